This design comes from an exercise in tuning for small area on the open sky130 flow, not from production work.
In this exercise RTL edits were held to simulation tests only and were not proved equivalent to the original.
Runs are listed by start time; runs that overlapped did not see each other's results, and the first one shown may already differ from the original design.
Not every run is shown, and edits may drop behaviour that the tests do not exercise.
Power and IR drop assume default switching activity.

[flow/design.v]
package la_pkg;
  typedef enum logic [1:0] {
    TRIG_IMMEDIATE = 2'b00,
    TRIG_RISING    = 2'b01,
    TRIG_FALLING   = 2'b10,
    TRIG_LEVEL     = 2'b11
  } trig_mode_e;
  typedef enum logic [2:0] {
    CAP_IDLE = 3'd0,
    CAP_PRE  = 3'd1,
    CAP_WAIT = 3'd2,
    CAP_POST = 3'd3,
    CAP_DONE = 3'd4
  } cap_state_e;
endpackage
module la_sample_ram #(
  parameter int unsigned DEPTH = 160,
  parameter int unsigned WIDTH = 10,
  parameter int unsigned AW    = $clog2(DEPTH)
) (
  input  logic             clk,
  input  logic             reset,
  input  logic             we,
  input  logic [AW-1:0]    waddr,
  input  logic [WIDTH-1:0] wdata,
  input  logic [AW-1:0]    raddr,
  input  logic             rclr,
  output logic [WIDTH-1:0] rdata
);
  logic [WIDTH-1:0] mem [DEPTH];
  always_ff @(posedge clk) begin
    if (we) mem[waddr] <= wdata;
  end
  always_ff @(posedge clk) begin
    if (reset || rclr) rdata <= '0;
    else               rdata <= mem[raddr];
  end
endmodule
module la_capture_engine #(
  parameter int unsigned CHANNEL_COUNT  = 10,
  parameter int unsigned SAMPLE_DEPTH   = 160,
  parameter int unsigned PRESCALE_WIDTH = 16,
  localparam int unsigned AW = $clog2(SAMPLE_DEPTH),
  localparam int unsigned TW = (CHANNEL_COUNT > 1) ? $clog2(CHANNEL_COUNT) : 1
) (
  input  logic                      clk,
  input  logic                      reset,
  input  logic [CHANNEL_COUNT-1:0]  chan_in,
  input  logic [CHANNEL_COUNT-1:0]  chan_enable,
  input  logic                      arm,
  input  logic [TW-1:0]             trig_channel,
  input  logic [1:0]                trig_mode,
  input  logic [PRESCALE_WIDTH-1:0] prescale,
  input  logic [AW-1:0]             pretrig_count,
  input  logic [AW-1:0]             rd_addr,
  output logic [CHANNEL_COUNT-1:0]  rd_data,
  output logic [2:0]                cap_state,
  output logic                      done
);
  localparam int unsigned SELW = 1 << TW;
  localparam logic [AW-1:0] LAST = AW'(SAMPLE_DEPTH - 1);
  localparam logic [AW:0]   DEPTH_X = (AW+1)'(SAMPLE_DEPTH);
  la_pkg::cap_state_e               state;
  la_pkg::trig_mode_e               mode_q;
  logic [TW-1:0]            trig_ch_q;
  logic [PRESCALE_WIDTH-1:0] prescale_q;
  logic [PRESCALE_WIDTH-1:0] ps_cnt;
  logic [AW-1:0]            pretrig_q;
  logic [AW-1:0]            wr_ptr;
  logic [AW-1:0]            pre_cnt;
  logic [AW-1:0]            post_cnt;
  logic [AW-1:0]            start_ptr;
  logic                     prev_valid;
  logic                     prev_bit;
  logic [CHANNEL_COUNT-1:0] chan_s;
  logic [CHANNEL_COUNT-1:0] sample_c;
  logic [SELW-1:0]          sel_ext_c;
  logic                     cur_bit_c;
  logic                     active_c;
  logic                     tick_c;
  logic                     wr_en_c;
  logic                     trig_hit_c;
  logic [AW-1:0]            wr_ptr_inc_c;
  logic [AW:0]              rd_sum_c;
  logic [AW-1:0]            rd_idx_c;
  logic                     rd_oob_c;
  assign chan_s = chan_in;
  assign sample_c  = chan_s & chan_enable;
  assign sel_ext_c = SELW'(sample_c);
  assign cur_bit_c = sel_ext_c[trig_ch_q];
  assign active_c  = (state == la_pkg::CAP_PRE) || (state == la_pkg::CAP_WAIT) || (state == la_pkg::CAP_POST);
  assign tick_c    = active_c && (ps_cnt == prescale_q);
  assign wr_en_c   = tick_c && !arm && !((state == la_pkg::CAP_POST) && (post_cnt == '0));
  assign wr_ptr_inc_c = (wr_ptr == LAST) ? '0 : wr_ptr + AW'(1);
  assign rd_sum_c = {1'b0, start_ptr} + {1'b0, rd_addr};
  assign rd_idx_c = (rd_sum_c >= DEPTH_X) ? AW'(rd_sum_c - DEPTH_X) : AW'(rd_sum_c);
  assign rd_oob_c = ({1'b0, rd_addr} >= DEPTH_X);
  always_comb begin
    trig_hit_c = 1'b0;
    case (mode_q)
      la_pkg::TRIG_IMMEDIATE: trig_hit_c = 1'b1;
      la_pkg::TRIG_RISING:    trig_hit_c = prev_valid && !prev_bit && cur_bit_c;
      la_pkg::TRIG_FALLING:   trig_hit_c = prev_valid && prev_bit && !cur_bit_c;
      la_pkg::TRIG_LEVEL:     trig_hit_c = cur_bit_c;
      default:        trig_hit_c = 1'b0;
    endcase
  end
  always_ff @(posedge clk) begin
    if (reset) begin
      state      <= la_pkg::CAP_IDLE;
      done       <= 1'b0;
      mode_q     <= la_pkg::TRIG_IMMEDIATE;
      trig_ch_q  <= '0;
      prescale_q <= '0;
      pretrig_q  <= '0;
      ps_cnt     <= '0;
      wr_ptr     <= '0;
      pre_cnt    <= '0;
      post_cnt   <= '0;
      start_ptr  <= '0;
      prev_valid <= 1'b0;
      prev_bit   <= 1'b0;
    end else if (arm) begin
      mode_q     <= la_pkg::trig_mode_e'(trig_mode);
      trig_ch_q  <= trig_channel;
      prescale_q <= prescale;
      pretrig_q  <= pretrig_count;
      ps_cnt     <= '0;
      wr_ptr     <= '0;
      pre_cnt    <= '0;
      prev_valid <= 1'b0;
      prev_bit   <= 1'b0;
      done       <= 1'b0;
      state      <= (pretrig_count == '0) ? la_pkg::CAP_WAIT : la_pkg::CAP_PRE;
    end else begin
      if (active_c) ps_cnt <= tick_c ? '0 : ps_cnt + PRESCALE_WIDTH'(1);
      if (wr_en_c) begin
        wr_ptr     <= wr_ptr_inc_c;
        prev_bit   <= cur_bit_c;
        prev_valid <= 1'b1;
      end
      case (state)
        la_pkg::CAP_PRE: begin
          if (tick_c) begin
            pre_cnt <= pre_cnt + AW'(1);
            if (pre_cnt + AW'(1) == pretrig_q) state <= la_pkg::CAP_WAIT;
          end
        end
        la_pkg::CAP_WAIT: begin
          if (tick_c && trig_hit_c) begin
            state    <= la_pkg::CAP_POST;
            post_cnt <= LAST - pretrig_q;
          end
        end
        la_pkg::CAP_POST: begin
          if (post_cnt == '0) begin
            state     <= la_pkg::CAP_DONE;
            done      <= 1'b1;
            start_ptr <= wr_ptr;
          end else if (tick_c) begin
            post_cnt <= post_cnt - AW'(1);
            if (post_cnt == AW'(1)) begin
              state     <= la_pkg::CAP_DONE;
              done      <= 1'b1;
              start_ptr <= wr_ptr_inc_c;
            end
          end
        end
        default: ;
      endcase
    end
  end
  assign cap_state = state;
  la_sample_ram #(
    .DEPTH (SAMPLE_DEPTH),
    .WIDTH (CHANNEL_COUNT),
    .AW    (AW)
  ) u_ram (
    .clk   (clk),
    .reset (reset),
    .we    (wr_en_c),
    .waddr (wr_ptr),
    .wdata (sample_c),
    .raddr (rd_idx_c),
    .rclr  (rd_oob_c),
    .rdata (rd_data)
  );
endmodule
[flow/run.sh]
#!/bin/bash
# synth_recipe.tcl (not shown) runs the flow's synth.tcl, then flattens the netlist and writes it again
# the make line also repeats each setting of config.mk as NAME=value (left out here)
make -C /OpenROAD-flow-scripts/flow DESIGN_CONFIG=/design/flow/config.mk WORK_HOME=/design/flow/orfs CLKGATE_MAP_FILE= SYNTH_SCRIPT=/design/flow/synth_recipe.tcl finish
[flow/constraint.sdc]
create_clock -name core_clock -period 4.4 [get_ports {clk}]
set_input_delay 0.8800 -clock core_clock [delete_from_list [all_inputs] [get_ports {clk}]]
set_output_delay 0.8800 -clock core_clock [all_outputs]
set_load 0.01 [all_outputs]
[flow/config.mk]
export PLATFORM = sky130hd
export DESIGN_NAME = la_capture_engine
export DESIGN_NICKNAME = la_capture_engine
export VERILOG_FILES = /design/flow/design.v
export SDC_FILE = /design/flow/constraint.sdc
export NUM_CORES = 4
export LEC_CHECK = 0
export CAP_MARGIN = 20
export CORE_MARGIN = 2
export CORE_UTILIZATION = 45
export PLACE_DENSITY = 0.6
export SLEW_MARGIN = 20
==> results of run 1 <==
[logic make-up (layout without fill, tap and decap cells)]
kind of cell	Yosys count	count (layout)	share of synthesized area [%]
buf+inv	214	881	1.37
flops	1694	1694	73.7
xor+xnor	58	58	0.816
simple gates	580	580	3.93
fa+ha+maj	20	20	0.380
compound gates	207	207	2.09
mux	675	675	17.8
[power by group through the flow]
| stage | registers [uW] | logic [uW] | clock network (uW) |
|---|---|---|---|
| 2_1_floorplan | 18000 | 1140 | 0 |
| 3_3_place_gp | 18000 | 2120 | 0 |
| 3_5_place_dp | 18000 | 2140 | 0 |
| 4_1_cts | 17700 | 2140 | 14600 |
| 5_1_grt | 17700 | 2240 | 15200 |
| 6_report | 17700 | 2110 | 14300 |
[registers in the layout, indices dropped and copies added (netlist names), 8 cells and up]
| signal | count |
|---|---|
| post_cnt | 8 |
| prescale_q | 16 |
| u_ram.rdata | 10 |
| pretrig_q | 8 |
| pre_cnt | 8 |
| u_ram.mem | 1600 |
| ps_cnt | 16 |
| wr_ptr | 8 |
| start_ptr | 8 |
[stage by stage]
| stage | hold WS [ns] | TNS (ns) | cell area (um^2) | utilization, % |
|---|---|---|---|---|
| floorplan | 0.447 | 0 | 67800 | - |
| finish | 0.494 | 0 | 80200 | 53.5 |
| CTS | 0.490 | 0 | 80200 | 53.5 |
| detailed placement | 0.475 | -5.94 | 74600 | 49.8 |
| global placement | 0.473 | -5.34 | 74600 | 49.8 |
| global route | 0.510 | 0 | 80200 | 53.5 |
[cells in the final DEF, fill, tap and decap left out, types with 17 or more instances in the layout]
master,count
sky130_fd_sc_hd__clkbuf_16,177
sky130_fd_sc_hd__edfxtp_1,1600
sky130_fd_sc_hd__nand2_1,128
sky130_fd_sc_hd__nor2_1,261
sky130_fd_sc_hd__and3_1,18
sky130_fd_sc_hd__clkinv_2,29
sky130_fd_sc_hd__o21ai_0,43
sky130_fd_sc_hd__nor3_1,33
sky130_fd_sc_hd__mux2i_1,250
sky130_fd_sc_hd__buf_4,397
sky130_fd_sc_hd__buf_12,65
sky130_fd_sc_hd__clkinv_1,38
sky130_fd_sc_hd__nand3_1,36
sky130_fd_sc_hd__inv_1,17
sky130_fd_sc_hd__clkbuf_1,46
sky130_fd_sc_hd__a21oi_1,30
sky130_fd_sc_hd__xnor2_1,31
sky130_fd_sc_hd__clkdlybuf4s50_1,72
sky130_fd_sc_hd__ha_1,18
sky130_fd_sc_hd__mux4_2,422
sky130_fd_sc_hd__a211oi_1,46
sky130_fd_sc_hd__a31oi_1,21
sky130_fd_sc_hd__xor2_1,21
sky130_fd_sc_hd__dfxtp_1,94
[layer usage]
| layer | track usage [%] | part of all wire (%) |
|---|---|---|
| met5 | 0 | 0.0067 |
| met4 | 6.03 | 2.4 |
| met3 | 3.15 | 5.6 |
| met2 | 35.1 | 49 |
| met1 | 31.1 | 43 |
[worst max path at each step]
stage and endpoint:
6_report u_ram.rdata[7]$_SDFF_PP0_, 3_5_place_dp u_ram.rdata[9]$_SDFF_PP0_, 2_1_floorplan u_ram.rdata[6]$_SDFF_PP0_, 3_3_place_gp u_ram.rdata[0]$_SDFF_PP0_, 5_1_grt u_ram.rdata[9]$_SDFF_PP0_, 4_1_cts u_ram.rdata[7]$_SDFF_PP0_
[final cells by class]
cell class                      count  area [um^2]  share of cell area (%)
Sequential cell                  1694        49900                    62.3
Multi-Input combinational cell   1540        17000                    21.2
Timing Repair Buffer              536         5010                    6.25
Clock buffer                      225         4630                    5.77
Tap cell                         2016         2520                    3.15
Clock inverter                     95          918                    1.15
Inverter                           25          134                   0.167
[worst min-delay path, stage by stage, from the launching register on]
cell and delay (ns):
sky130_fd_sc_hd__dfxtp_1 0.34, sky130_fd_sc_hd__nor2_1 0.05, sky130_fd_sc_hd__nor2_1 0.07
[timing repair]
item	4_1_cts	5_1_grt
gates resized for setup	0	1
setup endpoints to repair	0	10
hold buffers	0	0
==> results_tabular.tex, run 1 <==
\begin{tabular}{lr}
\hline
Metric & Value \\
\hline
\multicolumn{2}{l}{\textbf{STA}} \\
Slew at the pin closest to its max-slew limit & 1.12 ns \\
Number of pins exceeding their max-slew limit in the final report & 0 \\
Headroom to the max-slew limit & about a quarter \\
Fmax & $\sim$240 MHz \\
Setup WS post-layout & 0.224 ns \\
Crit share post-route & a little over nine tenths \\
Min cycle time layout & between 4 and 5 ns \\
Hold Vio Cnt, Final & 0 \\
Worst setup skew after layout & roughly 0.032 ns \\
\# setup viols final & 0 \\
Setup repair after global routing missed its margin & false \\
\multicolumn{2}{l}{\textbf{Logic synthesis}} \\
Yosys cell types & 74 \\
Leading cell type by number of instances after synthesis & sky130\_fd\_sc\_hd\_\_edfxtp\_1 \\
Commonest register cell after synthesis & sky130\_fd\_sc\_hd\_\_edfxtp\_1 \\
Synth area leaders & sky130\_fd\_sc\_hd\_\_edfxtp\_1 71\%, sky130\_fd\_sc\_hd\_\_mux4\_2 14\%, sky130\_fd\_sc\_hd\_\_mux2i\_1 3.7\%, sky130\_fd\_sc\_hd\_\_dfxtp\_1 2.8\%, sky130\_fd\_sc\_hd\_\_nor2\_1 1.5\% \\
Post-synth EDFFs & 1600 \\
Post-synthesis cell area & $\sim$0.068 mm\^{}2 \\
Avg Cell Area, Syn & 19.7 um\^{}2 \\
Number of warnings printed during yosys synthesis & 2 \\
Most numerous cell types in the synthesized netlist & 1600 x sky130\_fd\_sc\_hd\_\_edfxtp\_1, 422 x sky130\_fd\_sc\_hd\_\_mux4\_2, 263 x sky130\_fd\_sc\_hd\_\_nor2\_1, 250 x sky130\_fd\_sc\_hd\_\_mux2i\_1, 128 x sky130\_fd\_sc\_hd\_\_nand2\_1 \\
Portion of the post-synthesis area used by sequential elements & between 70 and 80\% \\
Cell taking the most area after synthesis & sky130\_fd\_sc\_hd\_\_edfxtp\_1 \\
Cell count after synthesis & about 3400 \\
Flip-flop and latch count after synthesis & 1694 \\
Area share of the largest cell type after synthesis & between 70\% and 80\% \\
Post-synth ARST share & 0\% \\
\multicolumn{2}{l}{\textbf{Placement}} \\
Total half-perimeter wirelength after legalization and detailed placement & 105000 um \\
Port Buf Inserts & 74 \\
Dpl cells & about 5800 \\
Final weighted congestion of routability-driven global placement & around 0.87 \\
Pre-CTS WS & -0.629 ns \\
\multicolumn{2}{l}{\textbf{Setup path}} \\
Register-to-Register Setup Slack & approximately 0.46 ns \\
Launch point of the critical path & rd\_addr[0] \\
Classification of the worst setup path & in2reg \\
Count of cells along the worst register-to-register path & 7 \\
Required time of the worst setup path & 5.10 ns \\
Sort of element at the start of the critical path & input pin \\
Capture point of the worst reg-to-reg path & u\_ram.mem[147][7]\$\_DFFE\_PP\_ \\
WP data arrival & around 4.9 ns \\
Biggest cell delay along the critical path & between 0.5 and 0.6 ns \\
Critical-path cell list & clkdlybuf4s50\_1 -> ha\_4 -> inv\_1 -> fa\_4 -> nand2b\_1 -> a21o\_1 -> a21oi\_1 -> nor2\_1 -> inv\_1 -> ha\_1 -> nor2b\_1 -> a21oi\_2 -> a211o\_2 -> buf\_4 -> xnor2\_4 -> buf\_12 -> a211oi\_1 -> a311oi\_1 -> nor4bb\_1 \\
Buffer and inverter count on the worst path & 5 \\
Total number of cells along the worst setup path & 19 \\
Cell repeated most along the worst path & sky130\_fd\_sc\_hd\_\_inv\_1 \\
Worst path top cell family by delay & compound AO/OA/AOI/OAI gates \\
Kind of end point of the critical path & flip-flop \\
Worst-path cell with the longest stage delay & sky130\_fd\_sc\_hd\_\_clkdlybuf4s50\_1 \\
Start of the worst register-to-register path & ps\_cnt[1]\$\_SDFFE\_PP0P\_ \\
Worst-path fanout max & 25 \\
\multicolumn{2}{l}{\textbf{Worst hold path}} \\
WHS Endpoint & prev\_valid\$\_SDFFE\_PP0P\_ \\
Type of the worst min-delay path & reg2reg \\
Hold\_sp & prev\_valid\$\_SDFFE\_PP0P\_ \\
Min-Delay Path Depth & 2 \\
\multicolumn{2}{l}{\textbf{CTS}} \\
Sink count of the clock tree & between 1500 and 2000 \\
Setup repair bufs after CTS & 0 \\
Maximum clock insertion buffer count & 3 \\
TritonCTS clock tree & built \\
Buffer cell driving the clock tree root & sky130\_fd\_sc\_hd\_\_clkbuf\_16 \\
CTS H-tree lvls & 4 \\
Worst skew pair latency & $\sim$0.82 ns \\
CTS clk-pin slew, worst paths & 0.06 ns \\
Number of buffers created by CTS & roughly 170 \\
\multicolumn{2}{l}{\textbf{Floorplanning}} \\
Standard-cell rows & roughly 140 \\
Die width & between 300 and 400 um \\
Core Box Area & between 0.1 and 0.15 mm\^{}2 \\
Effective utilization at floorplan & between 40\% and 50\% \\
Vertical extent of the die & 392 um \\
Total die area & 0.154 mm\^{}2 \\
Boundary pin count & 75 \\
\multicolumn{2}{l}{\textbf{Cells and area}} \\
Layout filler cell count & between 10000 and 15000 \\
Synthesis-to-layout area growth & 18.3\% \\
Proportion of layout cells with a drive suffix above 1 & between 20 and 30\% \\
Count of non-filler cells in the finished layout & roughly 6000 \\
\# nets final & 4052 \\
Antenna diode count & 0 \\
\multicolumn{2}{l}{\textbf{Power and ir drop}} \\
Total power draw & approximately 34000 uW \\
Pwr Density & 425 mW/mm\^{}2 \\
Internal & 26700 uW \\
NetSw & between 7000 and 8000 uW \\
Combinational cell fraction of total power & 6.2\% \\
Switching Share & 21.7\% \\
Proportion of power drawn by flip-flops and latches & approximately 52\% \\
Static leakage power & roughly 0.027 uW \\
Max rail drop VDD & about 330 uV \\
Relative contribution of the clock network to total power & about two fifths \\
\multicolumn{2}{l}{\textbf{Global route}} \\
Leftover overflow at the end of global routing & 0 \\
Maximum number of pins on one net before global-route repair & 161 \\
Antenna violations before repair & 4 \\
Global-route wire length before repair & between 200000 and 250000 um \\
Via count of the first global-routing pass & around 35000 \\
GR Util All Layers & between 20\% and 30\% \\
\multicolumn{2}{l}{\textbf{Route}} \\
Antenna-violating nets left & 0 \\
Vias per Instance & 5.66 \\
DRT Pass-1 Iters & 5 \\
Routed via count & about 35000 \\
Remaining design rule violation count & 0 \\
Detail-routed net length per standard cell & between 20 and 30 um \\
Starting DRC count in detailed routing & between 3000 and 4000 \\
Final WL & approximately 160000 um \\
\multicolumn{2}{l}{\textbf{Flow run}} \\
Maximum Capacitance Violations & 0 \\
\multicolumn{2}{l}{\textbf{Run status}} \\
Result of the run & no timing/DRC/antenna violations \\
\hline
\end{tabular}
==> run 2, diff against run 1 <==
==> flow/design.v (replaced) <==
package la_pkg;
  typedef enum logic [1:0] {
    TRIG_IMMEDIATE = 2'b00,
    TRIG_RISING    = 2'b01,
    TRIG_FALLING   = 2'b10,
    TRIG_LEVEL     = 2'b11
  } trig_mode_e;
  typedef enum logic [2:0] {
    CAP_IDLE = 3'd0,
    CAP_PRE  = 3'd1,
    CAP_WAIT = 3'd2,
    CAP_POST = 3'd3,
    CAP_DONE = 3'd4
  } cap_state_e;
endpackage
module la_rd_aoi3 (
  input  logic [2:0] d,
  input  logic [2:0] s,
  output logic       y_n
);
  assign y_n = ~|(d & s);
endmodule
module la_rd_nand4 (
  input  logic [3:0] a_n,
  output logic       y
);
  assign y = ~&a_n;
endmodule
module la_rd_nor4 (
  input  logic [3:0] a,
  output logic       y_n
);
  assign y_n = ~|a;
endmodule
module la_rd_bit #(
  parameter int unsigned DEPTH = 160
) (
  input  logic [DEPTH-1:0] d,
  input  logic [DEPTH-1:0] s,
  output logic             y
);
  localparam int unsigned N1 = (DEPTH + 2) / 3;      
  localparam int unsigned N2 = (N1 + 3) / 4;         
  localparam int unsigned N3 = (N2 + 3) / 4;         
  logic [3*N1-1:0] dp, sp;
  logic [4*N2-1:0] t1;
  logic [4*N3-1:0] t2;
  logic [3:0]      t3;
  assign dp = (3*N1)'(d);
  assign sp = (3*N1)'(s);
  for (genvar i = 0; i < 4*N2; i++) begin : g_l1
    if (i < N1) begin : g_a
      la_rd_aoi3 u (.d(dp[3*i +: 3]), .s(sp[3*i +: 3]), .y_n(t1[i]));
    end else begin : g_pad
      assign t1[i] = 1'b1;
    end
  end
  for (genvar i = 0; i < 4*N3; i++) begin : g_l2
    if (i < N2) begin : g_a
      la_rd_nand4 u (.a_n(t1[4*i +: 4]), .y(t2[i]));
    end else begin : g_pad
      assign t2[i] = 1'b0;
    end
  end
  for (genvar i = 0; i < 4; i++) begin : g_l3
    if (i < N3) begin : g_a
      la_rd_nor4 u (.a(t2[4*i +: 4]), .y_n(t3[i]));
    end else begin : g_pad
      assign t3[i] = 1'b1;
    end
  end
  assign y = ~&t3;
endmodule
module la_capture_engine #(
  parameter int unsigned CHANNEL_COUNT  = 10,
  parameter int unsigned SAMPLE_DEPTH   = 160,
  parameter int unsigned PRESCALE_WIDTH = 16,
  localparam int unsigned AW = $clog2(SAMPLE_DEPTH),
  localparam int unsigned TW = (CHANNEL_COUNT > 1) ? $clog2(CHANNEL_COUNT) : 1
) (
  input  logic                      clk,
  input  logic                      reset,
  input  logic [CHANNEL_COUNT-1:0]  chan_in,
  input  logic [CHANNEL_COUNT-1:0]  chan_enable,
  input  logic                      arm,
  input  logic [TW-1:0]             trig_channel,
  input  logic [1:0]                trig_mode,
  input  logic [PRESCALE_WIDTH-1:0] prescale,
  input  logic [AW-1:0]             pretrig_count,
  input  logic [AW-1:0]             rd_addr,
  output logic [CHANNEL_COUNT-1:0]  rd_data,
  output logic [2:0]                cap_state,
  output logic                      done
);
  localparam int unsigned SELW = 1 << TW;
  localparam logic [AW-1:0] LAST = AW'(SAMPLE_DEPTH - 1);
  la_pkg::cap_state_e        state;
  la_pkg::trig_mode_e        mode_q;
  logic [TW-1:0]             trig_ch_q;
  logic [PRESCALE_WIDTH-1:0] prescale_q;
  logic [PRESCALE_WIDTH-1:0] ps_cnt;
  logic [AW-1:0]             post_len_q;    
  logic [AW-1:0]             cnt;           
  logic                      prev_valid;
  logic                      prev_bit;
  logic [CHANNEL_COUNT-1:0] sample_c;
  logic [SELW-1:0]          sel_ext_c;
  logic                     cur_bit_c;
  logic                     active_c;
  logic                     tick_c;
  logic                     wr_en_c;
  logic                     trig_hit_c;
  logic                     cnt_zero_c;
  assign sample_c   = chan_in & chan_enable;
  assign sel_ext_c  = SELW'(sample_c);
  assign cur_bit_c  = sel_ext_c[trig_ch_q];
  assign active_c   = (state == la_pkg::CAP_PRE) || (state == la_pkg::CAP_WAIT) || (state == la_pkg::CAP_POST);
  assign tick_c     = active_c && (ps_cnt == prescale_q);
  assign cnt_zero_c = (cnt == '0);
  assign wr_en_c    = tick_c && !arm && !((state == la_pkg::CAP_POST) && cnt_zero_c);
  always_comb begin
    trig_hit_c = 1'b0;
    case (mode_q)
      la_pkg::TRIG_IMMEDIATE: trig_hit_c = 1'b1;
      la_pkg::TRIG_RISING:    trig_hit_c = prev_valid && !prev_bit && cur_bit_c;
      la_pkg::TRIG_FALLING:   trig_hit_c = prev_valid && prev_bit && !cur_bit_c;
      la_pkg::TRIG_LEVEL:     trig_hit_c = cur_bit_c;
      default:                trig_hit_c = 1'b0;
    endcase
  end
  always_ff @(posedge clk) begin
    if (arm) begin
      mode_q     <= la_pkg::trig_mode_e'(trig_mode);
      trig_ch_q  <= trig_channel;
      prescale_q <= prescale;
      post_len_q <= LAST - pretrig_count;
      ps_cnt     <= '0;
      cnt        <= pretrig_count;
      prev_valid <= 1'b0;
      prev_bit   <= 1'b0;
    end else begin
      if (active_c) ps_cnt <= tick_c ? '0 : ps_cnt + PRESCALE_WIDTH'(1);
      if (wr_en_c) begin
        prev_bit   <= cur_bit_c;
        prev_valid <= 1'b1;
      end
      case (state)
        la_pkg::CAP_PRE:  if (tick_c) cnt <= cnt - AW'(1);
        la_pkg::CAP_WAIT: if (tick_c && trig_hit_c) cnt <= post_len_q;
        la_pkg::CAP_POST: if (tick_c && !cnt_zero_c) cnt <= cnt - AW'(1);
        default: ;
      endcase
    end
  end
  always_ff @(posedge clk) begin
    if (reset) begin
      state <= la_pkg::CAP_IDLE;
    end else if (arm) begin
      state <= (pretrig_count == '0) ? la_pkg::CAP_WAIT : la_pkg::CAP_PRE;
    end else begin
      case (state)
        la_pkg::CAP_PRE:  if (tick_c && cnt == AW'(1)) state <= la_pkg::CAP_WAIT;
        la_pkg::CAP_WAIT: if (tick_c && trig_hit_c) state <= la_pkg::CAP_POST;
        la_pkg::CAP_POST: if (cnt_zero_c || (tick_c && cnt == AW'(1))) state <= la_pkg::CAP_DONE;
        default: ;
      endcase
    end
  end
  assign cap_state = state;
  assign done      = (state == la_pkg::CAP_DONE);
  logic [CHANNEL_COUNT-1:0] sr [SAMPLE_DEPTH];
  always_ff @(posedge clk) begin
    if (wr_en_c) begin
      sr[0] <= sample_c;
      for (int i = 1; i < SAMPLE_DEPTH; i++) sr[i] <= sr[i-1];
    end
  end
  logic [SAMPLE_DEPTH-1:0]  rd_sel_c;
  logic [CHANNEL_COUNT-1:0] rd_c;
  for (genvar k = 0; k < SAMPLE_DEPTH; k++) begin : g_sel
    assign rd_sel_c[k] = !reset && (rd_addr == AW'(k));
  end
  for (genvar b = 0; b < CHANNEL_COUNT; b++) begin : g_rd
    logic [SAMPLE_DEPTH-1:0] col;
    for (genvar k = 0; k < SAMPLE_DEPTH; k++) begin : g_col
      assign col[k] = sr[SAMPLE_DEPTH-1-k][b];
    end
    la_rd_bit #(.DEPTH(SAMPLE_DEPTH)) u_bit (.d(col), .s(rd_sel_c), .y(rd_c[b]));
  end
  always_ff @(posedge clk) rd_data <= rd_c;
endmodule
--- a/flow/config.mk
+++ b/flow/config.mk
@@ -11,2 +11,3 @@
 export PLACE_DENSITY = 0.6
 export SLEW_MARGIN = 20
+export SYNTH_HIERARCHICAL = 1
==> results_tabular.tex, run 2 <==
\begin{tabular}{lr}
\hline
Metric & Value \\
\hline
\multicolumn{2}{l}{\textbf{Global route}} \\
Via count of the first global-routing pass & $\sim$32000 \\
Antenna violations before repair & 4 \\
Leftover overflow at the end of global routing & 0 \\
Maximum number of pins on one net before global-route repair & between 100 and 150 \\
GR Util All Layers & 20.2\% \\
Global-route wire length before repair & just over 200000 um \\
\multicolumn{2}{l}{\textbf{Cells and area}} \\
\# nets final & 3351 \\
Most common cell after layout, fill and taps aside & sky130\_fd\_sc\_hd\_\_edfxtp\_1 \\
Synthesis-to-layout area growth & 16.2\% \\
Proportion of layout cells with a drive suffix above 1 & roughly an eighth \\
Commonest cells after routing, fill and taps aside & 1638 x sky130\_fd\_sc\_hd\_\_edfxtp\_1, 540 x sky130\_fd\_sc\_hd\_\_a222oi\_1, 192 x sky130\_fd\_sc\_hd\_\_nor2\_1 \\
Registers with the highest flip-flop counts & sr (1600), prescale\_q (16), ps\_cnt (16) \\
Antenna diode count & 0 \\
Final standard cell utilization of the core & around 53\% \\
Reg with most FFs & sr \\
Number of flip-flops in the largest register & 1600 \\
\multicolumn{2}{l}{\textbf{Logic synthesis}} \\
Most numerous cell types in the synthesized netlist & 1638 x sky130\_fd\_sc\_hd\_\_edfxtp\_1, 540 x sky130\_fd\_sc\_hd\_\_a222oi\_1, 193 x sky130\_fd\_sc\_hd\_\_nor2\_1, 156 x sky130\_fd\_sc\_hd\_\_nand4\_1, 49 x sky130\_fd\_sc\_hd\_\_nand2\_1 \\
Flip-flop and latch count after synthesis & between 1500 and 2000 \\
Portion of the post-synthesis area used by sequential elements & a little over four fifths \\
Commonest register cell after synthesis & sky130\_fd\_sc\_hd\_\_edfxtp\_1 \\
Cell taking the most area after synthesis & sky130\_fd\_sc\_hd\_\_edfxtp\_1 \\
Avg Cell Area, Syn & 20.6 um\^{}2 \\
Post-synthesis cell area & between 0.05 and 0.06 mm\^{}2 \\
Leading cell type by number of instances after synthesis & sky130\_fd\_sc\_hd\_\_edfxtp\_1 \\
Cell count after synthesis & about 2900 \\
Post-synth ARST share & 0\% \\
Synth area leaders & sky130\_fd\_sc\_hd\_\_edfxtp\_1 83\%, sky130\_fd\_sc\_hd\_\_a222oi\_1 9.2\%, sky130\_fd\_sc\_hd\_\_nand4\_1 1.7\%, sky130\_fd\_sc\_hd\_\_nor2\_1 1.2\%, sky130\_fd\_sc\_hd\_\_dfxtp\_1 1.1\% \\
Post-synth EDFFs & between 1500 and 2000 \\
Area share of the largest cell type after synthesis & 83.4\% \\
Number of warnings printed during yosys synthesis & 8 \\
Yosys cell types & 50 \\
\multicolumn{2}{l}{\textbf{Route}} \\
Routed via count & roughly 33000 \\
Starting DRC count in detailed routing & approximately 6400 \\
Antenna-violating nets left & 0 \\
Final WL & about 140000 um \\
DRT Pass-1 Iters & 13 \\
Detail-routed net length per standard cell & between 20 and 30 um \\
Remaining design rule violation count & 0 \\
Vias per Instance & around 6.3 \\
\multicolumn{2}{l}{\textbf{STA}} \\
Hold\_ws & between 0.4 and 0.5 ns \\
Number of pins exceeding their max-slew limit in the final report & 0 \\
Crit share post-route & a little under 90\% \\
Worst setup skew after layout & 0.0201 ns \\
Slew at the pin closest to its max-slew limit & roughly 1.2 ns \\
Headroom to the max-slew limit & roughly a fifth \\
Min cycle time layout & 3.93 ns \\
\# setup viols final & 0 \\
Hold Vio Cnt, Final & 0 \\
Setup repair after global routing missed its margin & false \\
Fmax & 255 MHz \\
\multicolumn{2}{l}{\textbf{CTS}} \\
Number of buffers created by CTS & between 150 and 200 \\
CTS clk-pin slew, worst paths & 0.06 ns \\
Worst skew pair latency & a little under 0.8 ns \\
Buffer cell driving the clock tree root & sky130\_fd\_sc\_hd\_\_clkbuf\_16 \\
TritonCTS clock tree & built \\
Sink count of the clock tree & 1669 \\
Total of hold buffers inserted after clock tree synthesis & 0 \\
Maximum clock insertion buffer count & 3 \\
Post-cts resize count & 0 \\
CTS H-tree lvls & 4 \\
Setup repair bufs after CTS & 0 \\
\multicolumn{2}{l}{\textbf{Setup path}} \\
WP data arrival & 4.64 ns \\
Capture point of the worst reg-to-reg path & sr[65][1]\$\_DFFE\_PP\_ \\
Cell repeated most along the worst path & sky130\_fd\_sc\_hd\_\_nor2\_1 \\
Worst-path fanout max & 10 \\
Classification of the worst setup path & in2reg \\
Required time of the worst setup path & between 5 and 6 ns \\
Worst-path cell with the longest stage delay & sky130\_fd\_sc\_hd\_\_nor2\_1 \\
Start of the worst register-to-register path & prescale\_q[10]\$\_DFFE\_PP\_ \\
Kind of end point of the critical path & flip-flop \\
Register-to-Register Setup Slack & between 1 and 1.5 ns \\
Biggest cell delay along the critical path & approximately 0.96 ns \\
Count of cells along the worst register-to-register path & 8 \\
Sort of element at the start of the critical path & input pin \\
Critical-path cell list & clkdlybuf4s50\_1 -> nor2\_1 -> nand2\_1 -> nor2\_1 -> nand3\_1 -> nor2\_1 -> a222oi\_1 -> nand4\_1 -> nor4\_2 -> buf\_4 -> nand4\_1 \\
\multicolumn{2}{l}{\textbf{Worst hold path}} \\
WHS Endpoint & sr[91][6]\$\_DFFE\_PP\_ \\
Hold\_sp & sr[90][6]\$\_DFFE\_PP\_ \\
Type of the worst min-delay path & reg2reg \\
Min-Delay Path Depth & 0 \\
\multicolumn{2}{l}{\textbf{Run status}} \\
Result of the run & no timing/DRC/antenna violations \\
\multicolumn{2}{l}{\textbf{Power and ir drop}} \\
NetSw & between 6000 and 7000 uW \\
Pwr Density & 453 mW/mm\^{}2 \\
Total power draw & 31100 uW \\
Proportion of power drawn by flip-flops and latches & between 50 and 60\% \\
Internal & 25000 uW \\
Max rail drop VDD & around 430 uV \\
Switching Share & 19.6\% \\
Static leakage power & 0.0212 uW \\
Relative contribution of the clock network to total power & 43.3\% \\
Combinational cell fraction of total power & under 10\% \\
\multicolumn{2}{l}{\textbf{Floorplanning}} \\
Boundary pin count & 75 \\
Standard-cell rows & approximately 130 \\
Die width & 366 um \\
Vertical extent of the die & 366 um \\
Core Box Area & roughly 0.13 mm\^{}2 \\
Total die area & $\sim$0.13 mm\^{}2 \\
Effective utilization at floorplan & 45.4\% \\
\multicolumn{2}{l}{\textbf{Placement}} \\
Total half-perimeter wirelength after legalization and detailed placement & a little over 90000 um \\
Port Buf Inserts & 74 \\
Final weighted congestion of routability-driven global placement & 0.845 \\
\multicolumn{2}{l}{\textbf{Flow run}} \\
Maximum Capacitance Violations & 0 \\
\hline
\end{tabular}
-- run 2: power groups by stage --
stage	Sequential, uW	Clock (uW)	Combinational [uW]
floorplan	17600	0	171
global placement	17600	0	354
detailed placement	17600	0	360
CTS	17300	13800	362
global route	17300	14300	391
finish	17300	13500	364
-- run 2: Yosys stat by module (local to each module, per instance), excerpt --
module | copies in the design | cells | cell area, um^2 | flops+latches
la_capture_engine | 1 | 2111 | 52100 | 1669
la_rd_nor4 | 40 | 1 | 12.5 | 0
la_rd_aoi3 | 540 | 1 | 10.0 | 0
la_rd_nand4 | 140 | 1 | 6.26 | 0
-- run 2: cell type report --
| cell class | instances | area, um^2 |
|---|---|---|
| fillers | 10200 | 61300 |
| flip-flops and latches | 1669 | 49800 |
| multi-input cells | 1213 | 9270 |
| clock buffers | 217 | 4540 |
| well taps | 1742 | 2180 |
| repair buffers | 218 | 2080 |
| clock inverters | 76 | 577 |
| inverters | 19 | 71.3 |
-- run 2: worst max-delay path: cells and delay by family --
| family | cells | cell delay, ns |
|---|---|---|
| and+or+nand+nor | 8 | 2.86 |
| buffers and inverters | 2 | 0.58 |
| AOI/OAI and AO/OA | 1 | 0.30 |
-- run 2: how the worst max path moves through the flow --
stage / cells past startpoint / end / start / slack [ns]
floorplan: 5 / sr[0][0]$_DFFE_PP_ / state[2]$_SDFFE_PP0P_ / -20.99
global placement: 11 / rd_data[4]$_DFF_P_ / rd_addr[7] / -0.18
detailed placement: 11 / rd_data[4]$_DFF_P_ / rd_addr[7] / -0.19
CTS: 11 / rd_data[4]$_DFF_P_ / rd_addr[7] / 0.62
global route: 11 / rd_data[4]$_DFF_P_ / rd_addr[6] / 0.28
finish: 11 / rd_data[4]$_DFF_P_ / rd_addr[7] / 0.47
-- run 2: cells by family after synthesis --
kind of cell / synth area share, %
other: 0.127
buffers and inverters: 0.250
flip-flops: 84.4
XOR/XNOR: 0.535
AO/OA/AOI/OAI: 9.63
adder cells (fa/ha/maj): 0.0849
multiplexers: 0.129
AND/OR/NAND/NOR: 4.80
-- run 2: layer usage --
metal	track usage, %	wire length [um]
met2	30.4	63200
met5	0	12
met1	29.4	57100
met4	6.11	3390
met3	4.68	15000
-- run 2: metrics by stage --
stage	cells	instance area (um^2)	worst slack, ns	setup TNS (ns)
CTS	5154	68500	0.623	0
finish	5154	68500	0.474	0
global route	5154	68500	0.282	0
global placement	4861	63400	-0.185	-0.876
floorplan	2921	59200	-20.99	-
detailed placement	4861	63400	-0.191	-1.23
==> run 3, diff against run 2 <==
--- a/flow/design.v
+++ b/flow/design.v
@@ -21,54 +21,31 @@
   assign y_n = ~|(d & s);
 endmodule
-module la_rd_nand4 (
-  input  logic [3:0] a_n,
-  output logic       y
-);
-  assign y = ~&a_n;
-endmodule
-module la_rd_nor4 (
-  input  logic [3:0] a,
+module la_rd_aoi2 (
+  input  logic [1:0] d,
+  input  logic [1:0] s,
   output logic       y_n
 );
-  assign y_n = ~|a;
+  assign y_n = ~|(d & s);
 endmodule
 module la_rd_bit #(
-  parameter int unsigned DEPTH = 160
+  parameter int unsigned N = 176
 ) (
-  input  logic [DEPTH-1:0] d,
-  input  logic [DEPTH-1:0] s,
-  output logic             y
-);
-  localparam int unsigned N1 = (DEPTH + 2) / 3;      
-  localparam int unsigned N2 = (N1 + 3) / 4;         
-  localparam int unsigned N3 = (N2 + 3) / 4;         
-  logic [3*N1-1:0] dp, sp;
-  logic [4*N2-1:0] t1;
-  logic [4*N3-1:0] t2;
-  logic [3:0]      t3;
-  assign dp = (3*N1)'(d);
-  assign sp = (3*N1)'(s);
-  for (genvar i = 0; i < 4*N2; i++) begin : g_l1
-    if (i < N1) begin : g_a
-      la_rd_aoi3 u (.d(dp[3*i +: 3]), .s(sp[3*i +: 3]), .y_n(t1[i]));
-    end else begin : g_pad
-      assign t1[i] = 1'b1;
-    end
-  end
-  for (genvar i = 0; i < 4*N3; i++) begin : g_l2
-    if (i < N2) begin : g_a
-      la_rd_nand4 u (.a_n(t1[4*i +: 4]), .y(t2[i]));
-    end else begin : g_pad
-      assign t2[i] = 1'b0;
-    end
-  end
-  for (genvar i = 0; i < 4; i++) begin : g_l3
-    if (i < N3) begin : g_a
-      la_rd_nor4 u (.a(t2[4*i +: 4]), .y_n(t3[i]));
-    end else begin : g_pad
-      assign t3[i] = 1'b1;
-    end
-  end
-  assign y = ~&t3;
+  input  logic [N-1:0] d,
+  input  logic [N-1:0] s,
+  output logic         y
+);
+  localparam int unsigned N3 = N / 3;
+  localparam int unsigned N2 = (N % 3 == 0) ? 0 : 1;
+  localparam int unsigned NT = N3 + N2;
+  logic [NT-1:0] t_n;
+  for (genvar i = 0; i < N3; i++) begin : g_a3
+    la_rd_aoi3 u (.d(d[3*i +: 3]), .s(s[3*i +: 3]), .y_n(t_n[i]));
+  end
+  if (N % 3 == 2) begin : g_a2
+    la_rd_aoi2 u (.d(d[N-1 -: 2]), .s(s[N-1 -: 2]), .y_n(t_n[NT-1]));
+  end else if (N % 3 == 1) begin : g_a1
+    assign t_n[NT-1] = ~(d[N-1] & s[N-1]);
+  end
+  assign y = ~&t_n;
 endmodule
 module la_capture_engine #(
@@ -169,22 +146,81 @@
   assign cap_state = state;
   assign done      = (state == la_pkg::CAP_DONE);
-  logic [CHANNEL_COUNT-1:0] sr [SAMPLE_DEPTH];
-  always_ff @(posedge clk) begin
-    if (wr_en_c) begin
-      sr[0] <= sample_c;
-      for (int i = 1; i < SAMPLE_DEPTH; i++) sr[i] <= sr[i-1];
-    end
-  end
-  logic [SAMPLE_DEPTH-1:0]  rd_sel_c;
+  localparam int unsigned M  = 16;
+  localparam int unsigned MW = 4;
+  localparam int unsigned R  = SAMPLE_DEPTH / M;
+  localparam int unsigned RW = $clog2(R + 1);
+  logic [CHANNEL_COUNT-1:0] sbuf   [M];
+  logic [M*CHANNEL_COUNT-1:0] ring_q [R];    
+  logic [MW-1:0]            f;        
+  logic [RW-1:0]            u;        
+  logic                     row_done_c;
+  logic [RW:0]              u_sum_c;
+  logic [M-1:0]             inj_c;
+  assign row_done_c = wr_en_c && (f == MW'(M - 1));
+  assign u_sum_c    = (RW+1)'(u) + (RW+1)'(1) + (RW+1)'(row_done_c);
+  always_ff @(posedge clk) begin
+    if (reset) begin
+      f <= '0;
+      u <= '0;
+    end else begin
+      if (wr_en_c) f <= f + MW'(1);
+      u <= (u_sum_c >= (RW+1)'(R)) ? RW'(u_sum_c - (RW+1)'(R)) : RW'(u_sum_c);
+    end
+  end
+  always_ff @(posedge clk) begin
+    if (wr_en_c) sbuf[f] <= sample_c;
+  end
+  for (genvar c = 0; c < M; c++) begin : g_inj
+    assign inj_c[c] = ((u == RW'(R - 1)) && (MW'(c) < f)) || ((u == '0) && (MW'(c) >= f));
+  end
+  always_ff @(posedge clk) begin
+    for (int c = 0; c < M; c++)
+      ring_q[0][c*CHANNEL_COUNT +: CHANNEL_COUNT] <=
+        inj_c[c] ? sbuf[c] : ring_q[R-1][c*CHANNEL_COUNT +: CHANNEL_COUNT];
+    for (int p = 1; p < R; p++)
+      ring_q[p] <= ring_q[p-1];
+  end
+  localparam int unsigned NE = (R + 1) * M;
+  logic [AW:0]              rd_sum_c;
+  logic [MW-1:0]            rd_c_c;
+  logic [AW-MW:0]           rd_q_c;
+  logic                     rd_ok_c;
+  logic                     rd_s_c;
+  logic [RW:0]              rd_p_sum_c;
+  logic [RW-1:0]            rd_p_c;
+  logic [R:0]               rd_row_c;
+  logic [M-1:0]             rd_col_c;
+  logic [NE-1:0]            rd_sel_c;
   logic [CHANNEL_COUNT-1:0] rd_c;
-  for (genvar k = 0; k < SAMPLE_DEPTH; k++) begin : g_sel
-    assign rd_sel_c[k] = !reset && (rd_addr == AW'(k));
+  assign rd_sum_c   = (AW+1)'(rd_addr) + (AW+1)'(f);
+  assign rd_c_c     = rd_sum_c[MW-1:0];
+  assign rd_q_c     = rd_sum_c[AW:MW];
+  assign rd_ok_c    = !reset && (rd_addr < AW'(SAMPLE_DEPTH));
+  assign rd_s_c     = (rd_q_c == (AW-MW+1)'(R)) || ((rd_q_c == (AW-MW+1)'(R - 1)) && (rd_c_c >= f));
+  assign rd_p_sum_c = (RW+1)'(u) + (RW+1)'(rd_q_c);
+  assign rd_p_c     = (rd_p_sum_c >= (RW+1)'(R)) ? RW'(rd_p_sum_c - (RW+1)'(R)) : RW'(rd_p_sum_c);
+  for (genvar p = 0; p < R; p++) begin : g_row
+    assign rd_row_c[p] = rd_ok_c && !rd_s_c && (rd_p_c == RW'(p));
+  end
+  assign rd_row_c[R] = rd_ok_c && rd_s_c;
+  for (genvar c = 0; c < M; c++) begin : g_col
+    assign rd_col_c[c] = (rd_c_c == MW'(c));
+  end
+  for (genvar p = 0; p <= R; p++) begin : g_sel_r
+    for (genvar c = 0; c < M; c++) begin : g_sel_c
+      assign rd_sel_c[p*M + c] = rd_row_c[p] && rd_col_c[c];
+    end
   end
   for (genvar b = 0; b < CHANNEL_COUNT; b++) begin : g_rd
-    logic [SAMPLE_DEPTH-1:0] col;
-    for (genvar k = 0; k < SAMPLE_DEPTH; k++) begin : g_col
-      assign col[k] = sr[SAMPLE_DEPTH-1-k][b];
-    end
-    la_rd_bit #(.DEPTH(SAMPLE_DEPTH)) u_bit (.d(col), .s(rd_sel_c), .y(rd_c[b]));
+    logic [NE-1:0] col;
+    for (genvar p = 0; p < R; p++) begin : g_r
+      for (genvar c = 0; c < M; c++) begin : g_c
+        assign col[p*M + c] = ring_q[p][c*CHANNEL_COUNT + b];
+      end
+    end
+    for (genvar c = 0; c < M; c++) begin : g_s
+      assign col[R*M + c] = sbuf[c][b];
+    end
+    la_rd_bit #(.N(NE)) u_bit (.d(col), .s(rd_sel_c), .y(rd_c[b]));
   end
   always_ff @(posedge clk) rd_data <= rd_c;
==> results_tabular.tex, run 3 <==
\begin{tabular}{lr}
\hline
Metric & Value \\
\hline
\multicolumn{2}{l}{\textbf{Run status}} \\
Result of the run & complete, but fails checks \\
Layout check failures & setup timing \\
\multicolumn{2}{l}{\textbf{CTS}} \\
Buffer cell driving the clock tree root & sky130\_fd\_sc\_hd\_\_clkbuf\_16 \\
Worst skew pair latency & roughly 0.80 ns \\
Maximum clock insertion buffer count & 3 \\
CTS clk-pin slew, worst paths & 0.06 ns \\
Number of buffers created by CTS & 173 \\
Total of hold buffers inserted after clock tree synthesis & 0 \\
TritonCTS clock tree & built \\
Sink count of the clock tree & approximately 1800 \\
CTS H-tree lvls & 4 \\
\multicolumn{2}{l}{\textbf{Power and ir drop}} \\
Static leakage power & 0.0265 uW \\
Pwr Density & 574 mW/mm\^{}2 \\
Max rail drop VDD & 426 uV \\
Total power draw & approximately 39000 uW \\
\multicolumn{2}{l}{\textbf{STA}} \\
Worst setup skew after layout & roughly 0.061 ns \\
Hold\_ws & 0.311 ns \\
Setup repair after global routing missed its margin & true \\
Final TNS setup & -11.44 ns \\
\# setup viols final & 10 \\
Slew at the pin closest to its max-slew limit & between 1 and 1.5 ns \\
Hold Vio Cnt, Final & 0 \\
Min cycle time layout & roughly 5.7 ns \\
Headroom to the max-slew limit & roughly 14\% \\
Setup WS post-layout & -1.32 ns \\
Number of pins exceeding their max-slew limit in the final report & 0 \\
Fmax & approximately 170 MHz \\
Crit share post-route & 130\% \\
\multicolumn{2}{l}{\textbf{Route}} \\
DRT Pass-1 Iters & 13 \\
Final WL & between 200000 and 250000 um \\
Remaining design rule violation count & 0 \\
Vias per Instance & 6.53 \\
Starting DRC count in detailed routing & slightly above 8000 \\
Routed via count & around 39000 \\
Detail-routed net length per standard cell & $\sim$41 um \\
Antenna-violating nets left & 0 \\
\multicolumn{2}{l}{\textbf{Cells and area}} \\
Reg with most FFs & ring\_q \\
Layout filler cell count & approximately 9000 \\
\# nets final & between 4000 and 5000 \\
Most common cell after layout, fill and taps aside & sky130\_fd\_sc\_hd\_\_dfxtp\_1 \\
Synthesis-to-layout area growth & 31.1\% \\
Commonest cells after routing, fill and taps aside & 1637 x sky130\_fd\_sc\_hd\_\_dfxtp\_1, 580 x sky130\_fd\_sc\_hd\_\_a222oi\_1, 467 x sky130\_fd\_sc\_hd\_\_buf\_4 \\
Number of flip-flops in the largest register & between 1500 and 2000 \\
Proportion of layout cells with a drive suffix above 1 & 28.8\% \\
Registers with the highest flip-flop counts & ring\_q (1600), sbuf (160) \\
\multicolumn{2}{l}{\textbf{Placement}} \\
Total half-perimeter wirelength after legalization and detailed placement & 197000 um \\
Port Buf Inserts & between 70 and 80 \\
Pre-CTS WS & -2.73 ns \\
Final weighted congestion of routability-driven global placement & 1.09 \\
\multicolumn{2}{l}{\textbf{Setup path}} \\
Register-to-Register Setup Slack & -1.32 ns \\
Capture point of the worst reg-to-reg path & rd\_data[1]\$\_DFF\_P\_ \\
Launch point of the critical path & rd\_addr[0] \\
Sort of element at the start of the critical path & input pin \\
Worst-path fanout max & 7 \\
Required time of the worst setup path & approximately 5.1 ns \\
Kind of end point of the critical path & flip-flop \\
WP data arrival & 6.37 ns \\
Start of the worst register-to-register path & f[0]\$\_SDFFE\_PP0P\_ \\
Classification of the worst setup path & in2reg \\
Count of cells along the worst register-to-register path & 26 \\
\multicolumn{2}{l}{\textbf{Logic synthesis}} \\
Cell taking the most area after synthesis & sky130\_fd\_sc\_hd\_\_dfxtp\_1 \\
Post-synthesis cell area & approximately 0.052 mm\^{}2 \\
Post-synth ARST share & 0\% \\
Post-synth EDFFs & 198 \\
Portion of the post-synthesis area used by sequential elements & 74.2\% \\
Avg Cell Area, Syn & about 15 um\^{}2 \\
Leading cell type by number of instances after synthesis & sky130\_fd\_sc\_hd\_\_dfxtp\_1 \\
Flip-flop and latch count after synthesis & between 1500 and 2000 \\
Most numerous cell types in the synthesized netlist & 1639 x sky130\_fd\_sc\_hd\_\_dfxtp\_1, 580 x sky130\_fd\_sc\_hd\_\_a222oi\_1, 198 x sky130\_fd\_sc\_hd\_\_edfxtp\_1, 160 x sky130\_fd\_sc\_hd\_\_mux2\_2, 159 x sky130\_fd\_sc\_hd\_\_nand4\_1 \\
Yosys cell types & 66 \\
Number of warnings printed during yosys synthesis & 8 \\
Area share of the largest cell type after synthesis & between 60\% and 70\% \\
Commonest register cell after synthesis & sky130\_fd\_sc\_hd\_\_dfxtp\_1 \\
Cell count after synthesis & approximately 3600 \\
Synth area leaders & sky130\_fd\_sc\_hd\_\_dfxtp\_1 63\%, sky130\_fd\_sc\_hd\_\_edfxtp\_1 11\%, sky130\_fd\_sc\_hd\_\_a222oi\_1 11\%, sky130\_fd\_sc\_hd\_\_mux2\_2 3.5\%, sky130\_fd\_sc\_hd\_\_nand4\_1 1.9\% \\
\multicolumn{2}{l}{\textbf{Floorplanning}} \\
Effective utilization at floorplan & approximately 46\% \\
Total die area & roughly 0.12 mm\^{}2 \\
Core Box Area & between 0.1 and 0.15 mm\^{}2 \\
Boundary pin count & 75 \\
Die width & 345 um \\
Standard-cell rows & about 120 \\
Vertical extent of the die & about 340 um \\
\multicolumn{2}{l}{\textbf{Global route}} \\
GR Util All Layers & between 40\% and 50\% \\
Maximum number of pins on one net before global-route repair & 53 \\
Antenna violations before repair & 5 \\
Via count of the first global-routing pass & roughly 39000 \\
Global-route wire length before repair & 321000 um \\
Leftover overflow at the end of global routing & 0 \\
\multicolumn{2}{l}{\textbf{Worst hold path}} \\
Hold\_sp & ring\_q[3][85]\$\_DFF\_P\_ \\
Min-Delay Path Depth & 0 \\
WHS Endpoint & ring\_q[4][85]\$\_DFF\_P\_ \\
Type of the worst min-delay path & reg2reg \\
\multicolumn{2}{l}{\textbf{Flow run}} \\
Maximum Capacitance Violations & 0 \\
\hline
\end{tabular}
-- run 3: final cells by class --
type	count	area, um^2	share of cell area, %
flip-flops and latches	1837	38800	56.6
inverters	42	158	0.230
clock buffers	231	4940	7.22
multi-input cells	1618	14700	21.5
well taps	1512	1890	2.76
repair buffers	687	7030	10.3
clock inverters	85	966	1.41
diodes	7	17.5	0.0256
-- run 3: worst max path at each step --
stage	end	slack [ns]
CTS	rd_data[1]$_DFF_P_	-1.24
finish	rd_data[1]$_DFF_P_	-1.32
global placement	rd_data[1]$_DFF_P_	-2.68
floorplan	rd_data[0]$_DFF_P_	-0.87
global route	rd_data[1]$_DFF_P_	-1.34
detailed placement	rd_data[1]$_DFF_P_	-2.73
-- run 3: kinds of logic after synthesis --
kind of cell | share of synthesized area, %
flops | 74.2
compound gates | 12.8
simple gates | 6.99
mux | 3.67
buf+inv | 0.841
xor+xnor | 0.805
fa+ha+maj | 0.676
-- run 3: power by group --
part	switching [uW]	internal, uW
sequential	2460	19300
clock	6630	8580
combinational	1300	997
-- run 3: routing by layer --
layer / GRT usage, % / routed length (um)
met1: 49.4 / 87900
met4: 34.8 / 24300
met3: 6.57 / 23200
met5: 0 / 0
met2: 62.6 / 108000
-- run 3: through the flow --
stage / util, % / cell area, um^2 / std cells
2_1_floorplan: - / 52300 / 3566
3_3_place_gp: 53.6 / 61400 / 5656
3_5_place_dp: 53.6 / 61400 / 5658
4_1_cts: 59.3 / 68000 / 5995
5_1_grt: 59.7 / 68400 / 6012
6_report: 59.7 / 68500 / 6019
-- run 3: per-module statistics from Yosys, one instance, submodules excluded, excerpt --
module / cells inside / flip-flops and latches
la_capture_engine: 2766 / 1837
la_rd_aoi2: 1 / 0
la_rd_aoi3: 1 / 0
-- run 3: worst max-delay path: stages --
cell and delay [ns]:
sky130_fd_sc_hd__clkdlybuf4s15_2 0.21, sky130_fd_sc_hd__ha_4 0.17, sky130_fd_sc_hd__fa_2 0.36, sky130_fd_sc_hd__a21o_1 0.21, sky130_fd_sc_hd__a21o_1 0.20, sky130_fd_sc_hd__xnor2_2 0.15
sky130_fd_sc_hd__inv_1 0.06, sky130_fd_sc_hd__ha_2 0.18, sky130_fd_sc_hd__inv_2 0.04, sky130_fd_sc_hd__fa_2 0.37, sky130_fd_sc_hd__nor2b_2 0.14, sky130_fd_sc_hd__o21ai_2 0.09
sky130_fd_sc_hd__buf_4 0.15, sky130_fd_sc_hd__o211a_4 0.17, sky130_fd_sc_hd__a2bb2oi_4 0.17, sky130_fd_sc_hd__o211a_1 0.24, sky130_fd_sc_hd__buf_12 0.15, sky130_fd_sc_hd__nand2_4 0.08
sky130_fd_sc_hd__nor3_4 0.05, sky130_fd_sc_hd__buf_6 0.12, sky130_fd_sc_hd__buf_4 0.14, sky130_fd_sc_hd__a222oi_1 0.46, sky130_fd_sc_hd__nand4_1 0.40, sky130_fd_sc_hd__or4_4 0.57
sky130_fd_sc_hd__nor4_4 0.30, sky130_fd_sc_hd__buf_4 0.18, sky130_fd_sc_hd__nand4_1 0.08
-- run 3: timing repair --
item,CTS,global route
cloned,1,2
pin swaps,27,43
gates resized for setup,72,63
setup buffers,21,18
setup endpoints to repair,10,10
==> run 4, diff against run 3 <==
--- a/flow/design.v
+++ b/flow/design.v
@@ -146,15 +146,15 @@
   assign cap_state = state;
   assign done      = (state == la_pkg::CAP_DONE);
-  localparam int unsigned M  = 16;
-  localparam int unsigned MW = 4;
-  localparam int unsigned R  = SAMPLE_DEPTH / M;
-  localparam int unsigned RW = $clog2(R + 1);
-  logic [CHANNEL_COUNT-1:0] sbuf   [M];
+  localparam int unsigned M    = 8;
+  localparam int unsigned MW   = $clog2(M);
+  localparam int unsigned R    = SAMPLE_DEPTH / M;
+  localparam int unsigned RW   = $clog2(R + 1);
+  localparam int unsigned NINJ = (R + M - 1) / M;
+  logic [CHANNEL_COUNT-1:0]   sbuf   [M];
   logic [M*CHANNEL_COUNT-1:0] ring_q [R];    
-  logic [MW-1:0]            f;        
-  logic [RW-1:0]            u;        
-  logic                     row_done_c;
-  logic [RW:0]              u_sum_c;
-  logic [M-1:0]             inj_c;
+  logic [MW-1:0]              f;             
+  logic [RW-1:0]              u;             
+  logic                       row_done_c;
+  logic [RW:0]                u_sum_c;
   assign row_done_c = wr_en_c && (f == MW'(M - 1));
   assign u_sum_c    = (RW+1)'(u) + (RW+1)'(1) + (RW+1)'(row_done_c);
@@ -171,13 +171,24 @@
     if (wr_en_c) sbuf[f] <= sample_c;
   end
-  for (genvar c = 0; c < M; c++) begin : g_inj
-    assign inj_c[c] = ((u == RW'(R - 1)) && (MW'(c) < f)) || ((u == '0) && (MW'(c) >= f));
-  end
-  always_ff @(posedge clk) begin
-    for (int c = 0; c < M; c++)
-      ring_q[0][c*CHANNEL_COUNT +: CHANNEL_COUNT] <=
-        inj_c[c] ? sbuf[c] : ring_q[R-1][c*CHANNEL_COUNT +: CHANNEL_COUNT];
-    for (int p = 1; p < R; p++)
-      ring_q[p] <= ring_q[p-1];
+  function automatic bit inj_pos(input int unsigned p);
+    inj_pos = 1'b0;
+    for (int unsigned j = 0; j < NINJ; j++)
+      if ((j * R) / NINJ == p) inj_pos = 1'b1;
+  endfunction
+  for (genvar p = 0; p < R; p++) begin : g_ring
+    localparam int unsigned PF = (p + R - 1) % R;    
+    if (inj_pos(p)) begin : g_inj
+      logic [M-1:0] inj_c;
+      for (genvar c = 0; c < M; c++) begin : g_w
+        assign inj_c[c] = ((u == RW'(PF)) && (MW'(c) < f)) || ((u == RW'(p)) && (MW'(c) >= f));
+      end
+      always_ff @(posedge clk) begin
+        for (int c = 0; c < M; c++)
+          ring_q[p][c*CHANNEL_COUNT +: CHANNEL_COUNT] <=
+            inj_c[c] ? sbuf[c] : ring_q[PF][c*CHANNEL_COUNT +: CHANNEL_COUNT];
+      end
+    end else begin : g_move
+      always_ff @(posedge clk) ring_q[p] <= ring_q[PF];
+    end
   end
   localparam int unsigned NE = (R + 1) * M;
@@ -185,25 +196,32 @@
   logic [MW-1:0]            rd_c_c;
   logic [AW-MW:0]           rd_q_c;
-  logic                     rd_ok_c;
   logic                     rd_s_c;
   logic [RW:0]              rd_p_sum_c;
   logic [RW-1:0]            rd_p_c;
+  logic                     rd_ok_q;      
+  logic                     rd_s_q;
+  logic [RW-1:0]            rd_p_q;
+  logic [MW-1:0]            rd_c_q;
   logic [R:0]               rd_row_c;
   logic [M-1:0]             rd_col_c;
   logic [NE-1:0]            rd_sel_c;
-  logic [CHANNEL_COUNT-1:0] rd_c;
   assign rd_sum_c   = (AW+1)'(rd_addr) + (AW+1)'(f);
   assign rd_c_c     = rd_sum_c[MW-1:0];
   assign rd_q_c     = rd_sum_c[AW:MW];
-  assign rd_ok_c    = !reset && (rd_addr < AW'(SAMPLE_DEPTH));
   assign rd_s_c     = (rd_q_c == (AW-MW+1)'(R)) || ((rd_q_c == (AW-MW+1)'(R - 1)) && (rd_c_c >= f));
-  assign rd_p_sum_c = (RW+1)'(u) + (RW+1)'(rd_q_c);
+  assign rd_p_sum_c = (RW+1)'(u) + (RW+1)'(rd_q_c) + (RW+1)'(1);
   assign rd_p_c     = (rd_p_sum_c >= (RW+1)'(R)) ? RW'(rd_p_sum_c - (RW+1)'(R)) : RW'(rd_p_sum_c);
+  always_ff @(posedge clk) begin
+    rd_ok_q <= !reset && (rd_addr < AW'(SAMPLE_DEPTH));
+    rd_s_q  <= rd_s_c;
+    rd_p_q  <= rd_p_c;
+    rd_c_q  <= rd_c_c;
+  end
   for (genvar p = 0; p < R; p++) begin : g_row
-    assign rd_row_c[p] = rd_ok_c && !rd_s_c && (rd_p_c == RW'(p));
-  end
-  assign rd_row_c[R] = rd_ok_c && rd_s_c;
+    assign rd_row_c[p] = rd_ok_q && !rd_s_q && (rd_p_q == RW'(p));
+  end
+  assign rd_row_c[R] = rd_ok_q && rd_s_q;
   for (genvar c = 0; c < M; c++) begin : g_col
-    assign rd_col_c[c] = (rd_c_c == MW'(c));
+    assign rd_col_c[c] = (rd_c_q == MW'(c));
   end
   for (genvar p = 0; p <= R; p++) begin : g_sel_r
@@ -222,6 +240,5 @@
       assign col[R*M + c] = sbuf[c][b];
     end
-    la_rd_bit #(.N(NE)) u_bit (.d(col), .s(rd_sel_c), .y(rd_c[b]));
-  end
-  always_ff @(posedge clk) rd_data <= rd_c;
-endmodule
+    la_rd_bit #(.N(NE)) u_bit (.d(col), .s(rd_sel_c), .y(rd_data[b]));
+  end
+endmodule
==> results_tabular.tex, run 4 <==
\begin{tabular}{lr}
\hline
Metric & Value \\
\hline
\multicolumn{2}{l}{\textbf{Run status}} \\
Result of the run & complete, but fails checks \\
Layout check failures & setup timing \\
\multicolumn{2}{l}{\textbf{Power and ir drop}} \\
Proportion of power drawn by flip-flops and latches & 54.8\% \\
Static leakage power & approximately 0.025 uW \\
Internal & between 20000 and 30000 uW \\
Max rail drop VDD & around 370 uV \\
Relative contribution of the clock network to total power & a little over 40\% \\
Combinational cell fraction of total power & 4.2\% \\
Total power draw & between 30000 and 40000 uW \\
Switching Share & about a quarter \\
Pwr Density & between 500 and 600 mW/mm\^{}2 \\
NetSw & 9450 uW \\
\multicolumn{2}{l}{\textbf{Logic synthesis}} \\
Number of warnings printed during yosys synthesis & 8 \\
Portion of the post-synthesis area used by sequential elements & between 70\% and 80\% \\
Avg Cell Area, Syn & between 10 and 15 um\^{}2 \\
Most numerous cell types in the synthesized netlist & 1639 x sky130\_fd\_sc\_hd\_\_dfxtp\_1, 560 x sky130\_fd\_sc\_hd\_\_a222oi\_1, 250 x sky130\_fd\_sc\_hd\_\_nor2\_1, 218 x sky130\_fd\_sc\_hd\_\_mux2\_2, 157 x sky130\_fd\_sc\_hd\_\_nand4\_1 \\
Commonest register cell after synthesis & sky130\_fd\_sc\_hd\_\_dfxtp\_1 \\
Yosys cell types & 64 \\
Post-synthesis cell area & between 0.04 and 0.05 mm\^{}2 \\
Leading cell type by number of instances after synthesis & sky130\_fd\_sc\_hd\_\_dfxtp\_1 \\
Flip-flop and latch count after synthesis & $\sim$1800 \\
Synth area leaders & sky130\_fd\_sc\_hd\_\_dfxtp\_1 66\%, sky130\_fd\_sc\_hd\_\_a222oi\_1 11\%, sky130\_fd\_sc\_hd\_\_edfxtp\_1 7.2\%, sky130\_fd\_sc\_hd\_\_mux2\_2 5.0\%, sky130\_fd\_sc\_hd\_\_nand4\_1 2.0\% \\
Cell taking the most area after synthesis & sky130\_fd\_sc\_hd\_\_dfxtp\_1 \\
Cell count after synthesis & 3428 \\
Post-synth ARST share & 0\% \\
Post-synth EDFFs & between 100 and 150 \\
Area share of the largest cell type after synthesis & about two thirds \\
\multicolumn{2}{l}{\textbf{Setup path}} \\
Sort of element at the start of the critical path & flip-flop \\
Register-to-Register Setup Slack & a little under 0.9 ns \\
Cell repeated most along the worst path & sky130\_fd\_sc\_hd\_\_nand4\_1 \\
WP data arrival & approximately 4.1 ns \\
Kind of end point of the critical path & output pin \\
Worst-path fanout max & 8 \\
Count of cells along the worst register-to-register path & 19 \\
Classification of the worst setup path & reg2out \\
Worst-path cell with the longest stage delay & sky130\_fd\_sc\_hd\_\_a222oi\_1 \\
Critical-path cell list & nand3b\_1 -> buf\_6 -> nor2\_4 -> a222oi\_1 -> nand4\_1 -> nor4\_4 -> buf\_4 -> nand4\_1 -> buf\_2 \\
Capture point of the worst reg-to-reg path & u[3]\$\_SDFF\_PP0\_ \\
Start of the worst register-to-register path & cnt[4]\$\_DFFE\_PP\_ \\
Required time of the worst setup path & 3.52 ns \\
Biggest cell delay along the critical path & 0.90 ns \\
\multicolumn{2}{l}{\textbf{Placement}} \\
Final weighted congestion of routability-driven global placement & 1.07 \\
Port Buf Inserts & 74 \\
Pre-CTS WS & -0.699 ns \\
Total half-perimeter wirelength after legalization and detailed placement & around 190000 um \\
\multicolumn{2}{l}{\textbf{Floorplanning}} \\
Standard-cell rows & 121 \\
Core Box Area & $\sim$0.11 mm\^{}2 \\
Total die area & approximately 0.11 mm\^{}2 \\
Effective utilization at floorplan & a little under half \\
Die width & approximately 340 um \\
Boundary pin count & 75 \\
Vertical extent of the die & 335 um \\
\multicolumn{2}{l}{\textbf{Cells and area}} \\
\# nets final & 4154 \\
Area of combinational cells with multiple inputs & about 0.014 mm\^{}2 \\
Commonest cells after routing, fill and taps aside & 1630 x sky130\_fd\_sc\_hd\_\_dfxtp\_1, 560 x sky130\_fd\_sc\_hd\_\_a222oi\_1, 353 x sky130\_fd\_sc\_hd\_\_buf\_4 \\
Layout filler cell count & between 8000 and 9000 \\
Registers with the highest flip-flop counts & ring\_q (1600), sbuf (80) \\
Proportion of layout cells with a drive suffix above 1 & 27.5\% \\
Most common cell after layout, fill and taps aside & sky130\_fd\_sc\_hd\_\_dfxtp\_1 \\
Footprint of the flip-flops and latches & around 0.036 mm\^{}2 \\
Synthesis-to-layout area growth & 26.8\% \\
Reg with most FFs & ring\_q \\
Number of flip-flops in the largest register & 1600 \\
\multicolumn{2}{l}{\textbf{Route}} \\
Remaining design rule violation count & 0 \\
Routed via count & roughly 37000 \\
DRT Pass-1 Iters & 12 \\
Final WL & 240000 um \\
Vias per Instance & 6.63 \\
Starting DRC count in detailed routing & just under 9000 \\
Antenna-violating nets left & 0 \\
Detail-routed net length per standard cell & between 40 and 50 um \\
\multicolumn{2}{l}{\textbf{STA}} \\
Number of pins exceeding their max-slew limit in the final report & 0 \\
Crit share post-route & 113\% \\
Fmax & 201 MHz \\
Hold\_ws & around 0.34 ns \\
Hold Vio Cnt, Final & 0 \\
Setup WS post-layout & -0.580 ns \\
Headroom to the max-slew limit & 18.8\% \\
\# setup viols final & 10 \\
Final TNS setup & -3.38 ns \\
Worst setup skew after layout & between 0.02 and 0.025 ns \\
Slew at the pin closest to its max-slew limit & between 1 and 1.5 ns \\
Min cycle time layout & roughly 5 ns \\
Setup repair after global routing missed its margin & true \\
\multicolumn{2}{l}{\textbf{CTS}} \\
TritonCTS clock tree & built \\
CTS H-tree lvls & 4 \\
Maximum clock insertion buffer count & 3 \\
Sink count of the clock tree & about 1800 \\
Number of buffers created by CTS & $\sim$170 \\
Buffer cell driving the clock tree root & sky130\_fd\_sc\_hd\_\_clkbuf\_16 \\
CTS clk-pin slew, worst paths & around 0.07 ns \\
Worst skew pair latency & roughly 0.80 ns \\
\multicolumn{2}{l}{\textbf{Global route}} \\
GR Util All Layers & a little over two fifths \\
Via count of the first global-routing pass & around 36000 \\
Antenna violations before repair & 35 \\
Maximum number of pins on one net before global-route repair & 57 \\
Global-route wire length before repair & 311000 um \\
Leftover overflow at the end of global routing & 0 \\
\multicolumn{2}{l}{\textbf{Worst hold path}} \\
Min-Delay Path Depth & 0 \\
Type of the worst min-delay path & reg2reg \\
Hold\_sp & ring\_q[8][51]\$\_DFF\_P\_ \\
WHS Endpoint & ring\_q[9][51]\$\_DFF\_P\_ \\
\multicolumn{2}{l}{\textbf{Flow run}} \\
Maximum Capacitance Violations & 0 \\
\hline
\end{tabular}
## run 4: changes by cell type after synthesis, moves of 11 or more
cell | previous run | this run
sky130_fd_sc_hd__nor4_1 | 109 | 38
sky130_fd_sc_hd__nand3_1 | 33 | 18
sky130_fd_sc_hd__inv_1 | 40 | 26
sky130_fd_sc_hd__clkbuf_1 | 48 | 33
sky130_fd_sc_hd__or4_1 | 20 | 3
sky130_fd_sc_hd__nand2_1 | 85 | 122
sky130_fd_sc_hd__mux2_2 | 160 | 218
sky130_fd_sc_hd__nor2_1 | 125 | 250
sky130_fd_sc_hd__o21ai_0 | 29 | 9
sky130_fd_sc_hd__nor3_1 | 73 | 16
sky130_fd_sc_hd__nand2b_1 | 16 | 5
sky130_fd_sc_hd__edfxtp_1 | 198 | 118
sky130_fd_sc_hd__a222oi_1 | 580 | 560
## run 4: final cells by class
| class | instances | area share [%] |
|---|---|---|
| inverters | 27 | 0.162 |
| diodes | 27 | 0.108 |
| clock buffers | 245 | 7.96 |
| multi-input cells | 1603 | 22.3 |
| well taps | 1414 | 2.82 |
| flip-flops and latches | 1757 | 58.0 |
| clock inverters | 62 | 1.47 |
| repair buffers | 508 | 7.15 |
## run 4: worst max-delay path by stage
stage / slack [ns] / start / end / cells past startpoint
2_1_floorplan: 1.05 / rd_addr[0] / rd_p_q[2]$_DFF_P_ / 15
3_3_place_gp: -0.76 / rd_s_q$_DFF_P_ / rd_data[4] / 11
3_5_place_dp: -0.70 / rd_ok_q$_DFF_P_ / rd_data[4] / 11
4_1_cts: -0.33 / rd_c_q[1]$_DFF_P_ / rd_data[3] / 10
5_1_grt: -0.43 / rd_ok_q$_DFF_P_ / rd_data[8] / 15
6_report: -0.58 / rd_c_q[1]$_DFF_P_ / rd_data[7] / 9
## run 4: power groups by stage
| stage | clock (uW) | sequential [uW] | combinational, uW |
|---|---|---|---|
| after floorplan | 0 | 19400 | 680 |
| after global placement | 0 | 20800 | 1390 |
| after detailed placement | 0 | 20700 | 1380 |
| after CTS | 15400 | 20400 | 1500 |
| after global routing | 16100 | 20600 | 1620 |
| final | 15400 | 20600 | 1590 |
## run 4: per-module statistics from Yosys, one instance, submodules excluded, excerpt
module / cell area, um^2 / flip-flops and latches / copies in the design / cells inside
la_capture_engine: 42700 / 1757 / 1 / 2678
la_rd_aoi3: 10.0 / 0 / 560 / 1
## run 4: metal layers
layer / track usage [%] / part of all wire [%] / wire length [um] / up-vias
li1: - / - / - / 15000
met1: 51.6 / 37 / 87900 / 18400
met2: 59.7 / 41 / 99000 / 3304
met3: 16.5 / 14 / 33100 / 716
met4: 28.1 / 8.1 / 19400 / 26
met5: 0 / 0.11 / 273 / -
## run 4: cells by family after synthesis
logic type | after synthesis | share of synthesized area (%)
xor gates and xnor gates | 55 | 0.974
DFF | 1757 | 73.5
buffers and inverters | 69 | 0.547
AOI/OAI and AO/OA | 635 | 12.5
and+or+nand+nor | 654 | 6.43
muxes | 230 | 5.32
adders and majority gates | 28 | 0.739
## run 4: through the flow
| step | util [%] | instance area [um^2] | std cells |
|---|---|---|---|
| global placement | 50.2 | 54700 | 5235 |
| global route | 57.6 | 62700 | 5620 |
| detailed placement | 50.2 | 54700 | 5235 |
| CTS | 57.2 | 62200 | 5591 |
| finish | 57.6 | 62700 | 5643 |
| floorplan | - | 49400 | 3428 |
## run 4: worst max-delay path: cells and delay by family (launching register included)
| family | cells | cell delay (ns) |
|---|---|---|
| AOI/OAI and AO/OA | 1 | 0.90 |
| DFF | 1 | 0.39 |
| and+or+nand+nor | 5 | 1.43 |
| buffers and inverters | 3 | 0.57 |
## run 4: repair_timing
action                                  4_1_cts  5_1_grt
setup buffers                                53       28
hold buffers                                  0        0
pin swaps                                    96       57
gates cloned                                  2        1
endpoints found under the setup margin       10       10
resized for setup                           368       41
==> run 5, diff against run 4 <==
--- a/flow/config.mk
+++ b/flow/config.mk
@@ -9,4 +9,6 @@
 export CORE_MARGIN = 2
 export CORE_UTILIZATION = 45
+export CTS_BUF_LIST = sky130_fd_sc_hd__clkbuf_8
+export GPL_TIMING_DRIVEN = 0
 export PLACE_DENSITY = 0.6
 export SLEW_MARGIN = 20
==> results_tabular.tex, run 5 <==
\begin{tabular}{lr}
\hline
Metric & Value \\
\hline
\multicolumn{2}{l}{\textbf{STA}} \\
Worst setup skew after layout & a little under 0.08 ns \\
Fmax & 180 MHz \\
Setup WS post-layout & -1.14 ns \\
Hold Vio Cnt, Final & 0 \\
\# setup viols final & 10 \\
Headroom to the max-slew limit & between 7 and 8\% \\
Crit share post-route & 126\% \\
Min cycle time layout & around 5.5 ns \\
Setup repair after global routing missed its margin & true \\
Number of pins exceeding their max-slew limit in the final report & 0 \\
Slew at the pin closest to its max-slew limit & 1.39 ns \\
Final TNS setup & -10.18 ns \\
Hold\_ws & a little over 0.3 ns \\
\multicolumn{2}{l}{\textbf{Cells and area}} \\
Reg with most FFs & ring\_q \\
Synthesis-to-layout area growth & 21.2\% \\
Most common cell after layout, fill and taps aside & sky130\_fd\_sc\_hd\_\_dfxtp\_1 \\
Layout filler cell count & around 9000 \\
Proportion of layout cells with a drive suffix above 1 & 24.0\% \\
Count of non-filler cells in the finished layout & 5519 \\
Number of flip-flops in the largest register & 1600 \\
Registers with the highest flip-flop counts & ring\_q (1600), sbuf (80) \\
Commonest cells after routing, fill and taps aside & 1629 x sky130\_fd\_sc\_hd\_\_dfxtp\_1, 560 x sky130\_fd\_sc\_hd\_\_a222oi\_1, 359 x sky130\_fd\_sc\_hd\_\_clkbuf\_8 \\
\# nets final & between 3000 and 4000 \\
\multicolumn{2}{l}{\textbf{Setup path}} \\
Worst setup endpoint & rd\_data[4] \\
Cell repeated most along the worst path & sky130\_fd\_sc\_hd\_\_nand4\_1 \\
Worst-path fanout max & 10 \\
WP data arrival & about 4.7 ns \\
Launch point of the critical path & rd\_c\_q[0]\$\_DFF\_P\_ \\
Start of the worst register-to-register path & cnt[4]\$\_DFFE\_PP\_ \\
Classification of the worst setup path & reg2out \\
Count of cells along the worst register-to-register path & 20 \\
Worst-path cell with the longest stage delay & sky130\_fd\_sc\_hd\_\_a222oi\_1 \\
Sort of element at the start of the critical path & flip-flop \\
Capture point of the worst reg-to-reg path & u[3]\$\_SDFF\_PP0\_ \\
Worst path top cell family by delay & simple AND/OR/NAND/NOR gates \\
Critical-path cell list & or3\_4 -> clkbuf\_16 -> nor2\_4 -> a222oi\_1 -> nand4\_1 -> nor4\_4 -> nand4\_1 -> buf\_2 \\
Biggest cell delay along the critical path & roughly 0.93 ns \\
Buffer and inverter count on the worst path & 2 \\
Register-to-Register Setup Slack & 0.53 ns \\
Total number of cells along the worst setup path & 8 \\
Kind of end point of the critical path & output pin \\
Required time of the worst setup path & about 3.5 ns \\
\multicolumn{2}{l}{\textbf{Global route}} \\
GR Layer Usage met1 & 49.3\% \\
Met3 Usage GRT & $\sim$16\% \\
Global-route wire length before repair & between 200000 and 300000 um \\
Antenna violations before repair & 46 \\
GR Util All Layers & approximately two fifths \\
Busiest layer in global routing & met2 \\
Via count of the first global-routing pass & $\sim$35000 \\
Grt met2 use & 58.3\% \\
Leftover overflow at the end of global routing & 0 \\
Maximum number of pins on one net before global-route repair & 32 \\
\multicolumn{2}{l}{\textbf{Logic synthesis}} \\
Portion of the post-synthesis area used by sequential elements & 73.5\% \\
Cell taking the most area after synthesis & sky130\_fd\_sc\_hd\_\_dfxtp\_1 \\
Post-synth EDFFs & 118 \\
Commonest register cell after synthesis & sky130\_fd\_sc\_hd\_\_dfxtp\_1 \\
Cell count after synthesis & between 3000 and 4000 \\
Most numerous cell types in the synthesized netlist & 1639 x sky130\_fd\_sc\_hd\_\_dfxtp\_1, 560 x sky130\_fd\_sc\_hd\_\_a222oi\_1, 250 x sky130\_fd\_sc\_hd\_\_nor2\_1, 218 x sky130\_fd\_sc\_hd\_\_mux2\_2, 157 x sky130\_fd\_sc\_hd\_\_nand4\_1 \\
Leading cell type by number of instances after synthesis & sky130\_fd\_sc\_hd\_\_dfxtp\_1 \\
Yosys cell types & 64 \\
Flip-flop and latch count after synthesis & between 1500 and 2000 \\
Number of warnings printed during yosys synthesis & 8 \\
Post-synth ARST share & 0\% \\
Synth area leaders & sky130\_fd\_sc\_hd\_\_dfxtp\_1 66\%, sky130\_fd\_sc\_hd\_\_a222oi\_1 11\%, sky130\_fd\_sc\_hd\_\_edfxtp\_1 7.2\%, sky130\_fd\_sc\_hd\_\_mux2\_2 5.0\%, sky130\_fd\_sc\_hd\_\_nand4\_1 2.0\% \\
Area share of the largest cell type after synthesis & 66.4\% \\
Post-synthesis cell area & 0.0494 mm\^{}2 \\
Avg Cell Area, Syn & $\sim$14 um\^{}2 \\
\multicolumn{2}{l}{\textbf{Floorplanning}} \\
Total die area & roughly 0.11 mm\^{}2 \\
Core Box Area & between 0.1 and 0.15 mm\^{}2 \\
Die width & 335 um \\
Standard-cell rows & 121 \\
Boundary pin count & 75 \\
Effective utilization at floorplan & 45.4\% \\
Vertical extent of the die & about 340 um \\
\multicolumn{2}{l}{\textbf{Route}} \\
Starting DRC count in detailed routing & just under 9000 \\
Remaining design rule violation count & 0 \\
Detail-routed net length per standard cell & 41.7 um \\
Final WL & between 200000 and 250000 um \\
Routed via count & between 30000 and 40000 \\
Vias per Instance & 6.60 \\
DRT Pass-1 Iters & 14 \\
Antenna-violating nets left & 0 \\
\multicolumn{2}{l}{\textbf{CTS}} \\
Total of hold buffers inserted after clock tree synthesis & 0 \\
Number of buffers created by CTS & about 290 \\
Worst skew pair latency & 0.99 ns \\
CTS H-tree lvls & 5 \\
CTS clk-pin slew, worst paths & approximately 0.07 ns \\
Maximum clock insertion buffer count & 4 \\
Sink count of the clock tree & roughly 1800 \\
TritonCTS clock tree & built \\
Buffer cell driving the clock tree root & sky130\_fd\_sc\_hd\_\_clkbuf\_8 \\
\multicolumn{2}{l}{\textbf{Power and ir drop}} \\
Static leakage power & 0.0233 uW \\
Max rail drop VDD & roughly 240 uV \\
Pwr Density & 596 mW/mm\^{}2 \\
\multicolumn{2}{l}{\textbf{Placement}} \\
Dpl cells & 4935 \\
Final weighted congestion of routability-driven global placement & roughly 1.1 \\
Total half-perimeter wirelength after legalization and detailed placement & $\sim$170000 um \\
Port Buf Inserts & between 70 and 80 \\
\multicolumn{2}{l}{\textbf{Run status}} \\
Layout check failures & setup timing \\
Result of the run & complete, but fails checks \\
\multicolumn{2}{l}{\textbf{Flow run}} \\
Maximum Capacitance Violations & 0 \\
\multicolumn{2}{l}{\textbf{Worst hold path}} \\
Type of the worst min-delay path & reg2reg \\
\hline
\end{tabular}
==> run 5: cell counts after synthesis <==
Identical to the previous run, type by type.
==> run 5: Yosys stat by module (local to each module, per instance), a selection <==
module | cells inside | flops+latches | area [um^2] | times used
la_rd_aoi3 | 1 | 0 | 10.0 | 560
la_capture_engine | 2678 | 1757 | 42700 | 1
==> run 5: how the worst min path moves through the flow <==
stage / from / endpoint / depth (start not counted)
2_1_floorplan: ring_q[9][0]$_DFF_P_ / ring_q[10][0]$_DFF_P_ / 0
4_1_cts: ring_q[17][4]$_DFF_P_ / ring_q[18][4]$_DFF_P_ / 0
3_5_place_dp: ring_q[17][56]$_DFF_P_ / ring_q[18][56]$_DFF_P_ / 0
3_3_place_gp: ring_q[8][54]$_DFF_P_ / ring_q[9][54]$_DFF_P_ / 0
5_1_grt: ring_q[13][24]$_DFF_P_ / ring_q[14][24]$_DFF_P_ / 0
6_report: ring_q[15][20]$_DFF_P_ / ring_q[16][20]$_DFF_P_ / 0
==> run 5: final cells by class <==
class,count,area (um^2),share of cell area (%)
well taps,1414,1770,2.95
clock inverters,123,636,1.06
flip-flops and latches,1757,36400,60.7
diodes,31,77.6,0.129
multi-input cells,1605,14200,23.6
inverters,27,101,0.169
repair buffers,164,1470,2.46
plain buffers,41,399,0.666
clock buffers,357,4910,8.20
==> run 5: metal layers <==
layer / vias to the layer above / part of all wire [%]
met5: - / 0.093
met4: 30 / 7.3
met3: 737 / 14
met2: 3136 / 42
met1: 17900 / 36
li1: 14700 / -
==> run 5: what timing repair did <==
action | in CTS | in global routing
pin swaps | 80 | 43
resized for setup | 362 | 37
endpoints found under the setup margin | 10 | 10
endpoints found under the hold margin | 0 | 0
gates cloned | 3 | 0
setup buffers | 41 | 26
==> run 5: logic make-up (layout without fill, tap and decap cells) <==
group	after synthesis	after routing	synth area share [%]
xor gates and xnor gates	55	55	0.974
adders and majority gates	28	28	0.739
AOI/OAI and AO/OA	635	635	12.5
and+or+nand+nor	654	657	6.43
muxes	230	230	5.32
buffers and inverters	69	712	0.547
other	0	31	0
DFF	1757	1757	73.5
==> run 5: report_power, final <==
group          leakage [uW]  internal [uW]  total, uW  switching, uW
Combinational       0.00526            593       1480            887
Sequential           0.0149          18400      20500           2100
Clock               0.00319           7510      13800           6260
Total                0.0233          26500      35700           9260
==> run 5: through the flow <==
step	setup slack, ns	total power (uW)	util, %	cell area, um^2
floorplan	1.05	20100	-	49400
global placement	-2.71	21900	47.7	52000
detailed placement	-2.07	21900	48.0	52200
CTS	-1.01	35500	54.6	59400
global route	-0.930	36600	55.0	59900
finish	-1.14	35700	55.0	59900
==> run 6, diff against run 5 <==
--- a/flow/design.v
+++ b/flow/design.v
@@ -28,24 +28,30 @@
   assign y_n = ~|(d & s);
 endmodule
-module la_rd_bit #(
-  parameter int unsigned N = 176
+module la_rd_gate (
+  input  logic [2:0] t_n,
+  input  logic       row_n,
+  output logic       y
+);
+  assign y = ~((&t_n) | row_n);
+endmodule
+module la_rd_row (
+  input  logic [7:0] d,
+  input  logic [7:0] s,
+  input  logic       row_n,
+  output logic       y
+);
+  logic [2:0] t_n;
+  la_rd_aoi3 u_a0 (.d(d[2:0]), .s(s[2:0]), .y_n(t_n[0]));
+  la_rd_aoi3 u_a1 (.d(d[5:3]), .s(s[5:3]), .y_n(t_n[1]));
+  la_rd_aoi2 u_a2 (.d(d[7:6]), .s(s[7:6]), .y_n(t_n[2]));
+  la_rd_gate u_g  (.t_n(t_n), .row_n(row_n), .y(y));
+endmodule
+module la_rd_or #(
+  parameter int unsigned N = 21
 ) (
-  input  logic [N-1:0] d,
-  input  logic [N-1:0] s,
+  input  logic [N-1:0] a,
   output logic         y
 );
-  localparam int unsigned N3 = N / 3;
-  localparam int unsigned N2 = (N % 3 == 0) ? 0 : 1;
-  localparam int unsigned NT = N3 + N2;
-  logic [NT-1:0] t_n;
-  for (genvar i = 0; i < N3; i++) begin : g_a3
-    la_rd_aoi3 u (.d(d[3*i +: 3]), .s(s[3*i +: 3]), .y_n(t_n[i]));
-  end
-  if (N % 3 == 2) begin : g_a2
-    la_rd_aoi2 u (.d(d[N-1 -: 2]), .s(s[N-1 -: 2]), .y_n(t_n[NT-1]));
-  end else if (N % 3 == 1) begin : g_a1
-    assign t_n[NT-1] = ~(d[N-1] & s[N-1]);
-  end
-  assign y = ~&t_n;
+  assign y = |a;
 endmodule
 module la_capture_engine #(
@@ -192,53 +198,49 @@
     end
   end
-  localparam int unsigned NE = (R + 1) * M;
-  logic [AW:0]              rd_sum_c;
-  logic [MW-1:0]            rd_c_c;
-  logic [AW-MW:0]           rd_q_c;
+  localparam int unsigned HW = AW - MW;
+  logic [MW:0]              rd_lo_c;
+  logic [HW-1:0]            rd_hi_c;
+  logic                     rd_ok_c;
   logic                     rd_s_c;
   logic [RW:0]              rd_p_sum_c;
   logic [RW-1:0]            rd_p_c;
-  logic                     rd_ok_q;      
-  logic                     rd_s_q;
-  logic [RW-1:0]            rd_p_q;
-  logic [MW-1:0]            rd_c_q;
+  logic [R:0]               rd_row_n_q;   
+  logic [M-1:0]             rd_col_q;
   logic [R:0]               rd_row_c;
   logic [M-1:0]             rd_col_c;
-  logic [NE-1:0]            rd_sel_c;
-  assign rd_sum_c   = (AW+1)'(rd_addr) + (AW+1)'(f);
-  assign rd_c_c     = rd_sum_c[MW-1:0];
-  assign rd_q_c     = rd_sum_c[AW:MW];
-  assign rd_s_c     = (rd_q_c == (AW-MW+1)'(R)) || ((rd_q_c == (AW-MW+1)'(R - 1)) && (rd_c_c >= f));
-  assign rd_p_sum_c = (RW+1)'(u) + (RW+1)'(rd_q_c) + (RW+1)'(1);
+  assign rd_lo_c    = (MW+1)'(rd_addr[MW-1:0]) + (MW+1)'(f);
+  assign rd_hi_c    = rd_addr[AW-1:MW];
+  assign rd_ok_c    = !reset && (rd_addr < AW'(SAMPLE_DEPTH));
+  assign rd_s_c     = (rd_hi_c == HW'(R - 1));
+  assign rd_p_sum_c = (RW+1)'(u) + (RW+1)'(rd_hi_c) + (RW+1)'(rd_lo_c[MW]) + (RW+1)'(1);
   assign rd_p_c     = (rd_p_sum_c >= (RW+1)'(R)) ? RW'(rd_p_sum_c - (RW+1)'(R)) : RW'(rd_p_sum_c);
-  always_ff @(posedge clk) begin
-    rd_ok_q <= !reset && (rd_addr < AW'(SAMPLE_DEPTH));
-    rd_s_q  <= rd_s_c;
-    rd_p_q  <= rd_p_c;
-    rd_c_q  <= rd_c_c;
-  end
   for (genvar p = 0; p < R; p++) begin : g_row
-    assign rd_row_c[p] = rd_ok_q && !rd_s_q && (rd_p_q == RW'(p));
-  end
-  assign rd_row_c[R] = rd_ok_q && rd_s_q;
+    assign rd_row_c[p] = rd_ok_c && !rd_s_c && (rd_p_c == RW'(p));
+  end
+  assign rd_row_c[R] = rd_ok_c && rd_s_c;
   for (genvar c = 0; c < M; c++) begin : g_col
-    assign rd_col_c[c] = (rd_c_q == MW'(c));
-  end
-  for (genvar p = 0; p <= R; p++) begin : g_sel_r
-    for (genvar c = 0; c < M; c++) begin : g_sel_c
-      assign rd_sel_c[p*M + c] = rd_row_c[p] && rd_col_c[c];
-    end
+    assign rd_col_c[c] = (rd_lo_c[MW-1:0] == MW'(c));
+  end
+  always_ff @(posedge clk) begin
+    rd_row_n_q <= ~rd_row_c;
+    rd_col_q <= rd_col_c;
   end
   for (genvar b = 0; b < CHANNEL_COUNT; b++) begin : g_rd
-    logic [NE-1:0] col;
+    logic [R:0] rows;
     for (genvar p = 0; p < R; p++) begin : g_r
+      logic [M-1:0] d;
       for (genvar c = 0; c < M; c++) begin : g_c
-        assign col[p*M + c] = ring_q[p][c*CHANNEL_COUNT + b];
-      end
-    end
-    for (genvar c = 0; c < M; c++) begin : g_s
-      assign col[R*M + c] = sbuf[c][b];
-    end
-    la_rd_bit #(.N(NE)) u_bit (.d(col), .s(rd_sel_c), .y(rd_data[b]));
-  end
-endmodule
+        assign d[c] = ring_q[p][c*CHANNEL_COUNT + b];
+      end
+      la_rd_row u_row (.d(d), .s(rd_col_q), .row_n(rd_row_n_q[p]), .y(rows[p]));
+    end
+    begin : g_s
+      logic [M-1:0] d;
+      for (genvar c = 0; c < M; c++) begin : g_c
+        assign d[c] = sbuf[c][b];
+      end
+      la_rd_row u_row (.d(d), .s(rd_col_q), .row_n(rd_row_n_q[R]), .y(rows[R]));
+    end
+    la_rd_or #(.N(R + 1)) u_or (.a(rows), .y(rd_data[b]));
+  end
+endmodule
--- a/flow/config.mk
+++ b/flow/config.mk
@@ -9,6 +9,4 @@
 export CORE_MARGIN = 2
 export CORE_UTILIZATION = 45
-export CTS_BUF_LIST = sky130_fd_sc_hd__clkbuf_8
-export GPL_TIMING_DRIVEN = 0
 export PLACE_DENSITY = 0.6
 export SLEW_MARGIN = 20
==> results_tabular.tex, run 6 <==
\begin{tabular}{lr}
\hline
Metric & Value \\
\hline
\multicolumn{2}{l}{\textbf{STA}} \\
\# setup viols final & 0 \\
Headroom to the max-slew limit & between 10\% and 20\% \\
Hold\_ws & about 0.34 ns \\
Min cycle time layout & about 4.4 ns \\
Final TNS setup & 0 ns \\
Worst setup skew after layout & 0.0256 ns \\
Crit share post-route & around 100\% \\
Fmax & roughly 230 MHz \\
Slew at the pin closest to its max-slew limit & 1.22 ns \\
Hold Vio Cnt, Final & 0 \\
Number of pins exceeding their max-slew limit in the final report & 0 \\
Setup repair after global routing missed its margin & true \\
Setup WS post-layout & about 0.014 ns \\
\multicolumn{2}{l}{\textbf{Setup path}} \\
Worst setup endpoint & rd\_data[2] \\
Required time of the worst setup path & 3.52 ns \\
Sort of element at the start of the critical path & flip-flop \\
Start of the worst register-to-register path & state[1]\$\_SDFFE\_PP0P\_ \\
Buffer and inverter count on the worst path & 2 \\
Capture point of the worst reg-to-reg path & u[2]\$\_SDFF\_PP0\_ \\
Launch point of the critical path & rd\_col\_q[1]\$\_DFF\_P\_ \\
Total number of cells along the worst setup path & 6 \\
Register-to-Register Setup Slack & 0.51 ns \\
Critical-path cell list & buf\_12 -> a222oi\_1 -> a31oi\_1 -> or4\_1 -> or4\_4 -> dlygate4sd2\_1 \\
Kind of end point of the critical path & output pin \\
Biggest cell delay along the critical path & 0.58 ns \\
Worst-path cell with the longest stage delay & sky130\_fd\_sc\_hd\_\_or4\_4 \\
Classification of the worst setup path & reg2out \\
Worst path top cell family by delay & simple AND/OR/NAND/NOR gates \\
WP data arrival & $\sim$3.5 ns \\
Worst-path fanout max & around 60 \\
Count of cells along the worst register-to-register path & 16 \\
\multicolumn{2}{l}{\textbf{Cells and area}} \\
Proportion of layout cells with a drive suffix above 1 & approximately a quarter \\
Registers with the highest flip-flop counts & ring\_q (1600), sbuf (80), rd\_row\_n\_q (21) \\
Layout filler cell count & a little over 9000 \\
Most common cell after layout, fill and taps aside & sky130\_fd\_sc\_hd\_\_dfxtp\_1 \\
Reg with most FFs & ring\_q \\
Count of non-filler cells in the finished layout & between 5000 and 6000 \\
Synthesis-to-layout area growth & 20.2\% \\
Antenna diode count & 0 \\
Number of flip-flops in the largest register & 1600 \\
Commonest cells after routing, fill and taps aside & 1650 x sky130\_fd\_sc\_hd\_\_dfxtp\_1, 420 x sky130\_fd\_sc\_hd\_\_a222oi\_1, 221 x sky130\_fd\_sc\_hd\_\_mux2\_2 \\
\# nets final & between 3000 and 4000 \\
\multicolumn{2}{l}{\textbf{CTS}} \\
TritonCTS clock tree & built \\
Maximum clock insertion buffer count & 3 \\
Number of buffers created by CTS & between 150 and 200 \\
Buffer cell driving the clock tree root & sky130\_fd\_sc\_hd\_\_clkbuf\_16 \\
CTS H-tree lvls & 4 \\
Worst skew pair latency & around 0.77 ns \\
CTS clk-pin slew, worst paths & about 0.060 ns \\
Sink count of the clock tree & between 1500 and 2000 \\
Total of hold buffers inserted after clock tree synthesis & 0 \\
\multicolumn{2}{l}{\textbf{Logic synthesis}} \\
Post-synthesis cell area & between 0.05 and 0.06 mm\^{}2 \\
Cell count after synthesis & 3438 \\
Most numerous cell types in the synthesized netlist & 1658 x sky130\_fd\_sc\_hd\_\_dfxtp\_1, 420 x sky130\_fd\_sc\_hd\_\_a222oi\_1, 221 x sky130\_fd\_sc\_hd\_\_mux2\_2, 212 x sky130\_fd\_sc\_hd\_\_a31oi\_1, 210 x sky130\_fd\_sc\_hd\_\_a22oi\_2 \\
Post-synth ARST share & 0\% \\
Yosys cell types & slightly below 80 \\
Number of warnings printed during yosys synthesis & 8 \\
Leading cell type by number of instances after synthesis & sky130\_fd\_sc\_hd\_\_dfxtp\_1 \\
Avg Cell Area, Syn & 14.9 um\^{}2 \\
Area share of the largest cell type after synthesis & 64.8\% \\
Synth area leaders & sky130\_fd\_sc\_hd\_\_dfxtp\_1 65\%, sky130\_fd\_sc\_hd\_\_a222oi\_1 8.2\%, sky130\_fd\_sc\_hd\_\_edfxtp\_1 6.9\%, sky130\_fd\_sc\_hd\_\_a22oi\_2 5.1\%, sky130\_fd\_sc\_hd\_\_mux2\_2 4.9\% \\
Flip-flop and latch count after synthesis & 1776 \\
Commonest register cell after synthesis & sky130\_fd\_sc\_hd\_\_dfxtp\_1 \\
Cell taking the most area after synthesis & sky130\_fd\_sc\_hd\_\_dfxtp\_1 \\
Portion of the post-synthesis area used by sequential elements & 71.8\% \\
Post-synth EDFFs & 118 \\
\multicolumn{2}{l}{\textbf{Route}} \\
Starting DRC count in detailed routing & between 4000 and 5000 \\
Detail-routed net length per standard cell & around 29 um \\
Vias per Instance & between 6 and 7 \\
Routed via count & between 30000 and 40000 \\
DRT Pass-1 Iters & 14 \\
Remaining design rule violation count & 0 \\
Final WL & 161000 um \\
Antenna-violating nets left & 0 \\
\multicolumn{2}{l}{\textbf{Floorplanning}} \\
Total die area & 0.116 mm\^{}2 \\
Die width & 341 um \\
Boundary pin count & 75 \\
Standard-cell rows & 123 \\
Effective utilization at floorplan & between 40\% and 50\% \\
Core Box Area & 0.113 mm\^{}2 \\
Vertical extent of the die & 341 um \\
\multicolumn{2}{l}{\textbf{Global route}} \\
Antenna violations before repair & 9 \\
Global-route wire length before repair & between 200000 and 250000 um \\
Via count of the first global-routing pass & 33100 \\
Leftover overflow at the end of global routing & 0 \\
Maximum number of pins on one net before global-route repair & between 80 and 90 \\
GR Util All Layers & between 20\% and 30\% \\
\multicolumn{2}{l}{\textbf{Power and ir drop}} \\
Pwr Density & 598 mW/mm\^{}2 \\
Static leakage power & 0.0230 uW \\
Max rail drop VDD & roughly 320 uV \\
Total power draw & between 30000 and 40000 uW \\
\multicolumn{2}{l}{\textbf{Placement}} \\
Port Buf Inserts & between 70 and 80 \\
Dpl cells & 5113 \\
Total half-perimeter wirelength after legalization and detailed placement & just under 100000 um \\
Final weighted congestion of routability-driven global placement & approximately 0.8 \\
Pre-CTS WS & -0.190 ns \\
\multicolumn{2}{l}{\textbf{Worst hold path}} \\
Type of the worst min-delay path & reg2reg \\
Hold\_sp & ring\_q[17][24]\$\_DFF\_P\_ \\
\multicolumn{2}{l}{\textbf{Run status}} \\
Result of the run & no timing/DRC/antenna violations \\
\multicolumn{2}{l}{\textbf{Flow run}} \\
Maximum Capacitance Violations & 0 \\
\hline
\end{tabular}
[run 6: cell types whose count changed in the layout (fill, tap and decap cells not counted), moves of 31 or more]
cell and change:
sky130_fd_sc_hd__diode_2 -31, sky130_fd_sc_hd__a222oi_1 -140, sky130_fd_sc_hd__buf_4 +40, sky130_fd_sc_hd__a31oi_1 +211, sky130_fd_sc_hd__nand4_1 -142, sky130_fd_sc_hd__nor2_2 -44
sky130_fd_sc_hd__clkbuf_16 +170, sky130_fd_sc_hd__nor2_4 -93, sky130_fd_sc_hd__a22oi_2 +210, sky130_fd_sc_hd__nor2_1 -53, sky130_fd_sc_hd__inv_1 -89, sky130_fd_sc_hd__clkbuf_8 -322
[run 6: worst min path at each step]
| stage | endpoint | cells after the start | slack (ns) |
|---|---|---|---|
| after floorplan | ring_q[10][0]$_DFF_P_ | 0 | 0.33 |
| after global placement | ring_q[9][7]$_DFF_P_ | 0 | 0.33 |
| after detailed placement | ring_q[16][31]$_DFF_P_ | 0 | 0.34 |
| after CTS | ring_q[12][54]$_DFF_P_ | 0 | 0.34 |
| after global routing | ring_q[14][43]$_DFF_P_ | 0 | 0.35 |
| final | ring_q[18][24]$_DFF_P_ | 0 | 0.34 |
[run 6: per-layer routing]
layer	vias up	GRT usage (%)	routed length (um)
met4	10	11.6	6690
met2	1719	39.5	68800
li1	14600	-	-
met5	-	0.572	142
met3	329	6.93	16400
met1	16400	37.1	68500
[run 6: kinds of logic (layout without fill, tap and decap cells)]
logic type	count (synthesis)	after routing	share of synthesized area (%)
buffers and inverters	56	562	0.506
AO/OA/AOI/OAI	929	929	17.3
flip-flops	1776	1776	71.8
AND/OR/NAND/NOR	372	372	3.80
multiplexers	227	227	5.05
adder cells (fa/ha/maj)	30	30	0.763
XOR/XNOR	48	48	0.821
[run 6: through the flow]
| step | area [um^2] | util, % |
|---|---|---|
| floorplan | 51200 | - |
| global placement | 55100 | 48.9 |
| detailed placement | 55100 | 48.9 |
| CTS | 61200 | 54.3 |
| global route | 61500 | 54.6 |
| finish | 61500 | 54.6 |
[run 6: power breakdown]
group / total (uW) / internal, uW / switching (uW) / leakage, uW
clock: 14900 / 8760 / 6100 / 0.00283
sequential: 19800 / 18500 / 1340 / 0.0150
combinational: 2120 / 989 / 1130 / 0.00515
[run 6: cell type report]
cell class | instances | area [um^2] | area share [%]
clock buffers | 244 | 4990 | 8.11
clock inverters | 59 | 759 | 1.23
inverters | 25 | 93.8 | 0.153
multi-input cells | 1606 | 14400 | 23.4
flip-flops and latches | 1776 | 36800 | 59.8
well taps | 1500 | 1880 | 3.05
repair buffers | 234 | 2640 | 4.29
[run 6: Yosys stat by module, one instance, submodules excluded, a selection]
module | times used | flip-flops and latches
la_capture_engine | 1 | 1776
la_rd_aoi3 | 420 | 0
la_rd_aoi2 | 210 | 0
la_rd_gate | 210 | 0
[run 6: timing repair]
| item | CTS | global route |
|---|---|---|
| setup buffers | 12 | 7 |
| resized for setup | 35 | 24 |
| setup endpoints to repair | 10 | 10 |
| cloned | 4 | 5 |
| pin swaps | 13 | 28 |
==> run 7, diff against run 6 <==
--- a/flow/design.v
+++ b/flow/design.v
@@ -199,4 +199,5 @@
   end
   localparam int unsigned HW = AW - MW;
+  localparam int unsigned NH = (R + 2) / 2;       
   logic [MW:0]              rd_lo_c;
   logic [HW-1:0]            rd_hi_c;
@@ -205,13 +206,14 @@
   logic [RW:0]              rd_p_sum_c;
   logic [RW-1:0]            rd_p_c;
-  logic [R:0]               rd_row_n_q;   
-  logic [M-1:0]             rd_col_q;
   logic [R:0]               rd_row_c;
+  logic [R:0]               rd_row_n_c;
   logic [M-1:0]             rd_col_c;
+  logic [CHANNEL_COUNT-1:0] rd_h0_q;      
+  logic [CHANNEL_COUNT-1:0] rd_h1_q;
   assign rd_lo_c    = (MW+1)'(rd_addr[MW-1:0]) + (MW+1)'(f);
   assign rd_hi_c    = rd_addr[AW-1:MW];
   assign rd_ok_c    = !reset && (rd_addr < AW'(SAMPLE_DEPTH));
   assign rd_s_c     = (rd_hi_c == HW'(R - 1));
-  assign rd_p_sum_c = (RW+1)'(u) + (RW+1)'(rd_hi_c) + (RW+1)'(rd_lo_c[MW]) + (RW+1)'(1);
+  assign rd_p_sum_c = (RW+1)'(u) + (RW+1)'(rd_hi_c) + (RW+1)'(rd_lo_c[MW]);
   assign rd_p_c     = (rd_p_sum_c >= (RW+1)'(R)) ? RW'(rd_p_sum_c - (RW+1)'(R)) : RW'(rd_p_sum_c);
   for (genvar p = 0; p < R; p++) begin : g_row
@@ -219,13 +221,11 @@
   end
   assign rd_row_c[R] = rd_ok_c && rd_s_c;
+  assign rd_row_n_c  = ~rd_row_c;
   for (genvar c = 0; c < M; c++) begin : g_col
     assign rd_col_c[c] = (rd_lo_c[MW-1:0] == MW'(c));
   end
-  always_ff @(posedge clk) begin
-    rd_row_n_q <= ~rd_row_c;
-    rd_col_q <= rd_col_c;
-  end
   for (genvar b = 0; b < CHANNEL_COUNT; b++) begin : g_rd
     logic [R:0] rows;
+    logic       h0_c, h1_c;
     for (genvar p = 0; p < R; p++) begin : g_r
       logic [M-1:0] d;
@@ -233,5 +233,5 @@
         assign d[c] = ring_q[p][c*CHANNEL_COUNT + b];
       end
-      la_rd_row u_row (.d(d), .s(rd_col_q), .row_n(rd_row_n_q[p]), .y(rows[p]));
+      la_rd_row u_row (.d(d), .s(rd_col_c), .row_n(rd_row_n_c[p]), .y(rows[p]));
     end
     begin : g_s
@@ -240,7 +240,13 @@
         assign d[c] = sbuf[c][b];
       end
-      la_rd_row u_row (.d(d), .s(rd_col_q), .row_n(rd_row_n_q[R]), .y(rows[R]));
-    end
-    la_rd_or #(.N(R + 1)) u_or (.a(rows), .y(rd_data[b]));
-  end
-endmodule
+      la_rd_row u_row (.d(d), .s(rd_col_c), .row_n(rd_row_n_c[R]), .y(rows[R]));
+    end
+    la_rd_or #(.N(NH))         u_or0 (.a(rows[NH-1:0]), .y(h0_c));
+    la_rd_or #(.N(R + 1 - NH)) u_or1 (.a(rows[R:NH]),   .y(h1_c));
+    always_ff @(posedge clk) begin
+      rd_h0_q[b] <= h0_c;
+      rd_h1_q[b] <= h1_c;
+    end
+  end
+  assign rd_data = rd_h0_q | rd_h1_q;
+endmodule
==> results_tabular.tex, run 7 <==
\begin{tabular}{lr}
\hline
Metric & Value \\
\hline
\multicolumn{2}{l}{\textbf{Floorplanning}} \\
Die width & 340 um \\
Vertical extent of the die & 340 um \\
Total die area & about 0.12 mm\^{}2 \\
Boundary pin count & 75 \\
Core Box Area & approximately 0.11 mm\^{}2 \\
Standard-cell rows & $\sim$120 \\
Effective utilization at floorplan & between 40\% and 50\% \\
\multicolumn{2}{l}{\textbf{STA}} \\
Min cycle time layout & between 4 and 5 ns \\
Headroom to the max-slew limit & 33.7\% \\
Slew at the pin closest to its max-slew limit & around 0.99 ns \\
Worst setup skew after layout & a little over 0.03 ns \\
Final TNS setup & 0 ns \\
Number of pins exceeding their max-slew limit in the final report & 0 \\
Fmax & approximately 230 MHz \\
\# setup viols final & 0 \\
Hold Vio Cnt, Final & 0 \\
Crit share post-route & between 90 and 100\% \\
Setup repair after global routing missed its margin & false \\
\multicolumn{2}{l}{\textbf{Global route}} \\
Maximum number of pins on one net before global-route repair & 85 \\
Via count of the first global-routing pass & between 30000 and 40000 \\
Global-route wire length before repair & approximately 220000 um \\
GR Util All Layers & a little over a quarter \\
Antenna violations before repair & 10 \\
Leftover overflow at the end of global routing & 0 \\
\multicolumn{2}{l}{\textbf{Cells and area}} \\
Footprint of the flip-flops and latches & approximately 0.037 mm\^{}2 \\
Registers with the highest flip-flop counts & ring\_q (1600), sbuf (80) \\
Most common cell after layout, fill and taps aside & sky130\_fd\_sc\_hd\_\_dfxtp\_1 \\
\# nets final & about 3900 \\
Number of flip-flops in the largest register & 1600 \\
Layout filler cell count & 9140 \\
Synthesis-to-layout area growth & 21.6\% \\
Post-route cell area & 0.0616 mm\^{}2 \\
Reg with most FFs & ring\_q \\
Commonest cells after routing, fill and taps aside & 1649 x sky130\_fd\_sc\_hd\_\_dfxtp\_1, 420 x sky130\_fd\_sc\_hd\_\_a222oi\_1, 221 x sky130\_fd\_sc\_hd\_\_mux2\_2 \\
Proportion of layout cells with a drive suffix above 1 & between 20\% and 30\% \\
Final standard cell utilization of the core & around 55\% \\
Area of combinational cells with multiple inputs & 0.0141 mm\^{}2 \\
\multicolumn{2}{l}{\textbf{Logic synthesis}} \\
Avg Cell Area, Syn & approximately 15 um\^{}2 \\
Post-synth EDFFs & approximately 120 \\
Number of warnings printed during yosys synthesis & 8 \\
Portion of the post-synthesis area used by sequential elements & a little over 70\% \\
Cell taking the most area after synthesis & sky130\_fd\_sc\_hd\_\_dfxtp\_1 \\
Area share of the largest cell type after synthesis & between 60\% and 70\% \\
Cell count after synthesis & about 3400 \\
Synth area leaders & sky130\_fd\_sc\_hd\_\_dfxtp\_1 65\%, sky130\_fd\_sc\_hd\_\_a222oi\_1 8.3\%, sky130\_fd\_sc\_hd\_\_edfxtp\_1 7.0\%, sky130\_fd\_sc\_hd\_\_a22oi\_2 5.2\%, sky130\_fd\_sc\_hd\_\_mux2\_2 4.9\% \\
Flip-flop and latch count after synthesis & approximately 1800 \\
Leading cell type by number of instances after synthesis & sky130\_fd\_sc\_hd\_\_dfxtp\_1 \\
Post-synth ARST share & 0\% \\
Post-synthesis cell area & slightly above 0.05 mm\^{}2 \\
Commonest register cell after synthesis & sky130\_fd\_sc\_hd\_\_dfxtp\_1 \\
Yosys cell types & just over 60 \\
Most numerous cell types in the synthesized netlist & 1649 x sky130\_fd\_sc\_hd\_\_dfxtp\_1, 420 x sky130\_fd\_sc\_hd\_\_a222oi\_1, 221 x sky130\_fd\_sc\_hd\_\_mux2\_2, 211 x sky130\_fd\_sc\_hd\_\_a31oi\_1, 210 x sky130\_fd\_sc\_hd\_\_a22oi\_2 \\
\multicolumn{2}{l}{\textbf{CTS}} \\
Maximum clock insertion buffer count & 3 \\
Sink count of the clock tree & roughly 1800 \\
CTS clk-pin slew, worst paths & roughly 0.06 ns \\
Total of hold buffers inserted after clock tree synthesis & 0 \\
CTS H-tree lvls & 4 \\
TritonCTS clock tree & built \\
Setup repair bufs after CTS & 0 \\
Number of buffers created by CTS & roughly 170 \\
Worst skew pair latency & a little under 0.8 ns \\
Buffer cell driving the clock tree root & sky130\_fd\_sc\_hd\_\_clkbuf\_16 \\
Post-cts resize count & 0 \\
\multicolumn{2}{l}{\textbf{Setup path}} \\
Classification of the worst setup path & in2reg \\
Biggest cell delay along the critical path & about 0.43 ns \\
Register-to-Register Setup Slack & $\sim$0.37 ns \\
WP data arrival & approximately 4.9 ns \\
Critical-path cell list & clkdlybuf4s50\_1 -> ha\_1 -> a21o\_1 -> a21oi\_2 -> fa\_1 -> inv\_1 -> fa\_1 -> a21o\_1 -> a21oi\_1 -> xnor2\_1 -> nor2\_1 -> buf\_4 -> o21ba\_2 -> mux2\_2 -> nand4\_1 -> buf\_4 -> a31oi\_1 -> nor4\_1 -> nand3\_1 \\
Worst-path cell with the longest stage delay & sky130\_fd\_sc\_hd\_\_clkdlybuf4s50\_1 \\
Required time of the worst setup path & roughly 5.1 ns \\
Worst-path fanout max & 4 \\
Kind of end point of the critical path & flip-flop \\
Count of cells along the worst register-to-register path & 18 \\
Sort of element at the start of the critical path & input pin \\
\multicolumn{2}{l}{\textbf{Run status}} \\
Result of the run & no timing/DRC/antenna violations \\
\multicolumn{2}{l}{\textbf{Route}} \\
DRT Pass-1 Iters & 13 \\
Starting DRC count in detailed routing & between 4000 and 5000 \\
Antenna-violating nets left & 0 \\
Final WL & about 150000 um \\
Routed via count & 32900 \\
Remaining design rule violation count & 0 \\
Detail-routed net length per standard cell & $\sim$28 um \\
Vias per Instance & slightly below 6 \\
\multicolumn{2}{l}{\textbf{Power and ir drop}} \\
Max rail drop VDD & around 320 uV \\
Pwr Density & 592 mW/mm\^{}2 \\
Static leakage power & around 0.023 uW \\
\multicolumn{2}{l}{\textbf{Placement}} \\
Final weighted congestion of routability-driven global placement & roughly 0.87 \\
Total half-perimeter wirelength after legalization and detailed placement & 100000 um \\
Placement Cell Area & between 0.05 and 0.06 mm\^{}2 \\
Port Buf Inserts & 74 \\
\multicolumn{2}{l}{\textbf{Worst hold path}} \\
Type of the worst min-delay path & reg2reg \\
Min-Delay Path Depth & 0 \\
\multicolumn{2}{l}{\textbf{Flow run}} \\
Maximum Capacitance Violations & 0 \\
\hline
\end{tabular}
==> run 7: changes by cell type after synthesis, moves of 6 or more <==
cell	delta
sky130_fd_sc_hd__buf_2	-15
sky130_fd_sc_hd__clkbuf_1	+16
sky130_fd_sc_hd__dfxtp_1	-9
sky130_fd_sc_hd__ha_1	-6
sky130_fd_sc_hd__nand3_1	+13
sky130_fd_sc_hd__nand4_1	-7
sky130_fd_sc_hd__nor2_1	+7
sky130_fd_sc_hd__nor4_1	+11
sky130_fd_sc_hd__o21ai_0	+8
sky130_fd_sc_hd__or2_2	+12
sky130_fd_sc_hd__or4_1	-20
==> run 7: cells by family after synthesis <==
kind of cell	after synthesis	share of synthesized area, %
DFF	1767	72.2
buffers and inverters	57	0.430
xor gates and xnor gates	42	0.726
and+or+nand+nor	377	3.65
muxes	229	5.15
adders and majority gates	25	0.662
AOI/OAI and AO/OA	926	17.2
==> run 7: layer usage <==
layer	vias up	GRT usage [%]	routed length [um]	share of wire, %
li1	14600	-	-	-
met5	-	0	0	0
met1	16300	36.1	64600	42
met3	363	5.72	14500	9.4
met4	0	12.3	6990	4.5
met2	1623	39.5	67700	44
==> run 7: stage by stage <==
| stage | setup slack [ns] | hold slack (ns) | std cells | power, uW |
|---|---|---|---|---|
| 2_1_floorplan | -4.41 | 0.330 | 3423 | 20800 |
| 3_3_place_gp | -0.739 | 0.332 | 5191 | 22000 |
| 3_5_place_dp | -0.773 | 0.336 | 5191 | 22000 |
| 4_1_cts | 0.0344 | 0.330 | 5505 | 36600 |
| 5_1_grt | 0.0300 | 0.333 | 5505 | 37600 |
| 6_report | 0.127 | 0.327 | 5509 | 36500 |
==> run 7: Yosys stat by module (local to each module, per instance), a selection <==
module | copies in the design | flops+latches | area, um^2 | cells
la_capture_engine | 1 | 1767 | 42100 | 2503
la_rd_aoi2 | 210 | 0 | 12.5 | 1
la_rd_aoi3 | 420 | 0 | 10.0 | 1
la_rd_gate | 210 | 0 | 6.26 | 1
==> run 7: final timing paths <==
path,end,from
worst max-delay path,rd_h1_q[4]$_DFF_P_,rd_addr[1]
worst min-delay path,ring_q[11][35]$_DFF_P_,ring_q[10][35]$_DFF_P_
worst max register to register,rd_h1_q[4]$_DFF_P_,f[1]$_SDFFE_PP0P_
worst min register to register,ring_q[11][35]$_DFF_P_,ring_q[10][35]$_DFF_P_
==> run 7: layout make-up <==
cell class                 instances  share of cell area [%]
sequential                      1767                    59.3
multi-input combinational       1599                    23.0
antenna                            4                  0.0162
clock buffer                     239                    7.97
tap                             1500                    3.05
clock inverter                    75                    1.34
timing repair buffer             297                    5.18
inverter                          28                   0.171
==> run 7: worst max-delay path, delay by kind of cell <==
| family | cells | cell delay [ns] |
|---|---|---|
| buffers and inverters | 4 | 0.85 |
| AO/OA/AOI/OAI | 6 | 0.93 |
| adder cells (fa/ha/maj) | 3 | 0.93 |
| multiplexers | 1 | 0.30 |
| AND/OR/NAND/NOR | 4 | 0.81 |
| XOR/XNOR | 1 | 0.20 |
==> run 7: power breakdown <==
| part | switching, uW | leakage (uW) | internal (uW) |
|---|---|---|---|
| combinational | 1120 | 0.00531 | 978 |
| clock | 6190 | 0.00282 | 8500 |
| sequential | 1260 | 0.0150 | 18400 |
| total | 8580 | 0.0231 | 27900 |
==> run 8, diff against run 7 <==
--- a/flow/design.v
+++ b/flow/design.v
@@ -204,6 +204,4 @@
   logic                     rd_ok_c;
   logic                     rd_s_c;
-  logic [RW:0]              rd_p_sum_c;
-  logic [RW-1:0]            rd_p_c;
   logic [R:0]               rd_row_c;
   logic [R:0]               rd_row_n_c;
@@ -215,8 +213,12 @@
   assign rd_ok_c    = !reset && (rd_addr < AW'(SAMPLE_DEPTH));
   assign rd_s_c     = (rd_hi_c == HW'(R - 1));
-  assign rd_p_sum_c = (RW+1)'(u) + (RW+1)'(rd_hi_c) + (RW+1)'(rd_lo_c[MW]);
-  assign rd_p_c     = (rd_p_sum_c >= (RW+1)'(R)) ? RW'(rd_p_sum_c - (RW+1)'(R)) : RW'(rd_p_sum_c);
+  logic [RW:0]  rd_u0_c, rd_u1_c;
+  logic [R-1:0] rd_r0_c, rd_r1_c;
+  assign rd_u0_c = (RW+1)'(u) + (RW+1)'(rd_hi_c);
+  assign rd_u1_c = rd_u0_c + (RW+1)'(1);
   for (genvar p = 0; p < R; p++) begin : g_row
-    assign rd_row_c[p] = rd_ok_c && !rd_s_c && (rd_p_c == RW'(p));
+    assign rd_r0_c[p]  = (rd_u0_c == (RW+1)'(p)) || (rd_u0_c == (RW+1)'(p + R));
+    assign rd_r1_c[p]  = (rd_u1_c == (RW+1)'(p)) || (rd_u1_c == (RW+1)'(p + R));
+    assign rd_row_c[p] = rd_ok_c && !rd_s_c && (rd_lo_c[MW] ? rd_r1_c[p] : rd_r0_c[p]);
   end
   assign rd_row_c[R] = rd_ok_c && rd_s_c;
--- a/flow/config.mk
+++ b/flow/config.mk
@@ -9,4 +9,6 @@
 export CORE_MARGIN = 2
 export CORE_UTILIZATION = 45
+export CTS_CLUSTER_DIAMETER = 120
+export CTS_CLUSTER_SIZE = 24
 export PLACE_DENSITY = 0.6
 export SLEW_MARGIN = 20
==> results_tabular.tex, run 8 <==
\begin{tabular}{lr}
\hline
Metric & Value \\
\hline
\multicolumn{2}{l}{\textbf{Setup path}} \\
Required time of the worst setup path & about 5.0 ns \\
Worst-path cell with the longest stage delay & sky130\_fd\_sc\_hd\_\_dfxtp\_1 \\
Worst-path fanout max & 8 \\
WP data arrival & between 4 and 5 ns \\
Kind of end point of the critical path & flip-flop \\
Worst path top cell family by delay & simple AND/OR/NAND/NOR gates \\
Critical-path cell list & xnor2\_1 -> nand4\_1 -> nor3\_1 -> nand2\_1 -> nor3\_2 -> nand2\_1 -> ha\_1 -> inv\_1 -> ha\_1 -> xor2\_1 -> inv\_1 -> ha\_1 -> nand2\_1 -> a22oi\_1 -> o21ai\_0 -> nor2\_1 -> o21a\_1 \\
Classification of the worst setup path & reg2reg \\
Biggest cell delay along the critical path & 0.50 ns \\
Register-to-Register Setup Slack & 0.22 ns \\
Buffer and inverter count on the worst path & 2 \\
Sort of element at the start of the critical path & flip-flop \\
\multicolumn{2}{l}{\textbf{Cells and area}} \\
Number of flip-flops in the largest register & between 1500 and 2000 \\
Reg with most FFs & ring\_q \\
Post-route cell area & approximately 0.058 mm\^{}2 \\
Proportion of layout cells with a drive suffix above 1 & slightly below 20\% \\
Commonest cells after routing, fill and taps aside & 1649 x sky130\_fd\_sc\_hd\_\_dfxtp\_1, 420 x sky130\_fd\_sc\_hd\_\_a222oi\_1, 212 x sky130\_fd\_sc\_hd\_\_mux2\_2 \\
Area of combinational cells with multiple inputs & roughly 0.014 mm\^{}2 \\
\# nets final & about 3800 \\
Registers with the highest flip-flop counts & ring\_q (1600), sbuf (80) \\
Footprint of the flip-flops and latches & roughly 0.037 mm\^{}2 \\
Final standard cell utilization of the core & roughly 51\% \\
Most common cell after layout, fill and taps aside & sky130\_fd\_sc\_hd\_\_dfxtp\_1 \\
Synthesis-to-layout area growth & 13.3\% \\
Layout filler cell count & approximately 9600 \\
\multicolumn{2}{l}{\textbf{CTS}} \\
Total of hold buffers inserted after clock tree synthesis & 0 \\
Sink count of the clock tree & approximately 1800 \\
Worst skew pair latency & approximately 0.70 ns \\
Setup repair bufs after CTS & 0 \\
CTS clk-pin slew, worst paths & $\sim$0.10 ns \\
Maximum clock insertion buffer count & 3 \\
Buffer cell driving the clock tree root & sky130\_fd\_sc\_hd\_\_clkbuf\_16 \\
Number of buffers created by CTS & 83 \\
Post-cts resize count & 0 \\
CTS H-tree lvls & 3 \\
TritonCTS clock tree & built \\
\multicolumn{2}{l}{\textbf{Route}} \\
Wire length on met1 & between 60000 and 70000 um \\
Max layer used & met5 \\
Met2 WL & between 60000 and 70000 um \\
Antenna-violating nets left & 0 \\
Total length of routed met3 wires & between 10000 and 15000 um \\
Starting DRC count in detailed routing & roughly 4800 \\
DRT Pass-1 Iters & 12 \\
Remaining design rule violation count & 0 \\
Routed via count & 31800 \\
Final WL & about 150000 um \\
Vias per Instance & slightly above 6 \\
Detail-routed net length per standard cell & between 20 and 30 um \\
\multicolumn{2}{l}{\textbf{Logic synthesis}} \\
Number of warnings printed during yosys synthesis & 8 \\
Commonest register cell after synthesis & sky130\_fd\_sc\_hd\_\_dfxtp\_1 \\
Post-synth ARST share & 0\% \\
Cell taking the most area after synthesis & sky130\_fd\_sc\_hd\_\_dfxtp\_1 \\
Portion of the post-synthesis area used by sequential elements & 71.8\% \\
Avg Cell Area, Syn & 14.9 um\^{}2 \\
Area share of the largest cell type after synthesis & between 60\% and 70\% \\
Post-synthesis cell area & 0.0509 mm\^{}2 \\
Yosys cell types & 70 \\
Leading cell type by number of instances after synthesis & sky130\_fd\_sc\_hd\_\_dfxtp\_1 \\
XOR/XNOR share of the synthesized area & less than 1\% \\
Post-synth EDFFs & 118 \\
Simple-gate area share of the yosys netlist & between 3 and 4\% \\
Most numerous cell types in the synthesized netlist & 1649 x sky130\_fd\_sc\_hd\_\_dfxtp\_1, 420 x sky130\_fd\_sc\_hd\_\_a222oi\_1, 212 x sky130\_fd\_sc\_hd\_\_a31oi\_1, 212 x sky130\_fd\_sc\_hd\_\_mux2\_2, 210 x sky130\_fd\_sc\_hd\_\_a22oi\_2 \\
Cell count after synthesis & about 3400 \\
Adder-Cell Fraction of Synth Area & less than 1\% \\
Multiplexer area fraction after synthesis & 5.42\% \\
Flip-flop and latch count after synthesis & around 1800 \\
Combinational family with the most area after synthesis & compound AO/OA/AOI/OAI gates \\
Compound-Gate Fraction of Synth Area & 17.4\% \\
Synth area leaders & sky130\_fd\_sc\_hd\_\_dfxtp\_1 65\%, sky130\_fd\_sc\_hd\_\_a222oi\_1 8.3\%, sky130\_fd\_sc\_hd\_\_edfxtp\_1 7.0\%, sky130\_fd\_sc\_hd\_\_a22oi\_2 5.2\%, sky130\_fd\_sc\_hd\_\_mux2\_2 4.7\% \\
\multicolumn{2}{l}{\textbf{STA}} \\
\# setup viols final & 0 \\
Slew at the pin closest to its max-slew limit & between 0.9 and 1 ns \\
Setup repair after global routing missed its margin & false \\
Hold Vio Cnt, Final & 0 \\
Setup WS post-layout & 0.218 ns \\
Worst setup skew after layout & 0.0333 ns \\
Headroom to the max-slew limit & 34.6\% \\
Hold\_ws & 0.331 ns \\
Number of pins exceeding their max-slew limit in the final report & 0 \\
Fmax & between 200 and 250 MHz \\
Min cycle time layout & 4.18 ns \\
Crit share post-route & 95.0\% \\
\multicolumn{2}{l}{\textbf{Power and ir drop}} \\
Total power draw & just over 30000 uW \\
Static leakage power & about 0.021 uW \\
Max rail drop VDD & 284 uV \\
Pwr Density & 525 mW/mm\^{}2 \\
\multicolumn{2}{l}{\textbf{Floorplanning}} \\
Boundary pin count & 75 \\
Effective utilization at floorplan & 45.3\% \\
Vertical extent of the die & approximately 340 um \\
Total die area & 0.116 mm\^{}2 \\
Core Box Area & between 0.1 and 0.15 mm\^{}2 \\
Die width & 340 um \\
Standard-cell rows & $\sim$120 \\
\multicolumn{2}{l}{\textbf{Worst hold path}} \\
Type of the worst min-delay path & reg2reg \\
\multicolumn{2}{l}{\textbf{Flow run}} \\
Maximum Capacitance Violations & 0 \\
\multicolumn{2}{l}{\textbf{Placement}} \\
Final weighted congestion of routability-driven global placement & between 0.8 and 0.9 \\
Total half-perimeter wirelength after legalization and detailed placement & approximately 100000 um \\
Pre-CTS WS & -0.0693 ns \\
Placement Cell Area & roughly 0.055 mm\^{}2 \\
Port Buf Inserts & between 70 and 80 \\
\multicolumn{2}{l}{\textbf{Global route}} \\
Leftover overflow at the end of global routing & 0 \\
Via count of the first global-routing pass & slightly above 30000 \\
GR Util All Layers & 25.4\% \\
Antenna violations before repair & 4 \\
Global-route wire length before repair & around 220000 um \\
Maximum number of pins on one net before global-route repair & about 130 \\
\multicolumn{2}{l}{\textbf{Run status}} \\
Result of the run & no timing/DRC/antenna violations \\
\hline
\end{tabular}
## run 8: cell types whose count changed after synthesis, sizes merged, moves of 6 or more
cell / delta
nand2: -38
nor2: +15
xnor2: +11
mux2: +10
nand3: +9
inv: -6
## run 8: final cells by class
cell class,count,area share (%)
flip-flops and latches,1767,63.4
multi-input cells,1610,24.9
repair buffers,230,4.22
clock buffers,127,3.96
well taps,1500,3.26
inverters,21,0.137
clock inverters,5,0.126
diodes,1,0.00434
## run 8: per-stage QoR
stage | setup TNS (ns) | cells
2_1_floorplan | -41.13 | 3426
3_3_place_gp | 0 | 5128
3_5_place_dp | -0.401 | 5128
4_1_cts | 0 | 5260
5_1_grt | 0 | 5260
6_report | 0 | 5261
## run 8: kinds of logic (layout without fill, tap and decap cells)
logic type | count (synthesis) | after routing
xor+xnor | 48 | 48
compound gates | 941 | 941
fa+ha+maj | 23 | 23
flops | 1767 | 1767
other cells | 0 | 1
simple gates | 358 | 358
mux | 240 | 240
buf+inv | 49 | 383
## run 8: where the power goes
part	leakage [uW]	internal (uW)	total (uW)	switching [uW]
Clock	0.00113	3640	8580	4940
Sequential	0.0149	18400	19600	1250
Combinational	0.00484	918	2020	1100
Total	0.0209	22900	30200	7300
## run 8: per-layer routing
| metal | vias up | GRT usage, % |
|---|---|---|
| li1 | 14300 | - |
| met4 | 2 | 10.6 |
| met2 | 1324 | 40.7 |
| met1 | 15900 | 34.2 |
| met3 | 278 | 4.28 |
| met5 | - | 0 |
## run 8: per-module statistics from Yosys, one instance, submodules excluded, excerpt
module | copies in the design | area, um^2
la_capture_engine | 1 | 42300
la_rd_gate | 210 | 6.26
la_rd_aoi2 | 210 | 12.5
la_rd_aoi3 | 420 | 10.0
## run 8: worst paths after layout
path / to / cells past startpoint / startpoint
min: ring_q[4][23]$_DFF_P_ / 0 / ring_q[3][23]$_DFF_P_
max: u[3]$_SDFF_PP0_ / 17 / ps_cnt[12]$_SDFFE_PP0P_
min reg2reg: ring_q[4][23]$_DFF_P_ / 0 / ring_q[3][23]$_DFF_P_
max reg2reg: u[3]$_SDFF_PP0_ / 17 / ps_cnt[12]$_SDFFE_PP0P_
==> run 9, diff against run 8 <==
--- a/flow/design.v
+++ b/flow/design.v
@@ -21,17 +21,14 @@
   assign y_n = ~|(d & s);
 endmodule
-module la_rd_aoi2 (
+module la_rd_gate (
+  input  logic [1:0] t_n,
   input  logic [1:0] d,
   input  logic [1:0] s,
-  output logic       y_n
-);
-  assign y_n = ~|(d & s);
-endmodule
-module la_rd_gate (
-  input  logic [2:0] t_n,
   input  logic       row_n,
   output logic       y
 );
-  assign y = ~((&t_n) | row_n);
+  logic t2_n;
+  assign t2_n = ~((d[0] & s[0]) | (d[1] & s[1]));
+  assign y    = ~((&t_n) & t2_n | row_n);
 endmodule
 module la_rd_row (
@@ -41,9 +38,8 @@
   output logic       y
 );
-  logic [2:0] t_n;
+  logic [1:0] t_n;
   la_rd_aoi3 u_a0 (.d(d[2:0]), .s(s[2:0]), .y_n(t_n[0]));
   la_rd_aoi3 u_a1 (.d(d[5:3]), .s(s[5:3]), .y_n(t_n[1]));
-  la_rd_aoi2 u_a2 (.d(d[7:6]), .s(s[7:6]), .y_n(t_n[2]));
-  la_rd_gate u_g  (.t_n(t_n), .row_n(row_n), .y(y));
+  la_rd_gate u_g  (.t_n(t_n), .d(d[7:6]), .s(s[7:6]), .row_n(row_n), .y(y));
 endmodule
 module la_rd_or #(
--- a/flow/config.mk
+++ b/flow/config.mk
@@ -10,5 +10,5 @@
 export CORE_UTILIZATION = 45
 export CTS_CLUSTER_DIAMETER = 120
-export CTS_CLUSTER_SIZE = 24
+export CTS_CLUSTER_SIZE = 28
 export PLACE_DENSITY = 0.6
 export SLEW_MARGIN = 20
==> results_tabular.tex, run 9 <==
\begin{tabular}{lr}
\hline
Metric & Value \\
\hline
\multicolumn{2}{l}{\textbf{CTS}} \\
Total of hold buffers inserted after clock tree synthesis & 0 \\
Setup repair bufs after CTS & 0 \\
CTS H-tree lvls & 3 \\
TritonCTS clock tree & built \\
Buffer cell driving the clock tree root & sky130\_fd\_sc\_hd\_\_clkbuf\_16 \\
Number of buffers created by CTS & 73 \\
Maximum clock insertion buffer count & 3 \\
Post-cts resize count & 0 \\
CTS clk-pin slew, worst paths & approximately 0.11 ns \\
Worst skew pair latency & around 0.70 ns \\
Sink count of the clock tree & about 1800 \\
\multicolumn{2}{l}{\textbf{Power and ir drop}} \\
Internal & approximately 23000 uW \\
Pwr Density & 524 mW/mm\^{}2 \\
Static leakage power & 0.0210 uW \\
Relative contribution of the clock network to total power & 27.2\% \\
Switching Share & between 20\% and 30\% \\
Combinational cell fraction of total power & between 6 and 7\% \\
Max rail drop VDD & 313 uV \\
Proportion of power drawn by flip-flops and latches & approximately 66\% \\
NetSw & a little over 7000 uW \\
\multicolumn{2}{l}{\textbf{Route}} \\
Detail-routed net length per standard cell & around 28 um \\
Vias per Instance & roughly 6 \\
Antenna-violating nets left & 0 \\
Remaining design rule violation count & 0 \\
Starting DRC count in detailed routing & slightly below 5000 \\
Routed via count & approximately 32000 \\
Final WL & between 100000 and 150000 um \\
DRT Pass-1 Iters & 14 \\
\multicolumn{2}{l}{\textbf{Setup path}} \\
Worst-path cell with the longest stage delay & sky130\_fd\_sc\_hd\_\_clkdlybuf4s50\_1 \\
Kind of end point of the critical path & flip-flop \\
Capture point of the worst reg-to-reg path & rd\_h0\_q[8]\$\_DFF\_P\_ \\
Critical-path cell list & clkdlybuf4s50\_1 -> ha\_1 -> inv\_1 -> fa\_1 -> nor2b\_1 -> o21a\_2 -> nor3\_2 -> nor2\_1 -> or3\_1 -> a21boi\_2 -> a22oi\_2 -> buf\_4 -> a31oi\_1 -> nor4\_1 -> nand3\_1 \\
Register-to-Register Setup Slack & 0.69 ns \\
Buffer and inverter count on the worst path & 3 \\
Required time of the worst setup path & between 4 and 5 ns \\
Sort of element at the start of the critical path & input pin \\
Worst-path fanout max & 10 \\
WP data arrival & between 4 and 5 ns \\
Biggest cell delay along the critical path & between 0.5 and 0.6 ns \\
Classification of the worst setup path & in2reg \\
Start of the worst register-to-register path & u[1]\$\_SDFF\_PP0\_ \\
Count of cells along the worst register-to-register path & 13 \\
Worst path top cell family by delay & simple AND/OR/NAND/NOR gates \\
\multicolumn{2}{l}{\textbf{Global route}} \\
Maximum number of pins on one net before global-route repair & a little under 100 \\
GR Util All Layers & between 20 and 30\% \\
Leftover overflow at the end of global routing & 0 \\
Global-route wire length before repair & around 220000 um \\
Antenna violations before repair & 5 \\
Via count of the first global-routing pass & around 31000 \\
\multicolumn{2}{l}{\textbf{Cells and area}} \\
Final standard cell utilization of the core & 51.4\% \\
Area of combinational cells with multiple inputs & between 0.01 and 0.015 mm\^{}2 \\
\# nets final & around 3800 \\
Proportion of layout cells with a drive suffix above 1 & around 15\% \\
Reg with most FFs & ring\_q \\
Footprint of the flip-flops and latches & between 0.03 and 0.04 mm\^{}2 \\
Layout filler cell count & around 9400 \\
Commonest cells after routing, fill and taps aside & 1649 x sky130\_fd\_sc\_hd\_\_dfxtp\_1, 420 x sky130\_fd\_sc\_hd\_\_a222oi\_1, 230 x sky130\_fd\_sc\_hd\_\_mux2\_2 \\
Number of flip-flops in the largest register & 1600 \\
Most common cell after layout, fill and taps aside & sky130\_fd\_sc\_hd\_\_dfxtp\_1 \\
Synthesis-to-layout area growth & 13.6\% \\
Registers with the highest flip-flop counts & ring\_q (1600), sbuf (80) \\
Count of non-filler cells in the finished layout & roughly 5300 \\
Post-route cell area & 0.0567 mm\^{}2 \\
\multicolumn{2}{l}{\textbf{Logic synthesis}} \\
Yosys cell types & between 70 and 80 \\
Commonest register cell after synthesis & sky130\_fd\_sc\_hd\_\_dfxtp\_1 \\
Most numerous cell types in the synthesized netlist & 1649 x sky130\_fd\_sc\_hd\_\_dfxtp\_1, 420 x sky130\_fd\_sc\_hd\_\_a222oi\_1, 230 x sky130\_fd\_sc\_hd\_\_mux2\_2, 214 x sky130\_fd\_sc\_hd\_\_a22oi\_1, 214 x sky130\_fd\_sc\_hd\_\_a31oi\_1 \\
Avg Cell Area, Syn & approximately 15 um\^{}2 \\
XOR/XNOR share of the synthesized area & less than 1\% \\
Simple-gate area share of the yosys netlist & roughly 3.6\% \\
Compound-Gate Fraction of Synth Area & around 16\% \\
Multiplexer area fraction after synthesis & about 5.6\% \\
Number of warnings printed during yosys synthesis & 8 \\
Area share of the largest cell type after synthesis & between 60\% and 70\% \\
Post-synth ARST share & 0\% \\
Cell taking the most area after synthesis & sky130\_fd\_sc\_hd\_\_dfxtp\_1 \\
Post-synthesis cell area & about 0.050 mm\^{}2 \\
Flip-flop and latch count after synthesis & between 1500 and 2000 \\
Leading cell type by number of instances after synthesis & sky130\_fd\_sc\_hd\_\_dfxtp\_1 \\
Combinational family with the most area after synthesis & compound AO/OA/AOI/OAI gates \\
Cell count after synthesis & 3413 \\
Synth area leaders & sky130\_fd\_sc\_hd\_\_dfxtp\_1 66\%, sky130\_fd\_sc\_hd\_\_a222oi\_1 8.4\%, sky130\_fd\_sc\_hd\_\_edfxtp\_1 7.1\%, sky130\_fd\_sc\_hd\_\_mux2\_2 5.2\%, sky130\_fd\_sc\_hd\_\_a22oi\_1 3.2\% \\
Adder-Cell Fraction of Synth Area & less than 1\% \\
Post-synth EDFFs & 118 \\
Portion of the post-synthesis area used by sequential elements & around three quarters \\
\multicolumn{2}{l}{\textbf{Floorplanning}} \\
Boundary pin count & 75 \\
Die width & between 300 and 400 um \\
Effective utilization at floorplan & 45.2\% \\
Vertical extent of the die & roughly 340 um \\
Standard-cell rows & roughly 120 \\
Total die area & between 0.1 and 0.15 mm\^{}2 \\
Core Box Area & 0.110 mm\^{}2 \\
\multicolumn{2}{l}{\textbf{STA}} \\
Headroom to the max-slew limit & a little under a quarter \\
Fmax & $\sim$260 MHz \\
Setup repair after global routing missed its margin & false \\
Crit share post-route & 87.5\% \\
Min cycle time layout & 3.85 ns \\
Hold\_ws & $\sim$0.34 ns \\
Setup WS post-layout & 0.551 ns \\
Hold Vio Cnt, Final & 0 \\
Slew at the pin closest to its max-slew limit & $\sim$1.1 ns \\
Number of pins exceeding their max-slew limit in the final report & 0 \\
Worst setup skew after layout & between 0.04 and 0.05 ns \\
\# setup viols final & 0 \\
\multicolumn{2}{l}{\textbf{Placement}} \\
Pre-CTS WS & -0.0393 ns \\
Dpl cells & 5150 \\
Port Buf Inserts & between 70 and 80 \\
Total half-perimeter wirelength after legalization and detailed placement & $\sim$100000 um \\
Placement Cell Area & between 0.05 and 0.06 mm\^{}2 \\
Final weighted congestion of routability-driven global placement & 0.915 \\
\multicolumn{2}{l}{\textbf{Worst hold path}} \\
Hold\_sp & ring\_q[3][60]\$\_DFF\_P\_ \\
Type of the worst min-delay path & reg2reg \\
Min-Delay Path Depth & 0 \\
WHS Endpoint & ring\_q[4][60]\$\_DFF\_P\_ \\
\multicolumn{2}{l}{\textbf{Run status}} \\
Result of the run & no timing/DRC/antenna violations \\
\multicolumn{2}{l}{\textbf{Flow run}} \\
Maximum Capacitance Violations & 0 \\
\hline
\end{tabular}
run 9: cell types whose count changed in the layout (fill, tap and decap cells not counted), moves of 5 or more:
cell	before	now
sky130_fd_sc_hd__nand3_1	41	36
sky130_fd_sc_hd__xnor2_1	29	20
sky130_fd_sc_hd__clkbuf_1	42	34
sky130_fd_sc_hd__a22oi_2	210	3
sky130_fd_sc_hd__nor2b_1	3	8
sky130_fd_sc_hd__xor2_1	18	28
sky130_fd_sc_hd__mux2_2	212	230
sky130_fd_sc_hd__clkbuf_16	85	76
sky130_fd_sc_hd__buf_4	114	157
sky130_fd_sc_hd__or3_1	4	10
sky130_fd_sc_hd__a22oi_1	2	211
sky130_fd_sc_hd__mux2_1	19	1
sky130_fd_sc_hd__nor2_1	70	58
run 9: final cells by class:
class	count	area share [%]
well taps	1488	3.28
inverters	20	0.132
diodes	2	0.00882
clock inverters	4	0.101
clock buffers	110	3.58
repair buffers	277	5.01
multi-input cells	1598	23.4
flip-flops and latches	1767	64.4
run 9: how the worst max path moves through the flow:
stage	end	start	cells after the start	slack, ns
2_1_floorplan	rd_h0_q[0]$_DFF_P_	rd_addr[0]	8	-1.65
3_3_place_gp	rd_h0_q[6]$_DFF_P_	rd_addr[3]	15	0.05
3_5_place_dp	rd_h0_q[8]$_DFF_P_	rd_addr[3]	15	-0.04
4_1_cts	rd_h0_q[8]$_DFF_P_	rd_addr[3]	15	0.69
5_1_grt	u[3]$_SDFF_PP0_	state[0]$_SDFFE_PP0P_	19	0.33
6_report	rd_h0_q[8]$_DFF_P_	rd_addr[3]	15	0.55
run 9: Yosys stat by module (local to each module, per instance), a selection:
module             cells inside  flops+latches
la_capture_engine          2493           1767
la_rd_gate                    2              0
la_rd_aoi3                    1              0
run 9: cells by family after synthesis:
logic type,Yosys count
flops,1767
simple gates,349
fa+ha+maj,23
buf+inv,48
xor+xnor,49
mux,241
compound gates,936
run 9: metal layers:
| metal | up-vias | wire (um) | track usage (%) |
|---|---|---|---|
| li1 | 14300 | - | - |
| met3 | 243 | 13800 | 5.27 |
| met5 | - | 13 | 0 |
| met4 | 2 | 5520 | 9.19 |
| met2 | 1428 | 65500 | 39.5 |
| met1 | 16000 | 64600 | 36.4 |
run 9: stage by stage:
step	setup TNS, ns	total power, uW
floorplan	-32.85	20600
global placement	0	21900
detailed placement	-0.0393	21900
CTS	0	29800
global route	0	30700
finish	0	29700
run 9: power by group through the flow:
| stage | logic, uW | clock network [uW] | registers, uW |
|---|---|---|---|
| after CTS | 2010 | 8210 | 19600 |
| after floorplan | 1140 | 0 | 19400 |
| after global placement | 2020 | 0 | 19900 |
| after detailed placement | 2000 | 0 | 19900 |
| after global routing | 2140 | 8790 | 19800 |
| final | 2040 | 8090 | 19600 |
run 9: worst reg2reg max path: cells and delay by family, from the launching register on:
family | cells | cell delay (ns)
buf+inv | 2 | 0.50
compound gates | 4 | 0.63
fa+ha+maj | 1 | 0.46
flops | 1 | 0.57
simple gates | 6 | 1.42
==> run 10, diff against run 9 <==
==> flow/flow/run.sh (new file) <==
#!/bin/bash
# The standard layout (standard.sh with the standard synthesis unchanged), with
# two settings changed: the clock tree is built without dummy loads (same sink clustering
# as config.mk asks for), and ports are buffered with buf_2.
cp standard.sh standard_sh_copy.log
export CTS_ARGS="-sink_clustering_enable -repair_clock_nets -dont_use_dummy_load -sink_clustering_size 28 -sink_clustering_max_diameter 120"
export BUFFER_PORTS_ARGS="-buffer_cell sky130_fd_sc_hd__buf_2"
bash standard.sh > standard_flow.log 2>&1
==> flow/standard.sh (new file) <==
#!/bin/bash
# synth_recipe.tcl (not shown) runs the flow's synth.tcl, then flattens the netlist and writes it again
# the make line also repeats each setting of config.mk as NAME=value (left out here)
make -C /OpenROAD-flow-scripts/flow DESIGN_CONFIG=/design/flow/config.mk WORK_HOME=/design/flow/orfs CLKGATE_MAP_FILE= SYNTH_SCRIPT=/design/flow/synth_recipe.tcl "${@:-finish}"
removed: flow/run.sh
==> results_tabular.tex, run 10 <==
\begin{tabular}{lr}
\hline
Metric & Value \\
\hline
\multicolumn{2}{l}{\textbf{STA}} \\
Number of pins exceeding their max-slew limit in the final report & 0 \\
Worst setup skew after layout & 0.0685 ns \\
Hold Vio Cnt, Final & 0 \\
Setup WS post-layout & 0.576 ns \\
Headroom to the max-slew limit & 27.6\% \\
\# setup viols final & 0 \\
Crit share post-route & between 80\% and 90\% \\
Fmax & between 200 and 300 MHz \\
Slew at the pin closest to its max-slew limit & roughly 1.1 ns \\
Min cycle time layout & 3.82 ns \\
Setup repair after global routing missed its margin & false \\
Final TNS setup & 0 ns \\
\multicolumn{2}{l}{\textbf{Setup path}} \\
Buffer and inverter count on the worst path & 2 \\
Count of cells along the worst register-to-register path & 14 \\
Worst-path fanout max & 11 \\
Sort of element at the start of the critical path & flip-flop \\
Classification of the worst setup path & reg2reg \\
Required time of the worst setup path & 4.93 ns \\
Cell repeated most along the worst path & sky130\_fd\_sc\_hd\_\_a31oi\_1 \\
Kind of end point of the critical path & flip-flop \\
Worst-path cell with the longest stage delay & sky130\_fd\_sc\_hd\_\_dfxtp\_1 \\
Biggest cell delay along the critical path & about 0.65 ns \\
Worst path top cell family by delay & simple AND/OR/NAND/NOR gates \\
Total number of cells along the worst setup path & 14 \\
Critical-path cell list & ha\_1 -> inv\_1 -> fa\_1 -> nor2b\_1 -> nor3\_1 -> or3\_1 -> a31oi\_1 -> o22ai\_1 -> nand2\_1 -> a211o\_1 -> buf\_4 -> a31oi\_1 -> nor4\_1 -> nand3\_1 \\
WP data arrival & around 4.4 ns \\
\multicolumn{2}{l}{\textbf{CTS}} \\
Worst skew pair latency & $\sim$0.7 ns \\
Post-cts resize count & 0 \\
Total of hold buffers inserted after clock tree synthesis & 0 \\
TritonCTS clock tree & built \\
CTS clk-pin slew, worst paths & 0.10 ns \\
Buffer cell driving the clock tree root & sky130\_fd\_sc\_hd\_\_clkbuf\_16 \\
Sink count of the clock tree & roughly 1800 \\
Number of buffers created by CTS & 73 \\
CTS H-tree lvls & 3 \\
Maximum clock insertion buffer count & 3 \\
Setup repair bufs after CTS & 0 \\
\multicolumn{2}{l}{\textbf{Placement}} \\
Port Buf Inserts & 74 \\
Pre-CTS WS & a little over 0.4 ns \\
Total half-perimeter wirelength after legalization and detailed placement & 96900 um \\
Placement Cell Area & about 0.054 mm\^{}2 \\
Final weighted congestion of routability-driven global placement & around 0.87 \\
\multicolumn{2}{l}{\textbf{Power and ir drop}} \\
Relative contribution of the clock network to total power & a little over a quarter \\
Max rail drop VDD & just under 300 uV \\
Pwr Density & around 530 mW/mm\^{}2 \\
Switching Share & 23.8\% \\
Combinational cell fraction of total power & between 6 and 7\% \\
Internal & between 20000 and 25000 uW \\
Proportion of power drawn by flip-flops and latches & between 60\% and 70\% \\
NetSw & 6910 uW \\
Static leakage power & 0.0205 uW \\
\multicolumn{2}{l}{\textbf{Route}} \\
Detail-routed net length per standard cell & 28.8 um \\
Remaining design rule violation count & 0 \\
Final WL & 148000 um \\
Vias per Instance & a little over 6 \\
Starting DRC count in detailed routing & between 5000 and 6000 \\
Antenna-violating nets left & 0 \\
DRT Pass-1 Iters & 13 \\
Routed via count & around 32000 \\
\multicolumn{2}{l}{\textbf{Logic synthesis}} \\
Flip-flop and latch count after synthesis & 1767 \\
Leading cell type by number of instances after synthesis & sky130\_fd\_sc\_hd\_\_dfxtp\_1 \\
Yosys cell types & between 70 and 80 \\
Portion of the post-synthesis area used by sequential elements & between 70 and 80\% \\
Cell count after synthesis & $\sim$3400 \\
Cell taking the most area after synthesis & sky130\_fd\_sc\_hd\_\_dfxtp\_1 \\
Post-synth ARST share & 0\% \\
Post-synthesis cell area & around 0.050 mm\^{}2 \\
Synth area leaders & sky130\_fd\_sc\_hd\_\_dfxtp\_1 66\%, sky130\_fd\_sc\_hd\_\_a222oi\_1 8.4\%, sky130\_fd\_sc\_hd\_\_edfxtp\_1 7.1\%, sky130\_fd\_sc\_hd\_\_mux2\_2 5.2\%, sky130\_fd\_sc\_hd\_\_a22oi\_1 3.2\% \\
Number of warnings printed during yosys synthesis & 8 \\
Most numerous cell types in the synthesized netlist & 1649 x sky130\_fd\_sc\_hd\_\_dfxtp\_1, 420 x sky130\_fd\_sc\_hd\_\_a222oi\_1, 230 x sky130\_fd\_sc\_hd\_\_mux2\_2, 214 x sky130\_fd\_sc\_hd\_\_a22oi\_1, 214 x sky130\_fd\_sc\_hd\_\_a31oi\_1 \\
Commonest register cell after synthesis & sky130\_fd\_sc\_hd\_\_dfxtp\_1 \\
Area share of the largest cell type after synthesis & 66.1\% \\
Post-synth EDFFs & approximately 120 \\
Avg Cell Area, Syn & 14.6 um\^{}2 \\
\multicolumn{2}{l}{\textbf{Floorplanning}} \\
Total die area & about 0.11 mm\^{}2 \\
Boundary pin count & between 70 and 80 \\
Standard-cell rows & 122 \\
Die width & between 300 and 400 um \\
Core Box Area & 0.110 mm\^{}2 \\
Vertical extent of the die & 337 um \\
Effective utilization at floorplan & roughly 45\% \\
\multicolumn{2}{l}{\textbf{Cells and area}} \\
Number of flip-flops in the largest register & 1600 \\
Most common cell after layout, fill and taps aside & sky130\_fd\_sc\_hd\_\_dfxtp\_1 \\
Reg with most FFs & ring\_q \\
Post-route cell area & 0.0554 mm\^{}2 \\
Proportion of layout cells with a drive suffix above 1 & 15.8\% \\
\# nets final & roughly 3800 \\
Final standard cell utilization of the core & 50.2\% \\
Registers with the highest flip-flop counts & ring\_q (1600), sbuf (80) \\
Commonest cells after routing, fill and taps aside & 1649 x sky130\_fd\_sc\_hd\_\_dfxtp\_1, 420 x sky130\_fd\_sc\_hd\_\_a222oi\_1, 230 x sky130\_fd\_sc\_hd\_\_mux2\_2 \\
Synthesis-to-layout area growth & 10.9\% \\
\multicolumn{2}{l}{\textbf{Global route}} \\
Leftover overflow at the end of global routing & 0 \\
Via count of the first global-routing pass & a little over 30000 \\
Global-route wire length before repair & between 200000 and 250000 um \\
Antenna violations before repair & 6 \\
GR Util All Layers & 25.8\% \\
Maximum number of pins on one net before global-route repair & around 110 \\
\multicolumn{2}{l}{\textbf{Flow run}} \\
Maximum Capacitance Violations & 0 \\
\multicolumn{2}{l}{\textbf{Worst hold path}} \\
Type of the worst min-delay path & reg2reg \\
Min-Delay Path Depth & 0 \\
\multicolumn{2}{l}{\textbf{Run status}} \\
Result of the run & no timing/DRC/antenna violations \\
\hline
\end{tabular}
==> run 10: logic make-up after synthesis <==
| group | count (synthesis) | share of synthesized area (%) |
|---|---|---|
| buffers and inverters | 48 | 0.466 |
| AND/OR/NAND/NOR | 349 | 3.64 |
| flip-flops | 1767 | 73.2 |
| adder cells (fa/ha/maj) | 23 | 0.606 |
| AO/OA/AOI/OAI | 936 | 15.6 |
| multiplexers | 241 | 5.57 |
| XOR/XNOR | 49 | 0.860 |
==> run 10: path summary, 6_finish.rpt <==
check                         from                     to  slack [ns]
min          ring_q[0][78]$_DFF_P_  ring_q[1][78]$_DFF_P_        0.33
max                u[0]$_SDFF_PP0_     rd_h1_q[3]$_DFF_P_        0.58
max reg2reg        u[0]$_SDFF_PP0_     rd_h1_q[3]$_DFF_P_        0.58
min reg2reg  ring_q[0][78]$_DFF_P_  ring_q[1][78]$_DFF_P_        0.33
==> run 10: routing by layer <==
layer | vias up | wire length, um | global-route usage, %
li1 | 14100 | - | -
met1 | 15800 | 64000 | 36.5
met2 | 1487 | 64500 | 39.0
met3 | 240 | 14600 | 5.82
met4 | 2 | 5340 | 8.83
met5 | - | 12 | 0
==> run 10: power by group through the flow <==
stage	Sequential, uW	Clock (uW)	Combinational [uW]
2_1_floorplan	19400	0	1140
3_3_place_gp	19900	0	1820
3_5_place_dp	19900	0	1820
4_1_cts	19600	7790	1830
5_1_grt	19800	8340	1970
6_report	19600	7660	1860
==> run 10: cell type report <==
cell class | count | area [um^2]
well taps | 1488 | 1860
diodes | 3 | 7.51
clock buffers | 73 | 1830
repair buffers | 211 | 1740
multi-input cells | 1598 | 13300
fillers | 9406 | 55000
inverters | 20 | 75.1
flip-flops and latches | 1767 | 36600
==> run 10: worst register-to-register path: stages, from the launching register on <==
cell and delay [ns]:
sky130_fd_sc_hd__dfxtp_1 0.65, sky130_fd_sc_hd__ha_1 0.30, sky130_fd_sc_hd__inv_1 0.07, sky130_fd_sc_hd__fa_1 0.57, sky130_fd_sc_hd__nor2b_1 0.30, sky130_fd_sc_hd__nor3_1 0.08, sky130_fd_sc_hd__or3_1 0.30, sky130_fd_sc_hd__a31oi_1 0.20
sky130_fd_sc_hd__o22ai_1 0.20, sky130_fd_sc_hd__nand2_1 0.11, sky130_fd_sc_hd__a211o_1 0.12, sky130_fd_sc_hd__buf_4 0.38, sky130_fd_sc_hd__a31oi_1 0.10, sky130_fd_sc_hd__nor4_1 0.22, sky130_fd_sc_hd__nand3_1 0.11
==> run 10: metrics by stage <==
step,hold WS [ns],instances,power [uW]
global placement,0.333,5084,21700
global route,0.342,5157,30100
CTS,0.327,5157,29200
detailed placement,0.335,5084,21700
floorplan,0.330,3413,20600
finish,0.326,5160,29100
==> run 10: modules after synthesis (local to each module, per instance), a selection <==
| module | cell area (um^2) | copies in the design | cells | flops+latches |
|---|---|---|---|---|
| la_capture_engine | 42400 | 1 | 2493 | 1767 |
| la_rd_aoi3 | 10.0 | 420 | 1 | 0 |
| la_rd_gate | 13.8 | 210 | 2 | 0 |
==> run 11, diff against run 10 <==
--- a/flow/config.mk
+++ b/flow/config.mk
@@ -8,8 +8,8 @@
 export CAP_MARGIN = 20
 export CORE_MARGIN = 2
-export CORE_UTILIZATION = 45
+export CORE_UTILIZATION = 55
 export CTS_CLUSTER_DIAMETER = 120
 export CTS_CLUSTER_SIZE = 28
-export PLACE_DENSITY = 0.6
+export PLACE_DENSITY = 0.7
 export SLEW_MARGIN = 20
 export SYNTH_HIERARCHICAL = 1
==> results_tabular.tex, run 11 <==
\begin{tabular}{lr}
\hline
Metric & Value \\
\hline
\multicolumn{2}{l}{\textbf{STA}} \\
Hold Vio Cnt, Final & 0 \\
Min cycle time layout & 3.93 ns \\
Fmax & $\sim$250 MHz \\
Crit share post-route & between 80 and 90\% \\
Setup repair after global routing missed its margin & false \\
\# setup viols final & 0 \\
Hold\_ws & 0.317 ns \\
Headroom to the max-slew limit & between 15 and 20\% \\
Final TNS setup & 0 ns \\
Worst setup skew after layout & roughly 0.099 ns \\
Number of pins exceeding their max-slew limit in the final report & 0 \\
Slew at the pin closest to its max-slew limit & roughly 1.3 ns \\
\multicolumn{2}{l}{\textbf{Power and ir drop}} \\
Proportion of power drawn by flip-flops and latches & between 60\% and 70\% \\
Max rail drop VDD & slightly below 300 uV \\
Static leakage power & between 0.02 and 0.025 uW \\
Internal & roughly 22000 uW \\
Relative contribution of the clock network to total power & approximately a quarter \\
Pwr Density & about 530 mW/mm\^{}2 \\
Combinational cell fraction of total power & under 10\% \\
Total power draw & $\sim$29000 uW \\
Switching Share & between 20\% and 30\% \\
NetSw & between 6000 and 7000 uW \\
\multicolumn{2}{l}{\textbf{Floorplanning}} \\
Core Box Area & between 0.09 and 0.1 mm\^{}2 \\
Die width & approximately 300 um \\
Standard-cell rows & 110 \\
Effective utilization at floorplan & 55.5\% \\
Boundary pin count & between 70 and 80 \\
Total die area & about 0.093 mm\^{}2 \\
Vertical extent of the die & around 310 um \\
\multicolumn{2}{l}{\textbf{Route}} \\
Starting DRC count in detailed routing & 5826 \\
Vias per Instance & roughly 6.6 \\
Antenna-violating nets left & 0 \\
Detail-routed net length per standard cell & approximately 29 um \\
Final WL & 140000 um \\
Remaining design rule violation count & 0 \\
DRT Pass-1 Iters & 14 \\
Routed via count & around 32000 \\
\multicolumn{2}{l}{\textbf{CTS}} \\
Total of hold buffers inserted after clock tree synthesis & 0 \\
Number of buffers created by CTS & 73 \\
Maximum clock insertion buffer count & 3 \\
Buffer cell driving the clock tree root & sky130\_fd\_sc\_hd\_\_clkbuf\_16 \\
Sink count of the clock tree & roughly 1800 \\
CTS clk-pin slew, worst paths & 0.10 ns \\
Post-cts resize count & 0 \\
Worst skew pair latency & 0.68 ns \\
Setup repair bufs after CTS & 0 \\
TritonCTS clock tree & built \\
CTS H-tree lvls & 3 \\
\multicolumn{2}{l}{\textbf{Logic synthesis}} \\
Number of warnings printed during yosys synthesis & 8 \\
Leading cell type by number of instances after synthesis & sky130\_fd\_sc\_hd\_\_dfxtp\_1 \\
Most numerous cell types in the synthesized netlist & 1649 x sky130\_fd\_sc\_hd\_\_dfxtp\_1, 420 x sky130\_fd\_sc\_hd\_\_a222oi\_1, 230 x sky130\_fd\_sc\_hd\_\_mux2\_2, 214 x sky130\_fd\_sc\_hd\_\_a22oi\_1, 214 x sky130\_fd\_sc\_hd\_\_a31oi\_1 \\
Post-synth EDFFs & 118 \\
Simple-gate area share of the yosys netlist & between 3 and 4\% \\
Cell count after synthesis & roughly 3400 \\
Synth area leaders & sky130\_fd\_sc\_hd\_\_dfxtp\_1 66\%, sky130\_fd\_sc\_hd\_\_a222oi\_1 8.4\%, sky130\_fd\_sc\_hd\_\_edfxtp\_1 7.1\%, sky130\_fd\_sc\_hd\_\_mux2\_2 5.2\%, sky130\_fd\_sc\_hd\_\_a22oi\_1 3.2\% \\
Adder-Cell Fraction of Synth Area & less than 1\% \\
Area share of the largest cell type after synthesis & between 60\% and 70\% \\
Post-synth ARST share & 0\% \\
Yosys cell types & 77 \\
Combinational family with the most area after synthesis & compound AO/OA/AOI/OAI gates \\
Portion of the post-synthesis area used by sequential elements & roughly 73\% \\
Multiplexer area fraction after synthesis & 5.57\% \\
Commonest register cell after synthesis & sky130\_fd\_sc\_hd\_\_dfxtp\_1 \\
Compound-Gate Fraction of Synth Area & 15.6\% \\
Cell taking the most area after synthesis & sky130\_fd\_sc\_hd\_\_dfxtp\_1 \\
XOR/XNOR share of the synthesized area & less than 1\% \\
Post-synthesis cell area & $\sim$0.05 mm\^{}2 \\
Flip-flop and latch count after synthesis & about 1800 \\
Avg Cell Area, Syn & 14.6 um\^{}2 \\
\multicolumn{2}{l}{\textbf{Setup path}} \\
Critical-path cell list & ha\_1 -> inv\_1 -> fa\_1 -> nor2b\_1 -> o21a\_2 -> nor3\_2 -> nor2\_1 -> or3\_1 -> a21boi\_2 -> a22oi\_2 -> buf\_4 -> a31oi\_1 -> nor4\_1 -> nand3\_1 \\
Worst-path fanout max & 12 \\
Worst-path cell with the longest stage delay & sky130\_fd\_sc\_hd\_\_dfxtp\_1 \\
Required time of the worst setup path & 4.95 ns \\
Sort of element at the start of the critical path & flip-flop \\
WP data arrival & approximately 4.5 ns \\
Biggest cell delay along the critical path & roughly 0.68 ns \\
Classification of the worst setup path & reg2reg \\
Kind of end point of the critical path & flip-flop \\
\multicolumn{2}{l}{\textbf{Placement}} \\
Port Buf Inserts & between 70 and 80 \\
Dpl cells & 4747 \\
Final weighted congestion of routability-driven global placement & 0.908 \\
Total half-perimeter wirelength after legalization and detailed placement & just over 90000 um \\
\multicolumn{2}{l}{\textbf{Cells and area}} \\
Final standard cell utilization of the core & 60.8\% \\
Count of non-filler cells in the finished layout & 4823 \\
\# nets final & $\sim$3700 \\
Most common cell after layout, fill and taps aside & sky130\_fd\_sc\_hd\_\_dfxtp\_1 \\
Synthesis-to-layout area growth & 9.65\% \\
Layout filler cell count & between 6000 and 7000 \\
Reg with most FFs & ring\_q \\
Registers with the highest flip-flop counts & ring\_q (1600), sbuf (80) \\
Commonest cells after routing, fill and taps aside & 1649 x sky130\_fd\_sc\_hd\_\_dfxtp\_1, 420 x sky130\_fd\_sc\_hd\_\_a222oi\_1, 230 x sky130\_fd\_sc\_hd\_\_mux2\_2 \\
Proportion of layout cells with a drive suffix above 1 & approximately 15\% \\
Number of flip-flops in the largest register & 1600 \\
\multicolumn{2}{l}{\textbf{Global route}} \\
Maximum number of pins on one net before global-route repair & $\sim$130 \\
Antenna violations before repair & 6 \\
Via count of the first global-routing pass & between 30000 and 40000 \\
GR Util All Layers & just under 30\% \\
Leftover overflow at the end of global routing & 0 \\
Global-route wire length before repair & about 200000 um \\
\multicolumn{2}{l}{\textbf{Run status}} \\
Result of the run & no timing/DRC/antenna violations \\
\multicolumn{2}{l}{\textbf{Flow run}} \\
Maximum Capacitance Violations & 0 \\
\multicolumn{2}{l}{\textbf{Worst hold path}} \\
Type of the worst min-delay path & reg2reg \\
\hline
\end{tabular}
[run 11: cell counts after synthesis]
Identical to the previous run, type by type.
[run 11: cell families (layout without fill, tap and decap cells)]
logic type                 count (synthesis)  after routing
DFF                                     1767           1767
AOI/OAI and AO/OA                        936            936
and+or+nand+nor                          349            349
muxes                                    241            241
xor gates and xnor gates                  49             49
buffers and inverters                     48            279
adders and majority gates                 23             23
other                                      0              3
[run 11: layer usage]
metal	share of wire [%]	up-vias	global-route usage (%)
li1	-	14100	-
met1	41	15700	41.7
met2	43	1704	43.1
met3	10	337	5.96
met4	5.5	0	14.6
met5	0	-	0
[run 11: metrics by stage]
stage	cell area, um^2	setup slack (ns)
global route	54700	0.197
detailed placement	52900	0.301
global placement	52900	0.431
CTS	54700	0.533
floorplan	50000	-1.65
finish	54700	0.470
[run 11: path summary, 6_finish.rpt]
check	cells past startpoint	slack, ns	start	end
min	0	0.32	ring_q[10][35]$_DFF_P_	ring_q[11][35]$_DFF_P_
min reg2reg	0	0.32	ring_q[10][35]$_DFF_P_	ring_q[11][35]$_DFF_P_
max	14	0.47	u[0]$_SDFF_PP0_	rd_h0_q[2]$_DFF_P_
max reg2reg	14	0.47	u[0]$_SDFF_PP0_	rd_h0_q[2]$_DFF_P_
[run 11: area by class of cell]
class / instances / area (um^2) / share of cell area [%]
inverter: 20 / 75.1 / 0.137
clock buffer: 73 / 1830 / 3.34
multi-input combinational: 1598 / 13300 / 24.3
antenna: 3 / 7.51 / 0.0137
timing repair buffer: 186 / 1510 / 2.76
sequential: 1767 / 36600 / 66.8
tap: 1176 / 1470 / 2.69
[run 11: power groups by stage]
stage / clock, uW / combinational, uW / sequential (uW)
2_1_floorplan: 0 / 1140 / 19400
3_3_place_gp: 0 / 1770 / 19800
3_5_place_dp: 0 / 1780 / 19900
4_1_cts: 7670 / 1790 / 19500
5_1_grt: 8220 / 1920 / 19800
6_report: 7590 / 1820 / 19500
[run 11: modules after synthesis (local to each module, per instance), a selection]
module / copies in the design / cells inside
la_rd_gate: 210 / 2
la_capture_engine: 1 / 2493
la_rd_aoi3: 420 / 1
[run 11: worst max-delay path: cells and delay by family, from the launching register on]
family                   cells  cell delay (ns)
AND/OR/NAND/NOR              6             1.51
adder cells (fa/ha/maj)      2             0.72
flip-flops                   1             0.68
AO/OA/AOI/OAI                4             0.56
buffers and inverters        2             0.37
==> run 12, diff against run 11 <==
--- a/flow/design.v
+++ b/flow/design.v
@@ -195,5 +195,4 @@
   end
   localparam int unsigned HW = AW - MW;
-  localparam int unsigned NH = (R + 2) / 2;       
   logic [MW:0]              rd_lo_c;
   logic [HW-1:0]            rd_hi_c;
@@ -203,6 +202,4 @@
   logic [R:0]               rd_row_n_c;
   logic [M-1:0]             rd_col_c;
-  logic [CHANNEL_COUNT-1:0] rd_h0_q;      
-  logic [CHANNEL_COUNT-1:0] rd_h1_q;
   assign rd_lo_c    = (MW+1)'(rd_addr[MW-1:0]) + (MW+1)'(f);
   assign rd_hi_c    = rd_addr[AW-1:MW];
@@ -225,5 +222,5 @@
   for (genvar b = 0; b < CHANNEL_COUNT; b++) begin : g_rd
     logic [R:0] rows;
-    logic       h0_c, h1_c;
+    logic       rd_c;
     for (genvar p = 0; p < R; p++) begin : g_r
       logic [M-1:0] d;
@@ -240,11 +237,6 @@
       la_rd_row u_row (.d(d), .s(rd_col_c), .row_n(rd_row_n_c[R]), .y(rows[R]));
     end
-    la_rd_or #(.N(NH))         u_or0 (.a(rows[NH-1:0]), .y(h0_c));
-    la_rd_or #(.N(R + 1 - NH)) u_or1 (.a(rows[R:NH]),   .y(h1_c));
-    always_ff @(posedge clk) begin
-      rd_h0_q[b] <= h0_c;
-      rd_h1_q[b] <= h1_c;
-    end
-  end
-  assign rd_data = rd_h0_q | rd_h1_q;
-endmodule
+    la_rd_or #(.N(R + 1)) u_or (.a(rows), .y(rd_c));
+    always_ff @(posedge clk) rd_data[b] <= rd_c;
+  end
+endmodule
==> results_tabular.tex, run 12 <==
\begin{tabular}{lr}
\hline
Metric & Value \\
\hline
\multicolumn{2}{l}{\textbf{Run status}} \\
Result of the run & no timing/DRC/antenna violations \\
\multicolumn{2}{l}{\textbf{Worst hold path}} \\
Min-Delay Path Depth & 0 \\
Type of the worst min-delay path & reg2reg \\
\multicolumn{2}{l}{\textbf{Cells and area}} \\
Registers with the highest flip-flop counts & ring\_q (1600), sbuf (80) \\
\# nets final & approximately 3700 \\
Most common cell after layout, fill and taps aside & sky130\_fd\_sc\_hd\_\_dfxtp\_1 \\
Count of non-filler cells in the finished layout & $\sim$4800 \\
Reg with most FFs & ring\_q \\
Proportion of layout cells with a drive suffix above 1 & 15.0\% \\
Commonest cells after routing, fill and taps aside & 1639 x sky130\_fd\_sc\_hd\_\_dfxtp\_1, 420 x sky130\_fd\_sc\_hd\_\_a222oi\_1, 230 x sky130\_fd\_sc\_hd\_\_mux2\_2 \\
Synthesis-to-layout area growth & 10.2\% \\
Footprint of the flip-flops and latches & 0.0364 mm\^{}2 \\
Number of flip-flops in the largest register & 1600 \\
Layout filler cell count & just under 7000 \\
Area of combinational cells with multiple inputs & $\sim$0.013 mm\^{}2 \\
\multicolumn{2}{l}{\textbf{CTS}} \\
Setup repair bufs after CTS & 0 \\
Worst skew pair latency & $\sim$0.66 ns \\
Total of hold buffers inserted after clock tree synthesis & 0 \\
TritonCTS clock tree & built \\
Buffer cell driving the clock tree root & sky130\_fd\_sc\_hd\_\_clkbuf\_16 \\
Number of buffers created by CTS & 72 \\
Sink count of the clock tree & about 1800 \\
Post-cts resize count & 0 \\
CTS clk-pin slew, worst paths & roughly 0.10 ns \\
Maximum clock insertion buffer count & 3 \\
CTS H-tree lvls & 3 \\
\multicolumn{2}{l}{\textbf{Logic synthesis}} \\
Portion of the post-synthesis area used by sequential elements & between 70 and 80\% \\
XOR/XNOR share of the synthesized area & 0.913\% \\
Number of warnings printed during yosys synthesis & 8 \\
Post-synthesis cell area & slightly below 0.05 mm\^{}2 \\
Area share of the largest cell type after synthesis & 66.1\% \\
Most numerous cell types in the synthesized netlist & 1639 x sky130\_fd\_sc\_hd\_\_dfxtp\_1, 420 x sky130\_fd\_sc\_hd\_\_a222oi\_1, 230 x sky130\_fd\_sc\_hd\_\_mux2\_2, 214 x sky130\_fd\_sc\_hd\_\_a31oi\_1, 213 x sky130\_fd\_sc\_hd\_\_a22oi\_1 \\
Simple-gate area share of the yosys netlist & 3.44\% \\
Yosys cell types & around 70 \\
Leading cell type by number of instances after synthesis & sky130\_fd\_sc\_hd\_\_dfxtp\_1 \\
Commonest register cell after synthesis & sky130\_fd\_sc\_hd\_\_dfxtp\_1 \\
Flip-flop and latch count after synthesis & around 1800 \\
Avg Cell Area, Syn & $\sim$15 um\^{}2 \\
Synth area leaders & sky130\_fd\_sc\_hd\_\_dfxtp\_1 66\%, sky130\_fd\_sc\_hd\_\_a222oi\_1 8.5\%, sky130\_fd\_sc\_hd\_\_edfxtp\_1 7.1\%, sky130\_fd\_sc\_hd\_\_mux2\_2 5.2\%, sky130\_fd\_sc\_hd\_\_a22oi\_1 3.2\% \\
Combinational family with the most area after synthesis & compound AO/OA/AOI/OAI gates \\
Compound-Gate Fraction of Synth Area & 15.7\% \\
Cell taking the most area after synthesis & sky130\_fd\_sc\_hd\_\_dfxtp\_1 \\
Post-synth ARST share & 0\% \\
Adder-Cell Fraction of Synth Area & less than 1\% \\
Post-synth EDFFs & $\sim$120 \\
Cell count after synthesis & 3391 \\
Multiplexer area fraction after synthesis & between 5 and 6\% \\
\multicolumn{2}{l}{\textbf{Global route}} \\
Via count of the first global-routing pass & about 31000 \\
Leftover overflow at the end of global routing & 0 \\
GR Layer Usage met1 & about two fifths \\
Grt met2 use & a little over two fifths \\
Antenna violations before repair & 7 \\
Global-route wire length before repair & $\sim$200000 um \\
Met3 Usage GRT & about 7\% \\
Maximum number of pins on one net before global-route repair & about 130 \\
GR Util All Layers & between 20\% and 30\% \\
Busiest layer in global routing & met2 \\
\multicolumn{2}{l}{\textbf{Floorplanning}} \\
Total die area & between 0.09 and 0.1 mm\^{}2 \\
Vertical extent of the die & approximately 300 um \\
Boundary pin count & 75 \\
Effective utilization at floorplan & between 50\% and 60\% \\
Die width & between 300 and 400 um \\
Core Box Area & between 0.08 and 0.09 mm\^{}2 \\
Standard-cell rows & 110 \\
\multicolumn{2}{l}{\textbf{Flow run}} \\
Maximum Capacitance Violations & 0 \\
\multicolumn{2}{l}{\textbf{Route}} \\
Starting DRC count in detailed routing & about 5300 \\
Remaining design rule violation count & 0 \\
Antenna-violating nets left & 0 \\
Routed via count & about 32000 \\
DRT Pass-1 Iters & 15 \\
Detail-routed net length per standard cell & $\sim$29 um \\
Vias per Instance & 6.63 \\
Final WL & roughly 140000 um \\
\multicolumn{2}{l}{\textbf{STA}} \\
Hold Vio Cnt, Final & 0 \\
Min cycle time layout & 3.85 ns \\
Fmax & $\sim$260 MHz \\
Setup repair after global routing missed its margin & false \\
Number of pins exceeding their max-slew limit in the final report & 0 \\
\# setup viols final & 0 \\
Headroom to the max-slew limit & 25.1\% \\
Worst setup skew after layout & roughly 0.040 ns \\
Hold\_ws & around 0.33 ns \\
Slew at the pin closest to its max-slew limit & about 1.1 ns \\
Crit share post-route & between 80 and 90\% \\
\multicolumn{2}{l}{\textbf{Power and ir drop}} \\
Max rail drop VDD & roughly 330 uV \\
Pwr Density & 524 mW/mm\^{}2 \\
Total power draw & around 29000 uW \\
Static leakage power & 0.0203 uW \\
\multicolumn{2}{l}{\textbf{Setup path}} \\
Count of cells along the worst register-to-register path & 14 \\
Sort of element at the start of the critical path & flip-flop \\
Classification of the worst setup path & reg2reg \\
Register-to-Register Setup Slack & around 0.55 ns \\
Required time of the worst setup path & between 4 and 5 ns \\
Worst-path fanout max & 7 \\
WP data arrival & about 4.4 ns \\
Kind of end point of the critical path & flip-flop \\
\multicolumn{2}{l}{\textbf{Placement}} \\
Final weighted congestion of routability-driven global placement & 0.883 \\
Port Buf Inserts & 74 \\
Dpl cells & 4726 \\
Total half-perimeter wirelength after legalization and detailed placement & 89000 um \\
\hline
\end{tabular}
[run 12: Yosys stat by module (local to each module, per instance), a selection]
module | cells | copies in the design | area, um^2 | flip-flops and latches
la_rd_gate | 2 | 210 | 13.8 | 0
la_capture_engine | 2481 | 1 | 42100 | 1757
la_rd_aoi3 | 1 | 420 | 10.0 | 0
[run 12: cell families after synthesis]
group / count (synthesis)
DFF: 1757
AOI/OAI and AO/OA: 937
and+or+nand+nor: 332
muxes: 241
buffers and inverters: 51
xor gates and xnor gates: 50
adders and majority gates: 23
[run 12: worst max-delay path: stages, from the launching register on]
cell                       delay (ns)
sky130_fd_sc_hd__dfxtp_1         0.49
sky130_fd_sc_hd__inv_1           0.14
sky130_fd_sc_hd__fa_1            0.49
sky130_fd_sc_hd__nor2b_1         0.18
sky130_fd_sc_hd__o21ai_1         0.09
sky130_fd_sc_hd__nand2b_2        0.12
sky130_fd_sc_hd__xnor2_2         0.12
sky130_fd_sc_hd__xnor2_1         0.32
sky130_fd_sc_hd__nor3_1          0.11
sky130_fd_sc_hd__o21ai_2         0.22
sky130_fd_sc_hd__buf_4           0.34
sky130_fd_sc_hd__a31oi_1         0.07
sky130_fd_sc_hd__nor4_1          0.47
sky130_fd_sc_hd__nand4_1         0.15
sky130_fd_sc_hd__or4_1           0.40
[run 12: power breakdown]
part	internal (uW)	switching, uW	total (uW)	leakage [uW]
sequential	18200	1150	19400	0.0149
clock	2960	4540	7500	0.000887
combinational	775	1020	1790	0.00456
[run 12: path summary, 6_finish.rpt]
path	end	start
min reg2reg	ring_q[1][22]$_DFF_P_	ring_q[0][22]$_DFF_P_
min	ring_q[1][22]$_DFF_P_	ring_q[0][22]$_DFF_P_
max reg2reg	rd_data[8]$_DFF_P_	u[1]$_SDFF_PP0_
max	rd_data[8]$_DFF_P_	u[1]$_SDFF_PP0_
[run 12: final cells by class]
class / count / share of cell area, %
clock buffer: 72 / 3.30
antenna: 2 / 0.00915
sequential: 1757 / 66.5
timing repair buffer: 187 / 3.18
inverter: 24 / 0.165
tap: 1176 / 2.69
multi-input combinational: 1583 / 24.2
[run 12: per-layer routing]
metal,up-vias,share of wire (%)
li1,14000,-
met1,15600,41
met2,1880,43
met3,322,11
met4,2,4.7
met5,-,0.0078
[run 12: through the flow]
stage	setup TNS (ns)	utilization (%)	cell area, um^2	worst slack (ns)
after CTS	0	60.9	54600	0.642
after floorplan	-17.33	-	49700	-1.74
final	0	60.9	54700	0.553
after detailed placement	0	58.9	52800	0.0868
after global placement	0	58.9	52800	0.108
after global routing	0	60.9	54700	0.302
==> run 13, diff against run 12 <==
--- a/flow/config.mk
+++ b/flow/config.mk
@@ -8,8 +8,8 @@
 export CAP_MARGIN = 20
 export CORE_MARGIN = 2
-export CORE_UTILIZATION = 55
+export CORE_UTILIZATION = 60
 export CTS_CLUSTER_DIAMETER = 120
 export CTS_CLUSTER_SIZE = 28
-export PLACE_DENSITY = 0.7
+export PLACE_DENSITY = 0.75
 export SLEW_MARGIN = 20
 export SYNTH_HIERARCHICAL = 1
==> results_tabular.tex, run 13 <==
\begin{tabular}{lr}
\hline
Metric & Value \\
\hline
\multicolumn{2}{l}{\textbf{Run status}} \\
Result of the run & no timing/DRC/antenna violations \\
\multicolumn{2}{l}{\textbf{Power and ir drop}} \\
Max rail drop VDD & approximately 300 uV \\
Pwr Density & around 530 mW/mm\^{}2 \\
Static leakage power & 0.0203 uW \\
\multicolumn{2}{l}{\textbf{Worst hold path}} \\
Hold\_sp & ring\_q[10][60]\$\_DFF\_P\_ \\
Type of the worst min-delay path & reg2reg \\
\multicolumn{2}{l}{\textbf{Setup path}} \\
Critical-path cell list & buf\_2 -> ha\_4 -> fa\_2 -> nand2b\_1 -> nor2\_4 -> buf\_12 -> a222oi\_1 -> a31oi\_1 -> nor4\_1 -> nand4\_1 -> or4\_1 \\
Start of the worst register-to-register path & u[0]\$\_SDFF\_PP0\_ \\
Sort of element at the start of the critical path & input pin \\
Launch point of the critical path & rd\_addr[0] \\
Biggest cell delay along the critical path & between 0.6 and 0.7 ns \\
Worst-path fanout max & just over 80 \\
Worst-path cell with the longest stage delay & sky130\_fd\_sc\_hd\_\_fa\_2 \\
Kind of end point of the critical path & flip-flop \\
Classification of the worst setup path & in2reg \\
WP data arrival & around 4.3 ns \\
Required time of the worst setup path & slightly below 5 ns \\
\multicolumn{2}{l}{\textbf{Logic synthesis}} \\
Flip-flop and latch count after synthesis & 1757 \\
Portion of the post-synthesis area used by sequential elements & around 73\% \\
Simple-gate area share of the yosys netlist & 3.44\% \\
Cell count after synthesis & 3391 \\
Adder-Cell Fraction of Synth Area & 0.610\% \\
Most numerous cell types in the synthesized netlist & 1639 x sky130\_fd\_sc\_hd\_\_dfxtp\_1, 420 x sky130\_fd\_sc\_hd\_\_a222oi\_1, 230 x sky130\_fd\_sc\_hd\_\_mux2\_2, 214 x sky130\_fd\_sc\_hd\_\_a31oi\_1, 213 x sky130\_fd\_sc\_hd\_\_a22oi\_1 \\
Number of warnings printed during yosys synthesis & 8 \\
Combinational family with the most area after synthesis & compound AO/OA/AOI/OAI gates \\
Leading cell type by number of instances after synthesis & sky130\_fd\_sc\_hd\_\_dfxtp\_1 \\
Post-synth ARST share & 0\% \\
Avg Cell Area, Syn & about 15 um\^{}2 \\
Post-synthesis cell area & between 0.04 and 0.05 mm\^{}2 \\
Yosys cell types & 68 \\
Synth area leaders & sky130\_fd\_sc\_hd\_\_dfxtp\_1 66\%, sky130\_fd\_sc\_hd\_\_a222oi\_1 8.5\%, sky130\_fd\_sc\_hd\_\_edfxtp\_1 7.1\%, sky130\_fd\_sc\_hd\_\_mux2\_2 5.2\%, sky130\_fd\_sc\_hd\_\_a22oi\_1 3.2\% \\
Cell taking the most area after synthesis & sky130\_fd\_sc\_hd\_\_dfxtp\_1 \\
Multiplexer area fraction after synthesis & roughly 5.6\% \\
XOR/XNOR share of the synthesized area & less than 1\% \\
Post-synth EDFFs & 118 \\
Compound-Gate Fraction of Synth Area & 15.7\% \\
Area share of the largest cell type after synthesis & about 66\% \\
Commonest register cell after synthesis & sky130\_fd\_sc\_hd\_\_dfxtp\_1 \\
\multicolumn{2}{l}{\textbf{Route}} \\
Vias per Instance & approximately 7 \\
Antenna-violating nets left & 0 \\
Remaining design rule violation count & 0 \\
Routed via count & $\sim$32000 \\
Final WL & between 100000 and 150000 um \\
Starting DRC count in detailed routing & 6073 \\
Detail-routed net length per standard cell & slightly below 30 um \\
DRT Pass-1 Iters & 17 \\
\multicolumn{2}{l}{\textbf{Floorplanning}} \\
Vertical extent of the die & between 200 and 300 um \\
Effective utilization at floorplan & 60.5\% \\
Core Box Area & 0.0820 mm\^{}2 \\
Total die area & $\sim$0.085 mm\^{}2 \\
Standard-cell rows & 105 \\
Die width & about 290 um \\
Boundary pin count & 75 \\
\multicolumn{2}{l}{\textbf{Cells and area}} \\
Registers with the highest flip-flop counts & ring\_q (1600), sbuf (80) \\
\# nets final & roughly 3700 \\
Most common cell after layout, fill and taps aside & sky130\_fd\_sc\_hd\_\_dfxtp\_1 \\
Count of non-filler cells in the finished layout & approximately 4700 \\
Reg with most FFs & ring\_q \\
Layout filler cell count & 5882 \\
Final standard cell utilization of the core & 66.5\% \\
Synthesis-to-layout area growth & 9.96\% \\
Number of flip-flops in the largest register & 1600 \\
Proportion of layout cells with a drive suffix above 1 & about 15\% \\
Commonest cells after routing, fill and taps aside & 1639 x sky130\_fd\_sc\_hd\_\_dfxtp\_1, 420 x sky130\_fd\_sc\_hd\_\_a222oi\_1, 230 x sky130\_fd\_sc\_hd\_\_mux2\_2 \\
\multicolumn{2}{l}{\textbf{CTS}} \\
Buffer cell driving the clock tree root & sky130\_fd\_sc\_hd\_\_clkbuf\_16 \\
Number of buffers created by CTS & 72 \\
Total of hold buffers inserted after clock tree synthesis & 0 \\
Post-cts resize count & 0 \\
TritonCTS clock tree & built \\
CTS H-tree lvls & 3 \\
CTS clk-pin slew, worst paths & between 0.1 and 0.15 ns \\
Maximum clock insertion buffer count & 3 \\
Setup repair bufs after CTS & 0 \\
Worst skew pair latency & roughly 0.67 ns \\
Sink count of the clock tree & about 1800 \\
\multicolumn{2}{l}{\textbf{Global route}} \\
Leftover overflow at the end of global routing & 0 \\
Antenna violations before repair & 8 \\
Via count of the first global-routing pass & 31000 \\
Global-route wire length before repair & around 200000 um \\
GR Util All Layers & 32.0\% \\
Maximum number of pins on one net before global-route repair & 89 \\
\multicolumn{2}{l}{\textbf{STA}} \\
Worst setup skew after layout & approximately 0.056 ns \\
Number of pins exceeding their max-slew limit in the final report & 0 \\
Min cycle time layout & around 3.8 ns \\
\# setup viols final & 0 \\
Headroom to the max-slew limit & around a quarter \\
Hold Vio Cnt, Final & 0 \\
Crit share post-route & slightly below 90\% \\
Fmax & 263 MHz \\
Setup repair after global routing missed its margin & false \\
Slew at the pin closest to its max-slew limit & about 1.1 ns \\
\multicolumn{2}{l}{\textbf{Placement}} \\
Final weighted congestion of routability-driven global placement & a little over 0.9 \\
Port Buf Inserts & between 70 and 80 \\
Dpl cells & between 4000 and 5000 \\
Total half-perimeter wirelength after legalization and detailed placement & about 90000 um \\
\multicolumn{2}{l}{\textbf{Flow run}} \\
Maximum Capacitance Violations & 0 \\
\hline
\end{tabular}
run 13: stage by stage:
stage | total power (uW) | instance area [um^2] | hold slack, ns | setup TNS (ns) | setup slack, ns
detailed placement | 21400 | 52700 | 0.335 | 0 | 0.0897
floorplan | 20300 | 49700 | 0.330 | -17.33 | -1.74
CTS | 28600 | 54500 | 0.315 | 0 | 0.664
global placement | 21400 | 52700 | 0.332 | 0 | 0.117
global route | 29600 | 54500 | 0.311 | 0 | 0.207
finish | 28700 | 54500 | 0.317 | 0 | 0.598
run 13: layer usage:
layer  track usage, %  up-vias  routed length (um)
met4             15.2       12                7700
met5                0        -                  98
met1             44.2    15800               54500
met3             7.87      401               16700
met2             47.5     2015               59800
li1                 -    14100                   -
run 13: worst max-delay path, delay by kind of cell:
kind            cells  cell delay (ns)
compound gates      2             0.59
fa+ha+maj           2             0.83
buf+inv             2             0.36
simple gates        5             1.58
run 13: final cells by class:
cell class	count	area (um^2)	area share [%]
Timing Repair Buffer	205	1750	3.21
Tap cell	1070	1340	2.45
Inverter	24	90.1	0.165
Multi-Input combinational cell	1583	13200	24.2
Antenna cell	1	2.50	0.00459
Sequential cell	1757	36400	66.6
Clock buffer	72	1800	3.30
run 13: final timing paths:
kind	endpoint	slack, ns	cells past startpoint
setup / recovery	rd_data[4]$_DFF_P_	0.60	11
hold / removal	ring_q[11][60]$_DFF_P_	0.32	0
setup reg to reg	rd_data[2]$_DFF_P_	0.61	16
hold reg to reg	ring_q[11][60]$_DFF_P_	0.32	0
run 13: cell families after synthesis:
group                      count (synthesis)
AOI/OAI and AO/OA                        937
xor gates and xnor gates                  50
adders and majority gates                 23
buffers and inverters                     51
DFF                                     1757
muxes                                    241
and+or+nand+nor                          332
run 13: Yosys stat by module, one instance, submodules excluded, excerpt:
module             flip-flops and latches  area (um^2)  copies in the design  cells
la_rd_aoi3                              0         10.0                   420      1
la_capture_engine                    1757        42100                     1   2481
la_rd_gate                              0         13.8                   210      2
run 13: where the power goes:
group	internal, uW	total [uW]	switching (uW)
Clock	2960	7480	4520
Sequential	18200	19400	1160
Combinational	768	1800	1030
Total	21900	28700	6710
==> run 14, diff against run 13 <==
==> flow/flow/run.sh (replaced) <==
#!/bin/bash
# The standard layout (standard.sh with the standard synthesis unchanged), with
# two settings changed: the clock tree is built without dummy loads, from clkbuf_8 leaf
# buffers driving clusters of up to 16 sinks (clkbuf_16 at the root), and ports are
# buffered with buf_2.
cp standard.sh standard_sh_copy.log
export CTS_ARGS="-sink_clustering_enable -repair_clock_nets -dont_use_dummy_load -sink_clustering_size 16 -sink_clustering_max_diameter 80 -buf_list sky130_fd_sc_hd__clkbuf_8 -root_buf sky130_fd_sc_hd__clkbuf_16"
export BUFFER_PORTS_ARGS="-buffer_cell sky130_fd_sc_hd__buf_2"
bash standard.sh > standard_flow.log 2>&1
--- a/flow/config.mk
+++ b/flow/config.mk
@@ -9,6 +9,7 @@
 export CORE_MARGIN = 2
 export CORE_UTILIZATION = 60
-export CTS_CLUSTER_DIAMETER = 120
-export CTS_CLUSTER_SIZE = 28
+export CTS_BUF_LIST = sky130_fd_sc_hd__clkbuf_8
+export CTS_CLUSTER_DIAMETER = 80
+export CTS_CLUSTER_SIZE = 16
 export PLACE_DENSITY = 0.75
 export SLEW_MARGIN = 20
==> results_tabular.tex, run 14 <==
\begin{tabular}{lr}
\hline
Metric & Value \\
\hline
\multicolumn{2}{l}{\textbf{Run status}} \\
Result of the run & no timing/DRC/antenna violations \\
\multicolumn{2}{l}{\textbf{Setup path}} \\
Biggest cell delay along the critical path & $\sim$0.66 ns \\
Required time of the worst setup path & 4.94 ns \\
Worst path top cell family by delay & simple AND/OR/NAND/NOR gates \\
Sort of element at the start of the critical path & input pin \\
Worst-path cell with the longest stage delay & sky130\_fd\_sc\_hd\_\_fa\_2 \\
Critical-path cell list & buf\_2 -> ha\_4 -> fa\_2 -> nand2b\_1 -> nor2\_4 -> buf\_12 -> a222oi\_1 -> a31oi\_1 -> nor4\_1 -> nand4\_1 -> or4\_1 \\
Start of the worst register-to-register path & f[0]\$\_SDFFE\_PP0P\_ \\
Launch point of the critical path & rd\_addr[0] \\
Kind of end point of the critical path & flip-flop \\
Buffer and inverter count on the worst path & 2 \\
Worst-path fanout max & between 80 and 90 \\
WP data arrival & approximately 4.3 ns \\
Classification of the worst setup path & in2reg \\
\multicolumn{2}{l}{\textbf{Power and ir drop}} \\
Pwr Density & 522 mW/mm\^{}2 \\
Proportion of power drawn by flip-flops and latches & 68.2\% \\
NetSw & just under 7000 uW \\
Static leakage power & just over 0.02 uW \\
Max rail drop VDD & 316 uV \\
Switching Share & 24.0\% \\
Combinational cell fraction of total power & 6.3\% \\
Total power draw & 28400 uW \\
Relative contribution of the clock network to total power & between 20\% and 30\% \\
Internal & 21600 uW \\
\multicolumn{2}{l}{\textbf{CTS}} \\
TritonCTS clock tree & built \\
Buffer cell driving the clock tree root & sky130\_fd\_sc\_hd\_\_clkbuf\_16 \\
Worst skew pair latency & between 0.6 and 0.7 ns \\
Total of hold buffers inserted after clock tree synthesis & 0 \\
CTS H-tree lvls & 3 \\
Maximum clock insertion buffer count & 3 \\
CTS clk-pin slew, worst paths & approximately 0.10 ns \\
Sink count of the clock tree & roughly 1800 \\
Post-cts resize count & 0 \\
Number of buffers created by CTS & about 120 \\
Setup repair bufs after CTS & 0 \\
\multicolumn{2}{l}{\textbf{Logic synthesis}} \\
Synth area leaders & sky130\_fd\_sc\_hd\_\_dfxtp\_1 66\%, sky130\_fd\_sc\_hd\_\_a222oi\_1 8.5\%, sky130\_fd\_sc\_hd\_\_edfxtp\_1 7.1\%, sky130\_fd\_sc\_hd\_\_mux2\_2 5.2\%, sky130\_fd\_sc\_hd\_\_a22oi\_1 3.2\% \\
Commonest register cell after synthesis & sky130\_fd\_sc\_hd\_\_dfxtp\_1 \\
Post-synth ARST share & 0\% \\
Most numerous cell types in the synthesized netlist & 1639 x sky130\_fd\_sc\_hd\_\_dfxtp\_1, 420 x sky130\_fd\_sc\_hd\_\_a222oi\_1, 230 x sky130\_fd\_sc\_hd\_\_mux2\_2, 214 x sky130\_fd\_sc\_hd\_\_a31oi\_1, 213 x sky130\_fd\_sc\_hd\_\_a22oi\_1 \\
Post-synthesis cell area & 0.0496 mm\^{}2 \\
Avg Cell Area, Syn & roughly 15 um\^{}2 \\
Area share of the largest cell type after synthesis & 66.1\% \\
Leading cell type by number of instances after synthesis & sky130\_fd\_sc\_hd\_\_dfxtp\_1 \\
Portion of the post-synthesis area used by sequential elements & approximately three quarters \\
Cell count after synthesis & between 3000 and 4000 \\
Cell taking the most area after synthesis & sky130\_fd\_sc\_hd\_\_dfxtp\_1 \\
Flip-flop and latch count after synthesis & 1757 \\
Yosys cell types & between 60 and 70 \\
Number of warnings printed during yosys synthesis & 8 \\
Post-synth EDFFs & 118 \\
\multicolumn{2}{l}{\textbf{STA}} \\
Slew at the pin closest to its max-slew limit & between 1 and 1.5 ns \\
\# setup viols final & 0 \\
Setup repair after global routing missed its margin & false \\
Worst setup skew after layout & roughly 0.046 ns \\
Number of pins exceeding their max-slew limit in the final report & 0 \\
Crit share post-route & roughly 86\% \\
Headroom to the max-slew limit & a little under a quarter \\
Fmax & 263 MHz \\
Min cycle time layout & roughly 3.8 ns \\
Hold Vio Cnt, Final & 0 \\
\multicolumn{2}{l}{\textbf{Floorplanning}} \\
Effective utilization at floorplan & around three fifths \\
Total die area & about 0.085 mm\^{}2 \\
Boundary pin count & between 70 and 80 \\
Vertical extent of the die & 292 um \\
Die width & roughly 290 um \\
Standard-cell rows & around 110 \\
Core Box Area & approximately 0.08 mm\^{}2 \\
\multicolumn{2}{l}{\textbf{Placement}} \\
Final weighted congestion of routability-driven global placement & approximately 0.93 \\
Total half-perimeter wirelength after legalization and detailed placement & approximately 92000 um \\
Port Buf Inserts & 74 \\
Placement Cell Area & around 0.053 mm\^{}2 \\
\multicolumn{2}{l}{\textbf{Route}} \\
Routed via count & approximately 32000 \\
Vias per Instance & between 6 and 7 \\
Antenna-violating nets left & 0 \\
Final WL & around 140000 um \\
Remaining design rule violation count & 0 \\
Starting DRC count in detailed routing & 5744 \\
DRT Pass-1 Iters & 17 \\
Detail-routed net length per standard cell & approximately 29 um \\
\multicolumn{2}{l}{\textbf{Global route}} \\
Global-route wire length before repair & a little over 200000 um \\
GR Util All Layers & between 30\% and 40\% \\
Leftover overflow at the end of global routing & 0 \\
Via count of the first global-routing pass & about 32000 \\
Maximum number of pins on one net before global-route repair & 89 \\
Antenna violations before repair & 3 \\
\multicolumn{2}{l}{\textbf{Cells and area}} \\
Final standard cell utilization of the core & 66.5\% \\
Registers with the highest flip-flop counts & ring\_q (1600), sbuf (80) \\
Number of flip-flops in the largest register & 1600 \\
Proportion of layout cells with a drive suffix above 1 & about 16\% \\
Synthesis-to-layout area growth & 9.84\% \\
Commonest cells after routing, fill and taps aside & 1639 x sky130\_fd\_sc\_hd\_\_dfxtp\_1, 420 x sky130\_fd\_sc\_hd\_\_a222oi\_1, 230 x sky130\_fd\_sc\_hd\_\_mux2\_2 \\
\# nets final & 3774 \\
Post-route cell area & about 0.054 mm\^{}2 \\
Layout filler cell count & 5913 \\
Most common cell after layout, fill and taps aside & sky130\_fd\_sc\_hd\_\_dfxtp\_1 \\
Reg with most FFs & ring\_q \\
\multicolumn{2}{l}{\textbf{Flow run}} \\
Maximum Capacitance Violations & 0 \\
\multicolumn{2}{l}{\textbf{Worst hold path}} \\
Type of the worst min-delay path & reg2reg \\
Hold\_sp & ring\_q[2][21]\$\_DFF\_P\_ \\
\hline
\end{tabular}
[run 14: changes by cell type in the layout (fill, tap and decap cells not counted)]
cell,previous run,this run
sky130_fd_sc_hd__clkbuf_8,0,110
sky130_fd_sc_hd__clkbuf_16,72,9
[run 14: layer usage]
layer	wire length (um)	track usage (%)	part of all wire (%)	up-vias
met5	29	0.0567	0.021	-
met4	8040	16.3	5.8	6
met3	16300	7.41	12	437
met2	59900	47.9	43	2032
met1	55100	44.3	40	15700
li1	-	-	-	14100
[run 14: final cells by class]
class                      instances  area, um^2  area share, %
timing repair buffer             205        1750           3.21
tap                             1070        1340           2.46
sequential                      1757       36400           66.7
antenna                            1        2.50        0.00459
multi-input combinational       1583       13200           24.2
inverter                          24        90.1          0.165
clock buffer                     119        1740           3.19
[run 14: stage by stage]
stage / setup WS [ns] / TNS [ns] / hold WS (ns) / std cells
after floorplan: -1.74 / -17.33 / 0.330 / 3391
after global placement: 0.117 / 0 / 0.332 / 4638
after detailed placement: 0.0897 / 0 / 0.335 / 4639
after CTS: 0.682 / 0 / 0.319 / 4758
after global routing: 0.214 / 0 / 0.327 / 4758
final: 0.602 / 0 / 0.319 / 4759
[run 14: worst register-to-register path, delay by kind of cell (launching register included)]
kind            cells  cell delay [ns]
fa+ha+maj           2             0.84
buf+inv             1             0.24
compound gates      2             0.68
flops               1             0.36
simple gates        5             1.60
[run 14: final timing paths]
check | to | slack (ns) | depth (start not counted)
setup / recovery | rd_data[4]$_DFF_P_ | 0.60 | 11
hold / removal | ring_q[3][21]$_DFF_P_ | 0.32 | 0
setup reg to reg | rd_data[4]$_DFF_P_ | 0.61 | 10
hold reg to reg | ring_q[3][21]$_DFF_P_ | 0.32 | 0
[run 14: Yosys stat by module (local to each module, per instance), excerpt]
| module | copies in the design | flip-flops and latches |
|---|---|---|
| la_capture_engine | 1 | 1757 |
| la_rd_gate | 210 | 0 |
| la_rd_aoi3 | 420 | 0 |
[run 14: power by group through the flow]
stage / Combinational (uW) / Clock [uW] / Sequential (uW)
4_1_cts: 1750 / 7310 / 19300
3_3_place_gp: 1720 / 0 / 19600
2_1_floorplan: 1090 / 0 / 19300
5_1_grt: 1880 / 7900 / 19600
3_5_place_dp: 1740 / 0 / 19700
6_report: 1800 / 7250 / 19400
[run 14: kinds of logic (layout without fill, tap and decap cells)]
logic type               count (synthesis)  count (layout)  share of synthesized area [%]
AO/OA/AOI/OAI                          937             937                           15.7
XOR/XNOR                                50              50                          0.913
adder cells (fa/ha/maj)                 23              23                          0.610
buffers and inverters                   51             348                          0.449
flip-flops                            1757            1757                           73.3
multiplexers                           241             241                           5.59
other                                    0               1                              0
AND/OR/NAND/NOR                        332             332                           3.44

## static timing again, ports no longer ideal
No port has a modelled driver above. Below, the same layouts with a new extraction and two added sets of constraints. Step 1 assumes that a clkbuf_16 drives the clock port and a buf_2 every other input. Step 2 times the ports against the registers' clock, not the clock port: input delays grow and output delays shrink by t, the midpoint of the rising clock arrivals with the driver on. Three values: no drivers, after step 1, after step 2; two values: the first two.
| run | shift t [ns] | setup slack, ns | worst register clock-pin slew, ns | worst data-port slew with drivers (ns) |
|---|---|---|---|---|
| run 1 | 0.879 | 0.224 / 0.278 / -0.600 | 0.06 / 0.06 | 0.09 |
| run 2 | 0.848 | 0.474 / 0.523 / -0.325 | 0.07 / 0.07 | 0.05 |
| run 3 | 0.848 | -1.319 / -1.318 / -2.116 | 0.07 / 0.07 | 0.10 |
| run 4 | 0.859 | -0.580 / -0.652 / -0.067 | 0.07 / 0.07 | 0.05 |
| run 5 | 1.014 | -1.141 / -1.213 / -0.199 | 0.07 / 0.07 | 0.05 |
| run 6 | 0.833 | 0.014 / -0.063 / -0.198 | 0.07 / 0.07 | 0.04 |
| run 7 | 0.844 | 0.127 / 0.165 / -0.679 | 0.07 / 0.07 | 0.06 |
| run 8 | 0.758 | 0.218 / 0.218 / -0.176 | 0.10 / 0.10 | 0.05 |
| run 9 | 0.756 | 0.551 / 0.535 / -0.221 | 0.11 / 0.11 | 0.09 |
| run 10 | 0.728 | 0.576 / 0.576 / 0.272 | 0.11 / 0.11 | 0.10 |
| run 11 | 0.691 | 0.470 / 0.470 / 0.140 | 0.12 / 0.12 | 0.05 |
| run 12 | 0.707 | 0.553 / 0.553 / -0.027 | 0.12 / 0.12 | 0.04 |
| run 13 | 0.706 | 0.598 / 0.606 / -0.065 | 0.11 / 0.11 | 0.06 |
| run 14 | 0.706 | 0.602 / 0.609 / -0.068 | 0.10 / 0.10 | 0.06 |
With both steps, setup timing fails in 9 of these runs, where it was met with ideal ports. For run 1, which loses most, drivers alone change the setup slack by +0.054 ns; drivers and shift together by -0.824 ns.
